What follows belongs to an exercise in optimizing a design on an open flow for small area; a production flow would make more cautious choices. Where RTL was checked, it was by simulation tests only, not by an equivalence proof against the original. Order is by start time. A run may have started before the one above it ended, and the first run may already hold edits. Not every run is shown, and edits may drop behaviour that the tests do not exercise. The RTL of run 2 was laid out without a check of its function.

File: run.sh
#!/bin/bash
# synth_recipe.tcl (not shown) runs the flow's synth.tcl, then flattens the netlist and writes it again
# the make line also repeats each setting of config.mk as NAME=value (left out here)
make -C /OpenROAD-flow-scripts/flow DESIGN_CONFIG=/design/flow/config.mk WORK_HOME=/design/flow/orfs CLKGATE_MAP_FILE= SYNTH_SCRIPT=/design/flow/synth_recipe.tcl finish
File: config.mk
export PLATFORM = sky130hd
export DESIGN_NAME = exec_stage
export DESIGN_NICKNAME = exec_stage
export VERILOG_FILES = /design/flow/design.v
export SDC_FILE = /design/flow/constraint.sdc
export NUM_CORES = 4
export LEC_CHECK = 0
export CAP_MARGIN = 20
export CORE_MARGIN = 2
export CORE_UTILIZATION = 45
export SLEW_MARGIN = 20
File: constraint.sdc
create_clock -name core_clock -period 12.5 [get_ports {clock}]
set_input_delay 2.5000 -clock core_clock [delete_from_list [all_inputs] [get_ports {clock}]]
set_output_delay 2.5000 -clock core_clock [all_outputs]
set_load 0.01 [all_outputs]
File: design.v
`timescale 1ns/1ps
package exec_pkg;
  localparam int XLEN   = 64;                      
  localparam int ILEN   = 32;                      
  localparam int PREG_W = 6;                       
  localparam logic [PREG_W-1:0] ZERO_REG = 31;    
  localparam int OPCODE_W   = 6;
  localparam int REG_W      = 5;
  localparam int LIT_W      = 8;
  localparam int MEM_DISP_W = ILEN - OPCODE_W - 2 * REG_W;    
  localparam int BR_DISP_W  = ILEN - OPCODE_W - REG_W;        
  localparam int MULT_STAGES = 4;
  localparam int MULT_SLICE  = XLEN / MULT_STAGES;    
  localparam logic [XLEN-1:0] OPB_POISON = 64'hbaad_beef_dead_beef;
  localparam logic [XLEN-1:0] NOT3_MASK  = {{(XLEN-2){1'b1}}, 2'b00};   
  typedef enum logic [1:0] {
    ALU_OPA_IS_REGA     = 2'h0,
    ALU_OPA_IS_MEM_DISP = 2'h1,
    ALU_OPA_IS_NPC      = 2'h2,
    ALU_OPA_IS_NOT3     = 2'h3
  } opa_sel_t;
  typedef enum logic [1:0] {
    ALU_OPB_IS_REGB    = 2'h0,
    ALU_OPB_IS_ALU_IMM = 2'h1,
    ALU_OPB_IS_BR_DISP = 2'h2
  } opb_sel_t;                                     
  typedef enum logic [4:0] {
    ALU_ADDQ   = 5'h00,
    ALU_SUBQ   = 5'h01,
    ALU_AND    = 5'h02,
    ALU_BIS    = 5'h04,
    ALU_XOR    = 5'h06,
    ALU_SRL    = 5'h08,
    ALU_SLL    = 5'h09,
    ALU_SRA    = 5'h0a,
    ALU_CMPEQ  = 5'h0c,
    ALU_CMPLT  = 5'h0d,
    ALU_CMPLE  = 5'h0e,
    ALU_CMPULT = 5'h0f
  } alu_func_t;
  typedef enum logic [2:0] {
    BR_LBC = 3'b000,
    BR_EQ  = 3'b001,
    BR_LT  = 3'b010,
    BR_LE  = 3'b011,
    BR_LBS = 3'b100,
    BR_NE  = 3'b101,
    BR_GE  = 3'b110,
    BR_GT  = 3'b111
  } br_cond_t;
  typedef struct packed {
    logic [OPCODE_W-1:0]   opcode;
    logic [REG_W-1:0]      ra;
    logic [REG_W-1:0]      rb;
    logic [MEM_DISP_W-1:0] disp;
  } mem_fmt_t;
  typedef struct packed {
    logic [OPCODE_W-1:0]  opcode;
    logic [REG_W-1:0]     ra;
    logic [BR_DISP_W-1:0] disp;
  } br_fmt_t;
  typedef struct packed {
    logic [OPCODE_W-1:0] opcode;
    logic [REG_W-1:0]    ra;
    logic [LIT_W-1:0]    lit;                      
    logic                lit_flag;
    logic [6:0]          func;
    logic [REG_W-1:0]    rc;
  } op_fmt_t;
  typedef union packed {
    mem_fmt_t mem;
    br_fmt_t  br;
    op_fmt_t  op;
  } inst_word_t;
endpackage
`timescale 1ns/1ps
import exec_pkg::*;
module operand_select
(
  input  logic [XLEN-1:0]   npc,
  input  exec_pkg::inst_word_t        ir,
  input  logic [XLEN-1:0]   rega,
  input  logic [XLEN-1:0]   regb,
  input  exec_pkg::opa_sel_t          opa_select,
  input  exec_pkg::opb_sel_t          opb_select,
  input  logic [PREG_W-1:0] dest_reg_idx,
  input  logic              valid,
  output logic [XLEN-1:0]   ops_opa,
  output logic [XLEN-1:0]   ops_opb,
  output logic [XLEN-1:0]   ops_npc,
  output logic [PREG_W-1:0] ops_dest_reg_idx,
  output logic              ops_valid
);
  logic [XLEN-1:0] mem_disp;
  logic [XLEN-1:0] br_disp;
  logic [XLEN-1:0] alu_imm;
  assign mem_disp = {{(XLEN-MEM_DISP_W){ir.mem.disp[MEM_DISP_W-1]}}, ir.mem.disp};
  assign br_disp  = {{(XLEN-BR_DISP_W-2){ir.br.disp[BR_DISP_W-1]}},
                     ir.br.disp, 2'b00};           
  assign alu_imm  = {{(XLEN-LIT_W){1'b0}}, ir.op.lit};    
  always_comb
  begin
    ops_opa = rega;
    case (opa_select)
      ALU_OPA_IS_REGA:     ops_opa = rega;
      ALU_OPA_IS_MEM_DISP: ops_opa = mem_disp;
      ALU_OPA_IS_NPC:      ops_opa = npc;
      ALU_OPA_IS_NOT3:     ops_opa = NOT3_MASK;
    endcase
  end
  always_comb
  begin
    case (opb_select)
      ALU_OPB_IS_REGB:    ops_opb = regb;
      ALU_OPB_IS_ALU_IMM: ops_opb = alu_imm;
      ALU_OPB_IS_BR_DISP: ops_opb = br_disp;
      default:            ops_opb = OPB_POISON;   
    endcase
  end
  assign ops_npc          = npc;
  assign ops_dest_reg_idx = dest_reg_idx;
  assign ops_valid        = valid;
endmodule
`timescale 1ns/1ps
import exec_pkg::*;
module alu_core
(
  input  logic [XLEN-1:0]   ops_opa,
  input  logic [XLEN-1:0]   ops_opb,
  input  logic [XLEN-1:0]   ops_npc,
  input  logic [PREG_W-1:0] ops_dest_reg_idx,
  input  logic              ops_valid,
  input  exec_pkg::alu_func_t       func,
  output logic [XLEN-1:0] result
);
  localparam int SHAMT_W = $clog2(XLEN);
  logic signed [XLEN-1:0]    opa_s;                
  logic signed [XLEN-1:0]    opb_s;
  logic        [SHAMT_W-1:0] shamt;
  logic                      lt_signed;
  logic                      lt_unsigned;
  logic                      equal;
  assign opa_s = ops_opa;
  assign opb_s = ops_opb;
  assign shamt = ops_opb[SHAMT_W-1:0];           
  assign lt_signed   = (opa_s < opb_s);
  assign lt_unsigned = (ops_opa < ops_opb);
  assign equal       = (ops_opa == ops_opb);
  always_comb
  begin
    case (func)
      ALU_ADDQ:
        result = ops_opa + ops_opb;
      ALU_SUBQ:
        result = ops_opa - ops_opb;
      ALU_AND:
        result = ops_opa & ops_opb;
      ALU_BIS:
        result = ops_opa | ops_opb;
      ALU_XOR:
        result = ops_opa ^ ops_opb;
      ALU_SLL:
        result = ops_opa << shamt;
      ALU_SRL:
        result = ops_opa >> shamt;               
      ALU_SRA:
        result = opa_s >>> shamt;                
      ALU_CMPEQ:
        result = {{(XLEN-1){1'b0}}, equal};
      ALU_CMPLT:
        result = {{(XLEN-1){1'b0}}, lt_signed};
      ALU_CMPLE:
        result = {{(XLEN-1){1'b0}}, lt_signed | equal};
      ALU_CMPULT:
        result = {{(XLEN-1){1'b0}}, lt_unsigned};
      default:
        result = OPB_POISON;                     
    endcase
  end
endmodule
`timescale 1ns/1ps
import exec_pkg::*;
module alu_writeback
(
  input  logic [XLEN-1:0]   ops_opa,
  input  logic [XLEN-1:0]   ops_opb,
  input  logic [XLEN-1:0]   ops_npc,
  input  logic [PREG_W-1:0] ops_dest_reg_idx,
  input  logic              ops_valid,
  input  exec_pkg::inst_word_t        ir,
  input  logic [XLEN-1:0]   rega,
  input  logic [XLEN-1:0]   raw_result,
  input  logic              rd_mem,
  input  logic              wr_mem,
  input  logic              cond_branch,
  input  logic              uncond_branch,
  output logic [XLEN-1:0]   result,
  output logic [XLEN-1:0]   branch_target,
  output logic [XLEN-1:0]   store_data,
  output logic              take_branch,
  output logic              mem_read,
  output logic              mem_write,
  output logic [PREG_W-1:0] dest_reg_idx
);
  exec_pkg::br_cond_t cond;
  logic     rega_zero;
  logic     rega_neg;
  logic     cond_true;
  assign cond      = exec_pkg::br_cond_t'(ir.br.opcode[2:0]);
  assign rega_zero = (rega == '0);
  assign rega_neg  = rega[XLEN-1];
  always_comb
  begin
    cond_true = 1'b0;
    case (cond)
      BR_LBC: cond_true = ~rega[0];
      BR_EQ:  cond_true = rega_zero;
      BR_LT:  cond_true = rega_neg;
      BR_LE:  cond_true = rega_neg | rega_zero;
      BR_LBS: cond_true = rega[0];
      BR_NE:  cond_true = ~rega_zero;
      BR_GE:  cond_true = ~rega_neg;
      BR_GT:  cond_true = ~rega_neg & ~rega_zero;
    endcase
  end
  assign take_branch = ops_valid & (uncond_branch | (cond_branch & cond_true));
  assign result        = !ops_valid   ? '0 :
                         uncond_branch ? ops_npc :
                                         raw_result;
  assign branch_target = ops_valid ? raw_result : '0;    
  assign mem_read  = ops_valid & rd_mem;
  assign mem_write = ops_valid & wr_mem;
  assign dest_reg_idx = (rd_mem | wr_mem) ? ZERO_REG : ops_dest_reg_idx;
  assign store_data   = rega;
endmodule
`timescale 1ns/1ps
import exec_pkg::*;
module mult_pipeline
(
  input  logic              clock,
  input  logic              rst_n,
  input  logic [XLEN-1:0]   ops_opa,
  input  logic [XLEN-1:0]   ops_opb,
  input  logic [XLEN-1:0]   ops_npc,
  input  logic [PREG_W-1:0] ops_dest_reg_idx,
  input  logic              ops_valid,
  output logic [XLEN-1:0]   product,
  output logic              valid,
  output logic [XLEN-1:0]   npc,
  output logic [PREG_W-1:0] dest_reg_idx
);
  logic [XLEN-1:0]   sum_in    [MULT_STAGES+1];    
  logic [XLEN-1:0]   mcand_in  [MULT_STAGES];
  logic [XLEN-1:0]   mplier_in [MULT_STAGES];
  logic              valid_q   [MULT_STAGES];
  logic [XLEN-1:0]   npc_q     [MULT_STAGES];
  logic [PREG_W-1:0] dest_q    [MULT_STAGES];
  assign sum_in[0]    = '0;
  assign mcand_in[0]  = ops_opb;
  assign mplier_in[0] = ops_opa;
  for (genvar s = 0; s < MULT_STAGES; s++) begin : g_stage
    logic [XLEN-1:0] pprod;
    logic [XLEN-1:0] sum_q;
    assign pprod = mcand_in[s] * {{(XLEN-MULT_SLICE){1'b0}}, mplier_in[s][MULT_SLICE-1:0]};
    always_ff @(posedge clock or negedge rst_n)
    begin
      if (!rst_n)
        sum_q <= '0;
      else
        sum_q <= sum_in[s] + pprod;
    end
    assign sum_in[s+1] = sum_q;
    if (s < MULT_STAGES - 1) begin : g_carry
      logic [XLEN-1:0] mcand_q;
      logic [XLEN-1:0] mplier_q;
      always_ff @(posedge clock or negedge rst_n)
      begin
        if (!rst_n)
        begin
          mcand_q  <= '0;
          mplier_q <= '0;
        end
        else
        begin
          mcand_q  <= mcand_in[s] << MULT_SLICE;     
          mplier_q <= mplier_in[s] >> MULT_SLICE;    
        end
      end
      assign mcand_in[s+1]  = mcand_q;
      assign mplier_in[s+1] = mplier_q;
    end
  end
  always_ff @(posedge clock or negedge rst_n)
  begin
    if (!rst_n)
    begin
      for (int s = 0; s < MULT_STAGES; s++)
      begin
        valid_q[s] <= 1'b0;
        npc_q[s]   <= '0;
        dest_q[s]  <= '0;
      end
    end
    else
    begin
      valid_q[0] <= ops_valid;
      npc_q[0]   <= ops_npc;
      dest_q[0]  <= ops_dest_reg_idx;
      for (int s = 1; s < MULT_STAGES; s++)
      begin
        valid_q[s] <= valid_q[s-1];
        npc_q[s]   <= npc_q[s-1];
        dest_q[s]  <= dest_q[s-1];
      end
    end
  end
  assign product      = sum_in[MULT_STAGES];    
  assign valid        = valid_q[MULT_STAGES-1];
  assign npc          = npc_q[MULT_STAGES-1];
  assign dest_reg_idx = dest_q[MULT_STAGES-1];
endmodule
`timescale 1ns/1ps
import exec_pkg::*;
module exec_stage
(
  input  logic              clock,
  input  logic              rst_n,
  input  logic [XLEN-1:0]   alu_npc,
  input  logic [ILEN-1:0]   alu_ir,
  input  logic [XLEN-1:0]   alu_rega,
  input  logic [XLEN-1:0]   alu_regb,
  input  logic [PREG_W-1:0] alu_dest_reg_idx,
  input  logic [1:0]        alu_opa_select,
  input  logic [1:0]        alu_opb_select,
  input  logic [4:0]        alu_func,
  input  logic              alu_rd_mem,
  input  logic              alu_wr_mem,
  input  logic              alu_cond_branch,
  input  logic              alu_uncond_branch,
  input  logic              alu_valid,
  input  logic [XLEN-1:0]   mult_npc,
  input  logic [ILEN-1:0]   mult_ir,
  input  logic [XLEN-1:0]   mult_rega,
  input  logic [XLEN-1:0]   mult_regb,
  input  logic [PREG_W-1:0] mult_dest_reg_idx,
  input  logic [1:0]        mult_opa_select,
  input  logic [1:0]        mult_opb_select,
  input  logic              mult_valid,
  output logic [XLEN-1:0]   wb_alu_npc,
  output logic [XLEN-1:0]   wb_alu_result,
  output logic [XLEN-1:0]   wb_alu_branch_target,
  output logic              wb_alu_take_branch,
  output logic              wb_alu_rd_mem,
  output logic              wb_alu_wr_mem,
  output logic              wb_alu_valid,
  output logic [PREG_W-1:0] wb_alu_dest_reg_idx,
  output logic [XLEN-1:0]   wb_alu_store_data,
  output logic [XLEN-1:0]   wb_mult_npc,
  output logic [XLEN-1:0]   wb_mult_result,
  output logic              wb_mult_valid,
  output logic [PREG_W-1:0] wb_mult_dest_reg_idx
);
  logic [XLEN-1:0]   alu_opa, alu_opb, alu_ops_npc;
  logic [PREG_W-1:0] alu_ops_dest;
  logic              alu_ops_valid;
  logic [XLEN-1:0]   mult_opa, mult_opb, mult_ops_npc;
  logic [PREG_W-1:0] mult_ops_dest;
  logic              mult_ops_valid;
  logic [XLEN-1:0] alu_raw_result;    
  operand_select alu_sel (
    .npc              (alu_npc),
    .ir               (exec_pkg::inst_word_t'(alu_ir)),
    .rega             (alu_rega),
    .regb             (alu_regb),
    .opa_select       (exec_pkg::opa_sel_t'(alu_opa_select)),
    .opb_select       (exec_pkg::opb_sel_t'(alu_opb_select)),
    .dest_reg_idx     (alu_dest_reg_idx),
    .valid            (alu_valid),
    .ops_opa          (alu_opa),
    .ops_opb          (alu_opb),
    .ops_npc          (alu_ops_npc),
    .ops_dest_reg_idx (alu_ops_dest),
    .ops_valid        (alu_ops_valid)
  );
  alu_core alu0 (
    .ops_opa          (alu_opa),
    .ops_opb          (alu_opb),
    .ops_npc          (alu_ops_npc),
    .ops_dest_reg_idx (alu_ops_dest),
    .ops_valid        (alu_ops_valid),
    .func             (exec_pkg::alu_func_t'(alu_func)),
    .result           (alu_raw_result)
  );
  alu_writeback alu_wb (
    .ops_opa          (alu_opa),
    .ops_opb          (alu_opb),
    .ops_npc          (alu_ops_npc),
    .ops_dest_reg_idx (alu_ops_dest),
    .ops_valid        (alu_ops_valid),
    .ir               (exec_pkg::inst_word_t'(alu_ir)),
    .rega             (alu_rega),
    .raw_result       (alu_raw_result),
    .rd_mem           (alu_rd_mem),
    .wr_mem           (alu_wr_mem),
    .cond_branch      (alu_cond_branch),
    .uncond_branch    (alu_uncond_branch),
    .result           (wb_alu_result),
    .branch_target    (wb_alu_branch_target),
    .store_data       (wb_alu_store_data),
    .take_branch      (wb_alu_take_branch),
    .mem_read         (wb_alu_rd_mem),
    .mem_write        (wb_alu_wr_mem),
    .dest_reg_idx     (wb_alu_dest_reg_idx)
  );
  assign wb_alu_npc   = alu_ops_npc;
  assign wb_alu_valid = alu_ops_valid;
  operand_select mult_sel (
    .npc              (mult_npc),
    .ir               (exec_pkg::inst_word_t'(mult_ir)),
    .rega             (mult_rega),
    .regb             (mult_regb),
    .opa_select       (exec_pkg::opa_sel_t'(mult_opa_select)),
    .opb_select       (exec_pkg::opb_sel_t'(mult_opb_select)),
    .dest_reg_idx     (mult_dest_reg_idx),
    .valid            (mult_valid),
    .ops_opa          (mult_opa),
    .ops_opb          (mult_opb),
    .ops_npc          (mult_ops_npc),
    .ops_dest_reg_idx (mult_ops_dest),
    .ops_valid        (mult_ops_valid)
  );
  mult_pipeline mult0 (
    .clock            (clock),
    .rst_n            (rst_n),
    .ops_opa          (mult_opa),
    .ops_opb          (mult_opb),
    .ops_npc          (mult_ops_npc),
    .ops_dest_reg_idx (mult_ops_dest),
    .ops_valid        (mult_ops_valid),
    .product          (wb_mult_result),
    .valid            (wb_mult_valid),
    .npc              (wb_mult_npc),
    .dest_reg_idx     (wb_mult_dest_reg_idx)
  );
endmodule
==> implementation parameters, run 1 <==
Parameter                              Value

Status
  Status ... finished clean

Routing
  Routed length per instance ... 30.54 µm
  Met2 wire length ... 198300 µm
  Count of nets left with antenna violations after detail routing ... 0
  Iteration-0 DRC Markers ... 12400
  Detailed-route vias per instance ... 6.104
  Number of remaining DRC errors ... 0
  Via count ... 99030
  Length of routed wiring on met1 ... 199000 µm
  Met3 wire len ... 69600 µm
  Uppermost metal layer occupied by signal nets ... met5
  Total Wirelength ... 495500 µm
  Detailed-router iteration count before antenna repair ... 8

Final layout
  Filler-free cell count of the finished design ... 16220
  Final nets ... 15660
  Area growth, synth to finish ... 13.84%
  Share of post-route cells with drive strength above 1 ... 6.401%
  Top library cells by usage in the layout, fill and taps aside ... 1915 x sky130_fd_sc_hd__nand2_1, 1850 x sky130_fd_sc_hd__inv_1, 1669 x sky130_fd_sc_hd__fa_1
  Most frequent standard cell in the layout excluding fill and tap cells ... sky130_fd_sc_hd__nand2_1
  Total of fill cells in the finished design ... 22420

Worst setup path
  Capture point of the critical path ... wb_alu_result[60]
  Start-to-end type of the worst setup path ... in2out
  Crit-path max FO ... 15
  Worst Setup Start Kind ... input port
  Critical Path AT ... 9640 ps
  Worst reg2reg endpoint ... mult0.g_stage[1].sum_q[61]$_DFF_PN0_
  Crit. Startpoint ... alu_opb_select[0]
  Flop-to-flop setup slack ... 1910 ps
  Kind of end point of the critical path ... output pin
  Required time of the worst setup path ... 10000 ps
  Reg-to-reg startpoint ... mult0.g_stage[0].g_carry.mcand_q[22]$_DFF_PN0_
  Number of cells on the worst reg-to-reg path ... 34

Synth
  Share of flip-flops with an asynchronous set or reset ... 100.0%
  Synthesized netlist cell count ... 12460
  Post-synth EDFFs ... 0
  Top cell type's share of synthesized area ... 30.63%
  Cell variety after synth ... 102
  Share of synthesized area occupied by flip-flops and latches ... 16.79%
  Primary flip-flop cell chosen by synthesis mapping ... sky130_fd_sc_hd__dfrtp_1
  Cell types with the largest area share after synthesis ... sky130_fd_sc_hd__fa_1 31%, sky130_fd_sc_hd__dfrtp_1 17%, sky130_fd_sc_hd__ha_1 6.7%, sky130_fd_sc_hd__nand2_1 6.6%, sky130_fd_sc_hd__inv_1 6.4%
  Dominant cell type by area after synthesis ... sky130_fd_sc_hd__fa_1
  YS warnings ... 10
  #FFs+latches synth ... 732
  Post-Synthesis Cell Area ... 109100 µm²
  Avg Cell Area, Syn ... 8.753 µm²

Place
  GPL Wtd Cong ... 1.180
  Inst Count DP ... 16020
  Port Buffers ... 862
  Post-detailed-placement half-perimeter wirelength ... 401200 µm

STA
  Worst slew margin relative to its limit ... 13.68%
  Total negative setup slack ... 0 ps
  Fin. Hold Viols ... 0
  Timing-limited maximum frequency ... 82.35 MHz
  Max-slew violation total from the final report ... 0
  Maximum clock skew at final layout ... 79.67 ps
  Unrepaired setup endpoints after global routing ... no
  Setup-failing EPs final ... 0
  Slew @ Worst Pin ... 1295 ps
  Tmin final ... 12140 ps
  Final critical-path share of the clock period ... 97.15%

Die
  DIE HEIGHT ... 496.3 µm
  Die width ... 496.3 µm
  Die Outline Area ... 246300 µm²
  Floorplan core area ... 240800 µm²
  I/O pins ... 882
  Initial standard-cell utilization of the core ... 45.31%
  Number of rows created at floorplan ... 180

CTS
  Hold bufs inserted after CTS ... 0
  Number of setup buffers added after CTS ... 0
  Clock Root Buffer ... sky130_fd_sc_hd__clkbuf_16
  Post-cts repair resize count ... 0
  TritonCTS clock tree ... done
  H-tree depth ... 3
  Clock transition time at the flip-flop clock pins of the worst setup and hold paths ... 60 ps
  Max Root-Sink Buffers ... 3
  Number of sinks handled by clock tree synthesis ... 732
  Skew-Pair Late Insertion Delay ... 750 ps
  Cts bufs inserted ... 87

Worst hold path
  Hold crit path type ... reg2reg
  Hold Crit Depth ... 0

Global route
  Leftover overflow at the end of global routing ... 0
  GRT Util Overall ... 39.88%
  Pin count of the biggest net entering global routing ... 167
  Global-route wire length before repair ... 707800 µm
  Antenna violations before repair ... 75
  Via count of the first global-routing pass ... 99330

Run
  Number of max-capacitance violations reported ... 0
==> Yosys cell counts (66+ instances only) <==
| library cell | instances |
|---|---|
| sky130_fd_sc_hd__nand2_1 | 1917 |
| sky130_fd_sc_hd__dfrtp_1 | 732 |
| sky130_fd_sc_hd__clkbuf_1 | 606 |
| sky130_fd_sc_hd__nor2b_1 | 66 |
| sky130_fd_sc_hd__and2_1 | 421 |
| sky130_fd_sc_hd__ha_1 | 581 |
| sky130_fd_sc_hd__nor2_1 | 620 |
| sky130_fd_sc_hd__mux2_2 | 111 |
| sky130_fd_sc_hd__xnor2_1 | 254 |
| sky130_fd_sc_hd__a21oi_1 | 584 |
| sky130_fd_sc_hd__o22ai_1 | 92 |
| sky130_fd_sc_hd__mux2i_1 | 244 |
| sky130_fd_sc_hd__nor3_1 | 165 |
| sky130_fd_sc_hd__fa_1 | 1669 |
| sky130_fd_sc_hd__o21bai_1 | 66 |
| sky130_fd_sc_hd__xor2_1 | 86 |
| sky130_fd_sc_hd__o22a_1 | 87 |
| sky130_fd_sc_hd__buf_4 | 138 |
| sky130_fd_sc_hd__nand3_1 | 109 |
| sky130_fd_sc_hd__inv_1 | 1852 |
| sky130_fd_sc_hd__a211oi_1 | 94 |
| sky130_fd_sc_hd__o21ai_0 | 571 |
| sky130_fd_sc_hd__a21o_1 | 176 |
| sky130_fd_sc_hd__o211ai_1 | 74 |
==> area by class of cell <==
type	instances	area, µm²	share of cell area, %
diodes	42	105.1	0.08464
clock buffers	114	2399	1.932
clock inverters	48	681.9	0.5491
inverters	1882	7072	5.695
multi-input cells	8979	80000	64.42
flip-flops and latches	732	18320	14.75
well taps	3185	3985	3.209
repair buffers	1242	11610	9.354
==> worst min-delay path by stage <==
| stage | start | end | slack (ps) |
|---|---|---|---|
| 2_1_floorplan | mult0.dest_q[0][0]$_DFF_PN0_ | mult0.dest_q[1][0]$_DFF_PN0_ | 330 |
| 3_3_place_gp | mult0.npc_q[0][8]$_DFF_PN0_ | mult0.npc_q[1][8]$_DFF_PN0_ | 330 |
| 3_5_place_dp | mult0.g_stage[0].g_carry.mplier_q[40]$_DFF_PN0_ | mult0.g_stage[1].g_carry.mplier_q[24]$_DFF_PN0_ | 330 |
| 4_1_cts | mult0.g_stage[1].sum_q[27]$_DFF_PN0_ | mult0.g_stage[2].sum_q[27]$_DFF_PN0_ | 300 |
| 5_1_grt | mult0.g_stage[1].sum_q[27]$_DFF_PN0_ | mult0.g_stage[2].sum_q[27]$_DFF_PN0_ | 310 |
| 6_report | mult0.g_stage[1].sum_q[27]$_DFF_PN0_ | mult0.g_stage[2].sum_q[27]$_DFF_PN0_ | 300 |
==> per-layer routing <==
layer  GRT usage, %  vias up
met3          17.24     1199
met5         0.5405        -
met1          53.65    50460
met4          18.25       72
met2          55.06     6350
li1               -    40950
==> critical path: stages <==
cell,delay [ps]
sky130_fd_sc_hd__clkdlybuf4s50_1,850
sky130_fd_sc_hd__buf_4,320
sky130_fd_sc_hd__mux2_2,350
sky130_fd_sc_hd__o22a_2,230
sky130_fd_sc_hd__ha_1,590
sky130_fd_sc_hd__nor3_1,130
sky130_fd_sc_hd__o21ai_0,650
sky130_fd_sc_hd__nand3b_1,330
sky130_fd_sc_hd__a211oi_1,580
sky130_fd_sc_hd__o31ai_1,380
sky130_fd_sc_hd__a31o_2,380
sky130_fd_sc_hd__a21oi_1,160
sky130_fd_sc_hd__buf_4,200
sky130_fd_sc_hd__a22oi_1,90
sky130_fd_sc_hd__a22o_1,460
sky130_fd_sc_hd__o31ai_1,660
sky130_fd_sc_hd__buf_4,210
sky130_fd_sc_hd__clkdlybuf4s50_1,540
==> per-stage QoR <==
| step | hold slack (ps) | util [%] | setup slack (ps) | area [µm²] |
|---|---|---|---|---|
| finish | 302.3 | 51.58 | 356.4 | 124200 |
| global route | 311.1 | 51.54 | 499.4 | 124100 |
| global placement | 331.5 | 50.24 | 808.9 | 121000 |
| CTS | 302.1 | 51.53 | 707.1 | 124100 |
| floorplan | 331.2 | - | 2077 | 109100 |
| detailed placement | 334.7 | 50.25 | 708.9 | 121000 |
==> registers in the layout, indices dropped and copies added, names as in the netlist <==
name                            flops
mult0.dest_q                       24
mult0.g_stage.g_carry.mplier_q     96
mult0.g_stage.sum_q               256
mult0.g_stage.g_carry.mcand_q      96
mult0.valid_q                       4
mult0.npc_q                       256
==> cells by family (layout without fill, tap and decap cells) <==
| kind of cell | Yosys count | count (layout) | share of synthesized area (%) |
|---|---|---|---|
| XOR/XNOR | 340 | 340 | 2.730 |
| multiplexers | 428 | 428 | 4.347 |
| buffers and inverters | 2751 | 3286 | 10.05 |
| adder cells (fa/ha/maj) | 2250 | 2250 | 37.30 |
| other | 0 | 42 | 0 |
| AND/OR/NAND/NOR | 3598 | 3598 | 14.60 |
| flip-flops | 732 | 732 | 16.79 |
| AO/OA/AOI/OAI | 2363 | 2363 | 14.18 |
Power of run 1 is left out: the tool's default activity adds up to more than one toggle a clock period on the data nets, which glitch-free logic cannot reach.
## Run 2: large edit since run 1, in outline
design.v: 445 -> 8395 lines; modules unchanged: 3
  alu_adder: new, 879 lines
  alu_core: edited, 55 -> 77 lines
  mult64_lo: new, 7078 lines, shown in part
  mult_pipeline: edited, 84 -> 55 lines
==> module alu_adder as of run 2 <==
module alu_adder
(
  input  logic [63:0] opa,
  input  logic [63:0] bx,
  input  logic        sub,
  output logic [63:0] sum,
  output logic        cout
);
  wire a_g1;
  wire a_g2;
  wire a_g3;
  wire a_g4;
  wire a_g5;
  wire a_g6;
  wire a_g7;
  wire a_g8;
  wire a_g9;
  wire a_g10;
  wire a_g11;
  wire a_g12;
  wire a_g13;
  wire a_g14;
  wire a_g15;
  wire a_g16;
  wire a_g17;
  wire a_g18;
  wire a_g19;
  wire a_g20;
  wire a_g21;
  wire a_g22;
  wire a_g23;
  wire a_g24;
  wire a_g25;
  wire a_g26;
  wire a_g27;
  wire a_g28;
  wire a_g29;
  wire a_g30;
  wire a_g31;
  wire a_g32;
  wire a_g33;
  wire a_g34;
  wire a_g35;
  wire a_g36;
  wire a_g37;
  wire a_g38;
  wire a_g39;
  wire a_g40;
  wire a_g41;
  wire a_g42;
  wire a_g43;
  wire a_g44;
  wire a_g45;
  wire a_g46;
  wire a_g47;
  wire a_g48;
  wire a_g49;
  wire a_g50;
  wire a_g51;
  wire a_g52;
  wire a_g53;
  wire a_g54;
  wire a_g55;
  wire a_g56;
  wire a_g57;
  wire a_g58;
  wire a_g59;
  wire a_g60;
  wire a_g61;
  wire a_g62;
  wire a_g63;
  wire a_g64;
  wire a_p65;
  wire a_p66;
  wire a_p67;
  wire a_p68;
  wire a_p69;
  wire a_p70;
  wire a_p71;
  wire a_p72;
  wire a_p73;
  wire a_p74;
  wire a_p75;
  wire a_p76;
  wire a_p77;
  wire a_p78;
  wire a_p79;
  wire a_p80;
  wire a_p81;
  wire a_p82;
  wire a_p83;
  wire a_p84;
  wire a_p85;
  wire a_p86;
  wire a_p87;
  wire a_p88;
  wire a_p89;
  wire a_p90;
  wire a_p91;
  wire a_p92;
  wire a_p93;
  wire a_p94;
  wire a_p95;
  wire a_p96;
  wire a_p97;
  wire a_p98;
  wire a_p99;
  wire a_p100;
  wire a_p101;
  wire a_p102;
  wire a_p103;
  wire a_p104;
  wire a_p105;
  wire a_p106;
  wire a_p107;
  wire a_p108;
  wire a_p109;
  wire a_p110;
  wire a_p111;
  wire a_p112;
  wire a_p113;
  wire a_p114;
  wire a_p115;
  wire a_p116;
  wire a_p117;
  wire a_p118;
  wire a_p119;
  wire a_p120;
  wire a_p121;
  wire a_p122;
  wire a_p123;
  wire a_p124;
  wire a_p125;
  wire a_p126;
  wire a_p127;
  wire a_p128;
  wire a_g129;
  wire a_p130;
  wire a_g131;
  wire a_p132;
  wire a_g133;
  wire a_p134;
  wire a_g135;
  wire a_p136;
  wire a_g137;
  wire a_p138;
  wire a_g139;
  wire a_p140;
  wire a_g141;
  wire a_p142;
  wire a_g143;
  wire a_p144;
  wire a_g145;
  wire a_p146;
  wire a_g147;
  wire a_p148;
  wire a_g149;
  wire a_p150;
  wire a_g151;
  wire a_p152;
  wire a_g153;
  wire a_p154;
  wire a_g155;
  wire a_p156;
  wire a_g157;
  wire a_p158;
  wire a_g159;
  wire a_p160;
  wire a_g161;
  wire a_p162;
  wire a_g163;
  wire a_p164;
  wire a_g165;
  wire a_p166;
  wire a_g167;
  wire a_p168;
  wire a_g169;
  wire a_p170;
  wire a_g171;
  wire a_p172;
  wire a_g173;
  wire a_p174;
  wire a_g175;
  wire a_p176;
  wire a_g177;
  wire a_p178;
  wire a_g179;
  wire a_p180;
  wire a_g181;
  wire a_p182;
  wire a_g183;
  wire a_p184;
  wire a_g185;
  wire a_p186;
  wire a_g187;
  wire a_p188;
  wire a_g189;
  wire a_p190;
  wire a_g191;
  wire a_p192;
  wire a_g193;
  wire a_p194;
  wire a_g195;
  wire a_p196;
  wire a_g197;
  wire a_p198;
  wire a_g199;
  wire a_p200;
  wire a_g201;
  wire a_p202;
  wire a_g203;
  wire a_p204;
  wire a_g205;
  wire a_p206;
  wire a_g207;
  wire a_p208;
  wire a_g209;
  wire a_p210;
  wire a_g211;
  wire a_p212;
  wire a_g213;
  wire a_p214;
  wire a_g215;
  wire a_p216;
  wire a_g217;
  wire a_p218;
  wire a_g219;
  wire a_p220;
  wire a_g221;
  wire a_p222;
  wire a_g223;
  wire a_p224;
  wire a_g225;
  wire a_p226;
  wire a_g227;
  wire a_p228;
  wire a_g229;
  wire a_p230;
  wire a_g231;
  wire a_p232;
  wire a_g233;
  wire a_p234;
  wire a_g235;
  wire a_p236;
  wire a_g237;
  wire a_p238;
  wire a_g239;
  wire a_p240;
  wire a_g241;
  wire a_p242;
  wire a_g243;
  wire a_p244;
  wire a_g245;
  wire a_p246;
  wire a_g247;
  wire a_p248;
  wire a_g249;
  wire a_p250;
  wire a_g251;
  wire a_p252;
  wire a_g253;
  wire a_p254;
  wire a_g255;
  wire a_p256;
  wire a_g257;
  wire a_p258;
  wire a_g259;
  wire a_p260;
  wire a_g261;
  wire a_p262;
  wire a_g263;
  wire a_p264;
  wire a_g265;
  wire a_p266;
  wire a_g267;
  wire a_p268;
  wire a_g269;
  wire a_p270;
  wire a_g271;
  wire a_p272;
  wire a_g273;
  wire a_p274;
  wire a_g275;
  wire a_p276;
  wire a_g277;
  wire a_p278;
  wire a_g279;
  wire a_p280;
  wire a_g281;
  wire a_p282;
  wire a_g283;
  wire a_p284;
  wire a_g285;
  wire a_p286;
  wire a_g287;
  wire a_p288;
  wire a_g289;
  wire a_p290;
  wire a_g291;
  wire a_p292;
  wire a_g293;
  wire a_p294;
  wire a_g295;
  wire a_p296;
  wire a_g297;
  wire a_p298;
  wire a_g299;
  wire a_p300;
  wire a_g301;
  wire a_p302;
  wire a_g303;
  wire a_p304;
  wire a_g305;
  wire a_p306;
  wire a_g307;
  wire a_p308;
  wire a_g309;
  wire a_p310;
  wire a_g311;
  wire a_p312;
  wire a_g313;
  wire a_p314;
  wire a_g315;
  wire a_p316;
  wire a_g317;
  wire a_p318;
  wire a_g319;
  wire a_p320;
  wire a_g321;
  wire a_p322;
  wire a_g323;
  wire a_p324;
  wire a_g325;
  wire a_p326;
  wire a_g327;
  wire a_p328;
  wire a_g329;
  wire a_p330;
  wire a_g331;
  wire a_p332;
  wire a_g333;
  wire a_p334;
  wire a_g335;
  wire a_p336;
  wire a_g337;
  wire a_p338;
  wire a_g339;
  wire a_p340;
  wire a_g341;
  wire a_p342;
  wire a_g343;
  wire a_p344;
  wire a_g345;
  wire a_p346;
  wire a_g347;
  wire a_p348;
  wire a_g349;
  wire a_p350;
  wire a_g351;
  wire a_p352;
  wire a_g353;
  wire a_p354;
  wire a_g355;
  wire a_p356;
  wire a_g357;
  wire a_p358;
  wire a_g359;
  wire a_p360;
  wire a_g361;
  wire a_p362;
  wire a_g363;
  wire a_p364;
  wire a_g365;
  wire a_p366;
  wire a_g367;
  wire a_p368;
  wire a_g369;
  wire a_p370;
  wire a_s371;
  wire a_s372;
  wire a_s373;
  wire a_s374;
  wire a_s375;
  wire a_s376;
  wire a_s377;
  wire a_s378;
  wire a_s379;
  wire a_s380;
  wire a_s381;
  wire a_s382;
  wire a_s383;
  wire a_s384;
  wire a_s385;
  wire a_s386;
  wire a_s387;
  wire a_s388;
  wire a_s389;
  wire a_s390;
  wire a_s391;
  wire a_s392;
  wire a_s393;
  wire a_s394;
  wire a_s395;
  wire a_s396;
  wire a_s397;
  wire a_s398;
  wire a_s399;
  wire a_s400;
  wire a_s401;
  wire a_s402;
  wire a_s403;
  wire a_s404;
  wire a_s405;
  wire a_s406;
  wire a_s407;
  wire a_s408;
  wire a_s409;
  wire a_s410;
  wire a_s411;
  wire a_s412;
  wire a_s413;
  wire a_s414;
  wire a_s415;
  wire a_s416;
  wire a_s417;
  wire a_s418;
  wire a_s419;
  wire a_s420;
  wire a_s421;
  wire a_s422;
  wire a_s423;
  wire a_s424;
  wire a_s425;
  wire a_s426;
  wire a_s427;
  wire a_s428;
  wire a_s429;
  wire a_s430;
  wire a_s431;
  wire a_s432;
  wire a_s433;
  wire a_s434;
  assign a_g1 = opa[0] & bx[0];
  assign a_g2 = opa[1] & bx[1];
  assign a_g3 = opa[2] & bx[2];
  assign a_g4 = opa[3] & bx[3];
  assign a_g5 = opa[4] & bx[4];
  assign a_g6 = opa[5] & bx[5];
  assign a_g7 = opa[6] & bx[6];
  assign a_g8 = opa[7] & bx[7];
  assign a_g9 = opa[8] & bx[8];
  assign a_g10 = opa[9] & bx[9];
  assign a_g11 = opa[10] & bx[10];
  assign a_g12 = opa[11] & bx[11];
  assign a_g13 = opa[12] & bx[12];
  assign a_g14 = opa[13] & bx[13];
  assign a_g15 = opa[14] & bx[14];
  assign a_g16 = opa[15] & bx[15];
  assign a_g17 = opa[16] & bx[16];
  assign a_g18 = opa[17] & bx[17];
  assign a_g19 = opa[18] & bx[18];
  assign a_g20 = opa[19] & bx[19];
  assign a_g21 = opa[20] & bx[20];
  assign a_g22 = opa[21] & bx[21];
  assign a_g23 = opa[22] & bx[22];
  assign a_g24 = opa[23] & bx[23];
  assign a_g25 = opa[24] & bx[24];
  assign a_g26 = opa[25] & bx[25];
  assign a_g27 = opa[26] & bx[26];
  assign a_g28 = opa[27] & bx[27];
  assign a_g29 = opa[28] & bx[28];
  assign a_g30 = opa[29] & bx[29];
  assign a_g31 = opa[30] & bx[30];
  assign a_g32 = opa[31] & bx[31];
  assign a_g33 = opa[32] & bx[32];
  assign a_g34 = opa[33] & bx[33];
  assign a_g35 = opa[34] & bx[34];
  assign a_g36 = opa[35] & bx[35];
  assign a_g37 = opa[36] & bx[36];
  assign a_g38 = opa[37] & bx[37];
  assign a_g39 = opa[38] & bx[38];
  assign a_g40 = opa[39] & bx[39];
  assign a_g41 = opa[40] & bx[40];
  assign a_g42 = opa[41] & bx[41];
  assign a_g43 = opa[42] & bx[42];
  assign a_g44 = opa[43] & bx[43];
  assign a_g45 = opa[44] & bx[44];
  assign a_g46 = opa[45] & bx[45];
  assign a_g47 = opa[46] & bx[46];
  assign a_g48 = opa[47] & bx[47];
  assign a_g49 = opa[48] & bx[48];
  assign a_g50 = opa[49] & bx[49];
  assign a_g51 = opa[50] & bx[50];
  assign a_g52 = opa[51] & bx[51];
  assign a_g53 = opa[52] & bx[52];
  assign a_g54 = opa[53] & bx[53];
  assign a_g55 = opa[54] & bx[54];
  assign a_g56 = opa[55] & bx[55];
  assign a_g57 = opa[56] & bx[56];
  assign a_g58 = opa[57] & bx[57];
  assign a_g59 = opa[58] & bx[58];
  assign a_g60 = opa[59] & bx[59];
  assign a_g61 = opa[60] & bx[60];
  assign a_g62 = opa[61] & bx[61];
  assign a_g63 = opa[62] & bx[62];
  assign a_g64 = opa[63] & bx[63];
  assign a_p65 = opa[0] ^ bx[0];
  assign a_p66 = opa[1] ^ bx[1];
  assign a_p67 = opa[2] ^ bx[2];
  assign a_p68 = opa[3] ^ bx[3];
  assign a_p69 = opa[4] ^ bx[4];
  assign a_p70 = opa[5] ^ bx[5];
  assign a_p71 = opa[6] ^ bx[6];
  assign a_p72 = opa[7] ^ bx[7];
  assign a_p73 = opa[8] ^ bx[8];
  assign a_p74 = opa[9] ^ bx[9];
  assign a_p75 = opa[10] ^ bx[10];
  assign a_p76 = opa[11] ^ bx[11];
  assign a_p77 = opa[12] ^ bx[12];
  assign a_p78 = opa[13] ^ bx[13];
  assign a_p79 = opa[14] ^ bx[14];
  assign a_p80 = opa[15] ^ bx[15];
  assign a_p81 = opa[16] ^ bx[16];
  assign a_p82 = opa[17] ^ bx[17];
  assign a_p83 = opa[18] ^ bx[18];
  assign a_p84 = opa[19] ^ bx[19];
  assign a_p85 = opa[20] ^ bx[20];
  assign a_p86 = opa[21] ^ bx[21];
  assign a_p87 = opa[22] ^ bx[22];
  assign a_p88 = opa[23] ^ bx[23];
  assign a_p89 = opa[24] ^ bx[24];
  assign a_p90 = opa[25] ^ bx[25];
  assign a_p91 = opa[26] ^ bx[26];
  assign a_p92 = opa[27] ^ bx[27];
  assign a_p93 = opa[28] ^ bx[28];
  assign a_p94 = opa[29] ^ bx[29];
  assign a_p95 = opa[30] ^ bx[30];
  assign a_p96 = opa[31] ^ bx[31];
  assign a_p97 = opa[32] ^ bx[32];
  assign a_p98 = opa[33] ^ bx[33];
  assign a_p99 = opa[34] ^ bx[34];
  assign a_p100 = opa[35] ^ bx[35];
  assign a_p101 = opa[36] ^ bx[36];
  assign a_p102 = opa[37] ^ bx[37];
  assign a_p103 = opa[38] ^ bx[38];
  assign a_p104 = opa[39] ^ bx[39];
  assign a_p105 = opa[40] ^ bx[40];
  assign a_p106 = opa[41] ^ bx[41];
  assign a_p107 = opa[42] ^ bx[42];
  assign a_p108 = opa[43] ^ bx[43];
  assign a_p109 = opa[44] ^ bx[44];
  assign a_p110 = opa[45] ^ bx[45];
  assign a_p111 = opa[46] ^ bx[46];
  assign a_p112 = opa[47] ^ bx[47];
  assign a_p113 = opa[48] ^ bx[48];
  assign a_p114 = opa[49] ^ bx[49];
  assign a_p115 = opa[50] ^ bx[50];
  assign a_p116 = opa[51] ^ bx[51];
  assign a_p117 = opa[52] ^ bx[52];
  assign a_p118 = opa[53] ^ bx[53];
  assign a_p119 = opa[54] ^ bx[54];
  assign a_p120 = opa[55] ^ bx[55];
  assign a_p121 = opa[56] ^ bx[56];
  assign a_p122 = opa[57] ^ bx[57];
  assign a_p123 = opa[58] ^ bx[58];
  assign a_p124 = opa[59] ^ bx[59];
  assign a_p125 = opa[60] ^ bx[60];
  assign a_p126 = opa[61] ^ bx[61];
  assign a_p127 = opa[62] ^ bx[62];
  assign a_p128 = opa[63] ^ bx[63];
  assign a_g129 = a_g1 | (a_p65 & sub);
  assign a_p130 = a_p65 & 1'b0;
  assign a_g131 = a_g3 | (a_p67 & a_g2);
  assign a_p132 = a_p67 & a_p66;
  assign a_g133 = a_g5 | (a_p69 & a_g4);
  assign a_p134 = a_p69 & a_p68;
  assign a_g135 = a_g7 | (a_p71 & a_g6);
  assign a_p136 = a_p71 & a_p70;
  assign a_g137 = a_g9 | (a_p73 & a_g8);
  assign a_p138 = a_p73 & a_p72;
  assign a_g139 = a_g11 | (a_p75 & a_g10);
  assign a_p140 = a_p75 & a_p74;
  assign a_g141 = a_g13 | (a_p77 & a_g12);
  assign a_p142 = a_p77 & a_p76;
  assign a_g143 = a_g15 | (a_p79 & a_g14);
  assign a_p144 = a_p79 & a_p78;
  assign a_g145 = a_g17 | (a_p81 & a_g16);
  assign a_p146 = a_p81 & a_p80;
  assign a_g147 = a_g19 | (a_p83 & a_g18);
  assign a_p148 = a_p83 & a_p82;
  assign a_g149 = a_g21 | (a_p85 & a_g20);
  assign a_p150 = a_p85 & a_p84;
  assign a_g151 = a_g23 | (a_p87 & a_g22);
  assign a_p152 = a_p87 & a_p86;
  assign a_g153 = a_g25 | (a_p89 & a_g24);
  assign a_p154 = a_p89 & a_p88;
  assign a_g155 = a_g27 | (a_p91 & a_g26);
  assign a_p156 = a_p91 & a_p90;
  assign a_g157 = a_g29 | (a_p93 & a_g28);
  assign a_p158 = a_p93 & a_p92;
  assign a_g159 = a_g31 | (a_p95 & a_g30);
  assign a_p160 = a_p95 & a_p94;
  assign a_g161 = a_g33 | (a_p97 & a_g32);
  assign a_p162 = a_p97 & a_p96;
  assign a_g163 = a_g35 | (a_p99 & a_g34);
  assign a_p164 = a_p99 & a_p98;
  assign a_g165 = a_g37 | (a_p101 & a_g36);
  assign a_p166 = a_p101 & a_p100;
  assign a_g167 = a_g39 | (a_p103 & a_g38);
  assign a_p168 = a_p103 & a_p102;
  assign a_g169 = a_g41 | (a_p105 & a_g40);
  assign a_p170 = a_p105 & a_p104;
  assign a_g171 = a_g43 | (a_p107 & a_g42);
  assign a_p172 = a_p107 & a_p106;
  assign a_g173 = a_g45 | (a_p109 & a_g44);
  assign a_p174 = a_p109 & a_p108;
  assign a_g175 = a_g47 | (a_p111 & a_g46);
  assign a_p176 = a_p111 & a_p110;
  assign a_g177 = a_g49 | (a_p113 & a_g48);
  assign a_p178 = a_p113 & a_p112;
  assign a_g179 = a_g51 | (a_p115 & a_g50);
  assign a_p180 = a_p115 & a_p114;
  assign a_g181 = a_g53 | (a_p117 & a_g52);
  assign a_p182 = a_p117 & a_p116;
  assign a_g183 = a_g55 | (a_p119 & a_g54);
  assign a_p184 = a_p119 & a_p118;
  assign a_g185 = a_g57 | (a_p121 & a_g56);
  assign a_p186 = a_p121 & a_p120;
  assign a_g187 = a_g59 | (a_p123 & a_g58);
  assign a_p188 = a_p123 & a_p122;
  assign a_g189 = a_g61 | (a_p125 & a_g60);
  assign a_p190 = a_p125 & a_p124;
  assign a_g191 = a_g63 | (a_p127 & a_g62);
  assign a_p192 = a_p127 & a_p126;
  assign a_g193 = a_g131 | (a_p132 & a_g129);
  assign a_p194 = a_p132 & a_p130;
  assign a_g195 = a_g135 | (a_p136 & a_g133);
  assign a_p196 = a_p136 & a_p134;
  assign a_g197 = a_g139 | (a_p140 & a_g137);
  assign a_p198 = a_p140 & a_p138;
  assign a_g199 = a_g143 | (a_p144 & a_g141);
  assign a_p200 = a_p144 & a_p142;
  assign a_g201 = a_g147 | (a_p148 & a_g145);
  assign a_p202 = a_p148 & a_p146;
  assign a_g203 = a_g151 | (a_p152 & a_g149);
  assign a_p204 = a_p152 & a_p150;
  assign a_g205 = a_g155 | (a_p156 & a_g153);
  assign a_p206 = a_p156 & a_p154;
  assign a_g207 = a_g159 | (a_p160 & a_g157);
  assign a_p208 = a_p160 & a_p158;
  assign a_g209 = a_g163 | (a_p164 & a_g161);
  assign a_p210 = a_p164 & a_p162;
  assign a_g211 = a_g167 | (a_p168 & a_g165);
  assign a_p212 = a_p168 & a_p166;
  assign a_g213 = a_g171 | (a_p172 & a_g169);
  assign a_p214 = a_p172 & a_p170;
  assign a_g215 = a_g175 | (a_p176 & a_g173);
  assign a_p216 = a_p176 & a_p174;
  assign a_g217 = a_g179 | (a_p180 & a_g177);
  assign a_p218 = a_p180 & a_p178;
  assign a_g219 = a_g183 | (a_p184 & a_g181);
  assign a_p220 = a_p184 & a_p182;
  assign a_g221 = a_g187 | (a_p188 & a_g185);
  assign a_p222 = a_p188 & a_p186;
  assign a_g223 = a_g191 | (a_p192 & a_g189);
  assign a_p224 = a_p192 & a_p190;
  assign a_g225 = a_g195 | (a_p196 & a_g193);
  assign a_p226 = a_p196 & a_p194;
  assign a_g227 = a_g199 | (a_p200 & a_g197);
  assign a_p228 = a_p200 & a_p198;
  assign a_g229 = a_g203 | (a_p204 & a_g201);
  assign a_p230 = a_p204 & a_p202;
  assign a_g231 = a_g207 | (a_p208 & a_g205);
  assign a_p232 = a_p208 & a_p206;
  assign a_g233 = a_g211 | (a_p212 & a_g209);
  assign a_p234 = a_p212 & a_p210;
  assign a_g235 = a_g215 | (a_p216 & a_g213);
  assign a_p236 = a_p216 & a_p214;
  assign a_g237 = a_g219 | (a_p220 & a_g217);
  assign a_p238 = a_p220 & a_p218;
  assign a_g239 = a_g223 | (a_p224 & a_g221);
  assign a_p240 = a_p224 & a_p222;
  assign a_g241 = a_g227 | (a_p228 & a_g225);
  assign a_p242 = a_p228 & a_p226;
  assign a_g243 = a_g231 | (a_p232 & a_g229);
  assign a_p244 = a_p232 & a_p230;
  assign a_g245 = a_g235 | (a_p236 & a_g233);
  assign a_p246 = a_p236 & a_p234;
  assign a_g247 = a_g239 | (a_p240 & a_g237);
  assign a_p248 = a_p240 & a_p238;
  assign a_g249 = a_g243 | (a_p244 & a_g241);
  assign a_p250 = a_p244 & a_p242;
  assign a_g251 = a_g247 | (a_p248 & a_g245);
  assign a_p252 = a_p248 & a_p246;
  assign a_g253 = a_g251 | (a_p252 & a_g249);
  assign a_p254 = a_p252 & a_p250;
  assign a_g255 = a_g245 | (a_p246 & a_g249);
  assign a_p256 = a_p246 & a_p250;
  assign a_g257 = a_g229 | (a_p230 & a_g241);
  assign a_p258 = a_p230 & a_p242;
  assign a_g259 = a_g233 | (a_p234 & a_g249);
  assign a_p260 = a_p234 & a_p250;
  assign a_g261 = a_g237 | (a_p238 & a_g255);
  assign a_p262 = a_p238 & a_p256;
  assign a_g263 = a_g197 | (a_p198 & a_g225);
  assign a_p264 = a_p198 & a_p226;
  assign a_g265 = a_g201 | (a_p202 & a_g241);
  assign a_p266 = a_p202 & a_p242;
  assign a_g267 = a_g205 | (a_p206 & a_g257);
  assign a_p268 = a_p206 & a_p258;
  assign a_g269 = a_g209 | (a_p210 & a_g249);
  assign a_p270 = a_p210 & a_p250;
  assign a_g271 = a_g213 | (a_p214 & a_g259);
  assign a_p272 = a_p214 & a_p260;
  assign a_g273 = a_g217 | (a_p218 & a_g255);
  assign a_p274 = a_p218 & a_p256;
  assign a_g275 = a_g221 | (a_p222 & a_g261);
  assign a_p276 = a_p222 & a_p262;
  assign a_g277 = a_g133 | (a_p134 & a_g193);
  assign a_p278 = a_p134 & a_p194;
  assign a_g279 = a_g137 | (a_p138 & a_g225);
  assign a_p280 = a_p138 & a_p226;
  assign a_g281 = a_g141 | (a_p142 & a_g263);
  assign a_p282 = a_p142 & a_p264;
  assign a_g283 = a_g145 | (a_p146 & a_g241);
  assign a_p284 = a_p146 & a_p242;
  assign a_g285 = a_g149 | (a_p150 & a_g265);
  assign a_p286 = a_p150 & a_p266;
  assign a_g287 = a_g153 | (a_p154 & a_g257);
  assign a_p288 = a_p154 & a_p258;
  assign a_g289 = a_g157 | (a_p158 & a_g267);
  assign a_p290 = a_p158 & a_p268;
  assign a_g291 = a_g161 | (a_p162 & a_g249);
  assign a_p292 = a_p162 & a_p250;
  assign a_g293 = a_g165 | (a_p166 & a_g269);
  assign a_p294 = a_p166 & a_p270;
  assign a_g295 = a_g169 | (a_p170 & a_g259);
  assign a_p296 = a_p170 & a_p260;
  assign a_g297 = a_g173 | (a_p174 & a_g271);
  assign a_p298 = a_p174 & a_p272;
  assign a_g299 = a_g177 | (a_p178 & a_g255);
  assign a_p300 = a_p178 & a_p256;
  assign a_g301 = a_g181 | (a_p182 & a_g273);
  assign a_p302 = a_p182 & a_p274;
  assign a_g303 = a_g185 | (a_p186 & a_g261);
  assign a_p304 = a_p186 & a_p262;
  assign a_g305 = a_g189 | (a_p190 & a_g275);
  assign a_p306 = a_p190 & a_p276;
  assign a_g307 = a_g2 | (a_p66 & a_g129);
  assign a_p308 = a_p66 & a_p130;
  assign a_g309 = a_g4 | (a_p68 & a_g193);
  assign a_p310 = a_p68 & a_p194;
  assign a_g311 = a_g6 | (a_p70 & a_g277);
  assign a_p312 = a_p70 & a_p278;
  assign a_g313 = a_g8 | (a_p72 & a_g225);
  assign a_p314 = a_p72 & a_p226;
  assign a_g315 = a_g10 | (a_p74 & a_g279);
  assign a_p316 = a_p74 & a_p280;
  assign a_g317 = a_g12 | (a_p76 & a_g263);
  assign a_p318 = a_p76 & a_p264;
  assign a_g319 = a_g14 | (a_p78 & a_g281);
  assign a_p320 = a_p78 & a_p282;
  assign a_g321 = a_g16 | (a_p80 & a_g241);
  assign a_p322 = a_p80 & a_p242;
  assign a_g323 = a_g18 | (a_p82 & a_g283);
  assign a_p324 = a_p82 & a_p284;
  assign a_g325 = a_g20 | (a_p84 & a_g265);
  assign a_p326 = a_p84 & a_p266;
  assign a_g327 = a_g22 | (a_p86 & a_g285);
  assign a_p328 = a_p86 & a_p286;
  assign a_g329 = a_g24 | (a_p88 & a_g257);
  assign a_p330 = a_p88 & a_p258;
  assign a_g331 = a_g26 | (a_p90 & a_g287);
  assign a_p332 = a_p90 & a_p288;
  assign a_g333 = a_g28 | (a_p92 & a_g267);
  assign a_p334 = a_p92 & a_p268;
  assign a_g335 = a_g30 | (a_p94 & a_g289);
  assign a_p336 = a_p94 & a_p290;
  assign a_g337 = a_g32 | (a_p96 & a_g249);
  assign a_p338 = a_p96 & a_p250;
  assign a_g339 = a_g34 | (a_p98 & a_g291);
  assign a_p340 = a_p98 & a_p292;
  assign a_g341 = a_g36 | (a_p100 & a_g269);
  assign a_p342 = a_p100 & a_p270;
  assign a_g343 = a_g38 | (a_p102 & a_g293);
  assign a_p344 = a_p102 & a_p294;
  assign a_g345 = a_g40 | (a_p104 & a_g259);
  assign a_p346 = a_p104 & a_p260;
  assign a_g347 = a_g42 | (a_p106 & a_g295);
  assign a_p348 = a_p106 & a_p296;
  assign a_g349 = a_g44 | (a_p108 & a_g271);
  assign a_p350 = a_p108 & a_p272;
  assign a_g351 = a_g46 | (a_p110 & a_g297);
  assign a_p352 = a_p110 & a_p298;
  assign a_g353 = a_g48 | (a_p112 & a_g255);
  assign a_p354 = a_p112 & a_p256;
  assign a_g355 = a_g50 | (a_p114 & a_g299);
  assign a_p356 = a_p114 & a_p300;
  assign a_g357 = a_g52 | (a_p116 & a_g273);
  assign a_p358 = a_p116 & a_p274;
  assign a_g359 = a_g54 | (a_p118 & a_g301);
  assign a_p360 = a_p118 & a_p302;
  assign a_g361 = a_g56 | (a_p120 & a_g261);
  assign a_p362 = a_p120 & a_p262;
  assign a_g363 = a_g58 | (a_p122 & a_g303);
  assign a_p364 = a_p122 & a_p304;
  assign a_g365 = a_g60 | (a_p124 & a_g275);
  assign a_p366 = a_p124 & a_p276;
  assign a_g367 = a_g62 | (a_p126 & a_g305);
  assign a_p368 = a_p126 & a_p306;
  assign a_g369 = a_g64 | (a_p128 & a_g253);
  assign a_p370 = a_p128 & a_p254;
  assign a_s371 = a_p65 ^ sub;
  assign a_s372 = a_p66 ^ a_g129;
  assign a_s373 = a_p67 ^ a_g307;
  assign a_s374 = a_p68 ^ a_g193;
  assign a_s375 = a_p69 ^ a_g309;
  assign a_s376 = a_p70 ^ a_g277;
  assign a_s377 = a_p71 ^ a_g311;
  assign a_s378 = a_p72 ^ a_g225;
  assign a_s379 = a_p73 ^ a_g313;
  assign a_s380 = a_p74 ^ a_g279;
  assign a_s381 = a_p75 ^ a_g315;
  assign a_s382 = a_p76 ^ a_g263;
  assign a_s383 = a_p77 ^ a_g317;
  assign a_s384 = a_p78 ^ a_g281;
  assign a_s385 = a_p79 ^ a_g319;
  assign a_s386 = a_p80 ^ a_g241;
  assign a_s387 = a_p81 ^ a_g321;
  assign a_s388 = a_p82 ^ a_g283;
  assign a_s389 = a_p83 ^ a_g323;
  assign a_s390 = a_p84 ^ a_g265;
  assign a_s391 = a_p85 ^ a_g325;
  assign a_s392 = a_p86 ^ a_g285;
  assign a_s393 = a_p87 ^ a_g327;
  assign a_s394 = a_p88 ^ a_g257;
  assign a_s395 = a_p89 ^ a_g329;
  assign a_s396 = a_p90 ^ a_g287;
  assign a_s397 = a_p91 ^ a_g331;
  assign a_s398 = a_p92 ^ a_g267;
  assign a_s399 = a_p93 ^ a_g333;
  assign a_s400 = a_p94 ^ a_g289;
  assign a_s401 = a_p95 ^ a_g335;
  assign a_s402 = a_p96 ^ a_g249;
  assign a_s403 = a_p97 ^ a_g337;
  assign a_s404 = a_p98 ^ a_g291;
  assign a_s405 = a_p99 ^ a_g339;
  assign a_s406 = a_p100 ^ a_g269;
  assign a_s407 = a_p101 ^ a_g341;
  assign a_s408 = a_p102 ^ a_g293;
  assign a_s409 = a_p103 ^ a_g343;
  assign a_s410 = a_p104 ^ a_g259;
  assign a_s411 = a_p105 ^ a_g345;
  assign a_s412 = a_p106 ^ a_g295;
  assign a_s413 = a_p107 ^ a_g347;
  assign a_s414 = a_p108 ^ a_g271;
  assign a_s415 = a_p109 ^ a_g349;
  assign a_s416 = a_p110 ^ a_g297;
  assign a_s417 = a_p111 ^ a_g351;
  assign a_s418 = a_p112 ^ a_g255;
  assign a_s419 = a_p113 ^ a_g353;
  assign a_s420 = a_p114 ^ a_g299;
  assign a_s421 = a_p115 ^ a_g355;
  assign a_s422 = a_p116 ^ a_g273;
  assign a_s423 = a_p117 ^ a_g357;
  assign a_s424 = a_p118 ^ a_g301;
  assign a_s425 = a_p119 ^ a_g359;
  assign a_s426 = a_p120 ^ a_g261;
  assign a_s427 = a_p121 ^ a_g361;
  assign a_s428 = a_p122 ^ a_g303;
  assign a_s429 = a_p123 ^ a_g363;
  assign a_s430 = a_p124 ^ a_g275;
  assign a_s431 = a_p125 ^ a_g365;
  assign a_s432 = a_p126 ^ a_g305;
  assign a_s433 = a_p127 ^ a_g367;
  assign a_s434 = a_p128 ^ a_g253;
  assign sum = {a_s434, a_s433, a_s432, a_s431, a_s430, a_s429, a_s428, a_s427, a_s426, a_s425, a_s424, a_s423, a_s422, a_s421, a_s420, a_s419, a_s418, a_s417, a_s416, a_s415, a_s414, a_s413, a_s412, a_s411, a_s410, a_s409, a_s408, a_s407, a_s406, a_s405, a_s404, a_s403, a_s402, a_s401, a_s400, a_s399, a_s398, a_s397, a_s396, a_s395, a_s394, a_s393, a_s392, a_s391, a_s390, a_s389, a_s388, a_s387, a_s386, a_s385, a_s384, a_s383, a_s382, a_s381, a_s380, a_s379, a_s378, a_s377, a_s376, a_s375, a_s374, a_s373, a_s372, a_s371};
  assign cout = a_g369;
endmodule
==> module alu_core as of run 2 <==
module alu_core
(
  input  logic [XLEN-1:0]   ops_opa,
  input  logic [XLEN-1:0]   ops_opb,
  input  logic [XLEN-1:0]   ops_npc,
  input  logic [PREG_W-1:0] ops_dest_reg_idx,
  input  logic              ops_valid,
  input  exec_pkg::alu_func_t       func,
  output logic [XLEN-1:0] result
);
  localparam int SHAMT_W = $clog2(XLEN);
  logic              sub;
  logic [XLEN-1:0]   bx;
  logic [XLEN-1:0]   sum;
  logic              cout;
  logic [XLEN-1:0]   x_and, x_or, x_xor;
  logic              lt_signed, lt_unsigned, equal;
  logic              sll, fill;
  logic [XLEN-1:0]   sh_in;
  logic [XLEN-1:0]   sh_lvl [SHAMT_W+1];
  logic [XLEN-1:0]   shr, shl;
  logic [SHAMT_W-1:0] shamt;
  assign sub = func[0] | func[3];
  assign bx  = ops_opb ^ {XLEN{sub}};
  alu_adder add0 (
    .opa  (ops_opa),
    .bx   (bx),
    .sub  (sub),
    .sum  (sum),
    .cout (cout)
  );
  assign x_and = ops_opa & ops_opb;
  assign x_or  = ops_opa | ops_opb;
  assign x_xor = ops_opa ^ ops_opb;
  assign equal       = ~|x_xor;
  assign lt_unsigned = ~cout;
  assign lt_signed   = (ops_opa[XLEN-1] ^ ops_opb[XLEN-1]) ? ops_opa[XLEN-1] : sum[XLEN-1];
  assign shamt = ops_opb[SHAMT_W-1:0];
  assign sll   = (func == ALU_SLL);
  assign fill  = (func == ALU_SRA) & ops_opa[XLEN-1];
  for (genvar i = 0; i < XLEN; i++) begin : g_rev
    assign sh_in[i] = sll ? ops_opa[XLEN-1-i] : ops_opa[i];
    assign shl[i]   = shr[XLEN-1-i];
  end
  assign sh_lvl[0] = sh_in;
  for (genvar l = 0; l < SHAMT_W; l++) begin : g_sh
    assign sh_lvl[l+1] = shamt[l] ? {{(1 << l){fill}}, sh_lvl[l][XLEN-1:(1 << l)]} : sh_lvl[l];
  end
  assign shr = sh_lvl[SHAMT_W];
  always_comb
  begin
    case (func)
      ALU_ADDQ, ALU_SUBQ:
        result = sum;
      ALU_AND:
        result = x_and;
      ALU_BIS:
        result = x_or;
      ALU_XOR:
        result = x_xor;
      ALU_SLL:
        result = shl;
      ALU_SRL, ALU_SRA:
        result = shr;
      ALU_CMPEQ:
        result = {{(XLEN-1){1'b0}}, equal};
      ALU_CMPLT:
        result = {{(XLEN-1){1'b0}}, lt_signed};
      ALU_CMPLE:
        result = {{(XLEN-1){1'b0}}, lt_signed | equal};
      ALU_CMPULT:
        result = {{(XLEN-1){1'b0}}, lt_unsigned};
      default:
        result = OPB_POISON;                     
    endcase
  end
endmodule
==> module mult64_lo as of run 2, first 118 of 7078 lines <==
module mult64_lo
(
  input  logic [63:0] a,
  input  logic [63:0] b,
  output logic [63:0] y
);
  wire m_one0_1;
  wire m_two0_2;
  wire m_pp3;
  wire m_pp4;
  wire m_pp5;
  wire m_pp6;
  wire m_pp7;
  wire m_pp8;
  wire m_pp9;
  wire m_pp10;
  wire m_pp11;
  wire m_pp12;
  wire m_pp13;
  wire m_pp14;
  wire m_pp15;
  wire m_pp16;
  wire m_pp17;
  wire m_pp18;
  wire m_pp19;
  wire m_pp20;
  wire m_pp21;
  wire m_pp22;
  wire m_pp23;
  wire m_pp24;
  wire m_pp25;
  wire m_pp26;
  wire m_pp27;
  wire m_pp28;
  wire m_pp29;
  wire m_pp30;
  wire m_pp31;
  wire m_pp32;
  wire m_pp33;
  wire m_pp34;
  wire m_pp35;
  wire m_pp36;
  wire m_pp37;
  wire m_pp38;
  wire m_pp39;
  wire m_pp40;
  wire m_pp41;
  wire m_pp42;
  wire m_pp43;
  wire m_pp44;
  wire m_pp45;
  wire m_pp46;
  wire m_pp47;
  wire m_pp48;
  wire m_pp49;
  wire m_pp50;
  wire m_pp51;
  wire m_pp52;
  wire m_pp53;
  wire m_pp54;
  wire m_pp55;
  wire m_pp56;
  wire m_pp57;
  wire m_pp58;
  wire m_pp59;
  wire m_pp60;
  wire m_pp61;
  wire m_pp62;
  wire m_pp63;
  wire m_pp64;
  wire m_pp65;
  wire m_pp66;
  wire m_one1_67;
  wire m_two1_68;
  wire m_pp69;
  wire m_pp70;
  wire m_pp71;
  wire m_pp72;
  wire m_pp73;
  wire m_pp74;
  wire m_pp75;
  wire m_pp76;
  wire m_pp77;
  wire m_pp78;
  wire m_pp79;
  wire m_pp80;
  wire m_pp81;
  wire m_pp82;
  wire m_pp83;
  wire m_pp84;
  wire m_pp85;
  wire m_pp86;
  wire m_pp87;
  wire m_pp88;
  wire m_pp89;
  wire m_pp90;
  wire m_pp91;
  wire m_pp92;
  wire m_pp93;
  wire m_pp94;
  wire m_pp95;
  wire m_pp96;
  wire m_pp97;
  wire m_pp98;
  wire m_pp99;
  wire m_pp100;
  wire m_pp101;
  wire m_pp102;
  wire m_pp103;
  wire m_pp104;
  wire m_pp105;
  wire m_pp106;
  wire m_pp107;
  wire m_pp108;
  wire m_pp109;
  wire m_pp110;
  wire m_pp111;
  wire m_pp112;
==> module mult_pipeline as of run 2 <==
module mult_pipeline
(
  input  logic              clock,
  input  logic              rst_n,
  input  logic [XLEN-1:0]   ops_opa,
  input  logic [XLEN-1:0]   ops_opb,
  input  logic [XLEN-1:0]   ops_npc,
  input  logic [PREG_W-1:0] ops_dest_reg_idx,
  input  logic              ops_valid,
  output logic [XLEN-1:0]   product,
  output logic              valid,
  output logic [XLEN-1:0]   npc,
  output logic [PREG_W-1:0] dest_reg_idx
);
  logic [XLEN-1:0]   prod_d;
  logic [XLEN-1:0]   prod_q  [MULT_STAGES];
  logic [XLEN-1:0]   npc_q   [MULT_STAGES];
  logic [PREG_W-1:0] dest_q  [MULT_STAGES];
  logic              valid_q [MULT_STAGES];
  mult64_lo mul (
    .a (ops_opa),
    .b (ops_opb),
    .y (prod_d)
  );
  always_ff @(posedge clock)
  begin
    prod_q[0] <= prod_d;
    npc_q[0]  <= ops_npc;
    dest_q[0] <= ops_dest_reg_idx;
    for (int s = 1; s < MULT_STAGES; s++)
    begin
      prod_q[s] <= prod_q[s-1];
      npc_q[s]  <= npc_q[s-1];
      dest_q[s] <= dest_q[s-1];
    end
  end
  always_ff @(posedge clock or negedge rst_n)
  begin
    if (!rst_n)
    begin
      for (int s = 0; s < MULT_STAGES; s++)
        valid_q[s] <= 1'b0;
    end
    else
    begin
      valid_q[0] <= ops_valid;
      for (int s = 1; s < MULT_STAGES; s++)
        valid_q[s] <= valid_q[s-1];
    end
  end
  assign product      = prod_q[MULT_STAGES-1];
  assign valid        = valid_q[MULT_STAGES-1];
  assign npc          = npc_q[MULT_STAGES-1];
  assign dest_reg_idx = dest_q[MULT_STAGES-1];
endmodule
--- a/config.mk
+++ b/config.mk
@@ -5,7 +5,8 @@
 export SDC_FILE = /design/flow/constraint.sdc
 export NUM_CORES = 4
 export LEC_CHECK = 0
+export ABC_AREA = 1
 export CAP_MARGIN = 20
 export CORE_MARGIN = 2
-export CORE_UTILIZATION = 45
+export CORE_UTILIZATION = 50
 export SLEW_MARGIN = 20
==> implementation parameters, run 2 <==
Parameter                              Value

Status
  Status ... finished clean

Global route
  M3 GR Usage ... 25.94%
  Met1 routing resource usage after global routing ... 55.19%
  Antenna violations before repair ... 31
  Leftover overflow at the end of global routing ... 0
  Most used routing layer in global routing ... met2
  GRT Util Overall ... 52.85%
  Via count of the first global-routing pass ... 76050
  Global-route wire length before repair ... 562400 µm
  Pin count of the biggest net entering global routing ... 119
  Met2 usage in global routing ... 75.68%

Synth
  Leading cell type by number of instances after synthesis ... sky130_fd_sc_hd__xor2_1
  Cell types with the largest area share after synthesis ... sky130_fd_sc_hd__fa_1 26%, sky130_fd_sc_hd__dfxtp_1 15%, sky130_fd_sc_hd__xor2_1 14%, sky130_fd_sc_hd__o22ai_1 8.6%, sky130_fd_sc_hd__nand3_1 6.6%
  Avg Cell Area, Syn ... 8.185 µm²
  Post-Synthesis Cell Area ... 73150 µm²
  #FFs+latches synth ... 540
  Share of synthesized area occupied by flip-flops and latches ... 14.81%
  Post-synth EDFFs ... 0
  Synthesized netlist cell count ... 8937
  Share of flip-flops with an asynchronous set or reset ... 0.7407%
  Cell variety after synth ... 66
  Dominant cell type by area after synthesis ... sky130_fd_sc_hd__fa_1
  Most frequent cells after synthesis ... 1130 x sky130_fd_sc_hd__xor2_1, 1116 x sky130_fd_sc_hd__nand2_1, 1004 x sky130_fd_sc_hd__o22ai_1
  Top cell type's share of synthesized area ... 26.36%
  Primary flip-flop cell chosen by synthesis mapping ... sky130_fd_sc_hd__dfxtp_1
  YS warnings ... 9

Routing
  Count of nets left with antenna violations after detail routing ... 0
  Number of remaining DRC errors ... 0
  Routed length per instance ... 35.21 µm
  Detailed-route vias per instance ... 6.621
  Via count ... 75730
  Detailed-router iteration count before antenna repair ... 15
  Total Wirelength ... 402700 µm
  Iteration-0 DRC Markers ... 10740

Place
  GPL Wtd Cong ... 1.112
  Port Buffers ... 862
  Post-detailed-placement half-perimeter wirelength ... 310900 µm

STA
  Worst slew margin relative to its limit ... 15.19%
  Final critical-path share of the clock period ... 95.57%
  Maximum clock skew at final layout ... 19.94 ps
  Unrepaired setup endpoints after global routing ... no
  Tmin final ... 11950 ps
  Max-slew violation total from the final report ... 0
  Setup-failing EPs final ... 0
  Total negative setup slack ... 0 ps
  Timing-limited maximum frequency ... 83.71 MHz
  Slew @ Worst Pin ... 1272 ps
  Fin. Hold Viols ... 0

CTS
  Hold bufs inserted after CTS ... 0
  Number of sinks handled by clock tree synthesis ... 540
  Skew-Pair Late Insertion Delay ... 700 ps
  Max Root-Sink Buffers ... 3
  Post-cts repair resize count ... 0
  Cts bufs inserted ... 53
  TritonCTS clock tree ... done
  Clock transition time at the flip-flop clock pins of the worst setup and hold paths ... 60 ps
  H-tree depth ... 2
  Clock Root Buffer ... sky130_fd_sc_hd__clkbuf_16
  Number of setup buffers added after CTS ... 0

Worst setup path
  Capture point of the critical path ... mult0.prod_q[0][63]$_DFF_P_
  Critical Path AT ... 12590 ps
  Crit. Startpoint ... mult_opb_select[1]
  Worst reg2reg endpoint ... mult0.npc_q[2][55]$_DFF_P_
  Cell at the slowest stage of the critical path ... sky130_fd_sc_hd__clkdlybuf4s50_1
  Number of cells on the worst reg-to-reg path ... 0
  Kind of end point of the critical path ... register
  Flop-to-flop setup slack ... 11950 ps
  Delay of the slowest cell on the worst path ... 720 ps
  Reg-to-reg startpoint ... mult0.npc_q[1][55]$_DFF_P_
  Start-to-end type of the worst setup path ... in2reg
  Worst Setup Start Kind ... input port
  Required time of the worst setup path ... 13150 ps
  Crit-path max FO ... 35
  Cell occurring most often along the worst timing path ... sky130_fd_sc_hd__nand2_1

Die
  Initial standard-cell utilization of the core ... 50.31%
  Number of rows created at floorplan ... 140
  DIE HEIGHT ... 386.5 µm
  Die Outline Area ... 149400 µm²
  Floorplan core area ... 145400 µm²
  Die width ... 386.5 µm
  I/O pins ... 882

Final layout
  Share of post-route cells with drive strength above 1 ... 7.504%
  Most frequent standard cell in the layout excluding fill and tap cells ... sky130_fd_sc_hd__xor2_1
  Leading registers by flop count ... mult0.npc_q (256), mult0.prod_q (256), mult0.dest_q (24)
  Top library cells by usage in the layout, fill and taps aside ... 1129 x sky130_fd_sc_hd__xor2_1, 1105 x sky130_fd_sc_hd__nand2_1, 1004 x sky130_fd_sc_hd__o22ai_1
  Area growth, synth to finish ... 18.14%
  Final nets ... 11210

Run
  Number of max-capacitance violations reported ... 0

Worst hold path
  Hold crit path type ... reg2reg
==> run 2: cell types whose count changed in the layout (fill, tap and decap cells not counted), sizes merged, moves of 412 or more <==
cell   previous run  this run
xor2             86      1130
inv            1890       963
nand3           109       980
and2            422        10
dfrtp           732         4
dfxtp             0       536
a21oi           584        99
o22ai            93      1005
fa             1669       963
nand2          1919      1139
==> run 2: final cells by class <==
cell class / count / area [µm²]
fillers: 13000 / 58980
multi-input cells: 6577 / 54810
repair buffers: 1297 / 12750
flip-flops and latches: 540 / 10830
inverters: 988 / 3719
well taps: 1917 / 2399
clock buffers: 78 / 1580
clock inverters: 21 / 276.5
diodes: 20 / 50.05
==> run 2: worst min-delay path by stage <==
stage               depth (start not counted)  slack (ps)                     endpoint                        start
finish                                      0         320  mult0.prod_q[2][23]$_DFF_P_  mult0.prod_q[1][23]$_DFF_P_
global route                                0         320  mult0.prod_q[2][23]$_DFF_P_  mult0.prod_q[1][23]$_DFF_P_
CTS                                         0         320   mult0.dest_q[3][5]$_DFF_P_   mult0.dest_q[2][5]$_DFF_P_
detailed placement                          0         310   mult0.npc_q[3][62]$_DFF_P_   mult0.npc_q[2][62]$_DFF_P_
global placement                            0         310  mult0.prod_q[3][42]$_DFF_P_  mult0.prod_q[2][42]$_DFF_P_
floorplan                                   0         310   mult0.dest_q[1][0]$_DFF_P_   mult0.dest_q[0][0]$_DFF_P_
==> run 2: critical path: cells and delay by family <==
family          cells  cell delay, ps
buf+inv             8            1950
fa+ha+maj           8            3560
xor+xnor            2             500
simple gates       20            2500
compound gates      5            1530
==> run 2: stage by stage <==
step	worst slack (ps)	util [%]	area (µm²)	std cells	hold slack [ps]
after detailed placement	292.2	58.12	84500	11320	312.1
after CTS	887.7	59.40	86360	11420	322.3
after global routing	111.6	59.41	86380	11430	321.8
after floorplan	2625	-	73150	8937	309.6
final	553.4	59.44	86410	11440	321.1
after global placement	355.6	58.12	84500	11320	309.7
==> run 2: cell families (layout without fill, tap and decap cells) <==
kind of cell / count (synthesis) / after routing / share of synthesized area (%)
xor gates and xnor gates: 1171 / 1171 / 14.02
buffers and inverters: 1820 / 2384 / 10.46
DFF: 540 / 540 / 14.81
and+or+nand+nor: 2606 / 2606 / 15.89
AOI/OAI and AO/OA: 1524 / 1524 / 13.11
other: 0 / 20 / 0
adders and majority gates: 1276 / 1276 / 31.71
==> run 2: routing by layer <==
| metal | wire, µm | vias to the layer above |
|---|---|---|
| met2 | 161200 | 6718 |
| met4 | 53200 | 32 |
| met1 | 126400 | 35900 |
| met5 | 795 | - |
| li1 | - | 30480 |
| met3 | 61150 | 2603 |
Power of run 2 is left out for the same reason.
==> run 3: changes to the inputs <==
--- a/design.v
+++ b/design.v
@@ -129,6 +129,8 @@
   input  logic [63:0] bx,
   input  logic        sub,
   output logic [63:0] sum,
+  output logic [63:0] gen,
+  output logic [63:0] prop,
   output logic        cout
 );
   wire a_g1;
@@ -1000,6 +1002,8 @@
   assign a_s433 = a_p127 ^ a_g367;
   assign a_s434 = a_p128 ^ a_g253;
   assign sum = {a_s434, a_s433, a_s432, a_s431, a_s430, a_s429, a_s428, a_s427, a_s426, a_s425, a_s424, a_s423, a_s422, a_s421, a_s420, a_s419, a_s418, a_s417, a_s416, a_s415, a_s414, a_s413, a_s412, a_s411, a_s410, a_s409, a_s408, a_s407, a_s406, a_s405, a_s404, a_s403, a_s402, a_s401, a_s400, a_s399, a_s398, a_s397, a_s396, a_s395, a_s394, a_s393, a_s392, a_s391, a_s390, a_s389, a_s388, a_s387, a_s386, a_s385, a_s384, a_s383, a_s382, a_s381, a_s380, a_s379, a_s378, a_s377, a_s376, a_s375, a_s374, a_s373, a_s372, a_s371};
+  assign gen = {a_g64, a_g63, a_g62, a_g61, a_g60, a_g59, a_g58, a_g57, a_g56, a_g55, a_g54, a_g53, a_g52, a_g51, a_g50, a_g49, a_g48, a_g47, a_g46, a_g45, a_g44, a_g43, a_g42, a_g41, a_g40, a_g39, a_g38, a_g37, a_g36, a_g35, a_g34, a_g33, a_g32, a_g31, a_g30, a_g29, a_g28, a_g27, a_g26, a_g25, a_g24, a_g23, a_g22, a_g21, a_g20, a_g19, a_g18, a_g17, a_g16, a_g15, a_g14, a_g13, a_g12, a_g11, a_g10, a_g9, a_g8, a_g7, a_g6, a_g5, a_g4, a_g3, a_g2, a_g1};
+  assign prop = {a_p128, a_p127, a_p126, a_p125, a_p124, a_p123, a_p122, a_p121, a_p120, a_p119, a_p118, a_p117, a_p116, a_p115, a_p114, a_p113, a_p112, a_p111, a_p110, a_p109, a_p108, a_p107, a_p106, a_p105, a_p104, a_p103, a_p102, a_p101, a_p100, a_p99, a_p98, a_p97, a_p96, a_p95, a_p94, a_p93, a_p92, a_p91, a_p90, a_p89, a_p88, a_p87, a_p86, a_p85, a_p84, a_p83, a_p82, a_p81, a_p80, a_p79, a_p78, a_p77, a_p76, a_p75, a_p74, a_p73, a_p72, a_p71, a_p70, a_p69, a_p68, a_p67, a_p66, a_p65};
   assign cout = a_g369;
 endmodule
 module alu_core
@@ -1017,6 +1021,7 @@
   logic [XLEN-1:0]   bx;
   logic [XLEN-1:0]   sum;
   logic              cout;
+  logic [XLEN-1:0]   gen, prop;
   logic [XLEN-1:0]   x_and, x_or, x_xor;
   logic              lt_signed, lt_unsigned, equal;
   logic              sll, fill;
@@ -1031,12 +1036,14 @@
     .bx   (bx),
     .sub  (sub),
     .sum  (sum),
+    .gen  (gen),
+    .prop (prop),
     .cout (cout)
   );
-  assign x_and = ops_opa & ops_opb;
-  assign x_or  = ops_opa | ops_opb;
-  assign x_xor = ops_opa ^ ops_opb;
-  assign equal       = ~|x_xor;
+  assign x_and = gen;
+  assign x_or  = gen | prop;
+  assign x_xor = prop;
+  assign equal       = &prop;
   assign lt_unsigned = ~cout;
   assign lt_signed   = (ops_opa[XLEN-1] ^ ops_opb[XLEN-1]) ? ops_opa[XLEN-1] : sum[XLEN-1];
   assign shamt = ops_opb[SHAMT_W-1:0];
==> flow/run.sh (new file) <==
#!/bin/bash
# The standard layout (standard.sh) with three changes:
#  - Yosys's synth runs without its generic "abc -fast" step (SYNTH_ARGS=-noabc),
#    so the full adders written in the RTL reach extract_fa as written;
#  - the cell mapping uses flow/abc_area.script (area-oriented &nf mapping,
#    no ABC buffering or sizing; placement and repair do that);
#  - the port buffers are the smallest buffer cell, buf_1.
# Each tool's output is in orfs/logs/; the make output is in standard_flow.log.
set -euo pipefail
here=$(pwd)
rm -rf "$here/scripts_alt"
cp -r "$FLOW_HOME/scripts" "$here/scripts_alt"
cp "$here/flow/abc_area.script" "$here/scripts_alt/abc_area.script"
export SCRIPTS_DIR="$here/scripts_alt"
export SYNTH_ARGS="-noabc"
export BUFFER_PORTS_ARGS="-buffer_cell sky130_fd_sc_hd__buf_1"
bash standard.sh finish > standard_flow.log 2>&1
==> flow/abc_area.script (new file) <==
&get -n
&st
&dch
&nf -a -R 1000
&put
topo
stime -c
==> standard.sh (new file) <==
#!/bin/bash
# synth_recipe.tcl (not shown) runs the flow's synth.tcl, then flattens the netlist and writes it again
# the make line also repeats each setting of config.mk as NAME=value (left out here)
make -C /OpenROAD-flow-scripts/flow DESIGN_CONFIG=/design/flow/config.mk WORK_HOME=/design/flow/orfs CLKGATE_MAP_FILE= SYNTH_SCRIPT=/design/flow/synth_recipe.tcl "${@:-finish}"
removed: run.sh
==> implementation parameters, run 3 <==
Parameter                              Value

Status
  Status ... finished clean

CTS
  Post-cts repair resize count ... 0
  Max Root-Sink Buffers ... 3
  Clock Root Buffer ... sky130_fd_sc_hd__clkbuf_16
  Skew-Pair Late Insertion Delay ... 690 ps
  Number of setup buffers added after CTS ... 0
  Cts bufs inserted ... 54
  Hold bufs inserted after CTS ... 0
  H-tree depth ... 2
  Number of sinks handled by clock tree synthesis ... 540
  Clock transition time at the flip-flop clock pins of the worst setup and hold paths ... 60 ps
  TritonCTS clock tree ... done

STA
  Fin. Hold Viols ... 0
  Unrepaired setup endpoints after global routing ... no
  Worst slew margin relative to its limit ... 12.61%
  Tmin final ... 12150 ps
  Slew @ Worst Pin ... 1300 ps
  Timing-limited maximum frequency ... 82.28 MHz
  Maximum clock skew at final layout ... 31.34 ps
  Setup-failing EPs final ... 0
  Total negative setup slack ... 0 ps
  Max-slew violation total from the final report ... 0
  Final critical-path share of the clock period ... 97.22%

Worst setup path
  Crit-path max FO ... 21
  Number of buffers and inverters on the critical path ... 5
  Critical Path AT ... 9650 ps
  Cell at the slowest stage of the critical path ... sky130_fd_sc_hd__a211o_1
  Start-to-end type of the worst setup path ... in2out
  Number of cells on the worst reg-to-reg path ... 0
  Worst reg2reg endpoint ... mult0.prod_q[3][21]$_DFF_P_
  Required time of the worst setup path ... 10000 ps
  Reg-to-reg startpoint ... mult0.prod_q[2][21]$_DFF_P_
  Kind of end point of the critical path ... output pin
  Flop-to-flop setup slack ... 11970 ps
  Delay of the slowest cell on the worst path ... 470 ps
  Worst Setup Start Kind ... input port
  Largest delay contributor family on the critical path ... compound AO/OA/AOI/OAI gates

Final layout
  Area of all placed cells without fillers ... 75950 µm²
  Leading registers by flop count ... mult0.npc_q (256), mult0.prod_q (256), mult0.dest_q (24)
  Most frequent standard cell in the layout excluding fill and tap cells ... sky130_fd_sc_hd__o22ai_1
  Share of post-route cells with drive strength above 1 ... 8.949%
  Top library cells by usage in the layout, fill and taps aside ... 962 x sky130_fd_sc_hd__o22ai_1, 951 x sky130_fd_sc_hd__fa_1, 931 x sky130_fd_sc_hd__xnor2_1
  Area growth, synth to finish ... 18.00%
  Final nets ... 9337

Place
  Port Buffers ... 862
  Post-detailed-placement half-perimeter wirelength ... 231100 µm
  GPL Wtd Cong ... 1.037
  Placed cell areas ... 73950 µm²

Synth
  Cell variety after synth ... 49
  Avg Cell Area, Syn ... 9.997 µm²
  Most frequent cells after synthesis ... 964 x sky130_fd_sc_hd__fa_1, 963 x sky130_fd_sc_hd__o22ai_1, 949 x sky130_fd_sc_hd__xnor2_1
  Synthesized netlist cell count ... 6439
  #FFs+latches synth ... 540
  YS warnings ... 9
  Leading cell type by number of instances after synthesis ... sky130_fd_sc_hd__fa_1
  Dominant cell type by area after synthesis ... sky130_fd_sc_hd__fa_1
  Share of synthesized area occupied by flip-flops and latches ... 16.83%
  Share of flip-flops with an asynchronous set or reset ... 0.7407%
  Post-synth EDFFs ... 0
  Post-Synthesis Cell Area ... 64370 µm²
  Top cell type's share of synthesized area ... 29.98%
  Primary flip-flop cell chosen by synthesis mapping ... sky130_fd_sc_hd__dfxtp_1
  Cell types with the largest area share after synthesis ... sky130_fd_sc_hd__fa_1 30%, sky130_fd_sc_hd__dfxtp_1 17%, sky130_fd_sc_hd__xnor2_1 13%, sky130_fd_sc_hd__o22ai_1 9.4%, sky130_fd_sc_hd__ha_1 5.1%

Routing
  Uppermost metal layer occupied by signal nets ... met5
  Count of nets left with antenna violations after detail routing ... 0
  Total Wirelength ... 300700 µm
  Met3 wire len ... 35430 µm
  Via count ... 62820
  Number of remaining DRC errors ... 0
  Routed length per instance ... 32.17 µm
  Length of routed wiring on met1 ... 107000 µm
  Met2 wire length ... 132500 µm
  Iteration-0 DRC Markers ... 8152
  Detailed-router iteration count before antenna repair ... 8
  Detailed-route vias per instance ... 6.720

Run
  Number of max-capacitance violations reported ... 0

Die
  Die width ... 362.8 µm
  Floorplan core area ... 127700 µm²
  DIE HEIGHT ... 362.8 µm
  Number of rows created at floorplan ... 131
  Initial standard-cell utilization of the core ... 50.41%
  I/O pins ... 882
  Die Outline Area ... 131600 µm²

Global route
  Leftover overflow at the end of global routing ... 0
  Global-route wire length before repair ... 434800 µm
  Via count of the first global-routing pass ... 62530
  Antenna violations before repair ... 16
  Pin count of the biggest net entering global routing ... 98
  GRT Util Overall ... 45.08%

Worst hold path
  Hold_sp ... mult0.npc_q[0][57]$_DFF_P_
  Destination of the worst hold path ... mult0.npc_q[1][57]$_DFF_P_
  Hold crit path type ... reg2reg
  Hold Crit Depth ... 0
## run 3: metal layers
metal / vias up / track usage (%)
met5: - / 0
met2: 4569 / 69.05
met4: 10 / 30.42
met1: 31130 / 54.47
li1: 25950 / -
met3: 1157 / 13.94
## run 3: kinds of logic after synthesis
logic type	synth area share, %
flip-flops	16.83
AND/OR/NAND/NOR	5.765
buffers and inverters	2.490
adder cells (fa/ha/maj)	35.03
XOR/XNOR	17.28
AO/OA/AOI/OAI	21.20
multiplexers	1.401
## run 3: area by class of cell
cell class / instances / area (µm²)
clock buffer: 68 / 1484
inverter: 169 / 686.9
clock inverter: 33 / 420.4
timing repair buffer: 1266 / 6915
multi-input combinational: 5601 / 53510
antenna: 9 / 22.52
tap: 1662 / 2079
sequential: 540 / 10830
fill: 11600 / 51730
## run 3: worst max-delay path by stage
stage	cells past startpoint	slack, ps	start	endpoint
after floorplan	34	-1280	mult_opb_select[0]	mult0.prod_q[0][63]$_DFF_P_
after global routing	40	40	alu_opb_select[0]	wb_alu_result[62]
final	40	350	alu_opb_select[0]	wb_alu_result[62]
after CTS	40	200	alu_opb_select[0]	wb_alu_result[62]
after detailed placement	40	220	alu_opb_select[0]	wb_alu_result[62]
after global placement	40	330	alu_opb_select[1]	wb_alu_result[62]
## run 3: metrics by stage
step / utilization [%] / hold WS (ps) / setup WS (ps) / instances
2_1_floorplan: - / 309.6 / -1278 / 6439
3_3_place_gp: 57.90 / 309.6 / 327.4 / 9235
3_5_place_dp: 57.92 / 312.1 / 215.3 / 9237
4_1_cts: 59.41 / 300.8 / 200.4 / 9338
5_1_grt: 59.48 / 310.7 / 37.90 / 9344
6_report: 59.49 / 300.9 / 346.9 / 9348
Power of run 3 is left out for the same reason.
==> run 4: changes to the inputs <==
--- a/design.v
+++ b/design.v
@@ -98,25 +98,14 @@
   assign br_disp  = {{(XLEN-BR_DISP_W-2){ir.br.disp[BR_DISP_W-1]}},
                      ir.br.disp, 2'b00};           
   assign alu_imm  = {{(XLEN-LIT_W){1'b0}}, ir.op.lit};    
-  always_comb
-  begin
-    ops_opa = rega;
-    case (opa_select)
-      ALU_OPA_IS_REGA:     ops_opa = rega;
-      ALU_OPA_IS_MEM_DISP: ops_opa = mem_disp;
-      ALU_OPA_IS_NPC:      ops_opa = npc;
-      ALU_OPA_IS_NOT3:     ops_opa = NOT3_MASK;
-    endcase
-  end
-  always_comb
-  begin
-    case (opb_select)
-      ALU_OPB_IS_REGB:    ops_opb = regb;
-      ALU_OPB_IS_ALU_IMM: ops_opb = alu_imm;
-      ALU_OPB_IS_BR_DISP: ops_opb = br_disp;
-      default:            ops_opb = OPB_POISON;   
-    endcase
-  end
+  assign ops_opa = ({XLEN{opa_select == ALU_OPA_IS_REGA}}     & rega) |
+                   ({XLEN{opa_select == ALU_OPA_IS_MEM_DISP}} & mem_disp) |
+                   ({XLEN{opa_select == ALU_OPA_IS_NPC}}      & npc) |
+                   ({XLEN{opa_select == ALU_OPA_IS_NOT3}}     & NOT3_MASK);
+  assign ops_opb = ({XLEN{opb_select == ALU_OPB_IS_REGB}}    & regb) |
+                   ({XLEN{opb_select == ALU_OPB_IS_ALU_IMM}} & alu_imm) |
+                   ({XLEN{opb_select == ALU_OPB_IS_BR_DISP}} & br_disp) |
+                   ({XLEN{opb_select == 2'h3}}               & OPB_POISON);
   assign ops_npc          = npc;
   assign ops_dest_reg_idx = dest_reg_idx;
   assign ops_valid        = valid;
@@ -1026,7 +1015,7 @@
   logic              lt_signed, lt_unsigned, equal;
   logic              sll, fill;
   logic [XLEN-1:0]   sh_in;
-  logic [XLEN-1:0]   sh_lvl [SHAMT_W+1];
+  logic [XLEN-1:0]   sh_lvl [4];
   logic [XLEN-1:0]   shr, shl;
   logic [SHAMT_W-1:0] shamt;
   assign sub = func[0] | func[3];
@@ -1053,38 +1042,35 @@
     assign sh_in[i] = sll ? ops_opa[XLEN-1-i] : ops_opa[i];
     assign shl[i]   = shr[XLEN-1-i];
   end
+  logic [3:0]       dsel [3];
   assign sh_lvl[0] = sh_in;
-  for (genvar l = 0; l < SHAMT_W; l++) begin : g_sh
-    assign sh_lvl[l+1] = shamt[l] ? {{(1 << l){fill}}, sh_lvl[l][XLEN-1:(1 << l)]} : sh_lvl[l];
-  end
-  assign shr = sh_lvl[SHAMT_W];
-  always_comb
-  begin
-    case (func)
-      ALU_ADDQ, ALU_SUBQ:
-        result = sum;
-      ALU_AND:
-        result = x_and;
-      ALU_BIS:
-        result = x_or;
-      ALU_XOR:
-        result = x_xor;
-      ALU_SLL:
-        result = shl;
-      ALU_SRL, ALU_SRA:
-        result = shr;
-      ALU_CMPEQ:
-        result = {{(XLEN-1){1'b0}}, equal};
-      ALU_CMPLT:
-        result = {{(XLEN-1){1'b0}}, lt_signed};
-      ALU_CMPLE:
-        result = {{(XLEN-1){1'b0}}, lt_signed | equal};
-      ALU_CMPULT:
-        result = {{(XLEN-1){1'b0}}, lt_unsigned};
-      default:
-        result = OPB_POISON;                     
-    endcase
+  for (genvar l = 0; l < 3; l++) begin : g_sh
+    localparam int K = 1 << (2 * l);
+    logic [1:0] sa;
+    logic [XLEN-1:0] src, r1, r2, r3;
+    assign sa = shamt[2*l+1:2*l];
+    assign dsel[l] = {sa == 2'd3, sa == 2'd2, sa == 2'd1, sa == 2'd0};
+    assign src = sh_lvl[l];
+    assign r1 = {{K{fill}}, src[XLEN-1:K]};
+    assign r2 = {{(2*K){fill}}, src[XLEN-1:2*K]};
+    assign r3 = {{(3*K){fill}}, src[XLEN-1:3*K]};
+    assign sh_lvl[l+1] = ({XLEN{dsel[l][0]}} & src) | ({XLEN{dsel[l][1]}} & r1) |
+                         ({XLEN{dsel[l][2]}} & r2) | ({XLEN{dsel[l][3]}} & r3);
   end
+  assign shr = sh_lvl[3];
+  logic e_sum, e_gen, e_prop, e_shr, e_shl, e_bad;
+  logic cmp_bit;
+  assign e_sum  = (func == ALU_ADDQ) | (func == ALU_SUBQ);
+  assign e_gen  = (func == ALU_AND) | (func == ALU_BIS);
+  assign e_prop = (func == ALU_BIS) | (func == ALU_XOR);
+  assign e_shr  = (func == ALU_SRL) | (func == ALU_SRA);
+  assign e_shl  = (func == ALU_SLL);
+  assign e_bad  = ~(e_sum | e_gen | e_prop | e_shr | e_shl | (func[4:2] == 3'b011));
+  assign cmp_bit = ((func == ALU_CMPEQ) & equal) | ((func == ALU_CMPLT) & lt_signed) |
+                   ((func == ALU_CMPLE) & (lt_signed | equal)) | ((func == ALU_CMPULT) & lt_unsigned);
+  assign result = ({XLEN{e_sum}} & sum) | ({XLEN{e_gen}} & gen) | ({XLEN{e_prop}} & prop) |
+                  ({XLEN{e_shr}} & shr) | ({XLEN{e_shl}} & shl) | ({XLEN{e_bad}} & OPB_POISON) |
+                  {{(XLEN-1){1'b0}}, cmp_bit};
 endmodule
 `timescale 1ns/1ps
 import exec_pkg::*;
@@ -1132,10 +1118,11 @@
     endcase
   end
   assign take_branch = ops_valid & (uncond_branch | (cond_branch & cond_true));
-  assign result        = !ops_valid   ? '0 :
-                         uncond_branch ? ops_npc :
-                                         raw_result;
-  assign branch_target = ops_valid ? raw_result : '0;    
+  logic sel_raw, sel_npc;
+  assign sel_raw = ops_valid & ~uncond_branch;
+  assign sel_npc = ops_valid & uncond_branch;
+  assign result        = ({XLEN{sel_raw}} & raw_result) | ({XLEN{sel_npc}} & ops_npc);
+  assign branch_target = {XLEN{ops_valid}} & raw_result;    
   assign mem_read  = ops_valid & rd_mem;
   assign mem_write = ops_valid & wr_mem;
   assign dest_reg_idx = (rd_mem | wr_mem) ? ZERO_REG : ops_dest_reg_idx;
==> implementation parameters, run 4 <==
Parameter                              Value

CTS
  H-tree depth ... 2
  Number of sinks handled by clock tree synthesis ... 540
  Skew-Pair Late Insertion Delay ... 700 ps
  TritonCTS clock tree ... done
  Cts bufs inserted ... 55
  Max Root-Sink Buffers ... 3
  Hold bufs inserted after CTS ... 0
  Clock Root Buffer ... sky130_fd_sc_hd__clkbuf_16
  Clock transition time at the flip-flop clock pins of the worst setup and hold paths ... 60 ps

Worst setup path
  Cell at the slowest stage of the critical path ... sky130_fd_sc_hd__a222oi_1
  Delay of the slowest cell on the worst path ... 400 ps
  Critical Path AT ... 9680 ps
  Start-to-end type of the worst setup path ... in2out
  Crit-path max FO ... 12
  Largest delay contributor family on the critical path ... compound AO/OA/AOI/OAI gates
  Number of buffers and inverters on the critical path ... 6
  Worst Setup Start Kind ... input port
  Kind of end point of the critical path ... output pin
  Required time of the worst setup path ... 10000 ps

STA
  Fin. Hold Viols ... 0
  Timing-limited maximum frequency ... 82.10 MHz
  Max-slew violation total from the final report ... 0
  Setup-failing EPs final ... 0
  Worst slew margin relative to its limit ... 16.94%
  Maximum clock skew at final layout ... 67.09 ps
  Worst hold slack ... 270.0 ps
  Final critical-path share of the clock period ... 97.44%
  Slew @ Worst Pin ... 1233 ps
  Tmin final ... 12180 ps

Synth
  Dominant cell type by area after synthesis ... sky130_fd_sc_hd__fa_1
  Post-Synthesis Cell Area ... 62020 µm²
  Cell variety after synth ... 50
  Avg Cell Area, Syn ... 10.30 µm²
  Share of flip-flops with an asynchronous set or reset ... 0.7407%
  Most frequent cells after synthesis ... 1182 x sky130_fd_sc_hd__o22ai_1, 964 x sky130_fd_sc_hd__fa_1, 737 x sky130_fd_sc_hd__xnor2_1
  #FFs+latches synth ... 540
  Top cell type's share of synthesized area ... 31.12%
  Cell types with the largest area share after synthesis ... sky130_fd_sc_hd__fa_1 31%, sky130_fd_sc_hd__dfxtp_1 17%, sky130_fd_sc_hd__o22ai_1 12%, sky130_fd_sc_hd__xnor2_1 10%, sky130_fd_sc_hd__xor2_1 7.6%
  Synthesized netlist cell count ... 6023
  Share of synthesized area occupied by flip-flops and latches ... 17.46%
  Leading cell type by number of instances after synthesis ... sky130_fd_sc_hd__o22ai_1
  YS warnings ... 9
  Post-synth EDFFs ... 0
  Primary flip-flop cell chosen by synthesis mapping ... sky130_fd_sc_hd__dfxtp_1

Routing
  Number of remaining DRC errors ... 0
  Via count ... 62670
  Detailed-router iteration count before antenna repair ... 13
  Detailed-route vias per instance ... 7.016
  Iteration-0 DRC Markers ... 9611
  Count of nets left with antenna violations after detail routing ... 0
  Total Wirelength ... 314300 µm
  Routed length per instance ... 35.19 µm

Global route
  Met2 usage in global routing ... 71.92%
  Antenna violations before repair ... 20
  GRT Util Overall ... 48.72%
  Global-route wire length before repair ... 448900 µm
  Most used routing layer in global routing ... met2
  Met1 routing resource usage after global routing ... 60.57%
  M3 GR Usage ... 17.65%
  Leftover overflow at the end of global routing ... 0
  Pin count of the biggest net entering global routing ... 72
  Via count of the first global-routing pass ... 61570

Die
  Die width ... 356.2 µm
  Initial standard-cell utilization of the core ... 50.29%
  Floorplan core area ... 123300 µm²
  Die Outline Area ... 126900 µm²
  DIE HEIGHT ... 356.2 µm
  Number of rows created at floorplan ... 129
  I/O pins ... 882

Status
  Status ... finished clean

Place
  Port Buffers ... 862
  GPL Wtd Cong ... 1.050
  Post-detailed-placement half-perimeter wirelength ... 237200 µm
  Inst Count DP ... 8814

Worst hold path
  Hold crit path type ... reg2reg

Final layout
  Share of post-route cells with drive strength above 1 ... 9.487%
  Final nets ... 8872
  Top library cells by usage in the layout, fill and taps aside ... 1182 x sky130_fd_sc_hd__o22ai_1, 952 x sky130_fd_sc_hd__fa_1, 858 x sky130_fd_sc_hd__buf_1
  Leading registers by flop count ... mult0.npc_q (256), mult0.prod_q (256), mult0.dest_q (24)
  Total of fill cells in the finished design ... 10830
  Most frequent standard cell in the layout excluding fill and tap cells ... sky130_fd_sc_hd__o22ai_1
  Area growth, synth to finish ... 18.77%
  Filler-free cell count of the finished design ... 8933

Run
  Number of max-capacitance violations reported ... 0
==> run 4: metrics by stage <==
stage	cell area (µm²)	utilization [%]	worst slack [ps]	TNS [ps]
2_1_floorplan	62200	-	-1786	-22090
3_3_place_gp	71670	58.12	60.87	0
3_5_place_dp	71690	58.14	-25.06	-25.06
4_1_cts	73520	59.62	98.99	0
5_1_grt	73650	59.72	-101.6	-426.2
6_report	73660	59.74	319.4	0
==> run 4: cell families (layout without fill, tap and decap cells) <==
logic type / count (synthesis) / count (layout) / synth area share (%)
other: 0 / 12 / 0
buffers and inverters: 187 / 1448 / 1.913
multiplexers: 31 / 31 / 0.5003
XOR/XNOR: 1274 / 1274 / 17.99
AO/OA/AOI/OAI: 2019 / 2019 / 21.36
flip-flops: 540 / 540 / 17.46
AND/OR/NAND/NOR: 820 / 820 / 5.859
adder cells (fa/ha/maj): 1152 / 1152 / 34.91
==> run 4: metal layers <==
layer	routed length, µm	share of wire, %
met1	110800	35
met2	134500	43
met3	43680	14
met4	25260	8.0
met5	144	0.046
==> run 4: area by class of cell <==
cell class / count / area, µm² / area share (%)
Antenna cell: 12 / 30.03 / 0.04077
Multi-Input combinational cell: 5296 / 51590 / 70.03
Sequential cell: 540 / 10830 / 14.70
Timing Repair Buffer: 1288 / 7129 / 9.678
Clock buffer: 77 / 1539 / 2.089
Tap cell: 1637 / 2048 / 2.781
Inverter: 58 / 219.0 / 0.2972
Clock inverter: 25 / 281.5 / 0.3822
==> run 4: worst paths after layout <==
| kind | from | endpoint | slack, ps | cells past startpoint |
|---|---|---|---|---|
| worst min register to register | mult0.prod_q[1][21]$_DFF_P_ | mult0.prod_q[2][21]$_DFF_P_ | 270 | 0 |
| max in group asynchronous | rst_n | mult0.valid_q[0]$_DFF_PN0_ | 10650 | 1 |
| worst max-delay path | alu_opa_select[1] | wb_alu_result[60] | 320 | 43 |
| min in group asynchronous | rst_n | mult0.valid_q[1]$_DFF_PN0_ | 1640 | 1 |
| worst max register to register | mult0.prod_q[0][24]$_DFF_P_ | mult0.prod_q[1][24]$_DFF_P_ | 11810 | 0 |
| worst min-delay path | mult0.prod_q[1][21]$_DFF_P_ | mult0.prod_q[2][21]$_DFF_P_ | 270 | 0 |
==> run 4: timing repair <==
item | CTS | global route
setup buffers | 0 | 5
hold endpoints to repair | 0 | 0
setup endpoints to repair | 2 | 16
pin swaps | 0 | 9
resized for setup | 1 | 20
Power of run 4 is left out for the same reason.
==> run 5: changes to the inputs <==
==> flow/run.sh (replaced) <==
#!/bin/bash
# The standard layout (standard.sh) with these changes:
#  - Yosys's synth runs without its generic "abc -fast" step (SYNTH_ARGS=-noabc),
#    so the full adders written in the RTL reach extract_fa as written;
#  - the cell mapping uses flow/abc_area.script (area-oriented &nf mapping,
#    no ABC buffering or sizing; placement and repair do that);
#  - the port buffers are the smallest buffer cell, buf_1;
#  - the floorplan step only removes synthesis buffers (REMOVE_ABC_BUFFERS)
#    instead of sizing up with wire-load estimates.
# Each tool's output is in orfs/logs/; the make output is in standard_flow.log.
set -euo pipefail
here=$(pwd)
rm -rf "$here/scripts_alt"
cp -r "$FLOW_HOME/scripts" "$here/scripts_alt"
cp "$here/flow/abc_area.script" "$here/scripts_alt/abc_area.script"
export SCRIPTS_DIR="$here/scripts_alt"
export SYNTH_ARGS="-noabc"
export REMOVE_ABC_BUFFERS=1
export BUFFER_PORTS_ARGS="-buffer_cell sky130_fd_sc_hd__buf_1"
bash standard.sh finish > standard_flow.log 2>&1
==> implementation parameters, run 5 <==
Parameter                              Value

Status
  Status ... finished clean

Die
  DIE HEIGHT ... 356.2 µm
  Die width ... 356.2 µm
  Initial standard-cell utilization of the core ... 50.29%
  Number of rows created at floorplan ... 129
  I/O pins ... 882
  Floorplan core area ... 123300 µm²
  Die Outline Area ... 126900 µm²

CTS
  Clock Root Buffer ... sky130_fd_sc_hd__clkbuf_16
  Max Root-Sink Buffers ... 3
  TritonCTS clock tree ... done
  Hold bufs inserted after CTS ... 0
  Skew-Pair Late Insertion Delay ... 710 ps
  Clock transition time at the flip-flop clock pins of the worst setup and hold paths ... 70 ps
  H-tree depth ... 2
  Cts bufs inserted ... 55
  Number of sinks handled by clock tree synthesis ... 540

Final layout
  Most frequent standard cell in the layout excluding fill and tap cells ... sky130_fd_sc_hd__o22ai_1
  Filler-free cell count of the finished design ... 8962
  Area growth, synth to finish ... 18.44%
  Total of fill cells in the finished design ... 10850
  Top library cells by usage in the layout, fill and taps aside ... 1182 x sky130_fd_sc_hd__o22ai_1, 964 x sky130_fd_sc_hd__fa_1, 859 x sky130_fd_sc_hd__buf_1
  Area of all sequential standard cells ... 10830 µm²
  Leading registers by flop count ... mult0.npc_q (256), mult0.prod_q (256), mult0.dest_q (24)
  Share of post-route cells with drive strength above 1 ... 9.789%
  Multi-input gate area ... 51470 µm²
  Final nets ... 8900

Worst setup path
  Critical Path AT ... 9680 ps
  Worst Setup Start Kind ... input port
  Cell at the slowest stage of the critical path ... sky130_fd_sc_hd__fa_1
  Kind of end point of the critical path ... output pin
  Required time of the worst setup path ... 10000 ps
  Start-to-end type of the worst setup path ... in2out
  Delay of the slowest cell on the worst path ... 430 ps
  Crit-path max FO ... 10
  Cell occurring most often along the worst timing path ... sky130_fd_sc_hd__nand3_1

Global route
  Antenna violations before repair ... 30
  Global-route wire length before repair ... 451900 µm
  Leftover overflow at the end of global routing ... 0
  GRT Util Overall ... 49.40%
  Via count of the first global-routing pass ... 62220
  Pin count of the biggest net entering global routing ... 104

STA
  Tmin final ... 12180 ps
  Worst slew margin relative to its limit ... 19.67%
  Slew @ Worst Pin ... 1205 ps
  Maximum clock skew at final layout ... 54.74 ps
  Worst hold slack ... 285.2 ps
  Setup-failing EPs final ... 0
  Timing-limited maximum frequency ... 82.08 MHz
  Final critical-path share of the clock period ... 97.46%
  Max-slew violation total from the final report ... 0
  Unrepaired setup endpoints after global routing ... no
  Fin. Hold Viols ... 0

Synth
  Synthesized-area fraction occupied by ao, oa, aoi and oai cells ... 21.36%
  Most frequent cells after synthesis ... 1182 x sky130_fd_sc_hd__o22ai_1, 964 x sky130_fd_sc_hd__fa_1, 737 x sky130_fd_sc_hd__xnor2_1
  Share of synthesized area occupied by flip-flops and latches ... 17.46%
  YS warnings ... 9
  #FFs+latches synth ... 540
  Primary flip-flop cell chosen by synthesis mapping ... sky130_fd_sc_hd__dfxtp_1
  Avg Cell Area, Syn ... 10.30 µm²
  Cell types with the largest area share after synthesis ... sky130_fd_sc_hd__fa_1 31%, sky130_fd_sc_hd__dfxtp_1 17%, sky130_fd_sc_hd__o22ai_1 12%, sky130_fd_sc_hd__xnor2_1 10%, sky130_fd_sc_hd__xor2_1 7.6%
  Leading cell type by number of instances after synthesis ... sky130_fd_sc_hd__o22ai_1
  Dominant combinational cell family by area after synthesis ... adder cells
  Fraction of synthesized area in multiplexers ... 0.5003%
  Post-Synthesis Cell Area ... 62020 µm²
  Simple-gate portion of the synthesized area ... 5.859%
  Share of flip-flops with an asynchronous set or reset ... 0.7407%
  Cell variety after synth ... 50
  Post-synth EDFFs ... 0
  Synthesized netlist cell count ... 6023
  Dominant cell type by area after synthesis ... sky130_fd_sc_hd__fa_1
  Adder-cell share of the synthesized area ... 34.91%
  Xor and xnor fraction of the mapped netlist area ... 17.99%
  Top cell type's share of synthesized area ... 31.12%

Routing
  Iteration-0 DRC Markers ... 10080
  Count of nets left with antenna violations after detail routing ... 0
  Routed length per instance ... 35.50 µm
  Detailed-route vias per instance ... 7.015
  Via count ... 62860
  Total Wirelength ... 318100 µm
  Detailed-router iteration count before antenna repair ... 10
  Number of remaining DRC errors ... 0

Place
  GPL Wtd Cong ... 1.028
  Inst Count DP ... 8843
  Port Buffers ... 862
  Post-detailed-placement half-perimeter wirelength ... 244800 µm

Worst hold path
  Hold crit path type ... reg2reg

Run
  Number of max-capacitance violations reported ... 0
run 5: cell type report:
cell class	count	area share, %
diodes	11	0.03747
clock buffers	71	2.092
clock inverters	33	0.5093
inverters	58	0.2981
multi-input cells	5296	70.07
flip-flops and latches	540	14.74
well taps	1637	2.788
repair buffers	1316	9.462
run 5: what timing repair did:
item / CTS / global route
resized for setup: 1 / 25
setup buffers: 0 / 2
endpoints found under the setup margin: 1 / 25
hold endpoints to repair: 0 / 0
pin swaps: 4 / 13
run 5: final timing paths:
path                                        startpoint                          end  slack (ps)  cells past startpoint
setup / recovery                     alu_opb_select[0]            wb_alu_result[61]         320                     43
hold / removal             mult0.prod_q[2][15]$_DFF_P_  mult0.prod_q[3][15]$_DFF_P_         290                      0
max in group asynchronous                        rst_n   mult0.valid_q[0]$_DFF_PN0_       10710                      1
min in group asynchronous                        rst_n   mult0.valid_q[3]$_DFF_PN0_        1610                      1
hold reg to reg            mult0.prod_q[2][15]$_DFF_P_  mult0.prod_q[3][15]$_DFF_P_         290                      0
setup reg to reg            mult0.npc_q[1][41]$_DFF_P_   mult0.npc_q[2][41]$_DFF_P_       11500                      0
run 5: worst max-delay path, delay by kind of cell:
kind	cells	cell delay (ps)
buffers and inverters	7	1190
adders and majority gates	2	760
xor gates and xnor gates	1	80
and+or+nand+nor	23	2750
AOI/OAI and AO/OA	10	2410
run 5: layer usage:
metal	wire length (µm)	up-vias	track usage, %
li1	-	25020	-
met1	110100	30940	59.67
met2	134800	5388	72.88
met3	44670	1472	19.36
met4	28310	40	33.15
met5	256	-	0.2593
run 5: cell families (layout without fill, tap and decap cells):
| logic type | after synthesis | in the layout |
|---|---|---|
| mux | 31 | 31 |
| buf+inv | 187 | 1478 |
| fa+ha+maj | 1152 | 1152 |
| flops | 540 | 540 |
| other cells | 0 | 11 |
| simple gates | 820 | 820 |
| compound gates | 2019 | 2019 |
| xor+xnor | 1274 | 1274 |
run 5: per-stage QoR:
step	utilization (%)	TNS (ps)	instance area (µm²)	worst slack, ps
6_report	59.57	0	73450	317.3
5_1_grt	59.55	0	73430	25.24
4_1_cts	59.44	0	73300	4.381
3_5_place_dp	57.89	-85.04	71390	-66.01
3_3_place_gp	57.89	-8.265	71390	-8.265
2_1_floorplan	-	-502320	61050	-8897
Power of run 5 is left out for the same reason.
==> run 6: changes to the inputs <==
--- a/config.mk
+++ b/config.mk
@@ -8,5 +8,5 @@
 export ABC_AREA = 1
 export CAP_MARGIN = 20
 export CORE_MARGIN = 2
-export CORE_UTILIZATION = 50
+export CORE_UTILIZATION = 60
 export SLEW_MARGIN = 20
==> implementation parameters, run 6 <==
Parameter                              Value

CTS
  Hold bufs inserted after CTS ... 0
  Number of setup buffers added after CTS ... 0
  Clock Root Buffer ... sky130_fd_sc_hd__clkbuf_16
  Max Root-Sink Buffers ... 3
  H-tree depth ... 2
  Number of sinks handled by clock tree synthesis ... 540
  Cts bufs inserted ... 53

Synth
  Dominant cell type by area after synthesis ... sky130_fd_sc_hd__fa_1
  Leading cell type by number of instances after synthesis ... sky130_fd_sc_hd__o22ai_1
  #FFs+latches synth ... 540
  Share of flip-flops with an asynchronous set or reset ... 0.7407%
  Share of synthesized area occupied by flip-flops and latches ... 17.46%
  Post-synth EDFFs ... 0
  Cell variety after synth ... 50
  Primary flip-flop cell chosen by synthesis mapping ... sky130_fd_sc_hd__dfxtp_1
  Most frequent cells after synthesis ... 1182 x sky130_fd_sc_hd__o22ai_1, 964 x sky130_fd_sc_hd__fa_1, 737 x sky130_fd_sc_hd__xnor2_1
  Top cell type's share of synthesized area ... 31.12%
  Post-Synthesis Cell Area ... 62020 µm²
  Cell types with the largest area share after synthesis ... sky130_fd_sc_hd__fa_1 31%, sky130_fd_sc_hd__dfxtp_1 17%, sky130_fd_sc_hd__o22ai_1 12%, sky130_fd_sc_hd__xnor2_1 10%, sky130_fd_sc_hd__xor2_1 7.6%
  Synthesized netlist cell count ... 6023
  Avg Cell Area, Syn ... 10.30 µm²
  YS warnings ... 9

Place
  Placed cell areas ... 71480 µm²
  GPL Wtd Cong ... 1.142
  Post-detailed-placement half-perimeter wirelength ... 253900 µm
  Port Buffers ... 862

Die
  Initial standard-cell utilization of the core ... 60.70%
  I/O pins ... 882
  DIE HEIGHT ... 325.5 µm
  Number of rows created at floorplan ... 117
  Die width ... 325.5 µm

STA
  Worst Endpoint after GRT Repair ... mult0.prod_q[0][63]$_DFF_P_/D
  Worst endpoint kind after the last repair ... register data pin

Status
  Status ... stopped before the end
  Halt Stage ... global routing (5_1_grt)
  Stop err ... [ERROR GRT-0232] Routing congestion too high. Check the congestion heatmap in the GUI.

Global route
  Pin count of the biggest net entering global routing ... 70
[run 6: through the flow]
stage	TNS (ps)	cells	worst slack [ps]	hold WS, ps	utilization [%]
floorplan	-502320	5894	-8897	309.6	-
global placement	-68.45	8594	-68.45	309.6	69.94
detailed placement	-444.4	8594	-444.4	312.1	69.95
CTS	0	8694	28.83	265.6	71.83
[run 6: worst min-delay path by stage]
stage                                start                     endpoint  slack, ps
3_5_place_dp   mult0.prod_q[1][25]$_DFF_P_  mult0.prod_q[2][25]$_DFF_P_        310
3_3_place_gp    mult0.npc_q[0][61]$_DFF_P_   mult0.npc_q[1][61]$_DFF_P_        310
4_1_cts         mult0.npc_q[2][63]$_DFF_P_   mult0.npc_q[3][63]$_DFF_P_        270
2_1_floorplan   mult0.dest_q[0][0]$_DFF_P_   mult0.dest_q[1][0]$_DFF_P_        310
[run 6: kinds of logic after synthesis]
logic type | count (synthesis) | synth area share (%)
AO/OA/AOI/OAI | 2019 | 21.36
buffers and inverters | 187 | 1.913
multiplexers | 31 | 0.5003
XOR/XNOR | 1274 | 17.99
flip-flops | 540 | 17.46
AND/OR/NAND/NOR | 820 | 5.859
adder cells (fa/ha/maj) | 1152 | 34.91
[run 6: timing repair]
action | 4_1_cts
endpoints found under the setup margin | 3
cloned | 0
gates resized for setup | 3
==> run 7: changes to the inputs <==
--- a/config.mk
+++ b/config.mk
@@ -8,5 +8,7 @@
 export ABC_AREA = 1
 export CAP_MARGIN = 20
 export CORE_MARGIN = 2
-export CORE_UTILIZATION = 60
+export CORE_UTILIZATION = 50
+export CTS_CLUSTER_DIAMETER = 100
+export CTS_CLUSTER_SIZE = 30
 export SLEW_MARGIN = 20
==> implementation parameters, run 7 <==
Parameter                              Value

Worst setup path
  Flop-to-flop setup slack ... 11560 ps
  Worst reg2reg endpoint ... mult0.npc_q[2][41]$_DFF_P_
  Delay of the slowest cell on the worst path ... 430 ps
  Crit-path max FO ... 10
  Cell occurring most often along the worst timing path ... sky130_fd_sc_hd__nand3_1
  Kind of end point of the critical path ... output pin
  Cell at the slowest stage of the critical path ... sky130_fd_sc_hd__fa_1
  Start-to-end type of the worst setup path ... in2out
  Critical Path AT ... 9720 ps
  Required time of the worst setup path ... 10000 ps
  Reg-to-reg startpoint ... mult0.npc_q[1][41]$_DFF_P_
  Number of cells on the worst reg-to-reg path ... 0
  Worst Setup Start Kind ... input port

Synth
  Primary flip-flop cell chosen by synthesis mapping ... sky130_fd_sc_hd__dfxtp_1
  YS warnings ... 9
  Avg Cell Area, Syn ... 10.30 µm²
  Synthesized netlist cell count ... 6023
  Top cell type's share of synthesized area ... 31.12%
  Share of synthesized area occupied by flip-flops and latches ... 17.46%
  Post-Synthesis Cell Area ... 62020 µm²
  Share of flip-flops with an asynchronous set or reset ... 0.7407%
  Dominant cell type by area after synthesis ... sky130_fd_sc_hd__fa_1
  Cell variety after synth ... 50
  Leading cell type by number of instances after synthesis ... sky130_fd_sc_hd__o22ai_1
  Post-synth EDFFs ... 0
  Most frequent cells after synthesis ... 1182 x sky130_fd_sc_hd__o22ai_1, 964 x sky130_fd_sc_hd__fa_1, 737 x sky130_fd_sc_hd__xnor2_1
  #FFs+latches synth ... 540
  Cell types with the largest area share after synthesis ... sky130_fd_sc_hd__fa_1 31%, sky130_fd_sc_hd__dfxtp_1 17%, sky130_fd_sc_hd__o22ai_1 12%, sky130_fd_sc_hd__xnor2_1 10%, sky130_fd_sc_hd__xor2_1 7.6%

CTS
  Clock Root Buffer ... sky130_fd_sc_hd__clkbuf_16
  Hold bufs inserted after CTS ... 0
  Number of sinks handled by clock tree synthesis ... 540
  H-tree depth ... 1
  Skew-Pair Late Insertion Delay ... 680 ps
  Max Root-Sink Buffers ... 3
  Cts bufs inserted ... 25
  Clock transition time at the flip-flop clock pins of the worst setup and hold paths ... 110 ps
  TritonCTS clock tree ... done

Final layout
  Total of fill cells in the finished design ... 10960
  Area of all sequential standard cells ... 10830 µm²
  Multi-input gate area ... 51490 µm²
  Most frequent standard cell in the layout excluding fill and tap cells ... sky130_fd_sc_hd__o22ai_1
  Top library cells by usage in the layout, fill and taps aside ... 1182 x sky130_fd_sc_hd__o22ai_1, 964 x sky130_fd_sc_hd__fa_1, 861 x sky130_fd_sc_hd__buf_1
  Share of post-route cells with drive strength above 1 ... 8.983%
  Area growth, synth to finish ... 16.72%
  Final nets ... 8870
  Leading registers by flop count ... mult0.npc_q (256), mult0.prod_q (256), mult0.dest_q (24)

Die
  Floorplan core area ... 123300 µm²
  Die Outline Area ... 126900 µm²
  Number of rows created at floorplan ... 129
  DIE HEIGHT ... 356.2 µm
  Initial standard-cell utilization of the core ... 50.29%
  I/O pins ... 882
  Die width ... 356.2 µm

Routing
  Via count ... 62430
  Number of remaining DRC errors ... 0
  Routed length per instance ... 35.63 µm
  Detailed-router iteration count before antenna repair ... 8
  Iteration-0 DRC Markers ... 9839
  Total Wirelength ... 317000 µm
  Detailed-route vias per instance ... 7.018
  Count of nets left with antenna violations after detail routing ... 0

Worst hold path
  Destination of the worst hold path ... mult0.prod_q[3][12]$_DFF_P_
  Hold_sp ... mult0.prod_q[2][12]$_DFF_P_
  Hold Crit Depth ... 0
  Hold crit path type ... reg2reg

STA
  Total negative setup slack ... 0 ps
  Unrepaired setup endpoints after global routing ... no
  Tmin final ... 12220 ps
  Worst slew margin relative to its limit ... 12.36%
  Fin. Hold Viols ... 0
  Max-slew violation total from the final report ... 0
  Final critical-path share of the clock period ... 97.73%
  Timing-limited maximum frequency ... 81.86 MHz
  Setup-failing EPs final ... 0
  Maximum clock skew at final layout ... 37.63 ps
  Slew @ Worst Pin ... 1315 ps

Place
  Post-detailed-placement half-perimeter wirelength ... 244800 µm
  GPL Wtd Cong ... 1.028
  Port Buffers ... 862

Global route
  Antenna violations before repair ... 31
  Leftover overflow at the end of global routing ... 0
  Via count of the first global-routing pass ... 61760
  GRT Util Overall ... 49.16%
  Pin count of the biggest net entering global routing ... 104
  Global-route wire length before repair ... 450300 µm

Run
  Number of max-capacitance violations reported ... 0

Status
  Status ... finished clean
-- run 7: cell counts after synthesis --
Identical to the previous run, type by type.
-- run 7: cell families (layout without fill, tap and decap cells) --
group | count (synthesis) | in the layout | synth area share, %
compound gates | 2019 | 2019 | 21.36
xor+xnor | 1274 | 1274 | 17.99
fa+ha+maj | 1152 | 1152 | 34.91
simple gates | 820 | 820 | 5.859
flops | 540 | 540 | 17.46
buf+inv | 187 | 1411 | 1.913
mux | 31 | 31 | 0.5003
other cells | 0 | 12 | 0
-- run 7: worst max-delay path: cells and delay by family --
family	cells	cell delay, ps
AND/OR/NAND/NOR	23	2830
adder cells (fa/ha/maj)	2	760
XOR/XNOR	1	80
buffers and inverters	7	1200
AO/OA/AOI/OAI	10	2350
-- run 7: metrics by stage --
step	hold slack (ps)	instance area [µm²]	setup slack, ps	instances	util, %
finish	311.5	72390	283.5	8896	58.70
global route	306.8	72360	19.59	8885	58.68
CTS	303.3	72210	4.381	8880	58.56
detailed placement	312.1	71390	-66.01	8843	57.89
global placement	309.5	71390	-8.265	8843	57.89
floorplan	309.6	61050	-8897	5894	-
-- run 7: layout make-up --
| cell class | count | area share (%) |
|---|---|---|
| diodes | 12 | 0.04148 |
| clock buffers | 27 | 0.8746 |
| clock inverters | 10 | 0.2593 |
| inverters | 58 | 0.3025 |
| multi-input cells | 5296 | 71.13 |
| flip-flops and latches | 540 | 14.96 |
| well taps | 1637 | 2.829 |
| repair buffers | 1316 | 9.598 |
-- run 7: routing by layer --
metal  part of all wire (%)  wire (µm)  up-vias  track usage [%]
met2                     42     133900     5181            72.35
li1                       -          -    24900                -
met5                   0.10        325        -          0.07407
met4                    8.7      27560       48            32.62
met1                     35     111000    30910            59.59
met3                     14      44220     1394            19.40
-- run 7: worst max path at each step --
stage / from / endpoint / slack (ps) / depth (start not counted)
after floorplan: mult_opb_select[0] / mult0.prod_q[0][63]$_DFF_P_ / -8900 / 34
after global placement: mult_opb_select[1] / mult0.prod_q[0][63]$_DFF_P_ / -8 / 44
after detailed placement: mult_opb_select[1] / mult0.prod_q[0][63]$_DFF_P_ / -70 / 45
after CTS: alu_opb_select[0] / wb_alu_result[61] / 4 / 43
after global routing: alu_opb_select[0] / wb_alu_result[61] / 20 / 43
final: alu_opb_select[0] / wb_alu_result[61] / 280 / 43
-- run 7: repair_timing --
action / CTS / global route
pin swaps: 4 / 10
resized for setup: 1 / 26
setup buffers: 0 / 2
setup endpoints to repair: 1 / 16
Power of run 7 is left out for the same reason.
==> run 8: changes to the inputs <==
--- a/design.v
+++ b/design.v
@@ -1060,14 +1060,21 @@
   assign shr = sh_lvl[3];
   logic e_sum, e_gen, e_prop, e_shr, e_shl, e_bad;
   logic cmp_bit;
-  assign e_sum  = (func == ALU_ADDQ) | (func == ALU_SUBQ);
-  assign e_gen  = (func == ALU_AND) | (func == ALU_BIS);
-  assign e_prop = (func == ALU_BIS) | (func == ALU_XOR);
-  assign e_shr  = (func == ALU_SRL) | (func == ALU_SRA);
-  assign e_shl  = (func == ALU_SLL);
-  assign e_bad  = ~(e_sum | e_gen | e_prop | e_shr | e_shl | (func[4:2] == 3'b011));
-  assign cmp_bit = ((func == ALU_CMPEQ) & equal) | ((func == ALU_CMPLT) & lt_signed) |
-                   ((func == ALU_CMPLE) & (lt_signed | equal)) | ((func == ALU_CMPULT) & lt_unsigned);
+  logic f_sum, f_gen, f_prop, f_shr, f_shl;
+  assign f_sum  = (func == ALU_ADDQ) | (func == ALU_SUBQ);
+  assign f_gen  = (func == ALU_AND) | (func == ALU_BIS);
+  assign f_prop = (func == ALU_BIS) | (func == ALU_XOR);
+  assign f_shr  = (func == ALU_SRL) | (func == ALU_SRA);
+  assign f_shl  = (func == ALU_SLL);
+  assign e_sum  = ops_valid & f_sum;
+  assign e_gen  = ops_valid & f_gen;
+  assign e_prop = ops_valid & f_prop;
+  assign e_shr  = ops_valid & f_shr;
+  assign e_shl  = ops_valid & f_shl;
+  assign e_bad  = ops_valid & ~(f_sum | f_gen | f_prop | f_shr | f_shl | (func[4:2] == 3'b011));
+  assign cmp_bit = ops_valid &
+                   (((func == ALU_CMPEQ) & equal) | ((func == ALU_CMPLT) & lt_signed) |
+                    ((func == ALU_CMPLE) & (lt_signed | equal)) | ((func == ALU_CMPULT) & lt_unsigned));
   assign result = ({XLEN{e_sum}} & sum) | ({XLEN{e_gen}} & gen) | ({XLEN{e_prop}} & prop) |
                   ({XLEN{e_shr}} & shr) | ({XLEN{e_shl}} & shl) | ({XLEN{e_bad}} & OPB_POISON) |
                   {{(XLEN-1){1'b0}}, cmp_bit};
@@ -1118,11 +1125,8 @@
     endcase
   end
   assign take_branch = ops_valid & (uncond_branch | (cond_branch & cond_true));
-  logic sel_raw, sel_npc;
-  assign sel_raw = ops_valid & ~uncond_branch;
-  assign sel_npc = ops_valid & uncond_branch;
-  assign result        = ({XLEN{sel_raw}} & raw_result) | ({XLEN{sel_npc}} & ops_npc);
-  assign branch_target = {XLEN{ops_valid}} & raw_result;    
+  assign result        = uncond_branch ? ({XLEN{ops_valid}} & ops_npc) : raw_result;
+  assign branch_target = raw_result;    
   assign mem_read  = ops_valid & rd_mem;
   assign mem_write = ops_valid & wr_mem;
   assign dest_reg_idx = (rd_mem | wr_mem) ? ZERO_REG : ops_dest_reg_idx;
==> implementation parameters, run 8 <==
Parameter                              Value

Status
  Status ... finished clean

Global route
  Antenna violations before repair ... 29
  Pin count of the biggest net entering global routing ... 66
  Leftover overflow at the end of global routing ... 0
  GRT Util Overall ... 50.43%
  Via count of the first global-routing pass ... 62300
  Global-route wire length before repair ... 458300 µm

Die
  Number of rows created at floorplan ... 128
  I/O pins ... 882
  Initial standard-cell utilization of the core ... 50.55%
  Die width ... 355.3 µm
  Floorplan core area ... 122000 µm²
  DIE HEIGHT ... 355.3 µm
  Die Outline Area ... 126200 µm²

Routing
  Number of remaining DRC errors ... 0
  Count of nets left with antenna violations after detail routing ... 0
  Via count ... 63330
  Total Wirelength ... 325300 µm
  Routed length per instance ... 36.45 µm
  Iteration-0 DRC Markers ... 9635
  Detailed-router iteration count before antenna repair ... 9
  Detailed-route vias per instance ... 7.096

STA
  Timing-limited maximum frequency ... 81.50 MHz
  Worst slew margin relative to its limit ... 9.302%
  Fin. Hold Viols ... 0
  Max-slew violation total from the final report ... 0
  Tmin final ... 12270 ps
  Setup-failing EPs final ... 0
  Slew @ Worst Pin ... 1348 ps
  Maximum clock skew at final layout ... 37.19 ps
  Final critical-path share of the clock period ... 98.16%

CTS
  TritonCTS clock tree ... done
  Skew-Pair Late Insertion Delay ... 670 ps
  H-tree depth ... 1
  Max Root-Sink Buffers ... 3
  Hold bufs inserted after CTS ... 0
  Number of sinks handled by clock tree synthesis ... 540
  Clock transition time at the flip-flop clock pins of the worst setup and hold paths ... 110 ps
  Cts bufs inserted ... 24
  Clock Root Buffer ... sky130_fd_sc_hd__clkbuf_16

Synth
  Leading cell type by number of instances after synthesis ... sky130_fd_sc_hd__o22ai_1
  Post-synth EDFFs ... 0
  Top cell type's share of synthesized area ... 31.28%
  Primary flip-flop cell chosen by synthesis mapping ... sky130_fd_sc_hd__dfxtp_1
  Cell variety after synth ... 55
  YS warnings ... 9
  Cell types with the largest area share after synthesis ... sky130_fd_sc_hd__fa_1 31%, sky130_fd_sc_hd__dfxtp_1 17%, sky130_fd_sc_hd__o22ai_1 12%, sky130_fd_sc_hd__xnor2_1 10%, sky130_fd_sc_hd__xor2_1 7.8%
  Share of synthesized area occupied by flip-flops and latches ... 17.55%
  Synthesized netlist cell count ... 5965
  #FFs+latches synth ... 540
  Most frequent cells after synthesis ... 1196 x sky130_fd_sc_hd__o22ai_1, 964 x sky130_fd_sc_hd__fa_1, 725 x sky130_fd_sc_hd__xnor2_1
  Avg Cell Area, Syn ... 10.34 µm²
  Post-Synthesis Cell Area ... 61700 µm²
  Share of flip-flops with an asynchronous set or reset ... 0.7407%
  Dominant cell type by area after synthesis ... sky130_fd_sc_hd__fa_1

Final layout
  Area growth, synth to finish ... 18.51%
  Final core occ ... 59.91%
  Top library cells by usage in the layout, fill and taps aside ... 1196 x sky130_fd_sc_hd__o22ai_1, 964 x sky130_fd_sc_hd__fa_1, 857 x sky130_fd_sc_hd__buf_1
  Share of post-route cells with drive strength above 1 ... 10.66%
  Final nets ... 8913
  Most frequent standard cell in the layout excluding fill and tap cells ... sky130_fd_sc_hd__o22ai_1
  Leading registers by flop count ... mult0.npc_q (256), mult0.prod_q (256), mult0.dest_q (24)

Worst setup path
  Delay of the slowest cell on the worst path ... 460 ps
  Worst Setup Start Kind ... input port
  Required time of the worst setup path ... 10000 ps
  Flop-to-flop setup slack ... 11560 ps
  Kind of end point of the critical path ... output pin
  Critical Path AT ... 9770 ps
  Start-to-end type of the worst setup path ... in2out
  Crit-path max FO ... 5
  Cell occurring most often along the worst timing path ... sky130_fd_sc_hd__nand3_1
  Reg-to-reg startpoint ... mult0.npc_q[1][25]$_DFF_P_
  Cell at the slowest stage of the critical path ... sky130_fd_sc_hd__a222oi_1
  Worst reg2reg endpoint ... mult0.npc_q[2][25]$_DFF_P_
  Number of cells on the worst reg-to-reg path ... 0

Worst hold path
  Hold Crit Depth ... 0
  Hold_sp ... mult0.prod_q[0][23]$_DFF_P_
  Destination of the worst hold path ... mult0.prod_q[1][23]$_DFF_P_
  Hold crit path type ... reg2reg

Run
  Number of max-capacitance violations reported ... 0

Place
  GPL Wtd Cong ... 1.093
  Post-detailed-placement half-perimeter wirelength ... 252500 µm
  Port Buffers ... 862
-- run 8: repair_timing --
action	4_1_cts	5_1_grt
pin swaps	2	15
endpoints found under the setup margin	11	15
gates resized for setup	9	27
setup buffers	1	8
-- run 8: cell type report --
class / count / area, µm²
fillers: 10710 / 48920
clock inverters: 7 / 130.1
repair buffers: 1418 / 7919
multi-input cells: 5227 / 51290
inverters: 69 / 260.3
diodes: 12 / 30.03
well taps: 1625 / 2033
flip-flops and latches: 540 / 10830
clock buffers: 26 / 628.1
-- run 8: routing by layer --
layer  global-route usage, %  wire (µm)  vias to the layer above
met1                   60.22     110400                    31160
met3                   19.86      47060                     1591
li1                        -          -                    24950
met2                   73.45     136000                     5599
met4                   37.42      31610                       28
met5                       0        200                        -
-- run 8: kinds of logic (layout without fill, tap and decap cells) --
kind of cell | Yosys count | in the layout | synth area share (%)
simple gates | 749 | 749 | 5.301
xor+xnor | 1273 | 1273 | 18.07
compound gates | 2034 | 2034 | 21.68
fa+ha+maj | 1153 | 1153 | 35.11
buf+inv | 198 | 1520 | 1.989
mux | 18 | 18 | 0.2920
flops | 540 | 540 | 17.55
other cells | 0 | 12 | 0
-- run 8: how the worst max path moves through the flow --
stage	from	to	cells past startpoint
2_1_floorplan	mult_opb_select[0]	mult0.prod_q[0][63]$_DFF_P_	34
3_3_place_gp	alu_opb_select[0]	wb_alu_result[0]	44
3_5_place_dp	alu_opb_select[0]	wb_alu_result[0]	44
4_1_cts	alu_opb_select[1]	wb_alu_result[0]	44
5_1_grt	alu_opb_select[0]	wb_alu_result[0]	46
6_report	alu_opb_select[0]	wb_alu_result[0]	44
-- run 8: worst max-delay path, delay by kind of cell --
kind                       cells  cell delay (ps)
and+or+nand+nor               21             2490
AOI/OAI and AO/OA             11             2180
buffers and inverters          8             1310
adders and majority gates      3             1090
xor gates and xnor gates       1              160
-- run 8: metrics by stage --
stage	setup WS (ps)	hold WS (ps)	cells	setup TNS (ps)	cell area (µm²)
2_1_floorplan	-9313	309.6	5836	-460340	60730
3_3_place_gp	-330.8	309.6	8866	-1310	72040
3_5_place_dp	-408.8	312.1	8867	-1950	72060
4_1_cts	16.33	295.3	8901	0	72860
5_1_grt	-66.05	291.7	8915	-66.05	73090
6_report	230.4	296.5	8924	0	73120
Power of run 8 is left out for the same reason.
==> run 9: changes to the inputs <==
--- a/config.mk
+++ b/config.mk
@@ -11,4 +11,5 @@
 export CORE_UTILIZATION = 50
 export CTS_CLUSTER_DIAMETER = 100
 export CTS_CLUSTER_SIZE = 30
+export GPL_ROUTABILITY_DRIVEN = 0
 export SLEW_MARGIN = 20
==> implementation parameters, run 9 <==
Parameter                              Value

Status
  Status ... finished clean

Place
  Post-detailed-placement half-perimeter wirelength ... 238000 µm
  Setup WS pre-CTS ... -713.7 ps
  Port Buffers ... 862

STA
  Fin. Hold Viols ... 0
  Final critical-path share of the clock period ... 97.48%
  Setup-failing EPs final ... 0
  Max-slew violation total from the final report ... 0
  Unrepaired setup endpoints after global routing ... no
  Crit path setup slack, layout ... 315.3 ps
  Maximum clock skew at final layout ... 35.86 ps
  Tmin final ... 12180 ps
  Slew @ Worst Pin ... 1288 ps
  Timing-limited maximum frequency ... 82.07 MHz
  Worst slew margin relative to its limit ... 13.32%

Synth
  Cell variety after synth ... 55
  Fraction of synthesized area in multiplexers ... 0.2920%
  Synthesized netlist cell count ... 5965
  Dominant combinational cell family by area after synthesis ... adder cells
  Cell types with the largest area share after synthesis ... sky130_fd_sc_hd__fa_1 31%, sky130_fd_sc_hd__dfxtp_1 17%, sky130_fd_sc_hd__o22ai_1 12%, sky130_fd_sc_hd__xnor2_1 10%, sky130_fd_sc_hd__xor2_1 7.8%
  Post-Synthesis Cell Area ... 61700 µm²
  Avg Cell Area, Syn ... 10.34 µm²
  Share of synthesized area occupied by flip-flops and latches ... 17.55%
  #FFs+latches synth ... 540
  Xor and xnor fraction of the mapped netlist area ... 18.07%
  Synthesized-area fraction occupied by ao, oa, aoi and oai cells ... 21.68%
  Simple-gate portion of the synthesized area ... 5.301%
  Most frequent cells after synthesis ... 1196 x sky130_fd_sc_hd__o22ai_1, 964 x sky130_fd_sc_hd__fa_1, 725 x sky130_fd_sc_hd__xnor2_1
  Primary flip-flop cell chosen by synthesis mapping ... sky130_fd_sc_hd__dfxtp_1
  Dominant cell type by area after synthesis ... sky130_fd_sc_hd__fa_1
  Leading cell type by number of instances after synthesis ... sky130_fd_sc_hd__o22ai_1
  Adder-cell share of the synthesized area ... 35.11%
  YS warnings ... 9
  Share of flip-flops with an asynchronous set or reset ... 0.7407%
  Top cell type's share of synthesized area ... 31.28%
  Post-synth EDFFs ... 0

Final layout
  Most frequent standard cell in the layout excluding fill and tap cells ... sky130_fd_sc_hd__o22ai_1
  Leading registers by flop count ... mult0.npc_q (256), mult0.prod_q (256), mult0.dest_q (24)
  Multi-input gate area ... 51260 µm²
  Area growth, synth to finish ... 17.47%
  Final nets ... 8859
  Area of all sequential standard cells ... 10830 µm²
  Total of fill cells in the finished design ... 10770
  Share of post-route cells with drive strength above 1 ... 9.656%
  Top library cells by usage in the layout, fill and taps aside ... 1196 x sky130_fd_sc_hd__o22ai_1, 964 x sky130_fd_sc_hd__fa_1, 857 x sky130_fd_sc_hd__buf_1

Worst setup path
  Cell occurring most often along the worst timing path ... sky130_fd_sc_hd__nand3_1
  Crit-path max FO ... 5
  Reg-to-reg startpoint ... mult0.npc_q[1][25]$_DFF_P_
  Crit. Startpoint ... alu_opb_select[1]
  Kind of end point of the critical path ... output pin
  Worst Setup Start Kind ... input port
  Critical Path AT ... 9680 ps
  Delay of the slowest cell on the worst path ... 430 ps
  Number of cells on the worst reg-to-reg path ... 0
  Worst reg2reg endpoint ... mult0.npc_q[2][25]$_DFF_P_
  Required time of the worst setup path ... 10000 ps
  Flop-to-flop setup slack ... 11530 ps
  Start-to-end type of the worst setup path ... in2out
  Cell at the slowest stage of the critical path ... sky130_fd_sc_hd__fa_1

Routing
  Number of remaining DRC errors ... 0
  Count of nets left with antenna violations after detail routing ... 0
  Detailed-route vias per instance ... 7.110
  Routed length per instance ... 35.07 µm
  Total Wirelength ... 311000 µm
  Iteration-0 DRC Markers ... 11230
  Via count ... 63070
  Detailed-router iteration count before antenna repair ... 13

Global route
  GRT Util Overall ... 48.11%
  Leftover overflow at the end of global routing ... 0
  Antenna violations before repair ... 26
  Global-route wire length before repair ... 440900 µm
  Pin count of the biggest net entering global routing ... 65
  Via count of the first global-routing pass ... 60950

Die
  Floorplan core area ... 122000 µm²
  Die Outline Area ... 126200 µm²
  Initial standard-cell utilization of the core ... 50.55%
  I/O pins ... 882
  Die width ... 355.3 µm
  DIE HEIGHT ... 355.3 µm
  Number of rows created at floorplan ... 128

CTS
  Clock transition time at the flip-flop clock pins of the worst setup and hold paths ... 110 ps
  Number of sinks handled by clock tree synthesis ... 540
  H-tree depth ... 1
  Hold bufs inserted after CTS ... 0
  Cts bufs inserted ... 22
  Max Root-Sink Buffers ... 3
  Skew-Pair Late Insertion Delay ... 670 ps
  Clock Root Buffer ... sky130_fd_sc_hd__clkbuf_16
  TritonCTS clock tree ... done

Run
  Number of max-capacitance violations reported ... 0

Worst hold path
  Hold crit path type ... reg2reg
  Hold_sp ... mult0.prod_q[0][61]$_DFF_P_
  Destination of the worst hold path ... mult0.prod_q[1][61]$_DFF_P_
  Hold Crit Depth ... 0
-- run 9: cell count changes in the layout (fill, tap and decap cells not counted), moves of 4 or more --
cell / delta
sky130_fd_sc_hd__buf_12: -9
sky130_fd_sc_hd__buf_4: -44
sky130_fd_sc_hd__nand2_1: +8
sky130_fd_sc_hd__diode_2: +4
sky130_fd_sc_hd__nand2_2: -8
sky130_fd_sc_hd__nor4_1: +4
-- run 9: area by class of cell --
cell class                 instances  area share [%]
clock inverter                     4         0.09150
tap                             1625           2.805
clock buffer                      23          0.7648
sequential                       540           14.94
timing repair buffer            1365           10.26
antenna                           16         0.05525
inverter                          69          0.3591
multi-input combinational       5228           70.72
-- run 9: worst max path at each step --
stage / slack, ps / end / cells past startpoint
6_report: 320 / wb_alu_result[59] / 42
3_5_place_dp: -710 / mult0.prod_q[0][63]$_DFF_P_ / 43
3_3_place_gp: -620 / mult0.prod_q[0][63]$_DFF_P_ / 43
4_1_cts: 10 / wb_alu_result[61] / 42
2_1_floorplan: -9310 / mult0.prod_q[0][63]$_DFF_P_ / 34
5_1_grt: 40 / wb_alu_result[61] / 42
-- run 9: what timing repair did --
item,4_1_cts,5_1_grt
pin swaps,0,7
setup buffers,0,20
gates cloned,0,1
endpoints found under the setup margin,13,13
gates resized for setup,10,26
endpoints found under the hold margin,0,0
-- run 9: kinds of logic (layout without fill, tap and decap cells) --
group / count (synthesis) / after routing
compound gates: 2034 / 2035
xor+xnor: 1273 / 1273
fa+ha+maj: 1153 / 1153
simple gates: 749 / 749
flops: 540 / 540
buf+inv: 198 / 1461
mux: 18 / 18
other cells: 0 / 16
-- run 9: per-stage QoR --
step | cell area [µm²] | hold slack [ps] | setup TNS (ps) | util [%] | instances
finish | 72470 | 300.4 | 0 | 59.39 | 8870
global route | 72440 | 309.6 | 0 | 59.36 | 8856
CTS | 72110 | 306.3 | 0 | 59.09 | 8833
detailed placement | 71430 | 312.1 | -3738 | 58.53 | 8806
global placement | 71410 | 309.8 | -2467 | 58.51 | 8804
floorplan | 60730 | 309.6 | -460340 | - | 5836
-- run 9: critical path: cells and delay by family --
| kind | cells | cell delay (ps) |
|---|---|---|
| AO/OA/AOI/OAI | 12 | 3020 |
| AND/OR/NAND/NOR | 20 | 2220 |
| buffers and inverters | 7 | 1030 |
| adder cells (fa/ha/maj) | 2 | 740 |
| XOR/XNOR | 1 | 180 |
-- run 9: metal layers --
layer / up-vias / global-route usage (%) / part of all wire [%]
met5: - / 0.4906 / 0.082
li1: 24850 / - / -
met3: 1530 / 19.75 / 16
met2: 5719 / 69.27 / 41
met4: 30 / 33.00 / 9.5
met1: 30940 / 58.61 / 34
Power of run 9 is left out for the same reason.
==> run 10: changes to the inputs <==
--- a/design.v
+++ b/design.v
@@ -1060,21 +1060,14 @@
   assign shr = sh_lvl[3];
   logic e_sum, e_gen, e_prop, e_shr, e_shl, e_bad;
   logic cmp_bit;
-  logic f_sum, f_gen, f_prop, f_shr, f_shl;
-  assign f_sum  = (func == ALU_ADDQ) | (func == ALU_SUBQ);
-  assign f_gen  = (func == ALU_AND) | (func == ALU_BIS);
-  assign f_prop = (func == ALU_BIS) | (func == ALU_XOR);
-  assign f_shr  = (func == ALU_SRL) | (func == ALU_SRA);
-  assign f_shl  = (func == ALU_SLL);
-  assign e_sum  = ops_valid & f_sum;
-  assign e_gen  = ops_valid & f_gen;
-  assign e_prop = ops_valid & f_prop;
-  assign e_shr  = ops_valid & f_shr;
-  assign e_shl  = ops_valid & f_shl;
-  assign e_bad  = ops_valid & ~(f_sum | f_gen | f_prop | f_shr | f_shl | (func[4:2] == 3'b011));
-  assign cmp_bit = ops_valid &
-                   (((func == ALU_CMPEQ) & equal) | ((func == ALU_CMPLT) & lt_signed) |
-                    ((func == ALU_CMPLE) & (lt_signed | equal)) | ((func == ALU_CMPULT) & lt_unsigned));
+  assign e_sum  = (func == ALU_ADDQ) | (func == ALU_SUBQ);
+  assign e_gen  = (func == ALU_AND) | (func == ALU_BIS);
+  assign e_prop = (func == ALU_BIS) | (func == ALU_XOR);
+  assign e_shr  = (func == ALU_SRL) | (func == ALU_SRA);
+  assign e_shl  = (func == ALU_SLL);
+  assign e_bad  = ~(e_sum | e_gen | e_prop | e_shr | e_shl | (func[4:2] == 3'b011));
+  assign cmp_bit = ((func == ALU_CMPEQ) & equal) | ((func == ALU_CMPLT) & lt_signed) |
+                   ((func == ALU_CMPLE) & (lt_signed | equal)) | ((func == ALU_CMPULT) & lt_unsigned);
   assign result = ({XLEN{e_sum}} & sum) | ({XLEN{e_gen}} & gen) | ({XLEN{e_prop}} & prop) |
                   ({XLEN{e_shr}} & shr) | ({XLEN{e_shl}} & shl) | ({XLEN{e_bad}} & OPB_POISON) |
                   {{(XLEN-1){1'b0}}, cmp_bit};
@@ -1125,8 +1118,11 @@
     endcase
   end
   assign take_branch = ops_valid & (uncond_branch | (cond_branch & cond_true));
-  assign result        = uncond_branch ? ({XLEN{ops_valid}} & ops_npc) : raw_result;
-  assign branch_target = raw_result;    
+  logic sel_raw, sel_npc;
+  assign sel_raw = ops_valid & ~uncond_branch;
+  assign sel_npc = ops_valid & uncond_branch;
+  assign result        = ({XLEN{sel_raw}} & raw_result) | ({XLEN{sel_npc}} & ops_npc);
+  assign branch_target = {XLEN{ops_valid}} & raw_result;    
   assign mem_read  = ops_valid & rd_mem;
   assign mem_write = ops_valid & wr_mem;
   assign dest_reg_idx = (rd_mem | wr_mem) ? ZERO_REG : ops_dest_reg_idx;
==> implementation parameters, run 10 <==
Parameter                              Value

Status
  Status ... finished clean

Worst setup path
  Cell occurring most often along the worst timing path ... sky130_fd_sc_hd__nand2_1
  Crit. Startpoint ... alu_opb_select[0]
  Delay of the slowest cell on the worst path ... 470 ps
  Required time of the worst setup path ... 10000 ps
  Kind of end point of the critical path ... output pin
  Crit-path max FO ... 7
  Reg-to-reg startpoint ... mult0.npc_q[1][37]$_DFF_P_
  Cell at the slowest stage of the critical path ... sky130_fd_sc_hd__fa_1
  Critical Path AT ... 9670 ps
  Start-to-end type of the worst setup path ... in2out
  Number of cells on the worst reg-to-reg path ... 0
  Worst Setup Start Kind ... input port

Synth
  Primary flip-flop cell chosen by synthesis mapping ... sky130_fd_sc_hd__dfxtp_1
  Dominant cell type by area after synthesis ... sky130_fd_sc_hd__fa_1
  Post-synth EDFFs ... 0
  Share of synthesized area occupied by flip-flops and latches ... 17.46%
  Cell types with the largest area share after synthesis ... sky130_fd_sc_hd__fa_1 31%, sky130_fd_sc_hd__dfxtp_1 17%, sky130_fd_sc_hd__o22ai_1 12%, sky130_fd_sc_hd__xnor2_1 10%, sky130_fd_sc_hd__xor2_1 7.6%
  Top cell type's share of synthesized area ... 31.12%
  Most frequent cells after synthesis ... 1182 x sky130_fd_sc_hd__o22ai_1, 964 x sky130_fd_sc_hd__fa_1, 737 x sky130_fd_sc_hd__xnor2_1
  #FFs+latches synth ... 540
  Share of flip-flops with an asynchronous set or reset ... 0.7407%
  YS warnings ... 9
  Cell variety after synth ... 50
  Avg Cell Area, Syn ... 10.30 µm²
  Post-Synthesis Cell Area ... 62020 µm²
  Synthesized netlist cell count ... 6023
  Leading cell type by number of instances after synthesis ... sky130_fd_sc_hd__o22ai_1

Final layout
  Most frequent standard cell in the layout excluding fill and tap cells ... sky130_fd_sc_hd__o22ai_1
  Total of fill cells in the finished design ... 11050
  Area of all placed cells without fillers ... 72170 µm²
  Final nets ... 8844
  Share of post-route cells with drive strength above 1 ... 8.529%
  Leading registers by flop count ... mult0.npc_q (256), mult0.prod_q (256), mult0.dest_q (24)
  Top library cells by usage in the layout, fill and taps aside ... 1182 x sky130_fd_sc_hd__o22ai_1, 964 x sky130_fd_sc_hd__fa_1, 860 x sky130_fd_sc_hd__buf_1
  Area growth, synth to finish ... 16.37%

Global route
  M3 GR Usage ... 19.74%
  GRT Util Overall ... 47.34%
  Most used routing layer in global routing ... met2
  Pin count of the biggest net entering global routing ... 104
  Leftover overflow at the end of global routing ... 0
  Met2 usage in global routing ... 68.10%
  Via count of the first global-routing pass ... 61140
  Met1 routing resource usage after global routing ... 58.24%
  Antenna violations before repair ... 28
  Global-route wire length before repair ... 437000 µm

CTS
  TritonCTS clock tree ... done
  Hold bufs inserted after CTS ... 0
  Clock Root Buffer ... sky130_fd_sc_hd__clkbuf_16
  Max Root-Sink Buffers ... 3
  Skew-Pair Late Insertion Delay ... 680 ps
  H-tree depth ... 1
  Number of sinks handled by clock tree synthesis ... 540
  Clock transition time at the flip-flop clock pins of the worst setup and hold paths ... 120 ps
  Cts bufs inserted ... 25

Die
  Initial standard-cell utilization of the core ... 50.29%
  I/O pins ... 882
  Number of rows created at floorplan ... 129
  Floorplan core area ... 123300 µm²
  DIE HEIGHT ... 356.2 µm
  Die Outline Area ... 126900 µm²
  Die width ... 356.2 µm

STA
  Maximum clock skew at final layout ... 41.63 ps
  Unrepaired setup endpoints after global routing ... yes
  Slew @ Worst Pin ... 1341 ps
  Tmin final ... 12170 ps
  Worst slew margin relative to its limit ... 9.885%
  Max-slew violation total from the final report ... 0
  Final critical-path share of the clock period ... 97.32%
  Fin. Hold Viols ... 0
  Timing-limited maximum frequency ... 82.20 MHz
  Setup-failing EPs final ... 0

Routing
  Via count ... 62860
  Number of remaining DRC errors ... 0
  Detailed-route vias per instance ... 7.081
  Count of nets left with antenna violations after detail routing ... 0
  Iteration-0 DRC Markers ... 9741
  Total Wirelength ... 306800 µm
  Routed length per instance ... 34.57 µm
  Detailed-router iteration count before antenna repair ... 13

Worst hold path
  Hold Crit Depth ... 0
  Hold_sp ... mult0.prod_q[2][14]$_DFF_P_
  Hold crit path type ... reg2reg

Place
  Post-detailed-placement half-perimeter wirelength ... 235200 µm
  Placed cell areas ... 71200 µm²
  Port Buffers ... 862

Run
  Number of max-capacitance violations reported ... 0
## run 10: critical path: cells and delay by family
kind	cells	cell delay, ps
AO/OA/AOI/OAI	13	2820
AND/OR/NAND/NOR	22	2550
buffers and inverters	5	840
adder cells (fa/ha/maj)	2	830
XOR/XNOR	1	80
## run 10: layout make-up
type                       instances  area (µm²)  area share (%)
clock inverter                    10       185.2          0.2566
timing repair buffer            1290        6734           9.330
antenna                           18       45.04         0.06241
multi-input combinational       5296       51460           71.31
sequential                       540       10830           15.01
tap                             1637        2048           2.838
inverter                          58       219.0          0.3034
clock buffer                      28       646.9          0.8963
## run 10: cells by family after synthesis
family          after synthesis  synth area share (%)
flops                       540                 17.46
compound gates             2019                 21.36
xor+xnor                   1274                 17.99
fa+ha+maj                  1152                 34.91
mux                          31                0.5003
simple gates                820                 5.859
buf+inv                     187                 1.913
## run 10: through the flow
| stage | TNS [ps] | cells | hold WS [ps] | util (%) | setup WS [ps] |
|---|---|---|---|---|---|
| CTS | 0 | 8857 | 303.0 | 58.41 | 89.04 |
| floorplan | -502320 | 5894 | 309.6 | - | -8897 |
| detailed placement | -257.6 | 8819 | 312.1 | 57.74 | -257.6 |
| global placement | -209.9 | 8818 | 309.7 | 57.73 | -209.9 |
| finish | 0 | 8877 | 294.4 | 58.53 | 334.6 |
| global route | -73.68 | 8860 | 300.3 | 58.49 | -60.37 |
## run 10: path summary, 6_finish.rpt
check | endpoint | slack [ps]
min reg2reg | mult0.prod_q[3][14]$_DFF_P_ | 290
max in group asynchronous | mult0.valid_q[0]$_DFF_PN0_ | 10680
max reg2reg | mult0.npc_q[2][37]$_DFF_P_ | 11540
min | mult0.prod_q[3][14]$_DFF_P_ | 290
min in group asynchronous | mult0.valid_q[2]$_DFF_PN0_ | 1630
max | wb_alu_result[63] | 330
## run 10: repair_timing
action,CTS,global route
setup buffers,0,1
endpoints found under the setup margin,0,23
resized for setup,0,16
## run 10: per-layer routing
layer | part of all wire (%) | vias up
met5 | 0.095 | -
met4 | 8.8 | 40
met3 | 16 | 1495
met2 | 41 | 5611
met1 | 34 | 30840
li1 | - | 24880
Power of run 10 is left out for the same reason.
==> run 11: changes to the inputs <==
--- a/config.mk
+++ b/config.mk
@@ -8,8 +8,7 @@
 export ABC_AREA = 1
 export CAP_MARGIN = 20
 export CORE_MARGIN = 2
-export CORE_UTILIZATION = 50
+export CORE_UTILIZATION = 55
 export CTS_CLUSTER_DIAMETER = 100
 export CTS_CLUSTER_SIZE = 30
-export GPL_ROUTABILITY_DRIVEN = 0
 export SLEW_MARGIN = 20
==> implementation parameters, run 11 <==
Parameter                              Value

CTS
  Number of sinks handled by clock tree synthesis ... 540
  Max Root-Sink Buffers ... 3
  TritonCTS clock tree ... done
  Skew-Pair Late Insertion Delay ... 670 ps
  Cts bufs inserted ... 24
  H-tree depth ... 1
  Clock transition time at the flip-flop clock pins of the worst setup and hold paths ... 110 ps
  Clock Root Buffer ... sky130_fd_sc_hd__clkbuf_16
  Hold bufs inserted after CTS ... 0

Final layout
  Final nets ... 8853
  Area growth, synth to finish ... 16.32%
  Filler-free cell count of the finished design ... 8737
  Multi-input gate area ... 51480 µm²
  Top library cells by usage in the layout, fill and taps aside ... 1182 x sky130_fd_sc_hd__o22ai_1, 964 x sky130_fd_sc_hd__fa_1, 858 x sky130_fd_sc_hd__buf_1
  Total of fill cells in the finished design ... 9127
  Most frequent standard cell in the layout excluding fill and tap cells ... sky130_fd_sc_hd__o22ai_1
  Leading registers by flop count ... mult0.npc_q (256), mult0.prod_q (256), mult0.dest_q (24)
  Share of post-route cells with drive strength above 1 ... 8.690%
  Area of all sequential standard cells ... 10830 µm²

Place
  GPL Wtd Cong ... 1.079
  Inst Count DP ... 8688
  Port Buffers ... 862
  Post-detailed-placement half-perimeter wirelength ... 248000 µm

Synth
  Synthesized-area fraction occupied by ao, oa, aoi and oai cells ... 21.36%
  Avg Cell Area, Syn ... 10.30 µm²
  Post-synth EDFFs ... 0
  Primary flip-flop cell chosen by synthesis mapping ... sky130_fd_sc_hd__dfxtp_1
  Cell types with the largest area share after synthesis ... sky130_fd_sc_hd__fa_1 31%, sky130_fd_sc_hd__dfxtp_1 17%, sky130_fd_sc_hd__o22ai_1 12%, sky130_fd_sc_hd__xnor2_1 10%, sky130_fd_sc_hd__xor2_1 7.6%
  Leading cell type by number of instances after synthesis ... sky130_fd_sc_hd__o22ai_1
  Dominant combinational cell family by area after synthesis ... adder cells
  Simple-gate portion of the synthesized area ... 5.859%
  Xor and xnor fraction of the mapped netlist area ... 17.99%
  #FFs+latches synth ... 540
  Dominant cell type by area after synthesis ... sky130_fd_sc_hd__fa_1
  Synthesized netlist cell count ... 6023
  Post-Synthesis Cell Area ... 62020 µm²
  YS warnings ... 9
  Share of flip-flops with an asynchronous set or reset ... 0.7407%
  Fraction of synthesized area in multiplexers ... 0.5003%
  Most frequent cells after synthesis ... 1182 x sky130_fd_sc_hd__o22ai_1, 964 x sky130_fd_sc_hd__fa_1, 737 x sky130_fd_sc_hd__xnor2_1
  Top cell type's share of synthesized area ... 31.12%
  Cell variety after synth ... 50
  Share of synthesized area occupied by flip-flops and latches ... 17.46%
  Adder-cell share of the synthesized area ... 34.91%

Global route
  Antenna violations before repair ... 22
  Global-route wire length before repair ... 455300 µm
  Pin count of the biggest net entering global routing ... 75
  Via count of the first global-routing pass ... 63350
  Leftover overflow at the end of global routing ... 0
  GRT Util Overall ... 54.31%

Routing
  Detailed-router iteration count before antenna repair ... 17
  Count of nets left with antenna violations after detail routing ... 0
  Iteration-0 DRC Markers ... 11280
  Total Wirelength ... 322400 µm
  Number of remaining DRC errors ... 0
  Detailed-route vias per instance ... 7.379
  Via count ... 64470
  Routed length per instance ... 36.90 µm

Status
  Status ... finished clean

STA
  Max-slew violation total from the final report ... 0
  Tmin final ... 12210 ps
  Maximum clock skew at final layout ... 29.35 ps
  Worst hold slack ... 302.5 ps
  Slew @ Worst Pin ... 1191 ps
  Final critical-path share of the clock period ... 97.66%
  Setup-failing EPs final ... 0
  Worst slew margin relative to its limit ... 20.58%
  Fin. Hold Viols ... 0
  Timing-limited maximum frequency ... 81.92 MHz

Die
  DIE HEIGHT ... 339.8 µm
  Die width ... 339.8 µm
  I/O pins ... 882
  Floorplan core area ... 112200 µm²
  Number of rows created at floorplan ... 123
  Die Outline Area ... 115500 µm²
  Initial standard-cell utilization of the core ... 55.28%

Worst setup path
  Crit-path max FO ... 18
  Critical Path AT ... 12800 ps
  Start-to-end type of the worst setup path ... in2reg
  Worst Setup Start Kind ... input port
  Cell occurring most often along the worst timing path ... sky130_fd_sc_hd__fa_1
  Delay of the slowest cell on the worst path ... 910 ps
  Kind of end point of the critical path ... register
  Cell at the slowest stage of the critical path ... sky130_fd_sc_hd__xnor2_2
  Required time of the worst setup path ... 13090 ps

Worst hold path
  Hold crit path type ... reg2reg

Run
  Number of max-capacitance violations reported ... 0
[run 11: cell counts after synthesis]
Identical to the previous run, type by type.
[run 11: logic make-up after synthesis]
logic type,Yosys count
AOI/OAI and AO/OA,2019
xor gates and xnor gates,1274
adders and majority gates,1152
and+or+nand+nor,820
DFF,540
buffers and inverters,187
muxes,31
[run 11: path summary, 6_finish.rpt]
check | from | to | slack [ps] | depth (start not counted)
setup / recovery | mult_opb_select[1] | mult0.prod_q[0][63]$_DFF_P_ | 290 | 38
hold / removal | mult0.prod_q[1][32]$_DFF_P_ | mult0.prod_q[2][32]$_DFF_P_ | 300 | 0
setup reg to reg | mult0.npc_q[1][23]$_DFF_P_ | mult0.npc_q[2][23]$_DFF_P_ | 11570 | 0
hold reg to reg | mult0.prod_q[1][32]$_DFF_P_ | mult0.prod_q[2][32]$_DFF_P_ | 300 | 0
max in group asynchronous | rst_n | mult0.valid_q[1]$_DFF_PN0_ | 10670 | 1
min in group asynchronous | rst_n | mult0.valid_q[3]$_DFF_PN0_ | 1650 | 1
[run 11: layer usage]
layer  global-route usage, %  up-vias  routed length (µm)
met2                   76.56     6508              129800
met3                   27.63     2116               54470
met5                  0.8578        -                 428
li1                        -    24870                   -
met1                   63.04    30940              104100
met4                   40.04       32               33650
[run 11: final cells by class]
class | count | area share, %
Clock buffer | 27 | 0.8620
Tap cell | 1500 | 2.602
Clock inverter | 6 | 0.1821
Sequential cell | 540 | 15.01
Multi-Input combinational cell | 5296 | 71.37
Inverter | 58 | 0.3035
Timing Repair Buffer | 1300 | 9.636
Antenna cell | 10 | 0.03469
[run 11: what timing repair did]
item	in CTS	in global routing
hold endpoints to repair	0	0
setup buffers	0	5
resized for setup	0	19
endpoints found under the setup margin	0	25
[run 11: through the flow]
step | instance area [µm²] | setup TNS, ps | utilization [%] | setup slack (ps)
floorplan | 61050 | -502320 | - | -8897
detailed placement | 71240 | -299.0 | 63.50 | -299.0
global placement | 71240 | -126.6 | 63.50 | -126.6
CTS | 71990 | 0 | 64.17 | 116.4
global route | 72120 | -4.860 | 64.28 | -4.860
finish | 72140 | 0 | 64.30 | 293.0
[run 11: critical path, delay by kind of cell]
family          cells  cell delay, ps
fa+ha+maj           7            3360
simple gates        5             830
xor+xnor            7            1970
compound gates     12            2590
buf+inv             7            1460
Power of run 11 is left out for the same reason.

[what the ideal ports hide]
Ports are ideal in the flow. The routed layouts listed here were re-timed in OpenROAD. Step 1, drivers: a clkbuf_16 drives clock and a buf_2 each remaining input, both assumed. Step 2, shift: input delay + t, output delay - t, t = (earliest + latest rising clock arrival at the registers) / 2. This alone moves slack from input paths to output paths. a / b / c = ideal / step 1 / step 2; a / b = the first two.
run | shift t [ns] | slack for setup (ns) | worst hold slack (ns) | latest minus earliest clock arrival (ns)
run 1 | 0.819 | 0.356 / 0.316 / 0.316 | 0.302 / 0.302 / 0.302 | 0.095 / 0.095
run 2 | 0.774 | 0.553 / 0.567 / -0.173 | 0.321 / 0.321 / 0.321 | 0.039 / 0.039
run 3 | 0.758 | 0.347 / 0.307 / 0.306 | 0.301 / 0.301 / 0.301 | 0.035 / 0.035
run 4 | 0.748 | 0.319 / 0.280 / -0.182 | 0.270 / 0.270 / 0.270 | 0.076 / 0.076
run 5 | 0.772 | 0.317 / 0.286 / -0.172 | 0.285 / 0.285 / 0.285 | 0.061 / 0.061
run 7 | 0.755 | 0.283 / 0.254 / -0.107 | 0.312 / 0.312 / 0.312 | 0.052 / 0.052
run 8 | 0.734 | 0.230 / 0.190 / -0.409 | 0.297 / 0.297 / 0.297 | 0.043 / 0.043
run 9 | 0.736 | 0.315 / 0.268 / -0.345 | 0.300 / 0.300 / 0.300 | 0.057 / 0.058
run 10 | 0.747 | 0.335 / 0.305 / -0.305 | 0.294 / 0.294 / 0.294 | 0.056 / 0.056
run 11 | 0.734 | 0.293 / 0.312 / -0.422 | 0.303 / 0.303 / 0.303 | 0.032 / 0.032
Met with ideal ports but missed after step 2: setup timing in 8 of these runs. The setup slack of run 2, which loses most, moves by +0.014 ns with the drivers and by -0.726 ns with both steps.
